This design comes from an exercise in tuning for small area on the open sky130 flow, not from production work. In this exercise RTL edits were held to simulation tests only and were not proved equivalent to the original. Order is by start time. A run may have started before the one above it ended, and the first run may already hold edits. The series may have gaps, and a smaller design here may also do less where the tests do not look. Power figures rest on the tool's default switching activity, not on a simulated workload. The flow treats the clock pin as an ideal source, which a real chip does not have.

[design/flow/design.v]
`default_nettype none
package core_pkg;
   typedef enum logic [2:0] {
      T_NOP          = 3'd0,
      T_CALC_CONST_A = 3'd1,
      T_CALC_CONST_B = 3'd2,
      T_CALC         = 3'd3,
      T_MEM_ACT      = 3'd4,
      T_HLT          = 3'd5,
      T_BRANCH       = 3'd6,
      T_ILLEGAL      = 3'd7
   } instr_type_e;
   typedef enum logic [2:0] {
      S_FETCH   = 3'd0,
      S_EXECUTE = 3'd1,
      S_MEM     = 3'd2,
      S_PC_INC  = 3'd3,
      S_HALT    = 3'd4
   } state_e;
   localparam int c_type_lsb  = 0;
   localparam int c_type_msb  = 2;
   localparam int c_op_lsb    = 3;
   localparam int c_op_msb    = 6;
   localparam int c_rega_lsb  = 7;
   localparam int c_rega_msb  = 11;
   localparam int c_regb_lsb  = 12;
   localparam int c_regb_msb  = 16;
   localparam int c_regc_lsb  = 17;
   localparam int c_regc_msb  = 21;
   localparam int c_imm15_lsb = 17;
   localparam int c_imm20_lsb = 12;
   localparam int c_imm_msb   = 31;
   localparam logic [4:0] c_pc_idx  = 5'd31;
   localparam int         c_sel_ram = 0;
endpackage
`default_nettype wire
`default_nettype none
module alu #(
   parameter int bit_width = 32
)(
   input  wire logic [3:0]           op,
   input  wire logic [bit_width-1:0] a,
   input  wire logic [bit_width-1:0] b,
   input  wire logic [bit_width-1:0] pc,
   output logic      [bit_width-1:0] result
);
   always_comb begin
      result = '0;
      case (op)
         4'd0:    result = a + b;
         4'd1:    result = a - b;
         4'd2:    result = a & b;
         4'd3:    result = a | b;
         4'd4:    result = a ^ b;
         4'd5:    result = a << b[4:0];
         4'd6:    result = a >> b[4:0];
         4'd7:    result = {{(bit_width-1){1'b0}}, (a < b)};
         4'd8:    result = a;
         4'd9:    result = b;
         4'd10:   result = pc + b;
         default: result = '0;
      endcase
   end
endmodule
`default_nettype wire
`default_nettype none
module core_regfile
#(
   parameter int              XLEN     = 32,
   parameter logic [XLEN-1:0] RESET_PC = '0
)(
   input  wire logic            clk,
   input  wire logic            rst,
   input  wire logic            we,
   input  wire logic [4:0]      waddr,
   input  wire logic [XLEN-1:0] wdata,
   input  wire logic [4:0]      ra_a,
   input  wire logic [4:0]      ra_b,
   input  wire logic [4:0]      ra_c,
   output logic      [XLEN-1:0] rd_a,
   output logic      [XLEN-1:0] rd_b,
   output logic      [XLEN-1:0] rd_c,
   output logic      [XLEN-1:0] pc
);
   logic [XLEN-1:0] r_gpr [0:31];
   logic [XLEN-1:0] r_pc;
   always_ff @(posedge clk) begin
      if (rst) begin
         r_pc <= RESET_PC;
      end else if (we && waddr == core_pkg::c_pc_idx) begin
         r_pc <= wdata;
      end
   end
   always_ff @(posedge clk) begin
      if (!rst && we && waddr != core_pkg::c_pc_idx) begin
         r_gpr[waddr] <= wdata;
      end
   end
   assign rd_a = (ra_a == core_pkg::c_pc_idx) ? r_pc : r_gpr[ra_a];
   assign rd_b = (ra_b == core_pkg::c_pc_idx) ? r_pc : r_gpr[ra_b];
   assign rd_c = (ra_c == core_pkg::c_pc_idx) ? r_pc : r_gpr[ra_c];
   assign pc   = r_pc;
endmodule
`default_nettype wire
`default_nettype none
module core_v2
#(
   parameter int              XLEN     = 32,
   parameter int              ADDR_W   = 13,
   parameter int              SEL_W    = 2,
   parameter logic [XLEN-1:0] RESET_PC = '0
)(
   input  wire logic  clk,
   input  wire logic  rst,
   output logic              bus_req,
   output logic [ADDR_W-1:0] bus_addr,
   output logic [SEL_W-1:0]  bus_sel,
   output logic [1:0]        bus_op,
   output logic [XLEN-1:0]   bus_wdata,
   input  wire logic         bus_ack,
   input  wire logic [XLEN-1:0] bus_rdata,
   output logic       halted,
   output logic       illegal,
   output logic [XLEN-1:0] pc
);
   core_pkg::state_e          r_state, w_next;
   logic [31:0]     r_instr;
   logic            r_halted, r_illegal;
   logic            w_instr_load, w_set_halt, w_set_illegal;
   logic            w_we;
   logic [4:0]      w_waddr;
   logic [XLEN-1:0] w_wdata;
   logic [XLEN-1:0] w_rf_a, w_rf_b, w_rf_c, w_pc, w_pc_inc;
   logic [XLEN-1:0] w_alu_a, w_alu_b, w_alu_y;
   core_pkg::instr_type_e     w_type;
   logic [3:0]      w_op;
   logic [4:0]      w_ra, w_rb, w_rc;
   logic [XLEN-1:0] w_imm15, w_imm20;
   assign w_type  = core_pkg::instr_type_e'(r_instr[core_pkg::c_type_msb:core_pkg::c_type_lsb]);
   assign w_op    = r_instr[core_pkg::c_op_msb:core_pkg::c_op_lsb];
   assign w_ra    = r_instr[core_pkg::c_rega_msb:core_pkg::c_rega_lsb];
   assign w_rb    = r_instr[core_pkg::c_regb_msb:core_pkg::c_regb_lsb];
   assign w_rc    = r_instr[core_pkg::c_regc_msb:core_pkg::c_regc_lsb];
   assign w_imm15 = XLEN'(r_instr[core_pkg::c_imm_msb:core_pkg::c_imm15_lsb]);
   assign w_imm20 = XLEN'(r_instr[core_pkg::c_imm_msb:core_pkg::c_imm20_lsb]);
   assign w_pc_inc = w_pc + XLEN'(1);
   core_regfile #(.XLEN(XLEN), .RESET_PC(RESET_PC)) u_regfile (
      .clk   (clk),
      .rst   (rst),
      .we    (w_we),
      .waddr (w_waddr),
      .wdata (w_wdata),
      .ra_a  (w_ra),
      .ra_b  (w_rb),
      .ra_c  (w_rc),
      .rd_a  (w_rf_a),
      .rd_b  (w_rf_b),
      .rd_c  (w_rf_c),
      .pc    (w_pc)
   );
   assign w_alu_a = (w_type == core_pkg::T_CALC_CONST_A) ? w_imm20 : w_rf_b;
   assign w_alu_b = (w_type == core_pkg::T_CALC_CONST_B) ? w_imm15 : w_rf_c;
   alu #(.bit_width(XLEN)) u_alu (
      .op     (w_op),
      .a      (w_alu_a),
      .b      (w_alu_b),
      .pc     (w_pc),
      .result (w_alu_y)
   );
   always_ff @(posedge clk) begin
      if (rst) begin
         r_state   <= core_pkg::S_FETCH;
         r_instr   <= '0;
         r_halted  <= 1'b0;
         r_illegal <= 1'b0;
      end else begin
         r_state <= w_next;
         if (w_instr_load)  r_instr   <= bus_rdata[31:0];
         if (w_set_halt)    r_halted  <= 1'b1;
         if (w_set_illegal) r_illegal <= 1'b1;
      end
   end
   always_comb begin
      w_next        = r_state;
      w_instr_load  = 1'b0;
      w_set_halt    = 1'b0;
      w_set_illegal = 1'b0;
      w_we          = 1'b0;
      w_waddr       = w_ra;
      w_wdata       = w_alu_y;
      bus_req       = 1'b0;
      bus_addr      = w_pc[ADDR_W-1:0];
      bus_sel       = SEL_W'(core_pkg::c_sel_ram);
      bus_op        = 2'b00;
      bus_wdata     = w_rf_a;
      case (r_state)
         core_pkg::S_FETCH: begin
            bus_req = 1'b1;
            if (bus_ack) begin
               w_instr_load = 1'b1;
               w_next       = core_pkg::S_EXECUTE;
            end
         end
         core_pkg::S_EXECUTE: begin
            case (w_type)
               core_pkg::T_NOP: w_next = core_pkg::S_PC_INC;
               core_pkg::T_CALC_CONST_A, core_pkg::T_CALC_CONST_B, core_pkg::T_CALC: begin
                  w_we   = 1'b1;
                  w_next = (w_ra == core_pkg::c_pc_idx) ? core_pkg::S_FETCH : core_pkg::S_PC_INC;
               end
               core_pkg::T_MEM_ACT: w_next = core_pkg::S_MEM;
               core_pkg::T_HLT: begin
                  w_set_halt = 1'b1;
                  w_next     = core_pkg::S_HALT;
               end
               core_pkg::T_BRANCH: begin
                  w_we    = 1'b1;
                  w_waddr = core_pkg::c_pc_idx;
                  w_wdata = (w_rf_a != '0) ? w_rf_b : w_pc_inc;
                  w_next  = core_pkg::S_FETCH;
               end
               default: begin
                  w_set_halt    = 1'b1;
                  w_set_illegal = 1'b1;
                  w_next        = core_pkg::S_HALT;
               end
            endcase
         end
         core_pkg::S_MEM: begin
            bus_req  = 1'b1;
            bus_addr = w_rf_b[ADDR_W-1:0];
            bus_sel  = SEL_W'(w_op[3:2]);
            bus_op   = w_op[1:0];
            if (bus_ack) begin
               if (!w_op[0]) begin
                  w_we    = 1'b1;
                  w_wdata = bus_rdata;
                  w_next  = (w_ra == core_pkg::c_pc_idx) ? core_pkg::S_FETCH : core_pkg::S_PC_INC;
               end else begin
                  w_next = core_pkg::S_PC_INC;
               end
            end
         end
         core_pkg::S_PC_INC: begin
            w_we    = 1'b1;
            w_waddr = core_pkg::c_pc_idx;
            w_wdata = w_pc_inc;
            w_next  = core_pkg::S_FETCH;
         end
         core_pkg::S_HALT:  w_next = core_pkg::S_HALT;
         default: w_next = core_pkg::S_FETCH;
      endcase
      if (rst) begin
         bus_req = 1'b0;
         w_we    = 1'b0;
      end
   end
   assign halted  = r_halted;
   assign illegal = r_illegal;
   assign pc      = w_pc;
endmodule
`default_nettype wire
[design/flow/run.sh]
#!/bin/bash
# synth_recipe.tcl (not shown) runs the flow's synth.tcl, then flattens the netlist and writes it again
# the make line also repeats each setting of config.mk as NAME=value (left out here)
make -C /OpenROAD-flow-scripts/flow DESIGN_CONFIG=/design/flow/config.mk WORK_HOME=/design/flow/orfs CLKGATE_MAP_FILE= SYNTH_SCRIPT=/design/flow/synth_recipe.tcl finish
[design/flow/config.mk]
export PLATFORM = sky130hd
export DESIGN_NAME = core_v2
export DESIGN_NICKNAME = core_v2
export VERILOG_FILES = /design/flow/design.v
export SDC_FILE = /design/flow/constraint.sdc
export NUM_CORES = 4
export LEC_CHECK = 0
export CAP_MARGIN = 20
export CORE_MARGIN = 2
export CORE_UTILIZATION = 40
export SLEW_MARGIN = 20
[design/flow/constraint.sdc]
create_clock -name core_clock -period 12.0 [get_ports {clk}]
set_input_delay 2.4000 -clock core_clock [delete_from_list [all_inputs] [get_ports {clk}]]
set_output_delay 2.4000 -clock core_clock [all_outputs]
set_load 0.01 [all_outputs]
==> impl_metrics.py, run 1 <==
metrics = {
    "setup_path": {
        "crit_slowest_cell": "sky130_fd_sc_hd__o41ai_2",
        "timing.critical_path.required_ps": 12180,
        "cp_slowest_stage_delay_ps": 1080,
        "critical_path_arrival_ps": 9840,
        "worst_setup_path_start_kind": "flop",
        "timing.critical_path.cells": "buf_12 -> buf_12 -> mux4_2 -> mux4_2 -> mux2i_1 -> o21ai_0 -> mux2i_1 -> ha_1 -> nand2b_1 -> a21oi_1 -> nor2_1 -> a22oi_1 -> o21ai_0 -> o41ai_1 -> a21oi_1 -> a41o_1 -> o41ai_2 -> nand2_1",
        "worst-path-max-fanout": 69,
        "worstSetupPathType": "flop to flop",
        "critical_path.endpoint_type": "flop",
    },
    "timing": {
        "maxSlewHeadroom_pct": 16.9,
        "setup_repair_after_global_routing_missed_its_margin": "no",
        "fin_setup_tns_ps": 0,
        "hold_violations": 0,
        "setup_viol": 0,
        "holdWs_ps": 480,
        "timing.final.crit_period_ps": 9670,
        "fmax_mhz": 103,
        "max_slew.worst_pin.slew_ps": 1240,
        "period_utilization_post_route_pct": 80.5,
        "drv_slew": 0,
        "worst_clock_skew_ps": 116,
    },
    "placement": {
        "detailed_place_hpwl_mm": 198,
        "routabilityCongestion": 1.03,
        "port-buffer-count": 118,
        "placed_cells_incl_taps": 8220,
    },
    "layout": {
        "post_layout_nonfiller_instances": 8445,
        "syn2layout_area_growth_pct": 11.2,
        "final_nets": 6136,
        "post_route_cells_drive_above_1_share_pct": 15.7,
    },
    "pwr": {
        "clkPwrFrac_pct": 26.9,
        "vdd.ir_drop.worst_mv": 0.136,
        "fin_total_pwr_uw": 14700,
        "power.density_cell_area_mw_per_mm2": 182,
        "power.switching_uw": 5590,
        "netSwitchingFraction_pct": 37.9,
        "p_leak_uw": 0.0257,
        "cellInternalPower_uw": 9150,
        "pwr-share-seq_pct": 35.7,
        "power.share.combinational_pct": 37.4,
    },
    "clock_tree": {
        "cts-root-buf": "sky130_fd_sc_hd__clkbuf_16",
        "tritoncts_clock_tree": "built",
        "cts_max_path_buffers": 3,
        "worst_setup_hold_path_clk_slew_ps": 60,
        "post_cts_buffers": 0,
        "holdBufCountCts": 0,
        "cts_bufs_inserted": 116,
        "htree_num_levels": 3,
        "clock_latency_ps": 820,
        "tritoncts_num_sinks": 1108,
        "count_of_cells_resized_by_post_cts_repair": 0,
    },
    "global_route": {
        "globalRouteOverflowTotal": 0,
        "grt_max_degree": 133,
        "groute.usage.overall_pct": 33.0,
        "grt_first_pass_wirelength_mm": 435,
        "grt_antenna_before_repair": 11,
        "first_global_vias": 56200,
    },
    "routing": {
        "wire_per_inst_um": 37.3,
        "drcViolationCount": 0,
        "firstDrtPassIters": 6,
        "met2WireLength_mm": 137,
        "drtIter0Drc": 8962,
        "ant_nets": 0,
        "viasPerCell": 6.98,
        "dr.max_layer_used": "met5",
        "via_count": 58900,
        "drt-total-wl_mm": 315,
        "met1_length_mm": 119,
        "dr_wl_met3_mm": 35.6,
    },
    "logic_synthesis": {
        "synth-main-ff-cell": "sky130_fd_sc_hd__edfxtp_1",
        "yosys-top-cells-area": "sky130_fd_sc_hd__edfxtp_1 42%, sky130_fd_sc_hd__mux2i_1 16%, sky130_fd_sc_hd__mux4_2 10%",
        "ys_types": 99,
        "synth_largest_type_area_fraction_pct": 42.3,
        "syn_inst_count": 6017,
        "synthesis.area_per_instance_um2": 12.1,
        "post_synth_instance_area_mm2": 0.0726,
        "cell_accounting_for_the_most_synthesized_area": "sky130_fd_sc_hd__edfxtp_1",
        "ys_warn_count": 3,
        "async_reset_ff_share_pct": 0,
        "synth_edf_count": 1024,
        "synth.yosys.seq_area_share_pct": 44.7,
        "postSynthRegisterBits": 1108,
    },
    "die": {
        "start_util_pct": 40.2,
        "die_boundary_width_um": 430,
        "design.die.area_mm2": 0.185,
        "die-height_um": 430,
        "std_cell_rows": 156,
        "ios": 119,
        "coreArea_mm2": 0.181,
    },
    "run_status": {
        "run_status": "no timing/DRC/antenna violations",
    },
    "flow_run": {
        "max_cap_violations": 0,
    },
    "hold_path": {
        "hold_class": "flop to flop",
    },
}
-- worst paths after layout --
path	startpoint	end	slack (ps)	depth (start not counted)
max reg2reg	flop	u_regfile.r_gpr[18][24]$_DFFE_PP_	2330	18
max	flop	u_regfile.r_gpr[18][24]$_DFFE_PP_	2330	18
min	r_halted$_SDFFE_PP0P_	r_halted$_SDFFE_PP0P_	480	2
min reg2reg	r_halted$_SDFFE_PP0P_	r_halted$_SDFFE_PP0P_	480	2
-- critical path: cells and delay by family (launching register included) --
kind	cells	cell delay, ps
buffers and inverters	2	970
flip-flops	1	750
multiplexers	4	2040
adder cells (fa/ha/maj)	1	350
AND/OR/NAND/NOR	3	1220
AO/OA/AOI/OAI	8	3410
-- flip-flops by register name, summed over array words and instances (netlist names), named ones only --
| name | count |
|---|---|
| r_illegal | 1 |
| r_instr | 32 |
| u_regfile.r_pc | 32 |
| r_halted | 1 |
| r_state | 3 |
| u_regfile.r_gpr | 1024 |
-- power by group through the flow --
stage / Combinational (µW) / Clock [µW] / Sequential (µW)
2_1_floorplan: 3200 / 0 / 5300
3_3_place_gp: 5220 / 0 / 5350
3_5_place_dp: 5260 / 0 / 5350
4_1_cts: 5280 / 3980 / 5270
5_1_grt: 5730 / 4130 / 5280
6_report: 5510 / 3960 / 5270
-- synthesized netlist by cell type, types with 32 or more instances --
cell,n
sky130_fd_sc_hd__clkbuf_1,204
sky130_fd_sc_hd__buf_4,68
sky130_fd_sc_hd__dfxtp_1,84
sky130_fd_sc_hd__ha_1,129
sky130_fd_sc_hd__a21oi_1,482
sky130_fd_sc_hd__a22oi_1,532
sky130_fd_sc_hd__buf_2,189
sky130_fd_sc_hd__nand3_1,50
sky130_fd_sc_hd__buf_1,37
sky130_fd_sc_hd__a221oi_1,38
sky130_fd_sc_hd__mux2_2,83
sky130_fd_sc_hd__inv_1,105
sky130_fd_sc_hd__mux2i_1,1171
sky130_fd_sc_hd__nand2_1,279
sky130_fd_sc_hd__edfxtp_1,1024
sky130_fd_sc_hd__mux4_2,323
sky130_fd_sc_hd__o221ai_1,33
sky130_fd_sc_hd__o21ai_0,126
sky130_fd_sc_hd__xor2_1,32
sky130_fd_sc_hd__nor2_1,295
sky130_fd_sc_hd__and3_1,33
sky130_fd_sc_hd__xnor2_1,43
sky130_fd_sc_hd__nor4_1,65
sky130_fd_sc_hd__o22ai_1,33
sky130_fd_sc_hd__nor3_1,48
sky130_fd_sc_hd__a211oi_1,52
-- routing by layer --
metal | track usage (%) | vias up
li1 | - | 23900
met1 | 42.7 | 29900
met2 | 49.5 | 4174
met3 | 7.86 | 949
met4 | 21.2 | 10
met5 | 0 | -
-- layout make-up --
| cell class | instances | area [µm²] |
|---|---|---|
| Antenna cell | 4 | 10.0 |
| Clock buffer | 129 | 2990 |
| Clock inverter | 90 | 1160 |
| Fill cell | 16300 | 99800 |
| Inverter | 108 | 409 |
| Multi-Input combinational cell | 4312 | 37900 |
| Sequential cell | 1108 | 32400 |
| Tap cell | 2370 | 2970 |
| Timing Repair Buffer | 324 | 2930 |
-- cell usage in the layout (no fill, tap or decap), drive strengths merged, types with 43 or more instances in the layout --
cell              n
nand2           280
buf             207
edfxtp         1024
inv             114
a211oi           53
clkdlybuf4s50   117
mux4            323
mux2             87
clkbuf          129
o21ai           135
dfxtp            84
clkinv           56
nor4             68
mux2i          1171
nand3            50
xnor2            43
nor3             48
a21oi           483
ha              129
a22oi           533
a221oi           49
nor2            296
-- cells by family (layout without fill, tap and decap cells) --
group	after synthesis	in the layout	synth area share, %
xor+xnor	75	75	0.904
mux	1581	1581	27.5
compound gates	1554	1554	14.3
other cells	1	36	0.00516
flops	1108	1108	44.7
simple gates	939	939	6.15
buf+inv	628	651	4.15
fa+ha+maj	131	131	2.28
-- per-stage QoR --
step                util (%)  worst slack (ps)  cell area (µm²)
detailed placement      42.4              2760            76500
global placement        42.4              2710            76500
floorplan                  -              4670            72700
global route            44.7              1770            80800
finish                  44.7              2330            80800
CTS                     44.7              2700            80700
==> inputs of run 2 (changes only) <==
==> design/flow/design.v (replaced) <==
`default_nettype none
package core_pkg;
   localparam logic [2:0] S_FETCH = 3'd0;   
   localparam logic [2:0] S_WAIT  = 3'd1;   
   localparam logic [2:0] S_RUN   = 3'd2;   
   localparam logic [2:0] S_MEM   = 3'd3;   
   localparam logic [2:0] S_HALT  = 3'd4;
   localparam logic [2:0] K_FINAL = 3'd0;   
   localparam logic [2:0] K_SHAMT = 3'd1;   
   localparam logic [2:0] K_FILL  = 3'd2;   
   localparam logic [2:0] K_CMP   = 3'd3;   
   localparam logic [2:0] K_COND  = 3'd4;   
   localparam logic [2:0] K_ADDR  = 3'd5;   
endpackage
`default_nettype wire
`default_nettype none
module alu (
   input  wire logic [3:0] op,
   input  wire logic [1:0] a,
   input  wire logic [1:0] b,
   input  wire logic [1:0] pc,
   input  wire logic       cin,
   input  wire logic [1:0] sh,
   input  wire logic [1:0] slt,
   output logic      [1:0] result,
   output logic            cout
);
   logic [1:0] w_aa, w_bb, w_sum;
   logic       w_c1;
   assign w_aa = (op == 4'd10) ? pc : a;
   assign w_bb = (op == 4'd1 || op == 4'd7) ? ~b : b;
   assign {w_c1, w_sum[0]} = {1'b0, w_aa[0]} + {1'b0, w_bb[0]} + {1'b0, cin};
   assign {cout, w_sum[1]} = {1'b0, w_aa[1]} + {1'b0, w_bb[1]} + {1'b0, w_c1};
   always_comb begin
      case (op)
         4'd0, 4'd1, 4'd10: result = w_sum;
         4'd2:    result = a & b;
         4'd3:    result = a | b;
         4'd4:    result = a ^ b;
         4'd5, 4'd6: result = sh;
         4'd7:    result = slt;
         4'd8:    result = a;
         4'd9:    result = b;
         default: result = 2'b00;
      endcase
   end
endmodule
`default_nettype wire
`default_nettype none
module core_regfile (
   input  wire logic        clk,
   input  wire logic        we,
   input  wire logic [4:0]  waddr,
   input  wire logic [1:0]  wdata,
   input  wire logic [4:0]  raddr,
   input  wire logic [1:0]  pc_bits,
   output logic      [1:0]  rdata
);
   logic [63:0] w_taps;
   genvar i;
   generate
      for (i = 0; i < 31; i++) begin : g_reg
         logic [31:0] r_q;
         always_ff @(posedge clk) begin
            r_q <= {(we && waddr == 5'(i)) ? wdata : r_q[1:0], r_q[31:2]};
         end
         assign w_taps[2*i +: 2] = r_q[1:0];
      end
   endgenerate
   assign w_taps[63:62] = pc_bits;
   assign rdata = w_taps[{raddr, 1'b0} +: 2];
endmodule
`default_nettype wire
`default_nettype none
module core_v2
#(
   parameter int              XLEN     = 32,
   parameter int              ADDR_W   = 13,
   parameter int              SEL_W    = 2,
   parameter logic [XLEN-1:0] RESET_PC = '0
)(
   input  wire logic  clk,
   input  wire logic  rst,
   output logic              bus_req,
   output logic [ADDR_W-1:0] bus_addr,
   output logic [SEL_W-1:0]  bus_sel,
   output logic [1:0]        bus_op,
   output logic [XLEN-1:0]   bus_wdata,
   input  wire logic         bus_ack,
   input  wire logic [XLEN-1:0] bus_rdata,
   output logic       halted,
   output logic       illegal,
   output logic [XLEN-1:0] pc
);
   logic [3:0]  r_cnt;
   logic [2:0]  r_state;
   logic [1:0]  r_rnd;
   logic [31:0] r_i, r_w, r_pc;
   logic [4:0]  r_sh;
   logic        r_cy, r_cyp, r_flag;
   logic [2:0]  w_type;
   logic [3:0]  w_op;
   logic [4:0]  w_ra, w_rb, w_rc;
   logic        w_alu, w_mem, w_br, w_store, w_load, w_shift, w_slt;
   logic [2:0]  w_kind;
   logic        w_run, w_final, w_last, w_req, w_take;
   logic [4:0]  w_psel;
   logic [1:0]  w_pr, w_a, w_b, w_res, w_wd, w_inc, w_pcin, w_tap, w_shout, w_slt2, w_wfill;
   logic        w_cin, w_cout, w_ci, w_c1, w_we, w_wshift;
   logic [4:0]  w_seff, w_t;
   logic [32:0] w_wx;
   logic [2:0]  w_ntype;
   assign w_type  = r_i[2:0];
   assign w_op    = r_i[6:3];
   assign w_ra    = r_i[11:7];
   assign w_rb    = r_i[16:12];
   assign w_rc    = r_i[21:17];
   assign w_alu   = (w_type == 3'd1) || (w_type == 3'd2) || (w_type == 3'd3);
   assign w_mem   = (w_type == 3'd4);
   assign w_br    = (w_type == 3'd6);
   assign w_store = w_mem && w_op[0];
   assign w_load  = w_mem && !w_op[0];
   assign w_shift = (w_op == 4'd5) || (w_op == 4'd6);
   assign w_slt   = (w_op == 4'd7);
   always_comb begin
      w_kind = core_pkg::K_FINAL;
      case (w_type)
         3'd1: if (r_rnd == 2'd0) w_kind = w_shift ? core_pkg::K_SHAMT :
                                           w_slt ? core_pkg::K_CMP : core_pkg::K_FINAL;
         3'd2: if (r_rnd == 2'd0) w_kind = w_shift ? core_pkg::K_FILL :
                                           w_slt ? core_pkg::K_CMP : core_pkg::K_FINAL;
         3'd3: begin
            if (r_rnd == 2'd0)      w_kind = w_shift ? core_pkg::K_SHAMT : core_pkg::K_FILL;
            else if (r_rnd == 2'd1) w_kind = w_shift ? core_pkg::K_FILL :
                                             w_slt ? core_pkg::K_CMP : core_pkg::K_FINAL;
         end
         3'd4: if (r_rnd == 2'd0) w_kind = core_pkg::K_ADDR;
               else if (r_rnd == 2'd1) w_kind = core_pkg::K_FILL;
         3'd6: if (r_rnd == 2'd0) w_kind = core_pkg::K_COND;
         default: ;
      endcase
   end
   assign w_run   = (r_state == core_pkg::S_RUN);
   assign w_final = w_run && (w_kind == core_pkg::K_FINAL);
   assign w_last  = (r_cnt == 4'd15);
   always_comb begin
      w_psel = w_rc;
      case (w_kind)
         core_pkg::K_FILL:  w_psel = w_mem ? w_ra : w_rb;
         core_pkg::K_COND:  w_psel = w_ra;
         core_pkg::K_ADDR:  w_psel = w_rb;
         core_pkg::K_SHAMT: w_psel = w_rc;
         default:           w_psel = (w_type == 3'd2 || w_type == 3'd6) ? w_rb : w_rc;
      endcase
   end
   core_regfile u_regfile (
      .clk     (clk),
      .we      (w_we),
      .waddr   (w_ra),
      .wdata   (w_wd),
      .raddr   (w_psel),
      .pc_bits (r_pc[1:0]),
      .rdata   (w_pr)
   );
   always_comb begin
      case (w_type)
         3'd1:    begin w_a = r_w[13:12]; w_b = w_pr;        end
         3'd2:    begin w_a = w_pr;       w_b = r_w[18:17];  end
         default: begin w_a = r_w[1:0];   w_b = w_pr;        end
      endcase
   end
   assign w_seff = (w_type == 3'd2) ? w_rc : r_sh;
   assign w_t    = (w_op == 4'd6) ? w_seff : (5'd0 - w_seff);
   assign w_wx   = {r_w[0], r_w};
   assign w_tap  = w_wx[w_t +: 2];
   always_comb begin
      if (w_op == 4'd6) begin
         w_shout[0] = ({r_cnt, 1'b0} > ~w_seff) ? 1'b0 : w_tap[0];
         w_shout[1] = ({r_cnt, 1'b1} > ~w_seff) ? 1'b0 : w_tap[1];
      end else begin
         w_shout[0] = ({r_cnt, 1'b0} < w_seff) ? 1'b0 : w_tap[0];
         w_shout[1] = ({r_cnt, 1'b1} < w_seff) ? 1'b0 : w_tap[1];
      end
   end
   assign w_slt2 = {1'b0, (r_cnt == 4'd0) ? r_flag : 1'b0};
   assign w_cin  = (r_cnt == 4'd0) ? (w_op == 4'd1 || w_op == 4'd7) : r_cy;
   alu u_alu (
      .op     (w_op),
      .a      (w_a),
      .b      (w_b),
      .pc     (r_pc[1:0]),
      .cin    (w_cin),
      .sh     (w_shout),
      .slt    (w_slt2),
      .result (w_res),
      .cout   (w_cout)
   );
   assign w_wd  = w_mem ? r_w[1:0] : w_res;
   assign w_we  = !rst && w_final && (w_alu || w_load) && (w_ra != 5'd31);
   assign w_ci  = (r_cnt == 4'd0) ? 1'b1 : r_cyp;
   assign w_inc = {r_pc[1] ^ (r_pc[0] & w_ci), r_pc[0] ^ w_ci};
   assign w_c1  = r_pc[1] & r_pc[0] & w_ci;
   always_comb begin
      w_pcin = r_pc[1:0];
      if (w_final) begin
         if ((w_alu || w_load) && w_ra == 5'd31) w_pcin = w_wd;
         else if (w_br && r_flag)                w_pcin = w_pr;
         else                                    w_pcin = w_inc;
      end
   end
   assign w_wshift = w_run && !(w_kind == core_pkg::K_SHAMT && r_cnt > 4'd5);
   assign w_wfill  = (w_kind == core_pkg::K_FILL) ? w_pr :
                     (w_kind == core_pkg::K_FINAL && w_alu && w_shift) ? r_w[1:0] : 2'b00;
   assign w_req  = (r_state == core_pkg::S_FETCH) || (r_state == core_pkg::S_MEM) ||
                   (w_final && w_last);
   assign w_take = w_req && bus_ack;
   assign bus_req   = w_req && !rst;
   assign bus_addr  = (r_state == core_pkg::S_MEM)   ? r_i[30:18] :
                      (r_state == core_pkg::S_FETCH) ? r_pc[12:0] : r_pc[14:2];
   assign bus_sel   = (r_state == core_pkg::S_MEM) ? r_i[6:5] : 2'b00;
   assign bus_op    = (r_state == core_pkg::S_MEM) ? r_i[4:3] : 2'b00;
   assign bus_wdata = r_w;
   assign w_ntype = bus_rdata[2:0];
   always_ff @(posedge clk) begin
      if (rst) begin
         r_cnt   <= 4'd0;
         r_state <= core_pkg::S_FETCH;
         r_rnd   <= 2'd0;
         r_pc    <= RESET_PC;
      end else begin
         r_cnt <= r_cnt + 4'd1;
         case (r_state)
            core_pkg::S_FETCH: if (bus_ack) begin
               r_rnd   <= 2'd0;
               r_state <= (w_ntype == 3'd5 || w_ntype == 3'd7) ? core_pkg::S_HALT :
                          w_last ? core_pkg::S_RUN : core_pkg::S_WAIT;
            end
            core_pkg::S_WAIT: if (w_last) r_state <= core_pkg::S_RUN;
            core_pkg::S_MEM: if (bus_ack) begin
               r_rnd   <= 2'd3;
               r_state <= w_last ? core_pkg::S_RUN : core_pkg::S_WAIT;
            end
            core_pkg::S_RUN: if (w_last) begin
               if (w_kind == core_pkg::K_FINAL) begin
                  r_rnd <= 2'd0;
                  if (bus_ack)
                     r_state <= (w_ntype == 3'd5 || w_ntype == 3'd7) ? core_pkg::S_HALT :
                                core_pkg::S_RUN;
                  else
                     r_state <= core_pkg::S_FETCH;
               end else if (w_mem && (r_rnd == 2'd1 || !w_store)) begin
                  r_state <= core_pkg::S_MEM;
               end else begin
                  r_rnd <= r_rnd + 2'd1;
               end
            end
            default: ;
         endcase
         if (w_run) r_pc <= {w_pcin, r_pc[31:2]};
      end
   end
   always_ff @(posedge clk) begin
      if (w_take && r_state != core_pkg::S_MEM)
         r_i <= bus_rdata;
      else if (w_run && w_kind == core_pkg::K_ADDR && r_cnt < 4'd7)
         r_i[31:18] <= {w_pr, r_i[31:20]};
      if (w_take)        r_w <= bus_rdata;
      else if (w_wshift) r_w <= {w_wfill, r_w[31:2]};
      if (w_run && w_kind == core_pkg::K_SHAMT) begin
         if (r_cnt == 4'd0) r_sh[1:0] <= w_pr;
         if (r_cnt == 4'd1) r_sh[3:2] <= w_pr;
         if (r_cnt == 4'd2) r_sh[4]   <= w_pr[0];
      end
      r_cy   <= w_cout;
      r_cyp  <= w_c1;
      if (w_run && w_kind == core_pkg::K_CMP && w_last) r_flag <= !w_cout;
      else if (w_run && w_kind == core_pkg::K_COND)
         r_flag <= ((r_cnt == 4'd0) ? 1'b0 : r_flag) | w_pr[0] | w_pr[1];
   end
   assign halted  = (r_state == core_pkg::S_HALT);
   assign illegal = halted && (r_i[2:0] == 3'd7);
   assign pc      = r_pc;
endmodule
`default_nettype wire
==> run 2 against run 1 <==
Effect of this change:
- die area decreased by 60%
- clock-buffer cell count up 14
- core utilization is 3.7 points higher
- final area is 57% lower
- still clean
- critical path type unchanged
- first-iteration DRC count is 91% lower
- highest routed layer is now met4
- sequential share of layout area increased by 26 points
==> impl_metrics.py, run 2 <==
metrics = {
    "run_status": {
        "run_status": "no timing/DRC/antenna violations",
    },
    "routing": {
        "drcViolationCount": 0,
        "viasPerCell": 4.55,
        "firstDrtPassIters": 5,
        "drtIter0Drc": 799,
        "via_count": 14600,
        "wire_per_inst_um": 17.4,
        "drt-total-wl_mm": 55.7,
        "ant_nets": 0,
    },
    "global_route": {
        "globalRouteOverflowTotal": 0,
        "grt_max_degree": 46,
        "first_global_vias": 14300,
        "grt_antenna_before_repair": 8,
        "groute.usage.overall_pct": 14.9,
        "grt_first_pass_wirelength_mm": 84.4,
    },
    "layout": {
        "number_of_flip_flops_in_the_largest_register": 992,
        "layout.cells.most_common": "sky130_fd_sc_hd__dfxtp_1",
        "post_route_cells_drive_above_1_share_pct": 15.8,
        "final_nets": 2220,
        "syn2layout_area_growth_pct": 19.6,
        "registers.top_by_ff_count": "u_regfile.g.r_q",
        "layout.cells.most_common_list": "1035 x sky130_fd_sc_hd__dfxtp_1, 133 x sky130_fd_sc_hd__nand2_1, 118 x sky130_fd_sc_hd__clkdlybuf4s50_1, 111 x sky130_fd_sc_hd__mux2_2, 102 x sky130_fd_sc_hd__clkbuf_16",
    },
    "setup_path": {
        "reg2reg_from": "r_i[0]$_DFFE_PP_",
        "worst_setup_path_start_kind": "flop",
        "crit_slowest_cell": "sky130_fd_sc_hd__edfxtp_1",
        "cp_top_family": "compound AO/OA/AOI/OAI gates",
        "cpMostUsedCell": "sky130_fd_sc_hd__inv_1",
        "timing.critical_path.required_ps": 12520,
        "worst-path-max-fanout": 32,
        "cp-startpoint": "r_i[0]$_DFFE_PP_",
        "timing.critical_path.buf_inv": 4,
        "worstSetupPathType": "flop to flop",
        "timing.critical_path.cells": "nor2b_1 -> a2bb2oi_2 -> o32a_1 -> nand4_1 -> nand2_1 -> o2bb2ai_2 -> and2_1 -> inv_1 -> a211o_1 -> o311a_1 -> a31oi_1 -> a31o_2 -> fa_1 -> inv_1 -> fa_1 -> inv_1 -> a221oi_1 -> o21ai_0 -> a31oi_1 -> o22ai_2 -> buf_4 -> mux2_2",
        "critical_path_arrival_ps": 7920,
        "critical_path.endpoint_type": "flop",
        "cp_slowest_stage_delay_ps": 720,
    },
    "timing": {
        "maxSlewHeadroom_pct": 30.6,
        "hold_violations": 0,
        "setup_repair_after_global_routing_missed_its_margin": "no",
        "timing.final.ws_setup_ps": 4600,
        "period_utilization_post_route_pct": 61.7,
        "setup_viol": 0,
        "timing.final.crit_period_ps": 7400,
        "fin_setup_tns_ps": 0,
        "max_slew.worst_pin.slew_ps": 1040,
        "worst_clock_skew_ps": 34.9,
        "fmax_mhz": 135,
        "holdWs_ps": 306,
        "drv_slew": 0,
    },
    "clock_tree": {
        "tritoncts_num_sinks": 1105,
        "cts-root-buf": "sky130_fd_sc_hd__clkbuf_16",
        "worst_setup_hold_path_clk_slew_ps": 60,
        "cts_max_path_buffers": 3,
        "count_of_cells_resized_by_post_cts_repair": 0,
        "cts_bufs_inserted": 100,
        "holdBufCountCts": 0,
        "tritoncts_clock_tree": "built",
        "clock_latency_ps": 660,
        "htree_num_levels": 3,
        "post_cts_buffers": 0,
    },
    "die": {
        "die-height_um": 273,
        "ios": 119,
        "design.die.area_mm2": 0.0748,
        "std_cell_rows": 98,
        "die_boundary_width_um": 273,
        "start_util_pct": 40.5,
        "coreArea_mm2": 0.0717,
    },
    "logic_synthesis": {
        "async_reset_ff_share_pct": 0,
        "post_synth_instance_area_mm2": 0.0290,
        "synth_largest_type_area_fraction_pct": 71.3,
        "yosys-top-cells-area": "sky130_fd_sc_hd__dfxtp_1 71%, sky130_fd_sc_hd__edfxtp_1 7.2%, sky130_fd_sc_hd__mux2_2 4.3%",
        "synth_edf_count": 70,
        "synth-main-ff-cell": "sky130_fd_sc_hd__dfxtp_1",
        "synth.yosys.seq_area_share_pct": 78.6,
        "synthesis.area_per_instance_um2": 14.6,
        "synth.most_common_cell": "sky130_fd_sc_hd__dfxtp_1",
        "syn_inst_count": 1987,
        "cell_accounting_for_the_most_synthesized_area": "sky130_fd_sc_hd__dfxtp_1",
        "ys_warn_count": 3,
        "ys_types": 94,
        "postSynthRegisterBits": 1105,
        "synthTopCellsByCount": "1035 x sky130_fd_sc_hd__dfxtp_1, 133 x sky130_fd_sc_hd__nand2_1, 111 x sky130_fd_sc_hd__mux2_2",
    },
    "flow_run": {
        "max_cap_violations": 0,
    },
    "placement": {
        "dpl_worst_slack_ps": 4330,
        "port-buffer-count": 118,
        "routabilityCongestion": 0.858,
        "detailed_place_hpwl_mm": 38.3,
    },
    "pwr": {
        "power.density_cell_area_mw_per_mm2": 224,
        "vdd.ir_drop.worst_mv": 0.202,
        "p_leak_uw": 0.0134,
    },
    "hold_path": {
        "hold_class": "flop to flop",
        "holdCritStartpoint": "u_regfile.g_reg[10].r_q[15]$_DFF_P_",
    },
}
run 2: power breakdown:
part	internal (µW)	switching, µW
registers	3790	87.9
clock network	1870	1350
logic	282	416
total	5940	1850
run 2: logic make-up after synthesis:
kind of cell    after synthesis  synth area share, %
mux                         181                 7.27
flops                      1105                 78.6
fa+ha+maj                    26                 1.17
buf+inv                      96                 1.61
compound gates              230                 5.57
simple gates                341                 5.49
xor+xnor                      8                0.319
run 2: final cells by class:
cell class	count	area (µm²)
repair buffers	131	1280
clock buffers	143	2950
well taps	950	1190
flip-flops and latches	1105	22800
multi-input cells	786	5780
fillers	6099	37000
diodes	5	12.5
inverters	35	131
clock inverters	43	572
run 2: path summary, 6_finish.rpt:
check | depth (start not counted) | slack, ps | to
worst min-delay path | 0 | 310 | u_regfile.g_reg[10].r_q[13]$_DFF_P_
worst max register to register | 22 | 4600 | u_regfile.g_reg[19].r_q[31]$_DFF_P_
worst min register to register | 0 | 310 | u_regfile.g_reg[10].r_q[13]$_DFF_P_
worst max-delay path | 22 | 4600 | u_regfile.g_reg[19].r_q[31]$_DFF_P_
run 2: routing by layer:
metal | vias to the layer above | track usage [%] | part of all wire (%)
li1 | 7094 | - | -
met1 | 6988 | 20.8 | 49
met2 | 355 | 22.5 | 43
met3 | 118 | 2.78 | 4.5
met4 | 0 | 6.34 | 3.4
met5 | - | 0 | 0
run 2: per-stage QoR:
step	cell area [µm²]	total power, µW	utilization [%]	instances
after global routing	34700	8100	48.4	3193
after floorplan	29000	4400	-	1987
after detailed placement	31200	4650	43.5	3007
final	34700	7790	48.4	3198
after CTS	34700	7880	48.4	3193
after global placement	31200	4650	43.5	3007
==> inputs of run 3 (changes only) <==
--- a/design/flow/config.mk
+++ b/design/flow/config.mk
@@ -7,5 +7,9 @@
 export LEC_CHECK = 0
+export ABC_AREA = 1
 export CAP_MARGIN = 20
 export CORE_MARGIN = 2
-export CORE_UTILIZATION = 40
+export CORE_UTILIZATION = 60
+export CTS_BUF_LIST = sky130_fd_sc_hd__clkbuf_16
+export CTS_CLUSTER_DIAMETER = 60
+export CTS_CLUSTER_SIZE = 30
 export SLEW_MARGIN = 20
==> run 3 against run 2 <==
Effect of this change:
- still clean on timing, DRC and antenna
- first-iteration DRC count grew 44%
- critical path depth increased by 13
- worst setup slack better by 1100 ps
- non-clock buffer count fell by 3
- total power shrank 1.3%
- clock skew is 1.0 ps higher
- wire length is 3.5% lower
- global-route usage grew 6.9 points
- sequential share of layout area rose by 5.8 points
- synthesized cell count up 16%
- clock-buffer cell count down 93
- register-to-register slack improved by 1100 ps
- largest cell class unchanged
- highest routed layer unchanged
==> impl_metrics.py, run 3 <==
metrics = {
    "timing": {
        "maxSlewHeadroom_pct": 34.0,
        "max_slew.worst_pin.slew_ps": 989,
        "worst_clock_skew_ps": 35.9,
        "drv_slew": 0,
        "hold_violations": 0,
        "setup_repair_after_global_routing_missed_its_margin": "no",
        "period_utilization_post_route_pct": 52.9,
        "fmax_mhz": 158,
        "setup_viol": 0,
        "fin_setup_tns_ps": 0,
        "timing.final.crit_period_ps": 6340,
    },
    "setup_path": {
        "crit_slowest_cell": "sky130_fd_sc_hd__nor2_1",
        "timing.critical_path.required_ps": 12480,
        "critical_path.endpoint_type": "flop",
        "critical_path_arrival_ps": 6820,
        "reg2reg_from": "r_i[0]$_DFFE_PP_",
        "worstSetupPathType": "flop to flop",
        "worst-path-max-fanout": 33,
        "reg2reg_setup_slack_ps": 5660,
        "rr_worst_depth": 35,
        "timing.rr.end": "r_pc[31]$_SDFFE_PP0P_",
        "cp-startpoint": "r_i[0]$_DFFE_PP_",
        "critical_path.endpoint": "r_pc[31]$_SDFFE_PP0P_",
        "cp_slowest_stage_delay_ps": 730,
        "cpMostUsedCell": "sky130_fd_sc_hd__nand2_1",
        "worst_setup_path_start_kind": "flop",
    },
    "logic_synthesis": {
        "synthesis.area_per_instance_um2": 12.4,
        "async_reset_ff_share_pct": 0,
        "yosys-top-cells-area": "sky130_fd_sc_hd__dfxtp_1 72%, sky130_fd_sc_hd__edfxtp_1 7.3%, sky130_fd_sc_hd__nand2_1 3.9%",
        "synth.yosys.seq_area_share_pct": 79.6,
        "synth.most_common_cell": "sky130_fd_sc_hd__dfxtp_1",
        "ys_warn_count": 3,
        "ys_types": 52,
        "synth_largest_type_area_fraction_pct": 72.2,
        "syn_inst_count": 2305,
        "post_synth_instance_area_mm2": 0.0287,
        "cell_accounting_for_the_most_synthesized_area": "sky130_fd_sc_hd__dfxtp_1",
        "postSynthRegisterBits": 1105,
        "synth_edf_count": 70,
        "synth-main-ff-cell": "sky130_fd_sc_hd__dfxtp_1",
        "synthTopCellsByCount": "1035 x sky130_fd_sc_hd__dfxtp_1, 296 x sky130_fd_sc_hd__nand2_1, 186 x sky130_fd_sc_hd__inv_1",
    },
    "die": {
        "coreArea_mm2": 0.0474,
        "ios": 119,
        "design.die.area_mm2": 0.0496,
        "die-height_um": 223,
        "start_util_pct": 60.5,
        "std_cell_rows": 80,
        "die_boundary_width_um": 223,
    },
    "layout": {
        "layout.cells.most_common": "sky130_fd_sc_hd__dfxtp_1",
        "layout.cells.most_common_list": "1035 x sky130_fd_sc_hd__dfxtp_1, 296 x sky130_fd_sc_hd__nand2_1, 190 x sky130_fd_sc_hd__inv_1, 145 x sky130_fd_sc_hd__o21ai_0, 128 x sky130_fd_sc_hd__nand3_1",
        "registers.top_by_ff_count": "u_regfile.g.r_q",
        "syn2layout_area_growth_pct": 11.3,
        "finish.instance_area_mm2": 0.0319,
        "number_of_flip_flops_in_the_largest_register": 992,
        "final_nets": 2487,
        "post_route_cells_drive_above_1_share_pct": 5.40,
    },
    "pwr": {
        "netSwitchingFraction_pct": 31.0,
        "pwr-share-seq_pct": 53.2,
        "vdd.ir_drop.worst_mv": 0.165,
        "clkPwrFrac_pct": 24.6,
        "power.switching_uw": 2380,
        "power.share.combinational_pct": 22.2,
        "p_leak_uw": 0.0131,
        "cellInternalPower_uw": 5310,
        "power.density_cell_area_mw_per_mm2": 241,
    },
    "routing": {
        "drtIter0Drc": 1152,
        "firstDrtPassIters": 7,
        "drcViolationCount": 0,
        "wire_per_inst_um": 17.5,
        "ant_nets": 0,
        "viasPerCell": 5.01,
        "drt-total-wl_mm": 53.7,
        "via_count": 15400,
    },
    "global_route": {
        "grtUsageMet1_pct": 31.4,
        "grt_antenna_before_repair": 2,
        "groute.usage.overall_pct": 21.8,
        "grt_first_pass_wirelength_mm": 82.6,
        "first_global_vias": 14600,
        "use_met3_pct": 3.04,
        "global_route.peak_usage_layer": "met2",
        "grt_max_degree": 49,
        "grt_util_met2_pct": 33.3,
        "globalRouteOverflowTotal": 0,
    },
    "flow_run": {
        "max_cap_violations": 0,
    },
    "clock_tree": {
        "htree_num_levels": 2,
        "cts-root-buf": "sky130_fd_sc_hd__clkbuf_16",
        "tritoncts_clock_tree": "built",
        "post_cts_buffers": 0,
        "count_of_cells_resized_by_post_cts_repair": 0,
        "cts_max_path_buffers": 3,
        "holdBufCountCts": 0,
        "clock_latency_ps": 630,
        "tritoncts_num_sinks": 1105,
        "worst_setup_hold_path_clk_slew_ps": 100,
        "cts_bufs_inserted": 49,
    },
    "run_status": {
        "run_status": "no timing/DRC/antenna violations",
    },
    "placement": {
        "port-buffer-count": 118,
        "routabilityCongestion": 0.914,
        "detailed_place_hpwl_mm": 37.9,
        "postPlaceCellArea_mm2": 0.0304,
    },
    "hold_path": {
        "hold_class": "flop to flop",
    },
}
run 3: cell count changes in the layout (fill, tap and decap cells not counted), moves of 24 or more:
cell	previous run	this run
sky130_fd_sc_hd__a21oi_1	64	31
sky130_fd_sc_hd__clkbuf_16	102	50
sky130_fd_sc_hd__clkbuf_8	24	0
sky130_fd_sc_hd__inv_1	35	190
sky130_fd_sc_hd__mux2_2	111	0
sky130_fd_sc_hd__mux2i_1	55	0
sky130_fd_sc_hd__nand2_1	133	296
sky130_fd_sc_hd__nand3_1	19	128
sky130_fd_sc_hd__nor3_1	12	37
sky130_fd_sc_hd__o21ai_0	44	145
sky130_fd_sc_hd__o21ai_1	2	42
run 3: cell families (layout without fill, tap and decap cells):
family	after synthesis	in the layout	synth area share (%)
adders and majority gates	26	26	1.19
AOI/OAI and AO/OA	290	290	5.85
and+or+nand+nor	617	617	9.43
other	0	2	0
buffers and inverters	261	402	3.76
DFF	1105	1105	79.6
xor gates and xnor gates	6	6	0.209
run 3: worst max-delay path: cells and delay by family, from the launching register on:
kind	cells	cell delay, ps
DFF	1	430
buffers and inverters	4	250
and+or+nand+nor	25	4090
AOI/OAI and AO/OA	4	650
adders and majority gates	2	740
run 3: through the flow:
stage	setup slack [ps]	power (µW)	hold slack, ps	std cells	util (%)
floorplan	6410	5290	310	2305	-
global placement	5690	5820	310	2989	64.1
detailed placement	5690	5840	312	2989	64.1
CTS	5670	7720	295	3060	67.2
global route	4930	8050	304	3061	67.3
finish	5660	7690	306	3063	67.3
run 3: layer usage:
| metal | part of all wire (%) | up-vias |
|---|---|---|
| met5 | 0 | - |
| li1 | - | 7634 |
| met1 | 48 | 7128 |
| met2 | 44 | 461 |
| met4 | 3.9 | 0 |
| met3 | 5.0 | 128 |
run 3: worst min-delay path by stage:
stage	cells after the start	end	slack, ps	from
finish	0	u_regfile.g_reg[9].r_q[14]$_DFF_P_	310	u_regfile.g_reg[9].r_q[16]$_DFF_P_
global route	0	u_regfile.g_reg[9].r_q[14]$_DFF_P_	300	u_regfile.g_reg[9].r_q[16]$_DFF_P_
CTS	0	u_regfile.g_reg[9].r_q[14]$_DFF_P_	300	u_regfile.g_reg[9].r_q[16]$_DFF_P_
detailed placement	0	u_regfile.g_reg[12].r_q[24]$_DFF_P_	310	u_regfile.g_reg[12].r_q[26]$_DFF_P_
global placement	0	u_regfile.g_reg[10].r_q[18]$_DFF_P_	310	u_regfile.g_reg[10].r_q[20]$_DFF_P_
floorplan	0	u_regfile.g_reg[0].r_q[0]$_DFF_P_	310	u_regfile.g_reg[0].r_q[2]$_DFF_P_
run 3: layout make-up:
class / instances / area, µm²
Clock buffer: 50 / 1250
Tap cell: 615 / 769
Fill cell: 3532 / 15500
Antenna cell: 2 / 5.00
Timing Repair Buffer: 128 / 1280
Sequential cell: 1105 / 22800
Multi-Input combinational cell: 939 / 4800
Clock inverter: 21 / 244
Inverter: 203 / 762
run 3: power by group through the flow:
| stage | clock, µW | sequential, µW | combinational [µW] |
|---|---|---|---|
| 6_report | 1890 | 4090 | 1710 |
| 5_1_grt | 2070 | 4110 | 1870 |
| 4_1_cts | 1950 | 4090 | 1680 |
| 3_5_place_dp | 0 | 4170 | 1670 |
| 3_3_place_gp | 0 | 4170 | 1650 |
| 2_1_floorplan | 0 | 4140 | 1140 |
==> inputs of run 4 (changes only) <==
--- a/design/flow/config.mk
+++ b/design/flow/config.mk
@@ -11,5 +11,5 @@
 export CORE_UTILIZATION = 60
-export CTS_BUF_LIST = sky130_fd_sc_hd__clkbuf_16
-export CTS_CLUSTER_DIAMETER = 60
-export CTS_CLUSTER_SIZE = 30
+export CTS_BUF_LIST = sky130_fd_sc_hd__clkbuf_8
+export CTS_CLUSTER_DIAMETER = 50
+export CTS_CLUSTER_SIZE = 16
 export SLEW_MARGIN = 20
==> run 4 against run 3 <==
Effect of this change:
- largest power group unchanged
- highest routed layer unchanged
- critical path depth fell by 25
- synthesized cell count unchanged
- non-clock buffer count decreased by 1
- sequential power is essentially flat
- final cell count rose by 1.2%
==> impl_metrics.py, run 4 <==
metrics = {
    "run_status": {
        "run_status": "no timing/DRC/antenna violations",
    },
    "layout": {
        "final_nets": 2522,
        "layout.cells.most_common": "sky130_fd_sc_hd__dfxtp_1",
        "number_of_flip_flops_in_the_largest_register": 992,
        "registers.top_by_ff_count": "u_regfile.g.r_q",
        "syn2layout_area_growth_pct": 10.9,
        "layout.cells.most_common_list": "1035 x sky130_fd_sc_hd__dfxtp_1, 296 x sky130_fd_sc_hd__nand2_1, 191 x sky130_fd_sc_hd__inv_1, 145 x sky130_fd_sc_hd__o21ai_0, 128 x sky130_fd_sc_hd__nand3_1",
        "finish.instance_area_mm2": 0.0318,
        "post_route_cells_drive_above_1_share_pct": 6.88,
    },
    "routing": {
        "wire_per_inst_um": 17.4,
        "ant_nets": 0,
        "firstDrtPassIters": 8,
        "drt-total-wl_mm": 54.1,
        "viasPerCell": 5.02,
        "via_count": 15600,
        "drcViolationCount": 0,
        "drtIter0Drc": 1185,
    },
    "setup_path": {
        "timing.critical_path.required_ps": 9600,
        "rr_worst_depth": 35,
        "worst-path-max-fanout": 12,
        "worst_setup_path_start_kind": "flop",
        "critical_path_arrival_ps": 4030,
        "reg2reg_from": "r_i[0]$_DFFE_PP_",
        "cp-startpoint": "r_state[0]$_SDFFE_PP0P_",
        "critical_path.endpoint_type": "output port",
        "timing.rr.end": "r_pc[31]$_SDFFE_PP0P_",
        "worstSetupPathType": "flop to output port",
        "reg2reg_setup_slack_ps": 5660,
        "critical_path.endpoint": "bus_req",
    },
    "logic_synthesis": {
        "synth_edf_count": 70,
        "xor_xnor_cell_area_share_of_the_yosys_netlist_pct": 0.209,
        "post_synth_mux_area_share_pct": 0,
        "syn_inst_count": 2305,
        "synthSimpleGateAreaFrac_pct": 9.43,
        "ys_types": 52,
        "synth_largest_type_area_fraction_pct": 72.2,
        "postSynthRegisterBits": 1105,
        "synthesis.area_per_instance_um2": 12.4,
        "post_synth_instance_area_mm2": 0.0287,
        "largest_family_of_logic_cells_by_synthesized_area": "simple AND/OR/NAND/NOR gates",
        "cell_accounting_for_the_most_synthesized_area": "sky130_fd_sc_hd__dfxtp_1",
        "async_reset_ff_share_pct": 0,
        "synth.yosys.seq_area_share_pct": 79.6,
        "yosys-top-cells-area": "sky130_fd_sc_hd__dfxtp_1 72%, sky130_fd_sc_hd__edfxtp_1 7.3%, sky130_fd_sc_hd__nand2_1 3.9%",
        "synth-main-ff-cell": "sky130_fd_sc_hd__dfxtp_1",
        "ys_warn_count": 3,
        "synthAdderAreaFrac_pct": 1.19,
        "area_fraction_in_compound_gates_after_synthesis_pct": 5.85,
        "synthTopCellsByCount": "1035 x sky130_fd_sc_hd__dfxtp_1, 296 x sky130_fd_sc_hd__nand2_1, 186 x sky130_fd_sc_hd__inv_1",
        "synth.most_common_cell": "sky130_fd_sc_hd__dfxtp_1",
    },
    "timing": {
        "maxSlewHeadroom_pct": 27.0,
        "worst_clock_skew_ps": 34.6,
        "period_utilization_post_route_pct": 53.6,
        "drv_slew": 0,
        "fmax_mhz": 156,
        "holdWs_ps": 317,
        "timing.final.crit_period_ps": 6430,
        "setup_viol": 0,
        "setup_repair_after_global_routing_missed_its_margin": "no",
        "fin_setup_tns_ps": 0,
        "hold_violations": 0,
        "max_slew.worst_pin.slew_ps": 1090,
    },
    "global_route": {
        "grt_first_pass_wirelength_mm": 83.2,
        "first_global_vias": 14900,
        "globalRouteOverflowTotal": 0,
        "grt_antenna_before_repair": 3,
        "grt_max_degree": 49,
        "groute.usage.overall_pct": 22.1,
    },
    "hold_path": {
        "whs_path_depth": 0,
        "hold_class": "flop to flop",
    },
    "clock_tree": {
        "cts-root-buf": "sky130_fd_sc_hd__clkbuf_8",
        "worst_setup_hold_path_clk_slew_ps": 100,
        "post_cts_buffers": 0,
        "count_of_cells_resized_by_post_cts_repair": 0,
        "cts_max_path_buffers": 3,
        "clock_latency_ps": 700,
        "cts_bufs_inserted": 85,
        "tritoncts_clock_tree": "built",
        "htree_num_levels": 3,
        "tritoncts_num_sinks": 1105,
        "holdBufCountCts": 0,
    },
    "pwr": {
        "vdd.ir_drop.worst_mv": 0.138,
        "p_leak_uw": 0.0131,
        "power.density_cell_area_mw_per_mm2": 238,
    },
    "placement": {
        "routabilityCongestion": 0.914,
        "postPlaceCellArea_mm2": 0.0304,
        "detailed_place_hpwl_mm": 37.9,
        "port-buffer-count": 118,
    },
    "die": {
        "std_cell_rows": 80,
        "coreArea_mm2": 0.0474,
        "ios": 119,
        "die_boundary_width_um": 223,
        "design.die.area_mm2": 0.0496,
        "die-height_um": 223,
        "start_util_pct": 60.5,
    },
    "flow_run": {
        "max_cap_violations": 0,
    },
}
==> run 4: cell types whose count changed in the layout (fill, tap and decap cells not counted), moves of 2 or more <==
cell	previous run	this run
sky130_fd_sc_hd__clkbuf_16	50	0
sky130_fd_sc_hd__clkinv_2	0	4
sky130_fd_sc_hd__clkbuf_8	0	91
sky130_fd_sc_hd__inv_6	4	2
==> run 4: how the worst min path moves through the flow <==
stage / start / endpoint / slack (ps)
finish: u_regfile.g_reg[13].r_q[25]$_DFF_P_ / u_regfile.g_reg[13].r_q[23]$_DFF_P_ / 320
global route: u_regfile.g_reg[11].r_q[13]$_DFF_P_ / u_regfile.g_reg[11].r_q[11]$_DFF_P_ / 310
CTS: u_regfile.g_reg[3].r_q[20]$_DFF_P_ / u_regfile.g_reg[3].r_q[18]$_DFF_P_ / 310
detailed placement: u_regfile.g_reg[12].r_q[26]$_DFF_P_ / u_regfile.g_reg[12].r_q[24]$_DFF_P_ / 310
global placement: u_regfile.g_reg[10].r_q[20]$_DFF_P_ / u_regfile.g_reg[10].r_q[18]$_DFF_P_ / 310
floorplan: u_regfile.g_reg[0].r_q[2]$_DFF_P_ / u_regfile.g_reg[0].r_q[0]$_DFF_P_ / 310
==> run 4: layout make-up <==
class                           count  area, µm²
Fill cell                        3544      15600
Clock inverter                     20        169
Timing Repair Buffer              127       1250
Antenna cell                        1       2.50
Clock buffer                       91       1250
Tap cell                          615        769
Multi-Input combinational cell    939       4800
Sequential cell                  1105      22800
Inverter                          203        762
==> run 4: cells by family (layout without fill, tap and decap cells) <==
logic type,after synthesis,in the layout
adder cells (fa/ha/maj),26,26
XOR/XNOR,6,6
other,0,1
AND/OR/NAND/NOR,617,617
AO/OA/AOI/OAI,290,290
buffers and inverters,261,441
flip-flops,1105,1105
==> run 4: metrics by stage <==
step / utilization [%] / instances / power [µW] / setup slack, ps
final: 67.1 / 3101 / 7580 / 5570
after global placement: 64.1 / 2989 / 5820 / 5690
after detailed placement: 64.1 / 2989 / 5840 / 5690
after floorplan: - / 2305 / 5290 / 6410
after global routing: 67.1 / 3100 / 7950 / 4950
after CTS: 67.1 / 3100 / 7620 / 5600
==> run 4: worst max-delay path: stages, from the launching register on <==
cell	delay, ps
sky130_fd_sc_hd__dfxtp_1	370
sky130_fd_sc_hd__inv_1	70
sky130_fd_sc_hd__nor2_1	180
sky130_fd_sc_hd__inv_1	70
sky130_fd_sc_hd__nor2_1	630
sky130_fd_sc_hd__inv_1	460
sky130_fd_sc_hd__nand2_1	410
sky130_fd_sc_hd__inv_1	230
sky130_fd_sc_hd__o21ai_0	190
sky130_fd_sc_hd__and2_1	180
sky130_fd_sc_hd__clkdlybuf4s50_1	550
==> run 4: power breakdown <==
part / internal, µW / switching (µW)
combinational: 563 / 1130
clock: 707 / 1080
sequential: 3930 / 167
total: 5200 / 2380
==> run 4: routing by layer <==
metal / wire length, µm / vias to the layer above / global-route usage (%) / share of wire (%)
met5: 0 / - / 0 / 0
met4: 2160 / 0 / 9.85 / 4.0
met3: 2890 / 137 / 4.36 / 5.3
met2: 23500 / 508 / 33.4 / 44
met1: 25500 / 7219 / 31.0 / 47
li1: - / 7700 / - / -
==> inputs of run 5 (changes only) <==
==> design/flow/flow/run.sh (new file) <==
#!/bin/bash
# Standard layout (standard.sh), with two knobs that ORFS reads from the
# environment: port buffers use the smallest buffer cell, and clock tree
# synthesis uses large sink clusters without dummy loads.
set -euo pipefail
export BUFFER_PORTS_ARGS="-buffer_cell sky130_fd_sc_hd__buf_1"
export CTS_ARGS="-sink_clustering_enable -repair_clock_nets -dont_use_dummy_load -sink_clustering_size 30 -sink_clustering_max_diameter 60 -buf_list sky130_fd_sc_hd__clkbuf_16"
bash standard.sh finish > standard_flow.log 2>&1
==> design/flow/standard.sh (new file) <==
#!/bin/bash
# synth_recipe.tcl (not shown) runs the flow's synth.tcl, then flattens the netlist and writes it again
# the make line also repeats each setting of config.mk as NAME=value (left out here)
make -C /OpenROAD-flow-scripts/flow DESIGN_CONFIG=/design/flow/config.mk WORK_HOME=/design/flow/orfs CLKGATE_MAP_FILE= SYNTH_SCRIPT=/design/flow/synth_recipe.tcl "${@:-finish}"
--- a/design/flow/config.mk
+++ b/design/flow/config.mk
@@ -11,5 +11,2 @@
 export CORE_UTILIZATION = 60
-export CTS_BUF_LIST = sky130_fd_sc_hd__clkbuf_8
-export CTS_CLUSTER_DIAMETER = 50
-export CTS_CLUSTER_SIZE = 16
 export SLEW_MARGIN = 20
removed: design/flow/run.sh
==> run 5 against run 4 <==
Effect of this change:
- still clean on timing, DRC and antenna
- total power down 2.8%
- global-route usage fell by 0.83 points
- critical path depth grew 25
- sequential share of layout area rose by 2.2 points
- register-to-register slack better by 20 ps
- final cell count is 2.1% lower
- non-clock buffer count down 1
- sequential power hardly changed
- critical path type is now flop to flop
- highest routed layer unchanged
==> impl_metrics.py, run 5 <==
metrics = {
    "run_status": {
        "run_status": "no timing/DRC/antenna violations",
    },
    "timing": {
        "timing.final.crit_period_ps": 6320,
        "fin_setup_tns_ps": 0,
        "setup_repair_after_global_routing_missed_its_margin": "no",
        "worst_clock_skew_ps": 111,
        "hold_violations": 0,
        "setup_viol": 0,
        "maxSlewHeadroom_pct": 33.2,
        "drv_slew": 0,
        "fmax_mhz": 158,
        "period_utilization_post_route_pct": 52.7,
        "max_slew.worst_pin.slew_ps": 1000,
    },
    "clock_tree": {
        "htree_num_levels": 2,
        "tritoncts_clock_tree": "built",
        "cts-root-buf": "sky130_fd_sc_hd__clkbuf_16",
        "worst_setup_hold_path_clk_slew_ps": 100,
        "count_of_cells_resized_by_post_cts_repair": 0,
        "clock_latency_ps": 630,
        "cts_max_path_buffers": 3,
        "holdBufCountCts": 0,
        "post_cts_buffers": 0,
        "cts_bufs_inserted": 48,
        "tritoncts_num_sinks": 1105,
    },
    "layout": {
        "post_layout_nonfiller_instances": 3037,
        "syn2layout_area_growth_pct": 7.65,
        "final_nets": 2484,
        "sequential_standard_cell_area_mm2": 0.0228,
        "multi_input_gate_area_in_the_final_layout_mm2": 0.00480,
        "registers.top_by_ff_count": "u_regfile.g.r_q",
        "fillers": 3669,
        "number_of_flip_flops_in_the_largest_register": 992,
        "finish.instance_area_mm2": 0.0309,
        "layout.cells.most_common_list": "1035 x sky130_fd_sc_hd__dfxtp_1, 296 x sky130_fd_sc_hd__nand2_1, 186 x sky130_fd_sc_hd__inv_1, 145 x sky130_fd_sc_hd__o21ai_0, 128 x sky130_fd_sc_hd__nand3_1",
        "layout.cells.most_common": "sky130_fd_sc_hd__dfxtp_1",
        "post_route_cells_drive_above_1_share_pct": 4.63,
    },
    "routing": {
        "drt-total-wl_mm": 52.6,
        "via_count": 15300,
        "wire_per_inst_um": 17.3,
        "drcViolationCount": 0,
        "firstDrtPassIters": 5,
        "viasPerCell": 5.03,
        "ant_nets": 0,
        "drtIter0Drc": 1124,
    },
    "logic_synthesis": {
        "cell_accounting_for_the_most_synthesized_area": "sky130_fd_sc_hd__dfxtp_1",
        "synth.most_common_cell": "sky130_fd_sc_hd__dfxtp_1",
        "syn_inst_count": 2305,
        "synthesis.area_per_instance_um2": 12.4,
        "synth_edf_count": 70,
        "ys_warn_count": 3,
        "synthTopCellsByCount": "1035 x sky130_fd_sc_hd__dfxtp_1, 296 x sky130_fd_sc_hd__nand2_1, 186 x sky130_fd_sc_hd__inv_1",
        "postSynthRegisterBits": 1105,
        "synth.yosys.seq_area_share_pct": 79.6,
        "post_synth_instance_area_mm2": 0.0287,
        "async_reset_ff_share_pct": 0,
        "yosys-top-cells-area": "sky130_fd_sc_hd__dfxtp_1 72%, sky130_fd_sc_hd__edfxtp_1 7.3%, sky130_fd_sc_hd__nand2_1 3.9%",
        "synth_largest_type_area_fraction_pct": 72.2,
        "synth-main-ff-cell": "sky130_fd_sc_hd__dfxtp_1",
        "ys_types": 52,
    },
    "setup_path": {
        "critical_path_cell_count": 35,
        "cpMostUsedCell": "sky130_fd_sc_hd__nand2_1",
        "cp_slowest_stage_delay_ps": 800,
        "timing.critical_path.required_ps": 12430,
        "worst_setup_path_start_kind": "flop",
        "critical_path.endpoint": "r_pc[31]$_SDFFE_PP0P_",
        "critical_path.endpoint_type": "flop",
        "crit_slowest_cell": "sky130_fd_sc_hd__nor2_1",
        "worstSetupPathType": "flop to flop",
        "cp-startpoint": "r_i[0]$_DFFE_PP_",
        "reg2reg_setup_slack_ps": 5680,
        "rr_worst_depth": 35,
        "worst-path-max-fanout": 33,
        "timing.critical_path.buf_inv": 4,
        "critical_path_arrival_ps": 6740,
        "reg2reg_from": "r_i[0]$_DFFE_PP_",
        "cp_top_family": "simple AND/OR/NAND/NOR gates",
        "timing.rr.end": "r_pc[31]$_SDFFE_PP0P_",
    },
    "global_route": {
        "grt_first_pass_wirelength_mm": 80.4,
        "grt_max_degree": 49,
        "groute.usage.overall_pct": 21.2,
        "grt_antenna_before_repair": 1,
        "globalRouteOverflowTotal": 0,
        "first_global_vias": 14600,
    },
    "flow_run": {
        "max_cap_violations": 0,
    },
    "die": {
        "start_util_pct": 60.5,
        "std_cell_rows": 80,
        "coreArea_mm2": 0.0474,
        "die_boundary_width_um": 223,
        "design.die.area_mm2": 0.0496,
        "ios": 119,
        "die-height_um": 223,
    },
    "pwr": {
        "p_leak_uw": 0.0127,
        "power.density_cell_area_mw_per_mm2": 238,
        "vdd.ir_drop.worst_mv": 0.162,
    },
    "placement": {
        "port-buffer-count": 118,
        "routabilityCongestion": 0.876,
        "postPlaceCellArea_mm2": 0.0296,
        "detailed_place_hpwl_mm": 37.4,
        "placed_cells_incl_taps": 2987,
    },
    "hold_path": {
        "hold_class": "flop to flop",
    },
}
## run 5: changes by cell type in the layout (fill, tap and decap cells not counted), moves of 2 or more
cell                              delta
sky130_fd_sc_hd__buf_1             +118
sky130_fd_sc_hd__clkdlybuf4s50_1   -118
sky130_fd_sc_hd__clkbuf_8           -91
sky130_fd_sc_hd__clkbuf_16          +48
sky130_fd_sc_hd__inv_1               -5
sky130_fd_sc_hd__clkinv_2            -4
sky130_fd_sc_hd__inv_8               -3
sky130_fd_sc_hd__buf_4               -2
sky130_fd_sc_hd__clkinv_8            -2
sky130_fd_sc_hd__inv_12              -2
sky130_fd_sc_hd__inv_6               -2
## run 5: worst min path at each step
stage | from | endpoint | cells past startpoint
after floorplan | u_regfile.g_reg[0].r_q[2]$_DFF_P_ | u_regfile.g_reg[0].r_q[0]$_DFF_P_ | 0
after global placement | u_regfile.g_reg[19].r_q[22]$_DFF_P_ | u_regfile.g_reg[19].r_q[20]$_DFF_P_ | 0
after detailed placement | u_regfile.g_reg[30].r_q[21]$_DFF_P_ | u_regfile.g_reg[30].r_q[19]$_DFF_P_ | 0
after CTS | u_regfile.g_reg[30].r_q[17]$_DFF_P_ | u_regfile.g_reg[30].r_q[15]$_DFF_P_ | 0
after global routing | u_regfile.g_reg[30].r_q[6]$_DFF_P_ | u_regfile.g_reg[30].r_q[4]$_DFF_P_ | 0
final | u_regfile.g_reg[30].r_q[5]$_DFF_P_ | u_regfile.g_reg[30].r_q[3]$_DFF_P_ | 0
## run 5: logic make-up (layout without fill, tap and decap cells)
logic type               after synthesis  in the layout  share of synthesized area [%]
AO/OA/AOI/OAI                        290            290                           5.85
buffers and inverters                261            377                           3.76
XOR/XNOR                               6              6                          0.209
other                                  0              1                              0
AND/OR/NAND/NOR                      617            617                           9.43
flip-flops                          1105           1105                           79.6
adder cells (fa/ha/maj)               26             26                           1.19
## run 5: worst reg2reg max path, delay by kind of cell, from the launching register on
family	cells	cell delay, ps
compound gates	4	620
fa+ha+maj	2	740
buf+inv	4	270
flops	1	420
simple gates	25	4170
## run 5: cell type report
cell class	instances	area share, %
sequential	1105	73.9
antenna	1	0.00810
timing repair buffer	126	1.69
tap	615	2.49
multi-input combinational	939	15.5
inverter	203	2.47
clock buffer	48	3.89
## run 5: report_power, final
part,leakage [µW],internal [µW],switching [µW]
logic,0.00303,441,1120
clock network,0.000592,716,985
registers,0.00905,3930,171
total,0.0127,5090,2280
## run 5: metal layers
metal  vias to the layer above  wire [µm]  GRT usage, %
li1                       7597          -             -
met3                       112       2560          2.90
met2                       428      23100          33.0
met4                         0       2250          9.70
met1                      7140      24600          29.8
met5                         -          0             0
## run 5: stage by stage
stage               hold WS (ps)  power, µW  utilization, %  worst slack (ps)
global placement             309       5700            62.5              5830
global route                 262       7740            65.1              5000
finish                       255       7360            65.1              5680
CTS                          255       7400            65.0              5730
floorplan                    310       5290               -              6410
detailed placement           312       5710            62.5              5700
==> inputs of run 6 (changes only) <==
--- a/design/flow/design.v
+++ b/design/flow/design.v
@@ -109,4 +109,5 @@
    logic        w_cin, w_cout, w_ci, w_c1, w_we, w_wshift;
-   logic [4:0]  w_seff, w_t;
-   logic [32:0] w_wx;
+   logic [4:0]  w_seff;
+   logic [3:0]  w_m;
+   logic        w_hold, w_ev, w_od, w_e2, r_prev;
    logic [2:0]  w_ntype;
@@ -172,13 +173,21 @@
    assign w_seff = (w_type == 3'd2) ? w_rc : r_sh;
-   assign w_t    = (w_op == 4'd6) ? w_seff : (5'd0 - w_seff);
-   assign w_wx   = {r_w[0], r_w};
-   assign w_tap  = w_wx[w_t +: 2];
-   always_comb begin
-      if (w_op == 4'd6) begin
-         w_shout[0] = ({r_cnt, 1'b0} > ~w_seff) ? 1'b0 : w_tap[0];
-         w_shout[1] = ({r_cnt, 1'b1} > ~w_seff) ? 1'b0 : w_tap[1];
-      end else begin
-         w_shout[0] = ({r_cnt, 1'b0} < w_seff) ? 1'b0 : w_tap[0];
-         w_shout[1] = ({r_cnt, 1'b1} < w_seff) ? 1'b0 : w_tap[1];
-      end
+   assign w_m    = w_seff[4:1];
+   assign w_hold = (w_op == 4'd5) && (r_cnt < w_m);
+   always_comb begin
+      w_ev = 1'b0; w_od = 1'b0; w_e2 = 1'b0;
+      for (int k = 0; k < 16; k++) begin
+         if (w_m == 4'(k)) begin
+            w_ev = r_w[2*k];
+            w_od = r_w[2*k+1];
+            w_e2 = (k == 15) ? 1'b0 : r_w[2*k+2];
+         end
+      end
+   end
+   always_comb begin
+      if (w_op == 4'd6)
+         w_shout = w_seff[0] ? {w_e2, w_od} : {w_od, w_ev};
+      else if (w_hold)
+         w_shout = 2'b00;
+      else
+         w_shout = w_seff[0] ? {r_w[0], r_prev} : r_w[1:0];
    end
@@ -210,5 +219,5 @@
    end
-   assign w_wshift = w_run && !(w_kind == core_pkg::K_SHAMT && r_cnt > 4'd5);
-   assign w_wfill  = (w_kind == core_pkg::K_FILL) ? w_pr :
-                     (w_kind == core_pkg::K_FINAL && w_alu && w_shift) ? r_w[1:0] : 2'b00;
+   assign w_wshift = w_run && !(w_kind == core_pkg::K_SHAMT && r_cnt > 4'd5) &&
+                     !(w_kind == core_pkg::K_FINAL && w_alu && w_hold);
+   assign w_wfill  = (w_kind == core_pkg::K_FILL) ? w_pr : 2'b00;
    assign w_req  = (r_state == core_pkg::S_FETCH) || (r_state == core_pkg::S_MEM) ||
@@ -273,2 +282,3 @@
       end
+      r_prev <= w_final && w_wshift && r_w[1];
       r_cy   <= w_cout;
==> design/flow/flow/run.sh (replaced) <==
#!/bin/bash
# Standard layout (standard.sh), with two knobs that ORFS reads from the
# environment: port buffers use the smallest buffer cell, and clock tree
# synthesis uses large sink clusters without dummy loads.
set -euo pipefail
export BUFFER_PORTS_ARGS="-buffer_cell sky130_fd_sc_hd__buf_1"
export CTS_ARGS="-sink_clustering_enable -repair_clock_nets -dont_use_dummy_load -sink_clustering_size 18 -sink_clustering_max_diameter 40 -buf_list sky130_fd_sc_hd__clkbuf_8"
bash standard.sh finish > standard_flow.log 2>&1
==> run 6 against run 5 <==
Effect of this change:
- still clean on timing, DRC and antenna
- sequential share of layout area rose by 0.68 points
- clock power up 3%
- combinational power hardly changed
- area after synthesis decreased by 1.5%
- sequential cell count is 1 higher
- via count shrank 2.0%
- clock-buffer cell count increased by 51
- non-clock buffer count decreased by 1
- final area shrank 0.82%
- die area shrank 1.5%
- clock skew fell by 1.4 ps
- highest routed layer unchanged
==> impl_metrics.py, run 6 <==
metrics = {
    "routing": {
        "drtIter0Drc": 888,
        "ant_nets": 0,
        "via_count": 15000,
        "drt-total-wl_mm": 52.5,
        "viasPerCell": 4.98,
        "wire_per_inst_um": 17.5,
        "firstDrtPassIters": 6,
        "drcViolationCount": 0,
    },
    "setup_path": {
        "worst-path-max-fanout": 49,
        "timing.rr.end": "u_regfile.g_reg[1].r_q[31]$_DFF_P_",
        "critical_path_arrival_ps": 6400,
        "critical_path.endpoint_type": "flop",
        "reg2reg_from": "r_rnd[0]$_SDFFE_PP0P_",
        "reg2reg_setup_slack_ps": 6110,
        "worstSetupPathType": "flop to flop",
        "cp-startpoint": "r_rnd[0]$_SDFFE_PP0P_",
        "rr_worst_depth": 27,
        "timing.critical_path.required_ps": 12510,
        "worst_setup_path_start_kind": "flop",
    },
    "die": {
        "die-height_um": 221,
        "start_util_pct": 60.7,
        "design.die.area_mm2": 0.0488,
        "std_cell_rows": 79,
        "die_boundary_width_um": 221,
        "ios": 119,
        "coreArea_mm2": 0.0466,
    },
    "placement": {
        "routabilityCongestion": 0.908,
        "port-buffer-count": 118,
        "detailed_place_hpwl_mm": 37.5,
    },
    "clock_tree": {
        "tritoncts_num_sinks": 1106,
        "worst_setup_hold_path_clk_slew_ps": 100,
        "cts_max_path_buffers": 3,
        "tritoncts_clock_tree": "built",
        "cts-root-buf": "sky130_fd_sc_hd__clkbuf_8",
        "holdBufCountCts": 0,
        "count_of_cells_resized_by_post_cts_repair": 0,
        "htree_num_levels": 3,
        "clock_latency_ps": 710,
        "cts_bufs_inserted": 99,
        "post_cts_buffers": 0,
    },
    "logic_synthesis": {
        "ys_warn_count": 3,
        "cell_accounting_for_the_most_synthesized_area": "sky130_fd_sc_hd__dfxtp_1",
        "postSynthRegisterBits": 1106,
        "synth_largest_type_area_fraction_pct": 73.4,
        "synth.yosys.seq_area_share_pct": 80.8,
        "ys_types": 51,
        "synth-main-ff-cell": "sky130_fd_sc_hd__dfxtp_1",
        "yosys-top-cells-area": "sky130_fd_sc_hd__dfxtp_1 73%, sky130_fd_sc_hd__edfxtp_1 7.4%, sky130_fd_sc_hd__nand2_1 4.2%",
        "synthTopCellsByCount": "1036 x sky130_fd_sc_hd__dfxtp_1, 319 x sky130_fd_sc_hd__nand2_1, 176 x sky130_fd_sc_hd__inv_1",
        "synth_edf_count": 70,
        "post_synth_instance_area_mm2": 0.0283,
        "syn_inst_count": 2221,
        "async_reset_ff_share_pct": 0,
        "synthesis.area_per_instance_um2": 12.7,
        "synth.most_common_cell": "sky130_fd_sc_hd__dfxtp_1",
    },
    "hold_path": {
        "hold_class": "flop to flop",
        "holdCritStartpoint": "u_regfile.g_reg[19].r_q[3]$_DFF_P_",
        "whs_path_depth": 0,
        "holdPathEnd": "u_regfile.g_reg[19].r_q[1]$_DFF_P_",
    },
    "timing": {
        "fmax_mhz": 170,
        "timing.final.crit_period_ps": 5890,
        "period_utilization_post_route_pct": 49.1,
        "setup_viol": 0,
        "setup_repair_after_global_routing_missed_its_margin": "no",
        "max_slew.worst_pin.slew_ps": 978,
        "fin_setup_tns_ps": 0,
        "maxSlewHeadroom_pct": 34.3,
        "hold_violations": 0,
        "drv_slew": 0,
        "worst_clock_skew_ps": 110,
    },
    "pwr": {
        "clkPwrFrac_pct": 23.7,
        "netSwitchingFraction_pct": 31.2,
        "vdd.ir_drop.worst_mv": 0.167,
        "p_leak_uw": 0.0125,
        "power.density_cell_area_mw_per_mm2": 241,
        "power.share.combinational_pct": 21.0,
        "fin_total_pwr_uw": 7390,
        "cellInternalPower_uw": 5080,
        "pwr-share-seq_pct": 55.3,
        "power.switching_uw": 2310,
    },
    "layout": {
        "syn2layout_area_growth_pct": 8.39,
        "number_of_flip_flops_in_the_largest_register": 992,
        "final_nets": 2454,
        "layout.cells.most_common": "sky130_fd_sc_hd__dfxtp_1",
        "registers.top_by_ff_count": "u_regfile.g.r_q",
        "post_route_cells_drive_above_1_share_pct": 6.88,
        "layout.cells.most_common_list": "1036 x sky130_fd_sc_hd__dfxtp_1, 319 x sky130_fd_sc_hd__nand2_1, 176 x sky130_fd_sc_hd__inv_1, 143 x sky130_fd_sc_hd__o21ai_0, 118 x sky130_fd_sc_hd__buf_1",
    },
    "global_route": {
        "first_global_vias": 14400,
        "grt_first_pass_wirelength_mm": 80.4,
        "grt_max_degree": 51,
        "grt_antenna_before_repair": 3,
        "groute.usage.overall_pct": 21.6,
        "globalRouteOverflowTotal": 0,
    },
    "flow_run": {
        "max_cap_violations": 0,
    },
    "run_status": {
        "run_status": "no timing/DRC/antenna violations",
    },
}
==> run 6: cell count changes after synthesis, sizes merged, moves of 7 or more <==
cell    change
a211oi      -7
nand3      -34
o21ai      -40
o211ai     +11
buf        -12
ha          -9
mux2       +16
nand2      +18
inv        -19
nor2        +8
o221ai      -9
==> run 6: worst max path at each step <==
| stage | slack (ps) | end |
|---|---|---|
| after global placement | 6410 | bus_req |
| after floorplan | 6830 | bus_req |
| final | 6110 | u_regfile.g_reg[1].r_q[31]$_DFF_P_ |
| after detailed placement | 6180 | u_regfile.g_reg[1].r_q[31]$_DFF_P_ |
| after CTS | 6130 | u_regfile.g_reg[1].r_q[31]$_DFF_P_ |
| after global routing | 5570 | u_regfile.g_reg[1].r_q[31]$_DFF_P_ |
==> run 6: worst max-delay path: stages, from the launching register on <==
cell	delay, ps
sky130_fd_sc_hd__dfxtp_1	340
sky130_fd_sc_hd__inv_1	80
sky130_fd_sc_hd__ha_1	270
sky130_fd_sc_hd__inv_1	130
sky130_fd_sc_hd__nor2_1	660
sky130_fd_sc_hd__inv_1	190
sky130_fd_sc_hd__nand4_1	200
sky130_fd_sc_hd__nand4_4	280
sky130_fd_sc_hd__nand2_4	450
sky130_fd_sc_hd__nand2_1	80
sky130_fd_sc_hd__o21ai_0	100
sky130_fd_sc_hd__nand2_1	70
sky130_fd_sc_hd__nand3_1	80
sky130_fd_sc_hd__nand3_1	80
sky130_fd_sc_hd__nand3_1	160
sky130_fd_sc_hd__nand3_1	110
sky130_fd_sc_hd__nand2_1	100
sky130_fd_sc_hd__nand2_1	90
sky130_fd_sc_hd__o21ai_0	250
sky130_fd_sc_hd__fa_1	220
sky130_fd_sc_hd__inv_1	50
sky130_fd_sc_hd__fa_1	520
sky130_fd_sc_hd__o21ai_0	100
sky130_fd_sc_hd__a21oi_2	130
sky130_fd_sc_hd__nand3_1	80
sky130_fd_sc_hd__nand2_1	90
sky130_fd_sc_hd__nand2_2	370
sky130_fd_sc_hd__mux2_2	450
==> run 6: per-stage QoR <==
step           area, µm²  setup WS, ps  hold WS [ps]  utilization [%]  std cells
2_1_floorplan      28300          6830           310                -       2221
3_3_place_gp       29300          6410           310             62.8       2908
3_5_place_dp       29300          6180           312             62.8       2908
4_1_cts            30600          6130           243             65.8       3007
5_1_grt            30600          5570           260             65.8       3007
6_report           30600          6110           247             65.8       3008
==> run 6: power by group through the flow <==
stage / registers [µW] / clock network, µW / logic (µW)
after floorplan: 4140 / 0 / 1120
after global placement: 4170 / 0 / 1520
after detailed placement: 4170 / 0 / 1540
after CTS: 4090 / 1810 / 1540
after global routing: 4100 / 1950 / 1710
final: 4090 / 1750 / 1550
==> run 6: final cells by class <==
| type | count | area, µm² |
|---|---|---|
| Inverter | 184 | 696 |
| Antenna cell | 1 | 2.50 |
| Fill cell | 3479 | 15900 |
| Timing Repair Buffer | 125 | 495 |
| Clock buffer | 99 | 1360 |
| Tap cell | 607 | 759 |
| Multi-Input combinational cell | 886 | 4470 |
| Sequential cell | 1106 | 22800 |
==> run 6: cell families (layout without fill, tap and decap cells) <==
logic type      count (synthesis)  after routing  share of synthesized area [%]
flops                        1106           1106                           80.8
fa+ha+maj                      17             17                          0.806
buf+inv                       229            408                           3.39
mux                            16             16                          0.638
xor+xnor                        3              3                         0.0930
compound gates                243            243                           4.97
other cells                     0              1                              0
simple gates                  607            607                           9.26
==> run 6: routing by layer <==
layer  up-vias  GRT usage, %  routed length, µm
li1       7407             -                  -
met4         0          8.96               2130
met2       467          34.3              23700
met5         -             0                  0
met3       137          4.25               2650
met1      6962          29.1              24000
==> inputs of run 7 (changes only) <==
==> design/flow/flow/run.sh (replaced) <==
#!/bin/bash
# Standard layout (standard.sh), with two knobs that ORFS reads from the
# environment: port buffers use the smallest buffer cell, and clock tree
# synthesis uses large sink clusters without dummy loads.
set -euo pipefail
export BUFFER_PORTS_ARGS="-buffer_cell sky130_fd_sc_hd__buf_1"
export CTS_ARGS="-sink_clustering_enable -repair_clock_nets -dont_use_dummy_load -sink_clustering_size 36 -sink_clustering_max_diameter 60 -buf_list sky130_fd_sc_hd__clkbuf_16"
bash standard.sh finish > standard_flow.log 2>&1
==> run 7 against run 6 <==
Effect of this change:
- global-route usage shrank 0.35 points
- hold slack gained 21 ps
- still clean
- clock power shrank 5%
- final area shrank 0.70%
- sequential cell count is the same
- total power shrank 1.2%
- combinational power is essentially flat
==> impl_metrics.py, run 7 <==
metrics = {
    "logic_synthesis": {
        "synthesis.area_per_instance_um2": 12.7,
        "synth-main-ff-cell": "sky130_fd_sc_hd__dfxtp_1",
        "synth.yosys.seq_area_share_pct": 80.8,
        "synth_largest_type_area_fraction_pct": 73.4,
        "synth_edf_count": 70,
        "cell_accounting_for_the_most_synthesized_area": "sky130_fd_sc_hd__dfxtp_1",
        "synthTopCellsByCount": "1036 x sky130_fd_sc_hd__dfxtp_1, 319 x sky130_fd_sc_hd__nand2_1, 176 x sky130_fd_sc_hd__inv_1",
        "postSynthRegisterBits": 1106,
        "ys_types": 51,
        "ys_warn_count": 3,
        "syn_inst_count": 2221,
        "synth.most_common_cell": "sky130_fd_sc_hd__dfxtp_1",
        "async_reset_ff_share_pct": 0,
        "yosys-top-cells-area": "sky130_fd_sc_hd__dfxtp_1 73%, sky130_fd_sc_hd__edfxtp_1 7.4%, sky130_fd_sc_hd__nand2_1 4.2%",
        "post_synth_instance_area_mm2": 0.0283,
    },
    "clock_tree": {
        "post_cts_buffers": 0,
        "tritoncts_clock_tree": "built",
        "htree_num_levels": 2,
        "count_of_cells_resized_by_post_cts_repair": 0,
        "cts_bufs_inserted": 46,
        "holdBufCountCts": 0,
        "cts_max_path_buffers": 3,
        "worst_setup_hold_path_clk_slew_ps": 120,
        "clock_latency_ps": 610,
        "cts-root-buf": "sky130_fd_sc_hd__clkbuf_16",
        "tritoncts_num_sinks": 1106,
    },
    "pwr": {
        "power.density_cell_area_mw_per_mm2": 240,
        "vdd.ir_drop.worst_mv": 0.220,
        "p_leak_uw": 0.0124,
    },
    "placement": {
        "routabilityCongestion": 0.908,
        "detailed_place_hpwl_mm": 37.5,
        "postPlaceCellArea_mm2": 0.0293,
        "port-buffer-count": 118,
        "dpl_worst_slack_ps": 6180,
    },
    "timing": {
        "maxSlewHeadroom_pct": 34.4,
        "period_utilization_post_route_pct": 48.5,
        "worst_clock_skew_ps": 103,
        "timing.final.crit_period_ps": 5820,
        "setup_repair_after_global_routing_missed_its_margin": "no",
        "timing.final.ws_setup_ps": 6180,
        "drv_slew": 0,
        "max_slew.worst_pin.slew_ps": 977,
        "setup_viol": 0,
        "fmax_mhz": 172,
        "hold_violations": 0,
        "fin_setup_tns_ps": 0,
    },
    "hold_path": {
        "hold_class": "flop to flop",
    },
    "layout": {
        "syn2layout_area_growth_pct": 7.63,
        "registers.top_by_ff_count": "u_regfile.g.r_q",
        "layout.cells.most_common_list": "1036 x sky130_fd_sc_hd__dfxtp_1, 319 x sky130_fd_sc_hd__nand2_1, 176 x sky130_fd_sc_hd__inv_1, 143 x sky130_fd_sc_hd__o21ai_0, 118 x sky130_fd_sc_hd__buf_1",
        "layout.cells.most_common": "sky130_fd_sc_hd__dfxtp_1",
        "final_nets": 2401,
        "post_route_cells_drive_above_1_share_pct": 4.77,
        "finish.instance_area_mm2": 0.0304,
        "num_antenna_cells": 0,
        "number_of_flip_flops_in_the_largest_register": 992,
    },
    "die": {
        "ios": 119,
        "coreArea_mm2": 0.0466,
        "die_boundary_width_um": 221,
        "die-height_um": 221,
        "start_util_pct": 60.7,
        "std_cell_rows": 79,
        "design.die.area_mm2": 0.0488,
    },
    "run_status": {
        "run_status": "no timing/DRC/antenna violations",
    },
    "global_route": {
        "grt_max_degree": 51,
        "grt_first_pass_wirelength_mm": 79.4,
        "groute.usage.overall_pct": 21.2,
        "globalRouteOverflowTotal": 0,
        "grt_antenna_before_repair": 3,
        "first_global_vias": 14000,
    },
    "routing": {
        "firstDrtPassIters": 6,
        "viasPerCell": 4.99,
        "drt-total-wl_mm": 52.1,
        "via_count": 14700,
        "ant_nets": 0,
        "drtIter0Drc": 973,
        "wire_per_inst_um": 17.6,
        "drcViolationCount": 0,
    },
    "setup_path": {
        "worst-path-max-fanout": 49,
        "crit_slowest_cell": "sky130_fd_sc_hd__nor2_1",
        "worst_setup_path_start_kind": "flop",
        "worstSetupPathType": "flop to flop",
        "cp_slowest_stage_delay_ps": 640,
        "critical_path.endpoint_type": "flop",
        "timing.critical_path.buf_inv": 4,
        "critical_path_arrival_ps": 6270,
        "timing.critical_path.required_ps": 12450,
        "cp_top_family": "simple AND/OR/NAND/NOR gates",
    },
    "flow_run": {
        "max_cap_violations": 0,
    },
}
## run 7: changes by cell type in the layout (fill, tap and decap cells not counted), sizes merged
| cell | before | now |
|---|---|---|
| clkbuf | 99 | 46 |
| diode | 1 | 0 |
## run 7: final timing paths
| check | end | startpoint | cells past startpoint | slack (ps) |
|---|---|---|---|---|
| setup reg to reg | u_regfile.g_reg[1].r_q[31]$_DFF_P_ | r_rnd[0]$_SDFFE_PP0P_ | 27 | 6180 |
| hold reg to reg | u_regfile.g_reg[25].r_q[17]$_DFF_P_ | u_regfile.g_reg[25].r_q[19]$_DFF_P_ | 0 | 270 |
| hold / removal | u_regfile.g_reg[25].r_q[17]$_DFF_P_ | u_regfile.g_reg[25].r_q[19]$_DFF_P_ | 0 | 270 |
| setup / recovery | u_regfile.g_reg[1].r_q[31]$_DFF_P_ | r_rnd[0]$_SDFFE_PP0P_ | 27 | 6180 |
## run 7: metal layers
metal / track usage, % / up-vias / routed length (µm)
met3: 2.84 / 122 / 2410
met4: 8.70 / 0 / 2100
li1: - / 7309 / -
met2: 33.9 / 421 / 23300
met1: 29.5 / 6891 / 24200
met5: 0 / - / 0
## run 7: logic make-up (layout without fill, tap and decap cells)
family / Yosys count / in the layout / synth area share [%]
adders and majority gates: 17 / 17 / 0.806
and+or+nand+nor: 607 / 607 / 9.26
AOI/OAI and AO/OA: 243 / 243 / 4.97
buffers and inverters: 229 / 355 / 3.39
muxes: 16 / 16 / 0.638
DFF: 1106 / 1106 / 80.8
xor gates and xnor gates: 3 / 3 / 0.0930
## run 7: power by group
part,internal (µW),switching [µW]
clock,689,978
sequential,3930,158
combinational,419,1130
## run 7: final cells by class
type / count / area, µm²
Multi-Input combinational cell: 886 / 4470
Inverter: 184 / 696
Sequential cell: 1106 / 22800
Fill cell: 3498 / 16100
Clock buffer: 46 / 1150
Timing Repair Buffer: 125 / 495
Tap cell: 607 / 759
## run 7: per-stage QoR
step	instances	utilization, %	hold slack (ps)	total power (µW)
4_1_cts	2954	65.3	275	7350
2_1_floorplan	2221	-	310	5260
6_report	2954	65.3	268	7300
3_5_place_dp	2908	62.8	312	5710
5_1_grt	2954	65.3	269	7660
3_3_place_gp	2908	62.8	310	5680
## run 7: worst reg2reg max path: stages, from the launching register on
cell and delay, ps:
sky130_fd_sc_hd__dfxtp_1 340, sky130_fd_sc_hd__inv_1 80, sky130_fd_sc_hd__ha_1 270, sky130_fd_sc_hd__inv_1 130, sky130_fd_sc_hd__nor2_1 640, sky130_fd_sc_hd__inv_1 190, sky130_fd_sc_hd__nand4_1 200, sky130_fd_sc_hd__nand4_4 280
sky130_fd_sc_hd__nand2_4 460, sky130_fd_sc_hd__nand2_1 80, sky130_fd_sc_hd__o21ai_0 100, sky130_fd_sc_hd__nand2_1 80, sky130_fd_sc_hd__nand3_1 80, sky130_fd_sc_hd__nand3_1 80, sky130_fd_sc_hd__nand3_1 160, sky130_fd_sc_hd__nand3_1 110
sky130_fd_sc_hd__nand2_1 100, sky130_fd_sc_hd__nand2_1 90, sky130_fd_sc_hd__o21ai_0 250, sky130_fd_sc_hd__fa_1 220, sky130_fd_sc_hd__inv_1 50, sky130_fd_sc_hd__fa_1 520, sky130_fd_sc_hd__o21ai_0 100, sky130_fd_sc_hd__a21oi_2 130
sky130_fd_sc_hd__nand3_1 80, sky130_fd_sc_hd__nand2_1 90, sky130_fd_sc_hd__nand2_2 360, sky130_fd_sc_hd__mux2_2 460
==> inputs of run 8 (changes only) <==
--- a/design/flow/design.v
+++ b/design/flow/design.v
@@ -137,4 +137,4 @@
          end
-         3'd4: if (r_rnd == 2'd0) w_kind = core_pkg::K_ADDR;
-               else if (r_rnd == 2'd1) w_kind = core_pkg::K_FILL;
+         3'd4: if (r_rnd == 2'd0)      w_kind = w_store ? core_pkg::K_FILL : core_pkg::K_ADDR;
+               else if (r_rnd == 2'd1) w_kind = core_pkg::K_ADDR;
          3'd6: if (r_rnd == 2'd0) w_kind = core_pkg::K_COND;
@@ -146,12 +146,4 @@
    assign w_last  = (r_cnt == 4'd15);
-   always_comb begin
-      w_psel = w_rc;
-      case (w_kind)
-         core_pkg::K_FILL:  w_psel = w_mem ? w_ra : w_rb;
-         core_pkg::K_COND:  w_psel = w_ra;
-         core_pkg::K_ADDR:  w_psel = w_rb;
-         core_pkg::K_SHAMT: w_psel = w_rc;
-         default:           w_psel = (w_type == 3'd2 || w_type == 3'd6) ? w_rb : w_rc;
-      endcase
-   end
+   assign w_psel = ((w_type == 3'd1) ||
+                    (r_rnd == 2'd0 && (w_type == 3'd3 || w_type == 3'd6 || w_store))) ? w_rc : w_rb;
    core_regfile u_regfile (
@@ -169,3 +161,3 @@
          3'd2:    begin w_a = w_pr;       w_b = r_w[18:17];  end
-         default: begin w_a = r_w[1:0];   w_b = w_pr;        end
+         default: begin w_a = w_pr;       w_b = r_w[1:0];    end
       endcase
@@ -220,2 +212,3 @@
    assign w_wshift = w_run && !(w_kind == core_pkg::K_SHAMT && r_cnt > 4'd5) &&
+                     (w_kind != core_pkg::K_ADDR) &&
                      !(w_kind == core_pkg::K_FINAL && w_alu && w_hold);
@@ -259,3 +252,3 @@
                      r_state <= core_pkg::S_FETCH;
-               end else if (w_mem && (r_rnd == 2'd1 || !w_store)) begin
+               end else if (w_kind == core_pkg::K_ADDR) begin
                   r_state <= core_pkg::S_MEM;
@@ -272,3 +265,5 @@
       if (w_take && r_state != core_pkg::S_MEM)
-         r_i <= bus_rdata;
+         r_i <= {bus_rdata[31:22],
+                 (w_ntype == 3'd4 || w_ntype == 3'd6) ? bus_rdata[11:7] : bus_rdata[21:17],
+                 bus_rdata[16:0]};
       else if (w_run && w_kind == core_pkg::K_ADDR && r_cnt < 4'd7)
==> run 8 against run 7 <==
Effect of this change:
- still clean
- combinational power is 26% lower
- clock-buffer cell count decreased by 2
- final area decreased by 0.56%
- critical path depth decreased by 16
- via count shrank 1.5%
- total power fell by 6.4%
- highest routed layer unchanged
==> impl_metrics.py, run 8 <==
metrics = {
    "placement": {
        "placed_cells_incl_taps": 2920,
        "routabilityCongestion": 0.893,
        "postPlaceCellArea_mm2": 0.0291,
        "detailed_place_hpwl_mm": 35.6,
        "port-buffer-count": 118,
    },
    "routing": {
        "viasPerCell": 4.90,
        "firstDrtPassIters": 5,
        "via_count": 14500,
        "drt-total-wl_mm": 50.0,
        "ant_nets": 0,
        "wire_per_inst_um": 16.9,
        "drtIter0Drc": 887,
        "drcViolationCount": 0,
    },
    "setup_path": {
        "rr_worst_depth": 27,
        "timing.critical_path.buf_inv": 6,
        "cpMostUsedCell": "sky130_fd_sc_hd__inv_1",
        "reg2reg_setup_slack_ps": 6700,
        "cp_top_family": "simple AND/OR/NAND/NOR gates",
        "critical_path_arrival_ps": 3440,
        "worst-path-max-fanout": 13,
        "critical_path_cell_count": 11,
        "cp_slowest_stage_delay_ps": 680,
        "timing.critical_path.cells": "inv_1 -> nor2_1 -> inv_1 -> nor2_1 -> clkinv_1 -> nand2_1 -> inv_1 -> o21ai_1 -> inv_1 -> nor2_1 -> buf_1",
        "critical_path.endpoint_type": "output port",
        "worst_setup_path_start_kind": "flop",
        "crit_slowest_cell": "sky130_fd_sc_hd__nor2_1",
        "timing.critical_path.required_ps": 9600,
        "worstSetupPathType": "flop to output port",
    },
    "timing": {
        "holdWs_ps": 268,
        "setup_viol": 0,
        "setup_repair_after_global_routing_missed_its_margin": "no",
        "period_utilization_post_route_pct": 48.7,
        "maxSlewHeadroom_pct": 39.6,
        "hold_violations": 0,
        "fmax_mhz": 171,
        "fin_setup_tns_ps": 0,
        "max_slew.worst_pin.slew_ps": 903,
        "worst_clock_skew_ps": 75.3,
        "timing.final.crit_period_ps": 5840,
        "drv_slew": 0,
    },
    "global_route": {
        "first_global_vias": 13700,
        "groute.usage.overall_pct": 20.7,
        "global_route.peak_usage_layer": "met2",
        "grt_util_met2_pct": 32.4,
        "globalRouteOverflowTotal": 0,
        "grt_max_degree": 52,
        "use_met3_pct": 3.52,
        "grt_first_pass_wirelength_mm": 75.5,
        "grtUsageMet1_pct": 28.7,
        "grt_antenna_before_repair": 1,
    },
    "clock_tree": {
        "cts-root-buf": "sky130_fd_sc_hd__clkbuf_16",
        "htree_num_levels": 2,
        "cts_bufs_inserted": 44,
        "holdBufCountCts": 0,
        "tritoncts_num_sinks": 1106,
        "clock_latency_ps": 610,
        "count_of_cells_resized_by_post_cts_repair": 0,
        "post_cts_buffers": 0,
        "worst_setup_hold_path_clk_slew_ps": 90,
        "tritoncts_clock_tree": "built",
        "cts_max_path_buffers": 3,
    },
    "pwr": {
        "power.density_cell_area_mw_per_mm2": 226,
        "power.share.combinational_pct": 16.7,
        "pwr-share-seq_pct": 59.2,
        "netSwitchingFraction_pct": 28.6,
        "clkPwrFrac_pct": 24.1,
        "vdd.ir_drop.worst_mv": 0.179,
        "power.switching_uw": 1960,
        "fin_total_pwr_uw": 6840,
        "p_leak_uw": 0.0124,
        "cellInternalPower_uw": 4880,
    },
    "logic_synthesis": {
        "synth-main-ff-cell": "sky130_fd_sc_hd__dfxtp_1",
        "synthesis.area_per_instance_um2": 12.6,
        "post_synth_mux_area_share_pct": 0.160,
        "ys_warn_count": 3,
        "synthAdderAreaFrac_pct": 0.766,
        "yosys-top-cells-area": "sky130_fd_sc_hd__dfxtp_1 74%, sky130_fd_sc_hd__edfxtp_1 7.5%, sky130_fd_sc_hd__nand2_1 5.2%",
        "synth_edf_count": 70,
        "syn_inst_count": 2230,
        "xor_xnor_cell_area_share_of_the_yosys_netlist_pct": 0.0936,
        "async_reset_ff_share_pct": 0,
        "synth.most_common_cell": "sky130_fd_sc_hd__dfxtp_1",
        "synth.yosys.seq_area_share_pct": 81.3,
        "area_fraction_in_compound_gates_after_synthesis_pct": 4.28,
        "ys_types": 45,
        "postSynthRegisterBits": 1106,
        "synth_largest_type_area_fraction_pct": 73.8,
        "synthSimpleGateAreaFrac_pct": 9.91,
        "post_synth_instance_area_mm2": 0.0281,
        "largest_family_of_logic_cells_by_synthesized_area": "simple AND/OR/NAND/NOR gates",
        "cell_accounting_for_the_most_synthesized_area": "sky130_fd_sc_hd__dfxtp_1",
        "synthTopCellsByCount": "1036 x sky130_fd_sc_hd__dfxtp_1, 389 x sky130_fd_sc_hd__nand2_1, 187 x sky130_fd_sc_hd__inv_1",
    },
    "layout": {
        "layout.cells.most_common_list": "1036 x sky130_fd_sc_hd__dfxtp_1, 389 x sky130_fd_sc_hd__nand2_1, 187 x sky130_fd_sc_hd__inv_1, 117 x sky130_fd_sc_hd__buf_1, 105 x sky130_fd_sc_hd__nor2_1",
        "number_of_flip_flops_in_the_largest_register": 992,
        "layout.cells.most_common": "sky130_fd_sc_hd__dfxtp_1",
        "multi_input_gate_area_in_the_final_layout_mm2": 0.00428,
        "sequential_standard_cell_area_mm2": 0.0228,
        "finish.instance_area_mm2": 0.0302,
        "fillers": 3551,
        "final_nets": 2411,
        "registers.top_by_ff_count": "u_regfile.g.r_q",
        "post_layout_nonfiller_instances": 2965,
        "num_antenna_cells": 0,
        "post_route_cells_drive_above_1_share_pct": 3.60,
        "syn2layout_area_growth_pct": 7.68,
    },
    "hold_path": {
        "whs_path_depth": 0,
        "hold_class": "flop to flop",
    },
    "flow_run": {
        "max_cap_violations": 0,
    },
    "die": {
        "design.die.area_mm2": 0.0486,
        "die_boundary_width_um": 220,
        "std_cell_rows": 79,
        "start_util_pct": 60.6,
        "die-height_um": 220,
        "ios": 119,
        "coreArea_mm2": 0.0464,
    },
    "run_status": {
        "run_status": "no timing/DRC/antenna violations",
    },
}
==> run 8: cell types whose count changed in the layout (fill, tap and decap cells not counted), sizes merged, moves of 11 or more <==
cell,before,now
nand2,330,399
o21ai,152,113
nor2,126,108
a211oi,1,15
mux2,16,4
nand4,8,20
inv,183,194
==> run 8: path summary, 6_finish.rpt <==
kind / start / end
max: r_state[0]$_SDFFE_PP0P_ / bus_req
min: u_regfile.g_reg[11].r_q[28]$_DFF_P_ / u_regfile.g_reg[11].r_q[26]$_DFF_P_
max reg2reg: r_i[1]$_DFFE_PP_ / u_regfile.g_reg[11].r_q[31]$_DFF_P_
min reg2reg: u_regfile.g_reg[11].r_q[28]$_DFF_P_ / u_regfile.g_reg[11].r_q[26]$_DFF_P_
==> run 8: kinds of logic (layout without fill, tap and decap cells) <==
logic type / Yosys count / in the layout
compound gates: 204 / 204
xor+xnor: 3 / 3
fa+ha+maj: 16 / 16
buf+inv: 237 / 365
flops: 1106 / 1106
mux: 4 / 4
simple gates: 660 / 660
==> run 8: area by class of cell <==
class	instances	area share, %
clock buffer	44	3.64
multi-input combinational	887	14.2
tap	607	2.51
sequential	1106	75.5
inverter	195	2.42
timing repair buffer	126	1.73
==> run 8: layer usage <==
layer,routed length [µm],vias up
met3,2250,106
met1,23700,6752
li1,-,7292
met4,1920,0
met5,0,-
met2,22100,376
==> run 8: power by group through the flow <==
stage                     Sequential (µW)  Clock [µW]  Combinational [µW]
final                                4050        1650                1140
after global routing                 4060        1820                1270
after CTS                            4050        1690                1130
after detailed placement             4130           0                1130
after global placement               4130           0                1100
after floorplan                      4090           0                 795
==> run 8: through the flow <==
step	utilization (%)	worst slack, ps
2_1_floorplan	-	6610
4_1_cts	65.2	6060
3_3_place_gp	62.8	6470
6_report	65.2	6160
5_1_grt	65.2	5880
3_5_place_dp	62.8	6460
==> inputs of run 9 (changes only) <==
==> design/flow/flow/run.sh (replaced) <==
#!/bin/bash
# Layout flow: the standard synthesis, then the combinational logic of its
# netlist is mapped again for area (flip-flops are kept as they are: same
# instances, names and cells; the new netlist is used only if Yosys proves it
# equivalent to the standard one), then the standard layout from the
# floorplan on. Two knobs that ORFS reads from the environment: port buffers
# use the smallest buffer cell, and clock tree synthesis uses large sink
# clusters without dummy loads.
set -euo pipefail
export BUFFER_PORTS_ARGS="-buffer_cell sky130_fd_sc_hd__buf_1"
export CTS_ARGS="-sink_clustering_enable -repair_clock_nets -dont_use_dummy_load -sink_clustering_size 36 -sink_clustering_max_diameter 60 -buf_list sky130_fd_sc_hd__clkbuf_16"

R=orfs/results/sky130hd/core_v2/base
LIB=$FLOW_HOME/platforms/sky130hd/lib/sky130_fd_sc_hd__tt_025C_1v80.lib
YOSYS=$(command -v yosys || echo "$FLOW_HOME/../tools/install/yosys/bin/yosys")
SEQ="sky130_fd_sc_hd__dfxtp_1 sky130_fd_sc_hd__edfxtp_1"

bash standard.sh synth > standard_synth.log 2>&1
cp $R/1_2_yosys.v standard_synth.v

DU=""
for c in sky130_fd_sc_hd__probe_p_8 sky130_fd_sc_hd__probec_p_8 sky130_fd_sc_hd__lpflow_bleeder_1 sky130_fd_sc_hd__lpflow_clkbufkapwr_1 sky130_fd_sc_hd__lpflow_clkbufkapwr_16 sky130_fd_sc_hd__lpflow_clkbufkapwr_2 sky130_fd_sc_hd__lpflow_clkbufkapwr_4 sky130_fd_sc_hd__lpflow_clkbufkapwr_8 sky130_fd_sc_hd__lpflow_clkinvkapwr_1 sky130_fd_sc_hd__lpflow_clkinvkapwr_16 sky130_fd_sc_hd__lpflow_clkinvkapwr_2 sky130_fd_sc_hd__lpflow_clkinvkapwr_4 sky130_fd_sc_hd__lpflow_clkinvkapwr_8 sky130_fd_sc_hd__lpflow_decapkapwr_12 sky130_fd_sc_hd__lpflow_decapkapwr_3 sky130_fd_sc_hd__lpflow_decapkapwr_4 sky130_fd_sc_hd__lpflow_decapkapwr_6 sky130_fd_sc_hd__lpflow_decapkapwr_8 sky130_fd_sc_hd__lpflow_inputiso0n_1 sky130_fd_sc_hd__lpflow_inputiso0p_1 sky130_fd_sc_hd__lpflow_inputiso1n_1 sky130_fd_sc_hd__lpflow_inputiso1p_1 sky130_fd_sc_hd__lpflow_inputisolatch_1 sky130_fd_sc_hd__lpflow_isobufsrc_1 sky130_fd_sc_hd__lpflow_isobufsrc_16 sky130_fd_sc_hd__lpflow_isobufsrc_2 sky130_fd_sc_hd__lpflow_isobufsrc_4 sky130_fd_sc_hd__lpflow_isobufsrc_8 sky130_fd_sc_hd__lpflow_isobufsrckapwr_16 sky130_fd_sc_hd__lpflow_lsbuf_lh_hl_isowell_tap_1 sky130_fd_sc_hd__lpflow_lsbuf_lh_hl_isowell_tap_2 sky130_fd_sc_hd__lpflow_lsbuf_lh_hl_isowell_tap_4 sky130_fd_sc_hd__lpflow_lsbuf_lh_isowell_4 sky130_fd_sc_hd__lpflow_lsbuf_lh_isowell_tap_1 sky130_fd_sc_hd__lpflow_lsbuf_lh_isowell_tap_2 sky130_fd_sc_hd__lpflow_lsbuf_lh_isowell_tap_4 ; do DU="$DU -dont_use $c"; done

cat > remap.ys <<EOY
read_liberty -overwrite -ignore_miss_func $LIB
blackbox $SEQ
read_verilog standard_synth.v
hierarchy -top $FLOW_TOP
flatten
techmap
opt -purge
abc -liberty $LIB $DU -script $PWD/flow/area.abc
splitnets
opt_clean -purge
hilomap -singleton -hicell sky130_fd_sc_hd__conb_1 HI -locell sky130_fd_sc_hd__conb_1 LO
insbuf -buf sky130_fd_sc_hd__buf_4 A X
stat -liberty $LIB
write_verilog -noattr -nohex -nodec remapped.v
EOY

cat > equiv.ys <<EOY
read_liberty -overwrite -ignore_miss_func $LIB
read_verilog standard_synth.v
rename $FLOW_TOP gold
read_verilog remapped.v
rename $FLOW_TOP gate
flatten gold gate
rename -hide w:_*
opt_clean
equiv_make gold gate equiv
equiv_simple
equiv_induct
equiv_status -assert
EOY

if "$YOSYS" -l remap.log -q remap.ys > /dev/null 2>&1 &&
   "$YOSYS" -l equiv.log -q equiv.ys > /dev/null 2>&1; then
  cp remapped.v $R/1_2_yosys.v
  rm -f $R/1_synth.odb $R/1_synth.sdc
fi
bash standard.sh finish > standard_flow.log 2>&1
==> design/flow/flow/area.abc (new file) <==
strash; dch -f; amap; topo; strash; dch -f; amap; topo
==> run 9 against run 8 <==
Effect of this change:
- still clean on timing, DRC and antenna
- wire length rose by 0.30%
- sequential cell count did not move
- maximum frequency fell by 35%
- non-clock buffer count did not move
- first-iteration DRC count fell by 4.5%
- final area fell by 3.3%
- critical path type is now flop to flop
- largest cell class unchanged
==> impl_metrics.py, run 9 <==
metrics = {
    "routing": {
        "ant_nets": 0,
        "firstDrtPassIters": 5,
        "drt-total-wl_mm": 50.2,
        "via_count": 13600,
        "viasPerCell": 5.10,
        "drtIter0Drc": 847,
        "drcViolationCount": 0,
        "wire_per_inst_um": 18.8,
    },
    "placement": {
        "postPlaceCellArea_mm2": 0.0280,
        "port-buffer-count": 118,
        "detailed_place_hpwl_mm": 34.3,
        "routabilityCongestion": 0.896,
    },
    "pwr": {
        "netSwitchingFraction_pct": 23.0,
        "clkPwrFrac_pct": 28.5,
        "p_leak_uw": 0.0109,
        "vdd.ir_drop.worst_mv": 0.186,
        "cellInternalPower_uw": 4620,
        "power.share.combinational_pct": 7.4,
        "power.switching_uw": 1380,
        "fin_total_pwr_uw": 6000,
        "power.density_cell_area_mw_per_mm2": 205,
        "pwr-share-seq_pct": 64.1,
    },
    "hold_path": {
        "holdPathEnd": "u_regfile.g_reg[26].r_q[27]$_DFF_P_",
        "holdCritStartpoint": "u_regfile.g_reg[26].r_q[29]$_DFF_P_",
        "hold_class": "flop to flop",
        "whs_path_depth": 0,
    },
    "timing": {
        "holdWs_ps": 278,
        "max_slew.worst_pin.slew_ps": 1100,
        "hold_violations": 0,
        "drv_slew": 0,
        "fin_setup_tns_ps": 0,
        "setup_viol": 0,
        "fmax_mhz": 111,
        "timing.final.crit_period_ps": 8990,
        "period_utilization_post_route_pct": 74.9,
        "setup_repair_after_global_routing_missed_its_margin": "no",
        "worst_clock_skew_ps": 102,
        "maxSlewHeadroom_pct": 26.8,
    },
    "die": {
        "design.die.area_mm2": 0.0471,
        "coreArea_mm2": 0.0451,
        "ios": 119,
        "std_cell_rows": 78,
        "start_util_pct": 60.4,
        "die-height_um": 217,
        "die_boundary_width_um": 217,
    },
    "clock_tree": {
        "clock_latency_ps": 620,
        "htree_num_levels": 2,
        "cts-root-buf": "sky130_fd_sc_hd__clkbuf_16",
        "holdBufCountCts": 0,
        "post_cts_buffers": 0,
        "cts_max_path_buffers": 3,
        "cts_bufs_inserted": 47,
        "tritoncts_clock_tree": "built",
        "worst_setup_hold_path_clk_slew_ps": 120,
        "tritoncts_num_sinks": 1106,
        "count_of_cells_resized_by_post_cts_repair": 0,
    },
    "layout": {
        "fillers": 3334,
        "post_route_cells_drive_above_1_share_pct": 2.90,
        "number_of_flip_flops_in_the_largest_register": 992,
        "registers.top_by_ff_count": "u_regfile.g.r_q",
        "layout.cells.most_common_list": "1036 x sky130_fd_sc_hd__dfxtp_1, 168 x sky130_fd_sc_hd__nor2_1, 133 x sky130_fd_sc_hd__clkinv_1, 118 x sky130_fd_sc_hd__buf_1, 111 x sky130_fd_sc_hd__o22ai_1",
        "final_nets": 2106,
        "final_core_occ_pct": 64.8,
        "num_antenna_cells": 0,
        "finish.instance_area_mm2": 0.0292,
        "layout.cells.most_common": "sky130_fd_sc_hd__dfxtp_1",
        "syn2layout_area_growth_pct": 7.25,
    },
    "setup_path": {
        "timing.critical_path.required_ps": 12490,
        "cp_slowest_stage_delay_ps": 920,
        "crit_slowest_cell": "sky130_fd_sc_hd__clkinv_1",
        "rr_worst_depth": 26,
        "worstSetupPathType": "flop to flop",
        "cpMostUsedCell": "sky130_fd_sc_hd__clkinv_1",
        "reg2reg_setup_slack_ps": 3010,
        "worst_setup_path_start_kind": "flop",
        "critical_path.endpoint_type": "flop",
        "reg2reg_from": "r_i[2]$_DFFE_PP_",
        "critical_path_arrival_ps": 9480,
        "timing.rr.end": "u_regfile.g_reg[30].r_q[31]$_DFF_P_",
        "worst-path-max-fanout": 33,
    },
    "run_status": {
        "run_status": "no timing/DRC/antenna violations",
    },
    "flow_run": {
        "max_cap_violations": 0,
    },
    "global_route": {
        "first_global_vias": 13400,
        "groute.usage.overall_pct": 21.4,
        "globalRouteOverflowTotal": 0,
        "grt_first_pass_wirelength_mm": 75.9,
        "grt_max_degree": 48,
        "grt_antenna_before_repair": 0,
    },
    "logic_synthesis": {
        "syn_inst_count": 1960,
        "ys_warn_count": 3,
        "synthesis.area_per_instance_um2": 13.9,
        "post_synth_instance_area_mm2": 0.0273,
    },
}
==> run 9: power groups by stage <==
stage               combinational (µW)  sequential, µW  clock, µW
floorplan                          321            3900          0
global placement                   431            3930          0
detailed placement                 438            3930          0
CTS                                440            3850       1750
global route                       491            3850       1880
finish                             447            3850       1710
==> run 9: worst max-delay path: cells and delay by family (launching register included) <==
kind	cells	cell delay (ps)
compound gates	13	4420
buf+inv	5	2680
simple gates	8	1400
flops	1	380
==> run 9: how the worst max path moves through the flow <==
stage / startpoint / to / slack, ps / cells after the start
final: r_i[2]$_DFFE_PP_ / u_regfile.g_reg[30].r_q[31]$_DFF_P_ / 3010 / 26
after global routing: r_i[2]$_DFFE_PP_ / u_regfile.g_reg[30].r_q[31]$_DFF_P_ / 2210 / 26
after CTS: r_i[2]$_DFFE_PP_ / u_regfile.g_reg[30].r_q[31]$_DFF_P_ / 2920 / 26
after detailed placement: r_i[2]$_DFFE_PP_ / u_regfile.g_reg[30].r_q[31]$_DFF_P_ / 2950 / 26
after global placement: r_i[2]$_DFFE_PP_ / u_regfile.g_reg[4].r_q[31]$_DFF_P_ / 3370 / 26
after floorplan: bus_ack / r_i[18]$_DFFE_PP_ / 4390 / 6
==> run 9: metal layers <==
metal | global-route usage, % | up-vias | share of wire [%]
met4 | 9.61 | 0 | 4.1
met2 | 33.5 | 373 | 44
met1 | 29.9 | 6424 | 47
li1 | - | 6703 | -
met5 | 0 | - | 0
met3 | 3.09 | 107 | 4.4
==> run 9: area by class of cell <==
| cell class | count | area, µm² | area share, % |
|---|---|---|---|
| clock buffer | 47 | 1180 | 4.02 |
| inverter | 133 | 499 | 1.71 |
| multi-input combinational | 657 | 3460 | 11.8 |
| sequential | 1106 | 22800 | 78.1 |
| tap | 600 | 751 | 2.57 |
| timing repair buffer | 126 | 503 | 1.72 |
==> run 9: metrics by stage <==
stage               instances  setup slack, ps
global placement         2622             3370
global route             2669             2210
CTS                      2669             2920
finish                   2669             3010
detailed placement       2622             2950
floorplan                1960             4390
==> inputs of run 10 (changes only) <==
--- a/design/flow/flow/run.sh
+++ b/design/flow/flow/run.sh
@@ -10,3 +10,3 @@
 export BUFFER_PORTS_ARGS="-buffer_cell sky130_fd_sc_hd__buf_1"
-export CTS_ARGS="-sink_clustering_enable -repair_clock_nets -dont_use_dummy_load -sink_clustering_size 36 -sink_clustering_max_diameter 60 -buf_list sky130_fd_sc_hd__clkbuf_16"
+export CTS_ARGS="-sink_clustering_enable -repair_clock_nets -dont_use_dummy_load -sink_clustering_size 40 -sink_clustering_max_diameter 40 -buf_list sky130_fd_sc_hd__clkbuf_16"
 
==> run 10 against run 9 <==
Effect of this change:
- first-iteration DRC count is 13% higher
- critical endpoint unchanged
- core utilization rose by 3.1 points
- via count increased by 4.1%
- register-to-register slack got worse by 110 ps
- critical path depth did not move
- largest power group unchanged
- still clean
==> impl_metrics.py, run 10 <==
metrics = {
    "placement": {
        "detailed_place_hpwl_mm": 34.3,
        "dpl_worst_slack_ps": 2950,
        "routabilityCongestion": 0.896,
        "postPlaceCellArea_mm2": 0.0280,
        "port-buffer-count": 118,
    },
    "clock_tree": {
        "count_of_cells_resized_by_post_cts_repair": 0,
        "htree_num_levels": 3,
        "holdBufCountCts": 0,
        "cts-root-buf": "sky130_fd_sc_hd__clkbuf_16",
        "cts_max_path_buffers": 3,
        "cts_bufs_inserted": 103,
        "clock_latency_ps": 650,
        "post_cts_buffers": 0,
        "tritoncts_clock_tree": "built",
        "tritoncts_num_sinks": 1106,
        "worst_setup_hold_path_clk_slew_ps": 80,
    },
    "layout": {
        "layout.cells.most_common_list": "1036 x sky130_fd_sc_hd__dfxtp_1, 168 x sky130_fd_sc_hd__nor2_1, 133 x sky130_fd_sc_hd__clkinv_1, 118 x sky130_fd_sc_hd__buf_1, 111 x sky130_fd_sc_hd__o22ai_1",
        "registers.top_by_ff_count": "u_regfile.g.r_q",
        "num_antenna_cells": 0,
        "fillers": 3092,
        "finish.instance_area_mm2": 0.0306,
        "post_route_cells_drive_above_1_share_pct": 5.46,
        "number_of_flip_flops_in_the_largest_register": 992,
        "syn2layout_area_growth_pct": 12.4,
        "layout.cells.most_common": "sky130_fd_sc_hd__dfxtp_1",
        "final_nets": 2162,
    },
    "routing": {
        "wire_per_inst_um": 19.5,
        "met2WireLength_mm": 24.3,
        "met1_length_mm": 24.1,
        "via_count": 14200,
        "dr_wl_met3_mm": 2.65,
        "dr.max_layer_used": "met4",
        "firstDrtPassIters": 6,
        "ant_nets": 0,
        "drt-total-wl_mm": 53.3,
        "drtIter0Drc": 956,
        "drcViolationCount": 0,
        "viasPerCell": 5.20,
    },
    "timing": {
        "holdWs_ps": 288,
        "drv_slew": 0,
        "setup_viol": 0,
        "timing.final.crit_period_ps": 9100,
        "fin_setup_tns_ps": 0,
        "period_utilization_post_route_pct": 75.9,
        "hold_violations": 0,
        "max_slew.worst_pin.slew_ps": 1110,
        "worst_clock_skew_ps": 71.4,
        "fmax_mhz": 110,
        "maxSlewHeadroom_pct": 25.8,
        "setup_repair_after_global_routing_missed_its_margin": "no",
        "timing.final.ws_setup_ps": 2900,
    },
    "die": {
        "coreArea_mm2": 0.0451,
        "std_cell_rows": 78,
        "die_boundary_width_um": 217,
        "design.die.area_mm2": 0.0471,
        "start_util_pct": 60.4,
        "die-height_um": 217,
        "ios": 119,
    },
    "global_route": {
        "grt_max_degree": 48,
        "grt_antenna_before_repair": 2,
        "grt_first_pass_wirelength_mm": 81.5,
        "groute.usage.overall_pct": 23.0,
        "first_global_vias": 14500,
        "globalRouteOverflowTotal": 0,
    },
    "hold_path": {
        "hold_class": "flop to flop",
        "whs_path_depth": 0,
        "holdPathEnd": "u_regfile.g_reg[28].r_q[4]$_DFF_P_",
        "holdCritStartpoint": "u_regfile.g_reg[28].r_q[6]$_DFF_P_",
    },
    "setup_path": {
        "reg2reg_from": "r_i[2]$_DFFE_PP_",
        "rr_worst_depth": 26,
        "critical_path_arrival_ps": 9600,
        "timing.rr.end": "u_regfile.g_reg[30].r_q[31]$_DFF_P_",
        "timing.critical_path.required_ps": 12500,
        "worst_setup_path_start_kind": "flop",
        "worst-path-max-fanout": 33,
        "reg2reg_setup_slack_ps": 2900,
        "worstSetupPathType": "flop to flop",
        "critical_path.endpoint_type": "flop",
    },
    "pwr": {
        "power.density_cell_area_mw_per_mm2": 228,
        "p_leak_uw": 0.0116,
        "fin_total_pwr_uw": 6970,
        "vdd.ir_drop.worst_mv": 0.157,
    },
    "logic_synthesis": {
        "ys_warn_count": 3,
        "syn_inst_count": 1960,
        "synthesis.area_per_instance_um2": 13.9,
        "post_synth_instance_area_mm2": 0.0273,
    },
    "run_status": {
        "run_status": "no timing/DRC/antenna violations",
    },
    "flow_run": {
        "max_cap_violations": 0,
    },
}
[run 10: area by class of cell]
type / instances / area, µm² / area share, %
Sequential cell: 1106 / 22800 / 74.6
Multi-Input combinational cell: 657 / 3460 / 11.3
Clock buffer: 103 / 2580 / 8.41
Tap cell: 600 / 751 / 2.45
Timing Repair Buffer: 126 / 503 / 1.64
Inverter: 133 / 499 / 1.63
[run 10: worst max-delay path: stages, from the launching register on]
cell and delay, ps:
sky130_fd_sc_hd__edfxtp_1 370, sky130_fd_sc_hd__clkinv_1 150, sky130_fd_sc_hd__nor3_1 560, sky130_fd_sc_hd__nor2b_1 250, sky130_fd_sc_hd__nor2_1 60, sky130_fd_sc_hd__o211ai_1 570
sky130_fd_sc_hd__clkinv_1 380, sky130_fd_sc_hd__o22ai_4 730, sky130_fd_sc_hd__clkinv_1 930, sky130_fd_sc_hd__o22ai_1 470, sky130_fd_sc_hd__o22ai_1 110, sky130_fd_sc_hd__o21ai_0 280
sky130_fd_sc_hd__o21ai_0 140, sky130_fd_sc_hd__o22ai_1 460, sky130_fd_sc_hd__clkinv_1 400, sky130_fd_sc_hd__a221oi_1 650, sky130_fd_sc_hd__nand2_1 110, sky130_fd_sc_hd__o21ai_0 150
sky130_fd_sc_hd__nor2_1 70, sky130_fd_sc_hd__nor2_1 160, sky130_fd_sc_hd__and2_0 170, sky130_fd_sc_hd__nor2_1 60, sky130_fd_sc_hd__o21ai_0 160, sky130_fd_sc_hd__a21oi_1 110
sky130_fd_sc_hd__a21oi_1 210, sky130_fd_sc_hd__clkinv_1 840, sky130_fd_sc_hd__a21oi_1 440
[run 10: worst max-delay path by stage]
| stage | from | cells after the start | slack [ps] | end |
|---|---|---|---|---|
| after global placement | r_i[2]$_DFFE_PP_ | 26 | 3370 | u_regfile.g_reg[4].r_q[31]$_DFF_P_ |
| after floorplan | bus_ack | 6 | 4390 | r_i[18]$_DFFE_PP_ |
| after detailed placement | r_i[2]$_DFFE_PP_ | 26 | 2950 | u_regfile.g_reg[30].r_q[31]$_DFF_P_ |
| final | r_i[2]$_DFFE_PP_ | 26 | 2900 | u_regfile.g_reg[30].r_q[31]$_DFF_P_ |
| after global routing | r_i[2]$_DFFE_PP_ | 26 | 2170 | u_regfile.g_reg[30].r_q[31]$_DFF_P_ |
| after CTS | r_i[2]$_DFFE_PP_ | 26 | 2890 | u_regfile.g_reg[30].r_q[31]$_DFF_P_ |
[run 10: metrics by stage]
stage | util (%) | cells
floorplan | - | 1960
global placement | 62.2 | 2622
detailed placement | 62.2 | 2622
CTS | 67.9 | 2725
global route | 67.9 | 2725
finish | 67.9 | 2725
[run 10: where the power goes]
group / switching (µW) / leakage (µW) / total, µW / internal [µW]
Sequential: 54.9 / 0.00906 / 3850 / 3800
Combinational: 326 / 0.00127 / 448 / 122
Clock: 1180 / 0.00127 / 2670 / 1490
Total: 1560 / 0.0116 / 6970 / 5410
[run 10: metal layers]
| metal | track usage [%] | vias to the layer above |
|---|---|---|
| met5 | 0 | - |
| met4 | 10.3 | 0 |
| met3 | 4.61 | 134 |
| met2 | 36.3 | 476 |
| met1 | 31.0 | 6728 |
| li1 | - | 6821 |
==> inputs of run 11 (changes only) <==
--- a/design/flow/design.v
+++ b/design/flow/design.v
@@ -98,3 +98,2 @@
    logic [31:0] r_i, r_w, r_pc;
-   logic [4:0]  r_sh;
    logic        r_cy, r_cyp, r_flag;
@@ -164,3 +163,3 @@
    end
-   assign w_seff = (w_type == 3'd2) ? w_rc : r_sh;
+   assign w_seff = (w_type == 3'd2) ? w_rc : r_i[30:26];
    assign w_m    = w_seff[4:1];
@@ -268,11 +267,11 @@
                  bus_rdata[16:0]};
-      else if (w_run && w_kind == core_pkg::K_ADDR && r_cnt < 4'd7)
-         r_i[31:18] <= {w_pr, r_i[31:20]};
+      else begin
+         if (w_run && ((w_kind == core_pkg::K_ADDR && r_cnt < 4'd7) ||
+                       (w_kind == core_pkg::K_SHAMT && r_cnt < 4'd3)))
+            r_i[31:22] <= {w_pr, r_i[31:24]};
+         if (w_run && w_kind == core_pkg::K_ADDR && r_cnt < 4'd7)
+            r_i[21:18] <= r_i[23:20];
+      end
       if (w_take)        r_w <= bus_rdata;
       else if (w_wshift) r_w <= {w_wfill, r_w[31:2]};
-      if (w_run && w_kind == core_pkg::K_SHAMT) begin
-         if (r_cnt == 4'd0) r_sh[1:0] <= w_pr;
-         if (r_cnt == 4'd1) r_sh[3:2] <= w_pr;
-         if (r_cnt == 4'd2) r_sh[4]   <= w_pr[0];
-      end
       r_prev <= w_final && w_wshift && r_w[1];
--- a/design/flow/flow/run.sh
+++ b/design/flow/flow/run.sh
@@ -10,3 +10,3 @@
 export BUFFER_PORTS_ARGS="-buffer_cell sky130_fd_sc_hd__buf_1"
-export CTS_ARGS="-sink_clustering_enable -repair_clock_nets -dont_use_dummy_load -sink_clustering_size 40 -sink_clustering_max_diameter 40 -buf_list sky130_fd_sc_hd__clkbuf_16"
+export CTS_ARGS="-sink_clustering_enable -repair_clock_nets -dont_use_dummy_load -sink_clustering_size 36 -sink_clustering_max_diameter 80 -buf_list sky130_fd_sc_hd__clkbuf_16"
 
@@ -29,2 +29,3 @@
 flatten
+rename -hide w:_*
 techmap
==> run 11 against run 10 <==
Effect of this change:
- maximum frequency rose by 18%
- die area decreased by 2.3%
- sequential cell count fell by 5
- critical path depth stayed put
- critical endpoint is now u_regfile.g_reg[0].r_q[31]$_DFF_P_
==> impl_metrics.py, run 11 <==
metrics = {
    "flow_run": {
        "max_cap_violations": 0,
    },
    "global_route": {
        "grt_max_degree": 49,
        "groute.usage.overall_pct": 21.3,
        "first_global_vias": 13000,
        "grt_antenna_before_repair": 2,
        "grt_first_pass_wirelength_mm": 74.2,
        "globalRouteOverflowTotal": 0,
    },
    "setup_path": {
        "cpMostUsedCell": "sky130_fd_sc_hd__nor2_1",
        "worstSetupPathType": "flop to flop",
        "crit_slowest_cell": "sky130_fd_sc_hd__clkinv_1",
        "cp_top_family": "compound AO/OA/AOI/OAI gates",
        "worst-path-max-fanout": 31,
        "critical_path.endpoint_type": "flop",
        "worst_setup_path_start_kind": "flop",
        "timing.critical_path.buf_inv": 6,
        "critical_path_arrival_ps": 8160,
        "cp_slowest_stage_delay_ps": 850,
        "timing.critical_path.required_ps": 12480,
    },
    "timing": {
        "period_utilization_post_route_pct": 64.1,
        "worst_clock_skew_ps": 86.5,
        "setup_repair_after_global_routing_missed_its_margin": "no",
        "max_slew.worst_pin.slew_ps": 1060,
        "maxSlewHeadroom_pct": 29.3,
        "timing.final.crit_period_ps": 7690,
        "setup_viol": 0,
        "drv_slew": 0,
        "fin_setup_tns_ps": 0,
        "hold_violations": 0,
        "fmax_mhz": 130,
    },
    "layout": {
        "layout.cells.most_common": "sky130_fd_sc_hd__dfxtp_1",
        "final_nets": 2089,
        "sequential_standard_cell_area_mm2": 0.0227,
        "num_antenna_cells": 0,
        "final_core_occ_pct": 65.7,
        "fillers": 3152,
        "post_route_cells_drive_above_1_share_pct": 2.73,
        "finish.instance_area_mm2": 0.0289,
        "syn2layout_area_growth_pct": 8.72,
        "multi_input_gate_area_in_the_final_layout_mm2": 0.00342,
        "post_layout_nonfiller_instances": 2644,
        "registers.top_by_ff_count": "u_regfile.g.r_q",
        "number_of_flip_flops_in_the_largest_register": 992,
        "layout.cells.most_common_list": "1036 x sky130_fd_sc_hd__dfxtp_1, 180 x sky130_fd_sc_hd__nor2_1, 147 x sky130_fd_sc_hd__clkinv_1, 118 x sky130_fd_sc_hd__buf_1, 105 x sky130_fd_sc_hd__o22ai_1",
    },
    "clock_tree": {
        "cts_max_path_buffers": 3,
        "count_of_cells_resized_by_post_cts_repair": 0,
        "tritoncts_clock_tree": "built",
        "cts_bufs_inserted": 41,
        "post_cts_buffers": 0,
        "htree_num_levels": 2,
        "tritoncts_num_sinks": 1101,
        "holdBufCountCts": 0,
        "worst_setup_hold_path_clk_slew_ps": 130,
        "clock_latency_ps": 610,
        "cts-root-buf": "sky130_fd_sc_hd__clkbuf_16",
    },
    "logic_synthesis": {
        "ys_warn_count": 3,
        "syn_inst_count": 1884,
        "synthesis.area_per_instance_um2": 14.1,
        "post_synth_instance_area_mm2": 0.0266,
    },
    "routing": {
        "ant_nets": 0,
        "firstDrtPassIters": 6,
        "via_count": 13400,
        "drcViolationCount": 0,
        "wire_per_inst_um": 18.7,
        "drtIter0Drc": 996,
        "drt-total-wl_mm": 49.3,
        "viasPerCell": 5.08,
    },
    "die": {
        "design.die.area_mm2": 0.0461,
        "std_cell_rows": 77,
        "start_util_pct": 60.5,
        "die-height_um": 215,
        "coreArea_mm2": 0.0440,
        "die_boundary_width_um": 215,
        "ios": 119,
    },
    "pwr": {
        "power.density_cell_area_mw_per_mm2": 205,
        "p_leak_uw": 0.0108,
        "vdd.ir_drop.worst_mv": 0.168,
    },
    "hold_path": {
        "hold_class": "flop to flop",
    },
    "placement": {
        "port-buffer-count": 118,
        "detailed_place_hpwl_mm": 34.0,
        "placed_cells_incl_taps": 2603,
        "routabilityCongestion": 0.887,
        "postPlaceCellArea_mm2": 0.0279,
    },
    "run_status": {
        "run_status": "no timing/DRC/antenna violations",
    },
}
[run 11: cell types whose count changed in the layout (fill, tap and decap cells not counted), sizes merged, moves of 8 or more]
cell | before | now
a221oi | 3 | 11
nand2 | 60 | 48
clkbuf | 103 | 41
a22oi | 18 | 10
clkinv | 133 | 147
o21ai | 69 | 45
nor2 | 171 | 181
or3 | 17 | 9
[run 11: path summary, 6_finish.rpt]
| kind | start | to | slack [ps] | cells after the start |
|---|---|---|---|---|
| hold / removal | u_regfile.g_reg[3].r_q[11]$_DFF_P_ | u_regfile.g_reg[3].r_q[9]$_DFF_P_ | 260 | 0 |
| hold reg to reg | u_regfile.g_reg[3].r_q[11]$_DFF_P_ | u_regfile.g_reg[3].r_q[9]$_DFF_P_ | 260 | 0 |
| setup reg to reg | r_i[2]$_DFFE_PP_ | u_regfile.g_reg[0].r_q[31]$_DFF_P_ | 4310 | 26 |
| setup / recovery | r_i[2]$_DFFE_PP_ | u_regfile.g_reg[0].r_q[31]$_DFF_P_ | 4310 | 26 |
[run 11: where the power goes]
| group | internal, µW | total [µW] | switching (µW) |
|---|---|---|---|
| clock network | 620 | 1600 | 979 |
| logic | 145 | 510 | 365 |
| registers | 3770 | 3820 | 53.0 |
| total | 4540 | 5930 | 1400 |
[run 11: area by class of cell]
class | count | area share, %
inverter | 147 | 1.91
sequential | 1101 | 78.4
multi-input combinational | 636 | 11.8
clock buffer | 41 | 3.54
timing repair buffer | 127 | 1.76
tap | 592 | 2.56
[run 11: per-stage QoR]
| step | hold WS, ps | setup WS (ps) | power (µW) |
|---|---|---|---|
| finish | 260 | 4310 | 5930 |
| floorplan | 310 | 4020 | 4210 |
| global route | 265 | 3460 | 6130 |
| global placement | 309 | 4330 | 4400 |
| detailed placement | 312 | 4010 | 4410 |
| CTS | 262 | 4010 | 5960 |
[run 11: metal layers]
layer	vias to the layer above	global-route usage [%]	wire length [µm]
li1	6649	-	-
met1	6262	30.4	23400
met2	407	33.1	21500
met3	108	3.29	2600
met4	2	8.45	1770
met5	-	0	7
==> inputs of run 12 (changes only) <==
--- a/design/flow/flow/run.sh
+++ b/design/flow/flow/run.sh
@@ -10,3 +10,3 @@
 export BUFFER_PORTS_ARGS="-buffer_cell sky130_fd_sc_hd__buf_1"
-export CTS_ARGS="-sink_clustering_enable -repair_clock_nets -dont_use_dummy_load -sink_clustering_size 36 -sink_clustering_max_diameter 80 -buf_list sky130_fd_sc_hd__clkbuf_16"
+export CTS_ARGS="-sink_clustering_enable -repair_clock_nets -dont_use_dummy_load -sink_clustering_size 36 -sink_clustering_max_diameter 60 -buf_list sky130_fd_sc_hd__clkbuf_16"
 
==> run 12 against run 11 <==
Effect of this change:
- clock power grew 4%
- sequential share of layout area shrank 0.27 points
- final cell count grew 0.15%
- synthesized cell count is the same
- critical path depth is the same
- largest cell class unchanged
==> impl_metrics.py, run 12 <==
metrics = {
    "routing": {
        "via_count": 13500,
        "firstDrtPassIters": 5,
        "drt-total-wl_mm": 50.1,
        "viasPerCell": 5.10,
        "drtIter0Drc": 977,
        "ant_nets": 0,
        "wire_per_inst_um": 18.9,
        "drcViolationCount": 0,
    },
    "die": {
        "start_util_pct": 60.5,
        "die-height_um": 215,
        "ios": 119,
        "die_boundary_width_um": 215,
        "std_cell_rows": 77,
        "design.die.area_mm2": 0.0461,
        "coreArea_mm2": 0.0440,
    },
    "layout": {
        "post_route_cells_drive_above_1_share_pct": 2.92,
        "layout.cells.most_common": "sky130_fd_sc_hd__dfxtp_1",
        "final_core_occ_pct": 66.0,
        "registers.top_by_ff_count": "u_regfile.g.r_q",
        "layout.cells.most_common_list": "1036 x sky130_fd_sc_hd__dfxtp_1, 180 x sky130_fd_sc_hd__nor2_1, 147 x sky130_fd_sc_hd__clkinv_1, 118 x sky130_fd_sc_hd__buf_1, 105 x sky130_fd_sc_hd__o22ai_1",
        "final_nets": 2093,
        "syn2layout_area_growth_pct": 9.09,
        "num_antenna_cells": 0,
        "post_layout_nonfiller_instances": 2648,
        "number_of_flip_flops_in_the_largest_register": 992,
    },
    "global_route": {
        "grt_first_pass_wirelength_mm": 75.5,
        "grt_util_met2_pct": 34.4,
        "grt_antenna_before_repair": 0,
        "globalRouteOverflowTotal": 0,
        "global_route.peak_usage_layer": "met2",
        "grtUsageMet1_pct": 30.6,
        "first_global_vias": 13200,
        "use_met3_pct": 3.65,
        "grt_max_degree": 49,
        "groute.usage.overall_pct": 21.8,
    },
    "pwr": {
        "power.share.combinational_pct": 8.5,
        "pwr-share-seq_pct": 63.7,
        "netSwitchingFraction_pct": 23.5,
        "vdd.ir_drop.worst_mv": 0.173,
        "clkPwrFrac_pct": 27.8,
        "power.density_cell_area_mw_per_mm2": 207,
        "p_leak_uw": 0.0108,
        "power.switching_uw": 1410,
        "fin_total_pwr_uw": 6000,
        "cellInternalPower_uw": 4590,
    },
    "timing": {
        "fin_setup_tns_ps": 0,
        "drv_slew": 0,
        "maxSlewHeadroom_pct": 29.8,
        "max_slew.worst_pin.slew_ps": 1050,
        "fmax_mhz": 130,
        "setup_repair_after_global_routing_missed_its_margin": "no",
        "timing.final.crit_period_ps": 7700,
        "worst_clock_skew_ps": 75.9,
        "holdWs_ps": 282,
        "hold_violations": 0,
        "period_utilization_post_route_pct": 64.2,
        "setup_viol": 0,
    },
    "clock_tree": {
        "worst_setup_hold_path_clk_slew_ps": 110,
        "post_cts_buffers": 0,
        "clock_latency_ps": 610,
        "tritoncts_clock_tree": "built",
        "holdBufCountCts": 0,
        "cts_max_path_buffers": 3,
        "tritoncts_num_sinks": 1101,
        "cts_bufs_inserted": 45,
        "count_of_cells_resized_by_post_cts_repair": 0,
        "cts-root-buf": "sky130_fd_sc_hd__clkbuf_16",
        "htree_num_levels": 2,
    },
    "logic_synthesis": {
        "ys_warn_count": 3,
        "syn_inst_count": 1884,
        "synthesis.area_per_instance_um2": 14.1,
        "post_synth_instance_area_mm2": 0.0266,
    },
    "setup_path": {
        "worstSetupPathType": "flop to flop",
        "worst-path-max-fanout": 31,
        "critical_path.endpoint_type": "flop",
        "worst_setup_path_start_kind": "flop",
        "timing.critical_path.required_ps": 12440,
        "critical_path_arrival_ps": 8140,
    },
    "placement": {
        "port-buffer-count": 118,
        "routabilityCongestion": 0.887,
        "detailed_place_hpwl_mm": 34.0,
        "placed_cells_incl_taps": 2603,
    },
    "run_status": {
        "run_status": "no timing/DRC/antenna violations",
    },
    "flow_run": {
        "max_cap_violations": 0,
    },
    "hold_path": {
        "hold_class": "flop to flop",
    },
}
## run 12: final timing paths
check / from / to / slack, ps / cells past startpoint
min: u_regfile.g_reg[26].r_q[26]$_DFF_P_ / u_regfile.g_reg[26].r_q[24]$_DFF_P_ / 280 / 0
max reg2reg: r_i[2]$_DFFE_PP_ / u_regfile.g_reg[11].r_q[31]$_DFF_P_ / 4300 / 26
min reg2reg: u_regfile.g_reg[26].r_q[26]$_DFF_P_ / u_regfile.g_reg[26].r_q[24]$_DFF_P_ / 280 / 0
max: r_i[2]$_DFFE_PP_ / u_regfile.g_reg[11].r_q[31]$_DFF_P_ / 4300 / 26
## run 12: per-stage QoR
step                      setup WS (ps)  area [µm²]
after floorplan                    4020       26600
after detailed placement           4010       27900
final                              4300       29000
after global placement             4330       27900
after CTS                          4020       29000
after global routing               3470       29000
## run 12: power by group through the flow
stage	Combinational, µW	Clock [µW]	Sequential (µW)
after floorplan	315	0	3890
after global placement	496	0	3900
after detailed placement	502	0	3900
after CTS	505	1710	3820
after global routing	559	1830	3830
final	509	1670	3820
## run 12: worst max-delay path, cell delays in order, from the launching register on
cell                       delay, ps
sky130_fd_sc_hd__edfxtp_1        410
sky130_fd_sc_hd__clkinv_1        110
sky130_fd_sc_hd__nor3_1          340
sky130_fd_sc_hd__clkinv_1        340
sky130_fd_sc_hd__nor2_1          190
sky130_fd_sc_hd__nor2_1           50
sky130_fd_sc_hd__o211ai_1        560
sky130_fd_sc_hd__clkinv_1        350
sky130_fd_sc_hd__o22ai_4         670
sky130_fd_sc_hd__clkinv_1        850
sky130_fd_sc_hd__o22a_1          460
sky130_fd_sc_hd__o221ai_1        180
sky130_fd_sc_hd__nand2_1         100
sky130_fd_sc_hd__o32ai_1         140
sky130_fd_sc_hd__o32ai_1         240
sky130_fd_sc_hd__a222oi_1        690
sky130_fd_sc_hd__clkinv_1        230
sky130_fd_sc_hd__o22ai_1         310
sky130_fd_sc_hd__nor2_1           70
sky130_fd_sc_hd__nor2_1          160
sky130_fd_sc_hd__and2_0          180
sky130_fd_sc_hd__nor2_1           70
sky130_fd_sc_hd__nor2_1          100
sky130_fd_sc_hd__a211oi_1         60
sky130_fd_sc_hd__o22ai_2         200
sky130_fd_sc_hd__buf_4           360
sky130_fd_sc_hd__a21oi_1         120
## run 12: cell type report
class                   instances  area [µm²]
fillers                      3151       15000
multi-input cells             636        3420
clock buffers                  45        1130
well taps                     592         741
repair buffers                127         510
flip-flops and latches       1101       22700
inverters                     147         552
## run 12: metal layers
layer / wire (µm) / part of all wire [%]
met1: 23400 / 47
met2: 22200 / 44
met3: 2740 / 5.5
met4: 1710 / 3.4
met5: 0 / 0
==> inputs of run 13 (changes only) <==
--- a/design/flow/flow/run.sh
+++ b/design/flow/flow/run.sh
@@ -10,3 +10,3 @@
 export BUFFER_PORTS_ARGS="-buffer_cell sky130_fd_sc_hd__buf_1"
-export CTS_ARGS="-sink_clustering_enable -repair_clock_nets -dont_use_dummy_load -sink_clustering_size 36 -sink_clustering_max_diameter 60 -buf_list sky130_fd_sc_hd__clkbuf_16"
+export CTS_ARGS="-sink_clustering_enable -repair_clock_nets -dont_use_dummy_load -sink_clustering_size 32 -sink_clustering_max_diameter 70 -buf_list sky130_fd_sc_hd__clkbuf_16"
 
==> run 13 against run 12 <==
Effect of this change:
- sequential share of layout area grew 0.061 points
- hold slack worse by 5.2 ps
- synthesized cell count did not move
- clock skew increased by 13 ps
- die area unchanged
- final cell count stayed put
- highest routed layer unchanged
- clock power hardly changed
- sequential cell count did not move
- still clean
- combinational power about the same
- critical path depth unchanged
- global-route usage shrank 0.47 points
==> impl_metrics.py, run 13 <==
metrics = {
    "layout": {
        "post_route_cells_drive_above_1_share_pct": 2.87,
        "final_nets": 2092,
        "number_of_flip_flops_in_the_largest_register": 992,
        "layout.cells.most_common": "sky130_fd_sc_hd__dfxtp_1",
        "registers.top_by_ff_count": "u_regfile.g.r_q",
        "layout.cells.most_common_list": "1036 x sky130_fd_sc_hd__dfxtp_1, 180 x sky130_fd_sc_hd__nor2_1, 147 x sky130_fd_sc_hd__clkinv_1, 118 x sky130_fd_sc_hd__buf_1, 105 x sky130_fd_sc_hd__o22ai_1",
        "syn2layout_area_growth_pct": 9.01,
        "finish.instance_area_mm2": 0.0290,
    },
    "routing": {
        "viasPerCell": 5.10,
        "drt-total-wl_mm": 49.2,
        "firstDrtPassIters": 6,
        "ant_nets": 0,
        "wire_per_inst_um": 18.6,
        "drtIter0Drc": 1045,
        "drcViolationCount": 0,
        "via_count": 13500,
    },
    "placement": {
        "postPlaceCellArea_mm2": 0.0279,
        "port-buffer-count": 118,
        "dpl_worst_slack_ps": 4010,
        "routabilityCongestion": 0.887,
        "detailed_place_hpwl_mm": 34.0,
    },
    "clock_tree": {
        "cts_bufs_inserted": 44,
        "cts_max_path_buffers": 3,
        "tritoncts_num_sinks": 1101,
        "tritoncts_clock_tree": "built",
        "worst_setup_hold_path_clk_slew_ps": 100,
        "htree_num_levels": 2,
        "clock_latency_ps": 600,
        "holdBufCountCts": 0,
        "post_cts_buffers": 0,
        "count_of_cells_resized_by_post_cts_repair": 0,
        "cts-root-buf": "sky130_fd_sc_hd__clkbuf_16",
    },
    "setup_path": {
        "cp-startpoint": "r_i[2]$_DFFE_PP_",
        "worstSetupPathType": "flop to flop",
        "cp_slowest_stage_delay_ps": 850,
        "crit_slowest_cell": "sky130_fd_sc_hd__clkinv_1",
        "reg2reg_setup_slack_ps": 4280,
        "critical_path_arrival_ps": 8170,
        "worst_setup_path_start_kind": "flop",
        "critical_path.endpoint_type": "flop",
        "critical_path.endpoint": "u_regfile.g_reg[0].r_q[31]$_DFF_P_",
        "rr_worst_depth": 26,
        "timing.critical_path.required_ps": 12460,
        "worst-path-max-fanout": 31,
        "reg2reg_from": "r_i[2]$_DFFE_PP_",
        "timing.rr.end": "u_regfile.g_reg[0].r_q[31]$_DFF_P_",
        "cpMostUsedCell": "sky130_fd_sc_hd__nor2_1",
    },
    "timing": {
        "maxSlewHeadroom_pct": 30.0,
        "max_slew.worst_pin.slew_ps": 1050,
        "hold_violations": 0,
        "period_utilization_post_route_pct": 64.3,
        "fmax_mhz": 130,
        "timing.final.ws_setup_ps": 4280,
        "setup_repair_after_global_routing_missed_its_margin": "no",
        "drv_slew": 0,
        "setup_viol": 0,
        "holdWs_ps": 276,
        "fin_setup_tns_ps": 0,
        "worst_clock_skew_ps": 89.4,
        "timing.final.crit_period_ps": 7720,
    },
    "pwr": {
        "fin_total_pwr_uw": 5970,
        "vdd.ir_drop.worst_mv": 0.166,
        "power.density_cell_area_mw_per_mm2": 206,
        "p_leak_uw": 0.0108,
    },
    "global_route": {
        "grt_antenna_before_repair": 1,
        "globalRouteOverflowTotal": 0,
        "grt_first_pass_wirelength_mm": 74.2,
        "grt_max_degree": 49,
        "groute.usage.overall_pct": 21.3,
        "first_global_vias": 13000,
    },
    "flow_run": {
        "max_cap_violations": 0,
    },
    "die": {
        "start_util_pct": 60.5,
        "ios": 119,
        "die-height_um": 215,
        "std_cell_rows": 77,
        "design.die.area_mm2": 0.0461,
        "coreArea_mm2": 0.0440,
        "die_boundary_width_um": 215,
    },
    "logic_synthesis": {
        "synthesis.area_per_instance_um2": 14.1,
        "post_synth_instance_area_mm2": 0.0266,
        "syn_inst_count": 1884,
        "ys_warn_count": 3,
    },
    "hold_path": {
        "hold_class": "flop to flop",
    },
    "run_status": {
        "run_status": "no timing/DRC/antenna violations",
    },
}
run 13: cell count changes in the layout (fill, tap and decap cells not counted), sizes merged:
cell | previous run | this run
diode | 0 | 1
clkbuf | 45 | 44
run 13: routing by layer:
layer  share of wire, %  global-route usage [%]
met1                 47                    30.3
met3                5.4                    3.43
met4                3.3                    7.99
met5                  0                       0
met2                 44                    33.2
run 13: stage by stage:
step / util (%) / cells
after detailed placement: 63.4 / 2603
after global routing: 65.9 / 2647
after global placement: 63.4 / 2603
after floorplan: - / 1884
after CTS: 65.9 / 2647
final: 65.9 / 2648
run 13: layout make-up:
class | instances | area, µm²
Tap cell | 592 | 741
Inverter | 147 | 552
Antenna cell | 1 | 2.50
Fill cell | 3176 | 15000
Sequential cell | 1101 | 22700
Multi-Input combinational cell | 636 | 3420
Clock buffer | 44 | 1100
Timing Repair Buffer | 127 | 510
run 13: power breakdown:
group / switching, µW / leakage, µW / internal [µW]
Clock: 979 / 0.000542 / 662
Sequential: 52.5 / 0.00901 / 3770
Combinational: 365 / 0.00128 / 145
run 13: critical path, delay by kind of cell (launching register included):
kind	cells	cell delay [ps]
flops	1	420
buf+inv	6	2240
compound gates	11	3640
simple gates	9	1260
run 13: how the worst min path moves through the flow:
stage	depth (start not counted)	slack (ps)	end	from
final	0	280	u_regfile.g_reg[3].r_q[9]$_DFF_P_	u_regfile.g_reg[3].r_q[11]$_DFF_P_
after global routing	0	270	u_regfile.g_reg[30].r_q[20]$_DFF_P_	u_regfile.g_reg[30].r_q[22]$_DFF_P_
after CTS	0	270	u_regfile.g_reg[30].r_q[16]$_DFF_P_	u_regfile.g_reg[30].r_q[18]$_DFF_P_
after detailed placement	0	310	u_regfile.g_reg[21].r_q[0]$_DFF_P_	u_regfile.g_reg[21].r_q[2]$_DFF_P_
after global placement	0	310	u_regfile.g_reg[22].r_q[10]$_DFF_P_	u_regfile.g_reg[22].r_q[12]$_DFF_P_
after floorplan	0	310	u_regfile.g_reg[0].r_q[0]$_DFF_P_	u_regfile.g_reg[0].r_q[2]$_DFF_P_
==> inputs of run 14 (changes only) <==
--- a/design/flow/config.mk
+++ b/design/flow/config.mk
@@ -11,2 +11,4 @@
 export CORE_UTILIZATION = 60
+export GPL_ROUTABILITY_DRIVEN = 0
+export GPL_TIMING_DRIVEN = 0
 export SLEW_MARGIN = 20
==> run 14 against run 13 <==
Effect of this change:
- hold slack gained 13 ps
- combinational power increased by 11%
- total power up 0.55%
- worst setup slack worse by 1000 ps
- register-to-register slack got worse by 1000 ps
- still clean on timing, DRC and antenna
- first-iteration DRC count is 3.7% lower
==> impl_metrics.py, run 14 <==
metrics = {
    "routing": {
        "drt-total-wl_mm": 44.9,
        "viasPerCell": 5.10,
        "ant_nets": 0,
        "drtIter0Drc": 1006,
        "firstDrtPassIters": 5,
        "via_count": 13500,
        "drcViolationCount": 0,
        "wire_per_inst_um": 17.0,
    },
    "clock_tree": {
        "cts-root-buf": "sky130_fd_sc_hd__clkbuf_16",
        "htree_num_levels": 2,
        "cts_bufs_inserted": 43,
        "cts_max_path_buffers": 3,
        "tritoncts_clock_tree": "built",
        "clock_latency_ps": 590,
        "count_of_cells_resized_by_post_cts_repair": 0,
        "tritoncts_num_sinks": 1101,
        "post_cts_buffers": 0,
        "worst_setup_hold_path_clk_slew_ps": 110,
        "holdBufCountCts": 0,
    },
    "logic_synthesis": {
        "syn_inst_count": 1884,
        "ys_warn_count": 3,
        "post_synth_instance_area_mm2": 0.0266,
        "synthesis.area_per_instance_um2": 14.1,
    },
    "global_route": {
        "grt_max_degree": 33,
        "first_global_vias": 12600,
        "grt_util_met2_pct": 28.9,
        "grt_antenna_before_repair": 2,
        "groute.usage.overall_pct": 19.4,
        "global_route.peak_usage_layer": "met1",
        "grt_first_pass_wirelength_mm": 69.5,
        "use_met3_pct": 2.89,
        "grtUsageMet1_pct": 29.1,
        "globalRouteOverflowTotal": 0,
    },
    "pwr": {
        "p_leak_uw": 0.0109,
        "power.density_cell_area_mw_per_mm2": 206,
        "vdd.ir_drop.worst_mv": 0.142,
    },
    "layout": {
        "post_route_cells_drive_above_1_share_pct": 2.92,
        "final_nets": 2090,
        "layout.cells.most_common_list": "1036 x sky130_fd_sc_hd__dfxtp_1, 180 x sky130_fd_sc_hd__nor2_1, 147 x sky130_fd_sc_hd__clkinv_1, 118 x sky130_fd_sc_hd__buf_1, 103 x sky130_fd_sc_hd__o22ai_1",
        "registers.top_by_ff_count": "u_regfile.g.r_q",
        "layout.cells.most_common": "sky130_fd_sc_hd__dfxtp_1",
        "syn2layout_area_growth_pct": 9.44,
        "fillers": 3283,
        "number_of_flip_flops_in_the_largest_register": 992,
        "final_core_occ_pct": 66.2,
    },
    "setup_path": {
        "worstSetupPathType": "flop to flop",
        "timing.critical_path.buf_inv": 6,
        "cp_slowest_stage_delay_ps": 910,
        "cp_top_family": "compound AO/OA/AOI/OAI gates",
        "cp-startpoint": "r_i[2]$_DFFE_PP_",
        "timing.rr.end": "u_regfile.g_reg[3].r_q[31]$_DFF_P_",
        "rr_worst_depth": 25,
        "cpMostUsedCell": "sky130_fd_sc_hd__nor2_1",
        "crit_slowest_cell": "sky130_fd_sc_hd__clkinv_1",
        "reg2reg_from": "r_i[2]$_DFFE_PP_",
        "worst-path-max-fanout": 29,
        "critical_path_arrival_ps": 9160,
        "critical_path.endpoint_type": "flop",
        "reg2reg_setup_slack_ps": 3270,
        "worst_setup_path_start_kind": "flop",
        "timing.critical_path.required_ps": 12440,
    },
    "die": {
        "std_cell_rows": 77,
        "die-height_um": 215,
        "design.die.area_mm2": 0.0461,
        "coreArea_mm2": 0.0440,
        "ios": 119,
        "die_boundary_width_um": 215,
        "start_util_pct": 60.5,
    },
    "timing": {
        "setup_viol": 0,
        "hold_violations": 0,
        "maxSlewHeadroom_pct": 26.4,
        "drv_slew": 0,
        "worst_clock_skew_ps": 72.1,
        "fin_setup_tns_ps": 0,
        "max_slew.worst_pin.slew_ps": 1100,
        "period_utilization_post_route_pct": 72.7,
        "timing.final.crit_period_ps": 8730,
        "fmax_mhz": 115,
        "setup_repair_after_global_routing_missed_its_margin": "no",
    },
    "placement": {
        "port-buffer-count": 118,
        "detailed_place_hpwl_mm": 30.7,
    },
    "run_status": {
        "run_status": "no timing/DRC/antenna violations",
    },
    "hold_path": {
        "hold_class": "flop to flop",
        "whs_path_depth": 0,
        "holdPathEnd": "u_regfile.g_reg[25].r_q[28]$_DFF_P_",
        "holdCritStartpoint": "u_regfile.g_reg[25].r_q[30]$_DFF_P_",
    },
    "flow_run": {
        "max_cap_violations": 0,
    },
}
## run 14: final cells by class
type	count	area [µm²]	share of cell area, %
Sequential cell	1101	22700	77.9
Multi-Input combinational cell	636	3460	11.9
Clock buffer	43	1080	3.69
Tap cell	592	741	2.54
Timing Repair Buffer	126	613	2.10
Inverter	147	552	1.89
Antenna cell	2	5.00	0.0172
## run 14: stage by stage
step / setup slack (ps) / cells / total power [µW] / area, µm² / hold slack, ps
6_report: 3270 / 2647 / 6010 / 29100 / 289
5_1_grt: 2700 / 2645 / 6230 / 29100 / 285
4_1_cts: 3470 / 2645 / 6050 / 29100 / 281
3_5_place_dp: 3520 / 2602 / 4460 / 28000 / 312
3_3_place_gp: -1710 / 2594 / 4400 / 27800 / 310
2_1_floorplan: 4020 / 1884 / 4210 / 26600 / 310
## run 14: report_power, final
group	internal [µW]	switching (µW)
clock network	648	973
logic	170	394
registers	3770	51.1
total	4590	1420
## run 14: worst max-delay path by stage
stage               cells past startpoint                             endpoint
detailed placement                     26                r_pc[31]$_SDFFE_PP0P_
global route                           26                r_pc[31]$_SDFFE_PP0P_
finish                                 25   u_regfile.g_reg[3].r_q[31]$_DFF_P_
CTS                                    25  u_regfile.g_reg[11].r_q[31]$_DFF_P_
floorplan                              22                r_pc[30]$_SDFFE_PP0P_
global placement                       18   u_regfile.g_reg[3].r_q[30]$_DFF_P_
## run 14: per-layer routing
| layer | vias to the layer above | part of all wire (%) | wire (µm) |
|---|---|---|---|
| li1 | 6664 | - | - |
| met1 | 6264 | 49 | 21800 |
| met2 | 482 | 42 | 19000 |
| met3 | 78 | 6.3 | 2820 |
| met4 | 0 | 2.8 | 1280 |
| met5 | - | 0 | 0 |
==> inputs of run 15 (changes only) <==
--- a/design/flow/config.mk
+++ b/design/flow/config.mk
@@ -8,7 +8,5 @@
 export ABC_AREA = 1
-export CAP_MARGIN = 20
+export CAP_MARGIN = 5
 export CORE_MARGIN = 2
 export CORE_UTILIZATION = 60
-export GPL_ROUTABILITY_DRIVEN = 0
-export GPL_TIMING_DRIVEN = 0
-export SLEW_MARGIN = 20
+export SLEW_MARGIN = 5
==> run 15 against run 14 <==
Effect of this change:
- still clean
- final area decreased by 0.42%
- total power is 0.53% lower
- first-iteration DRC count is 1.7% lower
- maximum frequency is 8.7% higher
- sequential cell count stayed put
- combinational power is 9.4% lower
- clock skew grew 15 ps
- synthesized cell count unchanged
- via count down 0.28%
- hold slack worse by 15 ps
- non-clock buffer count grew 1
- register-to-register slack better by 700 ps
- largest cell class unchanged
- highest routed layer unchanged
==> impl_metrics.py, run 15 <==
metrics = {
    "run_status": {
        "run_status": "no timing/DRC/antenna violations",
    },
    "placement": {
        "port-buffer-count": 118,
        "routabilityCongestion": 0.887,
        "postPlaceCellArea_mm2": 0.0279,
        "dpl_worst_slack_ps": 4010,
        "detailed_place_hpwl_mm": 34.0,
    },
    "timing": {
        "hold_violations": 0,
        "timing.final.crit_period_ps": 8030,
        "fmax_mhz": 125,
        "timing.final.ws_setup_ps": 3970,
        "maxSlewHeadroom_pct": 22.2,
        "fin_setup_tns_ps": 0,
        "max_slew.worst_pin.slew_ps": 1170,
        "setup_repair_after_global_routing_missed_its_margin": "no",
        "period_utilization_post_route_pct": 66.9,
        "drv_slew": 0,
        "setup_viol": 0,
        "worst_clock_skew_ps": 86.7,
    },
    "routing": {
        "drtIter0Drc": 989,
        "viasPerCell": 5.08,
        "firstDrtPassIters": 5,
        "wire_per_inst_um": 18.6,
        "drt-total-wl_mm": 49.2,
        "via_count": 13500,
        "ant_nets": 0,
        "drcViolationCount": 0,
    },
    "setup_path": {
        "reg2reg_from": "r_i[2]$_DFFE_PP_",
        "rr_worst_depth": 26,
        "timing.rr.end": "u_regfile.g_reg[0].r_q[31]$_DFF_P_",
        "critical_path_arrival_ps": 8480,
        "worst-path-max-fanout": 31,
        "reg2reg_setup_slack_ps": 3970,
        "critical_path.endpoint_type": "flop",
        "worstSetupPathType": "flop to flop",
        "timing.critical_path.required_ps": 12460,
        "worst_setup_path_start_kind": "flop",
    },
    "clock_tree": {
        "tritoncts_num_sinks": 1101,
        "cts_bufs_inserted": 44,
        "cts-root-buf": "sky130_fd_sc_hd__clkbuf_16",
        "tritoncts_clock_tree": "built",
        "count_of_cells_resized_by_post_cts_repair": 0,
        "worst_setup_hold_path_clk_slew_ps": 100,
        "clock_latency_ps": 600,
        "cts_max_path_buffers": 3,
        "htree_num_levels": 2,
        "holdBufCountCts": 0,
        "post_cts_buffers": 0,
    },
    "layout": {
        "number_of_flip_flops_in_the_largest_register": 992,
        "syn2layout_area_growth_pct": 8.98,
        "registers.top_by_ff_count": "u_regfile.g.r_q",
        "finish.instance_area_mm2": 0.0290,
        "post_route_cells_drive_above_1_share_pct": 2.87,
        "layout.cells.most_common": "sky130_fd_sc_hd__dfxtp_1",
        "final_nets": 2092,
        "layout.cells.most_common_list": "1036 x sky130_fd_sc_hd__dfxtp_1, 180 x sky130_fd_sc_hd__nor2_1, 147 x sky130_fd_sc_hd__clkinv_1, 118 x sky130_fd_sc_hd__buf_1, 105 x sky130_fd_sc_hd__o22ai_1",
        "fillers": 3176,
    },
    "global_route": {
        "use_met3_pct": 3.43,
        "grt_first_pass_wirelength_mm": 74.2,
        "groute.usage.overall_pct": 21.3,
        "global_route.peak_usage_layer": "met2",
        "grt_max_degree": 49,
        "grt_util_met2_pct": 33.2,
        "globalRouteOverflowTotal": 0,
        "grt_antenna_before_repair": 1,
        "first_global_vias": 13000,
        "grtUsageMet1_pct": 30.3,
    },
    "logic_synthesis": {
        "syn_inst_count": 1884,
        "synthesis.area_per_instance_um2": 14.1,
        "ys_warn_count": 3,
        "post_synth_instance_area_mm2": 0.0266,
    },
    "hold_path": {
        "whs_path_depth": 0,
        "holdCritStartpoint": "u_regfile.g_reg[3].r_q[11]$_DFF_P_",
        "hold_class": "flop to flop",
        "holdPathEnd": "u_regfile.g_reg[3].r_q[9]$_DFF_P_",
    },
    "flow_run": {
        "max_cap_violations": 0,
    },
    "die": {
        "std_cell_rows": 77,
        "coreArea_mm2": 0.0440,
        "start_util_pct": 60.5,
        "die-height_um": 215,
        "ios": 119,
        "design.die.area_mm2": 0.0461,
        "die_boundary_width_um": 215,
    },
    "pwr": {
        "vdd.ir_drop.worst_mv": 0.166,
        "power.density_cell_area_mw_per_mm2": 206,
        "p_leak_uw": 0.0108,
        "fin_total_pwr_uw": 5970,
    },
}
-- run 15: metal layers --
metal / vias to the layer above / wire length, µm
met2: 395 / 21600
met5: - / 0
met3: 109 / 2740
li1: 6664 / -
met1: 6282 / 23200
met4: 0 / 1640
-- run 15: worst max-delay path by stage --
stage | startpoint | slack (ps) | end | depth (start not counted)
CTS | r_i[2]$_DFFE_PP_ | 4000 | u_regfile.g_reg[0].r_q[31]$_DFF_P_ | 26
detailed placement | r_i[2]$_DFFE_PP_ | 4010 | u_regfile.g_reg[0].r_q[31]$_DFF_P_ | 26
floorplan | r_i[2]$_DFFE_PP_ | 4020 | r_pc[30]$_SDFFE_PP0P_ | 22
global placement | r_i[2]$_DFFE_PP_ | 4330 | u_regfile.g_reg[4].r_q[31]$_DFF_P_ | 25
finish | r_i[2]$_DFFE_PP_ | 3970 | u_regfile.g_reg[0].r_q[31]$_DFF_P_ | 26
global route | r_i[2]$_DFFE_PP_ | 3080 | u_regfile.g_reg[0].r_q[31]$_DFF_P_ | 26
-- run 15: worst max-delay path: stages (launching register included) --
cell and delay [ps]:
sky130_fd_sc_hd__edfxtp_1 420, sky130_fd_sc_hd__clkinv_1 110, sky130_fd_sc_hd__nor3_1 330, sky130_fd_sc_hd__clkinv_1 340
sky130_fd_sc_hd__nor2_1 190, sky130_fd_sc_hd__nor2_1 50, sky130_fd_sc_hd__o211ai_1 510, sky130_fd_sc_hd__clkinv_1 300
sky130_fd_sc_hd__o22ai_2 970, sky130_fd_sc_hd__clkinv_1 980, sky130_fd_sc_hd__o22a_1 460, sky130_fd_sc_hd__o221ai_1 180
sky130_fd_sc_hd__nand2_1 100, sky130_fd_sc_hd__o32ai_1 140, sky130_fd_sc_hd__o32ai_1 230, sky130_fd_sc_hd__a222oi_1 690
sky130_fd_sc_hd__clkinv_1 240, sky130_fd_sc_hd__o22ai_1 310, sky130_fd_sc_hd__nor2_1 70, sky130_fd_sc_hd__nor2_1 160
sky130_fd_sc_hd__and2_0 180, sky130_fd_sc_hd__nor2_1 70, sky130_fd_sc_hd__nor2_1 100, sky130_fd_sc_hd__a211oi_1 60
sky130_fd_sc_hd__o22ai_2 200, sky130_fd_sc_hd__buf_4 360, sky130_fd_sc_hd__a21oi_1 130
-- run 15: per-stage QoR --
stage               hold WS, ps  std cells  utilization (%)
CTS                         269       2647             65.9
finish                      274       2648             65.9
floorplan                   310       1884                -
detailed placement          312       2603             63.4
global placement            309       2603             63.4
global route                270       2647             65.9
-- run 15: area by class of cell --
type | instances | area (µm²) | share of cell area [%]
multi-input cells | 636 | 3410 | 11.8
inverters | 147 | 552 | 1.90
flip-flops and latches | 1101 | 22700 | 78.2
clock buffers | 44 | 1100 | 3.80
diodes | 1 | 2.50 | 0.00863
repair buffers | 127 | 510 | 1.76
well taps | 592 | 741 | 2.55
-- run 15: where the power goes --
| group | internal (µW) | switching [µW] |
|---|---|---|
| Combinational | 144 | 366 |
| Sequential | 3770 | 51.6 |
| Clock | 662 | 980 |
==> inputs of run 16 (changes only) <==
--- a/design/flow/flow/run.sh
+++ b/design/flow/flow/run.sh
@@ -10,3 +10,3 @@
 export BUFFER_PORTS_ARGS="-buffer_cell sky130_fd_sc_hd__buf_1"
-export CTS_ARGS="-sink_clustering_enable -repair_clock_nets -dont_use_dummy_load -sink_clustering_size 32 -sink_clustering_max_diameter 70 -buf_list sky130_fd_sc_hd__clkbuf_16"
+export CTS_ARGS="-sink_clustering_enable -repair_clock_nets -dont_use_dummy_load -sink_clustering_size 34 -sink_clustering_max_diameter 70 -buf_list sky130_fd_sc_hd__clkbuf_16"
 
--- a/design/flow/config.mk
+++ b/design/flow/config.mk
@@ -8,5 +8,5 @@
 export ABC_AREA = 1
-export CAP_MARGIN = 5
+export CAP_MARGIN = 20
 export CORE_MARGIN = 2
 export CORE_UTILIZATION = 60
-export SLEW_MARGIN = 5
+export SLEW_MARGIN = 20
==> run 16 against run 15 <==
Effect of this change:
- final area about the same
- core utilization barely moved
- maximum frequency increased by 3.7%
- largest cell class unchanged
==> impl_metrics.py, run 16 <==
metrics = {
    "pwr": {
        "cellInternalPower_uw": 4560,
        "vdd.ir_drop.worst_mv": 0.156,
        "clkPwrFrac_pct": 27.4,
        "pwr-share-seq_pct": 64.1,
        "netSwitchingFraction_pct": 23.6,
        "power.density_cell_area_mw_per_mm2": 206,
        "power.switching_uw": 1410,
        "fin_total_pwr_uw": 5970,
        "p_leak_uw": 0.0108,
        "power.share.combinational_pct": 8.5,
    },
    "setup_path": {
        "reg2reg_from": "r_i[2]$_DFFE_PP_",
        "critical_path_cell_count": 26,
        "cp_top_family": "compound AO/OA/AOI/OAI gates",
        "worst_setup_path_start_kind": "flop",
        "worstSetupPathType": "flop to flop",
        "critical_path.endpoint": "u_regfile.g_reg[24].r_q[31]$_DFF_P_",
        "reg2reg_setup_slack_ps": 4260,
        "crit_slowest_cell": "sky130_fd_sc_hd__clkinv_1",
        "critical_path_arrival_ps": 8140,
        "cp_slowest_stage_delay_ps": 850,
        "timing.rr.end": "u_regfile.g_reg[24].r_q[31]$_DFF_P_",
        "cpMostUsedCell": "sky130_fd_sc_hd__nor2_1",
        "timing.critical_path.buf_inv": 6,
        "rr_worst_depth": 26,
        "cp-startpoint": "r_i[2]$_DFFE_PP_",
        "worst-path-max-fanout": 31,
        "critical_path.endpoint_type": "flop",
        "timing.critical_path.required_ps": 12400,
    },
    "clock_tree": {
        "count_of_cells_resized_by_post_cts_repair": 0,
        "tritoncts_clock_tree": "built",
        "worst_setup_hold_path_clk_slew_ps": 120,
        "cts-root-buf": "sky130_fd_sc_hd__clkbuf_16",
        "htree_num_levels": 2,
        "post_cts_buffers": 0,
        "clock_latency_ps": 620,
        "cts_bufs_inserted": 43,
        "cts_max_path_buffers": 3,
        "tritoncts_num_sinks": 1101,
        "holdBufCountCts": 0,
    },
    "logic_synthesis": {
        "synthesis.area_per_instance_um2": 14.1,
        "syn_inst_count": 1884,
        "post_synth_instance_area_mm2": 0.0266,
        "ys_warn_count": 3,
    },
    "routing": {
        "drcViolationCount": 0,
        "viasPerCell": 5.10,
        "via_count": 13500,
        "ant_nets": 0,
        "drtIter0Drc": 1013,
        "drt-total-wl_mm": 49.1,
        "firstDrtPassIters": 6,
        "wire_per_inst_um": 18.6,
    },
    "global_route": {
        "first_global_vias": 13000,
        "grt_first_pass_wirelength_mm": 73.9,
        "grt_antenna_before_repair": 1,
        "grt_max_degree": 49,
        "globalRouteOverflowTotal": 0,
        "groute.usage.overall_pct": 21.2,
    },
    "placement": {
        "port-buffer-count": 118,
        "routabilityCongestion": 0.887,
        "detailed_place_hpwl_mm": 34.0,
    },
    "layout": {
        "layout.cells.most_common_list": "1036 x sky130_fd_sc_hd__dfxtp_1, 180 x sky130_fd_sc_hd__nor2_1, 147 x sky130_fd_sc_hd__clkinv_1, 118 x sky130_fd_sc_hd__buf_1, 105 x sky130_fd_sc_hd__o22ai_1",
        "registers.top_by_ff_count": "u_regfile.g.r_q",
        "num_antenna_cells": 0,
        "multi_input_gate_area_in_the_final_layout_mm2": 0.00342,
        "layout.cells.most_common": "sky130_fd_sc_hd__dfxtp_1",
        "syn2layout_area_growth_pct": 8.91,
        "final_nets": 2091,
        "number_of_flip_flops_in_the_largest_register": 992,
        "fillers": 3158,
        "sequential_standard_cell_area_mm2": 0.0227,
        "post_route_cells_drive_above_1_share_pct": 2.82,
    },
    "die": {
        "std_cell_rows": 77,
        "die_boundary_width_um": 215,
        "die-height_um": 215,
        "design.die.area_mm2": 0.0461,
        "ios": 119,
        "start_util_pct": 60.5,
        "coreArea_mm2": 0.0440,
    },
    "timing": {
        "worst_clock_skew_ps": 90.2,
        "maxSlewHeadroom_pct": 30.1,
        "timing.final.crit_period_ps": 7740,
        "setup_viol": 0,
        "fin_setup_tns_ps": 0,
        "holdWs_ps": 241,
        "setup_repair_after_global_routing_missed_its_margin": "no",
        "drv_slew": 0,
        "hold_violations": 0,
        "fmax_mhz": 129,
        "max_slew.worst_pin.slew_ps": 1050,
        "period_utilization_post_route_pct": 64.5,
    },
    "run_status": {
        "run_status": "no timing/DRC/antenna violations",
    },
    "hold_path": {
        "hold_class": "flop to flop",
    },
    "flow_run": {
        "max_cap_violations": 0,
    },
}
-- run 16: cell type report --
class / count / share of cell area (%)
well taps: 592 / 2.55
flip-flops and latches: 1101 / 78.3
multi-input cells: 636 / 11.8
clock buffers: 43 / 3.71
repair buffers: 127 / 1.76
inverters: 147 / 1.90
-- run 16: how the worst min path moves through the flow --
| stage | startpoint | endpoint | slack (ps) | cells past startpoint |
|---|---|---|---|---|
| CTS | u_regfile.g_reg[24].r_q[30]$_DFF_P_ | u_regfile.g_reg[24].r_q[28]$_DFF_P_ | 230 | 0 |
| global route | u_regfile.g_reg[24].r_q[30]$_DFF_P_ | u_regfile.g_reg[24].r_q[28]$_DFF_P_ | 230 | 0 |
| finish | u_regfile.g_reg[14].r_q[30]$_DFF_P_ | u_regfile.g_reg[14].r_q[28]$_DFF_P_ | 240 | 0 |
| detailed placement | u_regfile.g_reg[21].r_q[2]$_DFF_P_ | u_regfile.g_reg[21].r_q[0]$_DFF_P_ | 310 | 0 |
| global placement | u_regfile.g_reg[22].r_q[12]$_DFF_P_ | u_regfile.g_reg[22].r_q[10]$_DFF_P_ | 310 | 0 |
| floorplan | u_regfile.g_reg[0].r_q[2]$_DFF_P_ | u_regfile.g_reg[0].r_q[0]$_DFF_P_ | 310 | 0 |
-- run 16: power groups by stage --
| stage | Combinational (µW) | Sequential (µW) | Clock [µW] |
|---|---|---|---|
| 2_1_floorplan | 315 | 3890 | 0 |
| 3_3_place_gp | 496 | 3900 | 0 |
| 3_5_place_dp | 502 | 3900 | 0 |
| 4_1_cts | 505 | 3820 | 1670 |
| 5_1_grt | 559 | 3830 | 1790 |
| 6_report | 510 | 3820 | 1640 |
-- run 16: per-layer routing --
metal / vias up / routed length [µm] / track usage (%) / share of wire, %
li1: 6652 / - / - / -
met1: 6297 / 23300 / 30.3 / 47
met2: 431 / 21300 / 32.8 / 43
met3: 124 / 2810 / 3.99 / 5.7
met4: 0 / 1650 / 7.45 / 3.4
met5: - / 0 / 0 / 0
-- run 16: through the flow --
stage,util [%],setup WS (ps),std cells,cell area [µm²]
after floorplan,-,4020,1884,26600
after global placement,63.4,4330,2603,27900
after detailed placement,63.4,4010,2603,27900
final,65.9,4260,2646,29000
after global routing,65.9,3410,2646,29000
after CTS,65.8,3980,2646,29000

## static timing again, ports no longer ideal
The flow's constraints put no driver on any port. The routed layouts listed below were extracted and timed again, unchanged, in two steps. Step 1 (the two cells are an assumption about what drives the block):
set clk [get_ports {clk}]
set_driving_cell -lib_cell sky130_fd_sc_hd__clkbuf_16 $clk
set_driving_cell -lib_cell sky130_fd_sc_hd__buf_2 [delete_from_list [all_inputs] $clk]
Step 2 also shifts input and output timing later by t, the mid clock arrival at the registers, as if the neighbouring blocks saw the same clock. Three values: no drivers, after step 1, after step 2; two values: the first two.
| run | t, ns | slack for setup (ns) | worst register clock-pin slew, ns |
|---|---|---|---|
| run 1 | 0.852 | 2.335 / 2.334 / 2.334 | 0.08 / 0.08 |
| run 2 | 0.702 | 4.601 / 4.601 / 4.601 | 0.06 / 0.06 |
| run 3 | 0.667 | 5.657 / 5.643 / 5.644 | 0.11 / 0.11 |
| run 4 | 0.739 | 5.572 / 5.513 / 5.637 | 0.10 / 0.10 |
| run 5 | 0.633 | 5.682 / 5.681 / 5.681 | 0.10 / 0.10 |
| run 6 | 0.713 | 6.113 / 6.113 / 6.113 | 0.10 / 0.10 |
| run 7 | 0.614 | 6.181 / 6.181 / 6.181 | 0.12 / 0.12 |
| run 8 | 0.633 | 6.157 / 6.097 / 6.411 | 0.12 / 0.12 |
| run 9 | 0.625 | 3.012 / 3.012 / 3.012 | 0.12 / 0.12 |
| run 10 | 0.671 | 2.897 / 2.897 / 2.897 | 0.09 / 0.09 |
| run 11 | 0.617 | 4.313 / 4.313 / 4.313 | 0.13 / 0.13 |
| run 12 | 0.628 | 4.301 / 4.301 / 4.301 | 0.12 / 0.12 |
| run 13 | 0.613 | 4.281 / 4.281 / 4.281 | 0.11 / 0.11 |
| run 14 | 0.611 | 3.275 / 3.275 / 3.275 | 0.11 / 0.11 |
| run 15 | 0.613 | 3.971 / 3.971 / 3.971 | 0.11 / 0.11 |
| run 16 | 0.627 | 4.258 / 4.258 / 4.258 | 0.12 / 0.12 |
After both steps setup and hold are still met in every run listed. For run 3, which loses most, drivers alone change the setup slack by -0.014 ns; drivers and shift together by -0.013 ns.
